Source: an optimization exercise on an open RTL-to-GDS flow (aim: small area and a short achievable clock period). Production flows keep margins and buffers that such runs may drop. RTL that was checked went through simulation tests only; none was proved equivalent to the original. The runs stand in the order in which they began. Some may have run side by side, so a run need not build on the results above it, and the first need not be the original design. Not every run is shown, and edits may drop behaviour that the tests do not exercise. No functional check of the RTL was part of runs 3 to 5, 7, 10 and 11.

==> flow/run.sh <==
#!/bin/bash
# synth_recipe.tcl (not shown) runs the flow's synth.tcl, then flattens the netlist and writes it again
# the make line also repeats each setting of config.mk as NAME=value (left out here)
make -C /OpenROAD-flow-scripts/flow DESIGN_CONFIG=/design/flow/config.mk WORK_HOME=/design/flow/orfs CLKGATE_MAP_FILE= SYNTH_SCRIPT=/design/flow/synth_recipe.tcl finish
==> flow/config.mk <==
export PLATFORM = sky130hd
export DESIGN_NAME = m2_pingpong_block_buffer
export DESIGN_NICKNAME = m2_pingpong_block_buffer
export VERILOG_FILES = /design/flow/design.v
export SDC_FILE = /design/flow/constraint.sdc
export NUM_CORES = 4
export LEC_CHECK = 0
export CAP_MARGIN = 20
export CELL_PAD_IN_SITES_DETAIL_PLACEMENT = 1
export CELL_PAD_IN_SITES_GLOBAL_PLACEMENT = 2
export CORE_MARGIN = 2
export CORE_UTILIZATION = 30
export PLACE_DENSITY = 0.5
export SLEW_MARGIN = 20
==> flow/constraint.sdc <==
create_clock -name core_clock -period 5.5 [get_ports {CLOCK_I}]
set_input_delay 1.1000 -clock core_clock [delete_from_list [all_inputs] [get_ports {CLOCK_I}]]
set_output_delay 1.1000 -clock core_clock [all_outputs]
set_load 0.01 [all_outputs]
==> flow/design.v <==
module m2_pingpong_block_buffer #(
    parameter int DATA_W  = 32,
    parameter int BLK_DIM = 8
) (
    input  logic              CLOCK_I,
    input  logic              RESETN_I,
    input  logic              WR_VALID_I,
    input  logic [DATA_W-1:0] WR_DATA_I,
    output logic              WR_READY_O,
    output logic              WR_BLOCK_DONE_O,
    input  logic              RD_TRANSPOSE_I,
    output logic              RD_VALID_O,
    output logic [DATA_W-1:0] RD_DATA_O,
    output logic              RD_LAST_O,
    input  logic              RD_READY_I,
    output logic              RD_BLOCK_DONE_O,
    output logic [1:0]        BANK_FULL_O
);
    localparam int WORDS  = BLK_DIM * BLK_DIM;
    localparam int ADDR_W = $clog2(WORDS);
    localparam int LOG_N  = $clog2(BLK_DIM);
    localparam logic [ADDR_W-1:0] LAST_ADDR = ADDR_W'(WORDS - 1);
    typedef enum logic [1:0] {RD_IDLE, RD_ISSUE, RD_DRAIN} rd_state_t;
    logic [DATA_W-1:0] mem [2*WORDS];
    logic [ADDR_W-1:0] wr_cnt;
    logic [ADDR_W-1:0] rd_cnt;
    logic [ADDR_W-1:0] rd_addr;
    logic              wr_bank;
    logic              rd_bank;
    logic              tr_q;
    logic [1:0]        full;
    logic              wr_fire;
    logic              wr_fill;
    logic              rd_free;
    logic              issue;
    logic              pop;
    logic [DATA_W-1:0] fifo_dat [2];
    logic [1:0]        fifo_last;
    logic              wptr;
    logic              rptr;
    logic [1:0]        fifo_cnt;
    rd_state_t         state;
    rd_state_t         state_nxt;
    assign wr_fire = WR_VALID_I & ~full[wr_bank];
    assign wr_fill = wr_fire & (wr_cnt == LAST_ADDR);
    assign pop     = (fifo_cnt != 2'd0) & RD_READY_I;
    assign rd_addr = tr_q ? {rd_cnt[LOG_N-1:0], rd_cnt[ADDR_W-1:LOG_N]} : rd_cnt;
    always_comb begin
        state_nxt = state;
        issue     = 1'b0;
        rd_free   = 1'b0;
        case (state)
            RD_IDLE: begin
                if (full[rd_bank]) state_nxt = RD_ISSUE;
            end
            RD_ISSUE: begin
                if ((fifo_cnt != 2'd2) || pop) begin
                    issue = 1'b1;
                    if (rd_cnt == LAST_ADDR) state_nxt = RD_DRAIN;
                end
            end
            RD_DRAIN: begin
                if (pop && fifo_last[rptr]) begin
                    rd_free   = 1'b1;
                    state_nxt = RD_IDLE;
                end
            end
            default: state_nxt = RD_IDLE;
        endcase
    end
    always_ff @(posedge CLOCK_I) begin
        if (wr_fire) mem[{wr_bank, wr_cnt}] <= WR_DATA_I;
    end
    always_ff @(posedge CLOCK_I or negedge RESETN_I) begin
        if (!RESETN_I) begin
            wr_cnt          <= '0;
            wr_bank         <= 1'b0;
            rd_bank         <= 1'b0;
            rd_cnt          <= '0;
            tr_q            <= 1'b0;
            full            <= 2'b00;
            state           <= RD_IDLE;
            WR_BLOCK_DONE_O <= 1'b0;
            RD_BLOCK_DONE_O <= 1'b0;
            fifo_dat[0]     <= '0;
            fifo_dat[1]     <= '0;
            fifo_last       <= 2'b00;
            wptr            <= 1'b0;
            rptr            <= 1'b0;
            fifo_cnt        <= 2'd0;
        end else begin
            state           <= state_nxt;
            WR_BLOCK_DONE_O <= wr_fill;
            RD_BLOCK_DONE_O <= rd_free;
            if (wr_fire) wr_cnt <= wr_fill ? '0 : wr_cnt + 1'b1;
            if (wr_fill) begin
                wr_bank       <= ~wr_bank;
                full[wr_bank] <= 1'b1;
            end
            if (rd_free) begin
                rd_bank       <= ~rd_bank;
                full[rd_bank] <= 1'b0;
            end
            if (state == RD_IDLE && full[rd_bank]) begin
                tr_q   <= RD_TRANSPOSE_I;
                rd_cnt <= '0;
            end
            if (issue) begin
                rd_cnt          <= rd_cnt + 1'b1;
                fifo_dat[wptr]  <= mem[{rd_bank, rd_addr}];
                fifo_last[wptr] <= (rd_cnt == LAST_ADDR);
                wptr            <= ~wptr;
            end
            if (pop) rptr <= ~rptr;
            fifo_cnt <= fifo_cnt + {1'b0, issue} - {1'b0, pop};
        end
    end
    assign WR_READY_O  = ~full[wr_bank];
    assign RD_VALID_O  = (fifo_cnt != 2'd0);
    assign RD_DATA_O   = fifo_dat[rptr];
    assign RD_LAST_O   = fifo_last[rptr];
    assign BANK_FULL_O = full;
endmodule
==> results of run 1 <==
## kinds of logic (layout without fill, tap and decap cells)
logic type               count (synthesis)  after routing  share of synthesized area
AO/OA/AOI/OAI                         3833           3833                      0.141
XOR/XNOR                                 7              7                   0.000352
adder cells (fa/ha/maj)                  4              4                   0.000288
buffers and inverters                 1044           1908                     0.0260
flip-flops                            4187           4187                      0.720
multiplexers                           665            665                     0.0489
other                                    0             44                          0
AND/OR/NAND/NOR                       2521           2521                     0.0631
## stage by stage
step,std cells,worst slack [ps],hold WS (ps),area [um2],utilization
after floorplan,12300,1680,443,174000,-
after global placement,20000,-471,464,190000,0.329
after detailed placement,20000,151,466,191000,0.330
after CTS,20900,176,12.3,206000,0.356
after global routing,20900,67.0,31.2,206000,0.356
final,20900,81.5,51.6,206000,0.356
## worst min-delay path by stage
stage                               start  depth (start not counted)              end  slack (ps)
final                            RESETN_I                          1      fifo_cnt[1]          50
after floorplan           fifo_dat[1][18]                          2  fifo_dat[1][18]         440
after global routing             RESETN_I                          1      fifo_cnt[1]          30
after CTS                        RESETN_I                          1      fifo_cnt[1]          10
after global placement           register                          2         register         460
after detailed placement  fifo_dat[1][29]                          2  fifo_dat[1][29]         470
## layer usage
layer	wire length [um]	global-route usage
met5	132	0
met4	41800	0.118
met3	54700	0.0368
met2	392000	0.455
met1	363000	0.389
## worst max-delay path, cell delays in order (launching register included)
cell and delay, ps:
sky130_fd_sc_hd__dfrtp_4 800, sky130_fd_sc_hd__buf_4 340, sky130_fd_sc_hd__mux2_8 560, sky130_fd_sc_hd__nand2_2 300, sky130_fd_sc_hd__buf_4 620, sky130_fd_sc_hd__a31oi_1 310, sky130_fd_sc_hd__nor4_1 950, sky130_fd_sc_hd__buf_4 260
sky130_fd_sc_hd__or4_1 690, sky130_fd_sc_hd__a311o_1 310, sky130_fd_sc_hd__mux2_2 160
## cell type report
cell class | count | area share
tap | 7727 | 0.0470
multi-input combinational | 7030 | 0.222
timing repair buffer | 952 | 0.0459
clock buffer | 600 | 0.0610
antenna | 44 | 0.000535
sequential | 4187 | 0.609
inverter | 73 | 0.00151
clock inverter | 283 | 0.0130
## cells in the mapped netlist, types with 91 or more instances
cell / count
sky130_fd_sc_hd__mux4_2: 138
sky130_fd_sc_hd__clkbuf_1: 325
sky130_fd_sc_hd__mux2i_1: 439
sky130_fd_sc_hd__o211ai_1: 162
sky130_fd_sc_hd__nor2_1: 387
sky130_fd_sc_hd__edfxtp_1: 4096
sky130_fd_sc_hd__buf_1: 219
sky130_fd_sc_hd__a22oi_1: 92
sky130_fd_sc_hd__dfrtp_1: 91
sky130_fd_sc_hd__nand2_1: 1302
sky130_fd_sc_hd__nand3_1: 443
sky130_fd_sc_hd__o22ai_1: 263
sky130_fd_sc_hd__a211oi_1: 635
sky130_fd_sc_hd__a31oi_1: 146
sky130_fd_sc_hd__a21oi_1: 1360
sky130_fd_sc_hd__o21ai_0: 411
sky130_fd_sc_hd__buf_2: 406
sky130_fd_sc_hd__a21o_1: 119
## sequential cells by signal (all words and copies together), names as in the netlist, named ones only
signal	cells
wptr	1
state	2
rptr	1
WR_BLOCK_DONE_O	1
mem	4096
rd_bank	1
wr_cnt	6
fifo_dat	64
tr_q	1
fifo_cnt	2
rd_cnt	6
RD_BLOCK_DONE_O	1
full	2
wr_bank	1
==> flow_results.xml, run 1 <==
<?xml version="1.0" encoding="UTF-8"?>
<metrics>
  <group name="outcome">
    <metric name="run_status" unit="">timing/DRC/antenna clean</metric>
  </group>
  <group name="clock_network">
    <metric name="cts_hold_repair.buffers" unit="">0</metric>
    <metric name="clkSinkCount" unit="">4187</metric>
    <metric name="h-tree-depth" unit="">5</metric>
    <metric name="post_cts_resize_count" unit="">0</metric>
    <metric name="cts_inserted_buffers" unit="">483</metric>
    <metric name="cts_root_buf" unit="">sky130_fd_sc_hd__clkbuf_16</metric>
    <metric name="cts_tree" unit="">done</metric>
    <metric name="clk_latency" unit="ps">1090</metric>
    <metric name="cts.repair_timing.setup_buffer_count" unit="">0</metric>
    <metric name="clk_path_buf_depth" unit="">4</metric>
    <metric name="clk_transition_reported_paths" unit="ps">60</metric>
  </group>
  <group name="hold_path">
    <metric name="worst_hold_path_type" unit="">in2async</metric>
  </group>
  <group name="routing">
    <metric name="num_vias" unit="">122000</metric>
    <metric name="drtPass1Iterations" unit="">6</metric>
    <metric name="drc_errors_left" unit="">0</metric>
    <metric name="via_per_inst" unit="">5.85</metric>
    <metric name="wire_per_inst" unit="um">40.8</metric>
    <metric name="detailedRoute.firstIterationViolations" unit="">14800</metric>
    <metric name="final_antenna_net_count" unit="">0</metric>
    <metric name="drt_wl_total" unit="mm">853</metric>
  </group>
  <group name="grt">
    <metric name="gr-total-overflow" unit="">0</metric>
    <metric name="maximum_number_of_pins_on_one_net_before_global_route_repair" unit="">156</metric>
    <metric name="globalRouteTotalUtil" unit="">0.284</metric>
    <metric name="antenna_violations_before_repair" unit="">104</metric>
    <metric name="via_count_of_the_first_global_routing_pass" unit="">123000</metric>
    <metric name="grt_first_pass_wirelength" unit="mm">1140</metric>
  </group>
  <group name="worst_setup_path">
    <metric name="worst-endpoint-arrival" unit="ps">6440</metric>
    <metric name="ff2ff_path_depth" unit="">10</metric>
    <metric name="setup.worst_path.end_class" unit="">register</metric>
    <metric name="critical_path.startpoint" unit="">tr_q</metric>
    <metric name="critical_path.endpoint" unit="">fifo_dat[1][3]</metric>
    <metric name="timing.critical_path.required" unit="ps">6520</metric>
    <metric name="setup.reg_to_reg.worst_slack" unit="ps">80</metric>
    <metric name="crit_path_start_kind" unit="">register</metric>
    <metric name="worstPathMaxFanout" unit="">28</metric>
    <metric name="worst-setup-path-type" unit="">reg2reg</metric>
    <metric name="reg2reg_from" unit="">tr_q</metric>
    <metric name="reg_to_reg_endpoint" unit="">fifo_dat[1][3]</metric>
  </group>
  <group name="layout">
    <metric name="layout.cells.most_common_list" unit="">sky130_fd_sc_hd__edfxtp_1, sky130_fd_sc_hd__a21oi_1, sky130_fd_sc_hd__nand2_1</metric>
    <metric name="filler_cell_count" unit="">59100</metric>
    <metric name="design.final.nets" unit="">12800</metric>
    <metric name="mostFrequentLayoutCell" unit="">sky130_fd_sc_hd__edfxtp_1</metric>
    <metric name="area.growth.synth_to_final" unit="%">18.3</metric>
    <metric name="post_route_cells_drive_above_1_share" unit="">0.157</metric>
    <metric name="multi_input_combinational_cell_area" unit="um2">45800</metric>
    <metric name="sequential_cell_area" unit="um2">125000</metric>
  </group>
  <group name="floorplanning">
    <metric name="num_rows" unit="">279</metric>
    <metric name="core-area" unit="um2">578000</metric>
    <metric name="num_io_pins" unit="">76</metric>
    <metric name="die_width" unit="um">766</metric>
    <metric name="area_of_the_die" unit="um2">586000</metric>
    <metric name="die_height" unit="um">766</metric>
    <metric name="start_util" unit="">0.301</metric>
  </group>
  <group name="place">
    <metric name="buffer_ports.inserted" unit="">75</metric>
    <metric name="routabilityCongestion" unit="">0.875</metric>
    <metric name="post_dp_hpwl" unit="mm">525</metric>
  </group>
  <group name="timing">
    <metric name="maxClockFrequency" unit="GHz">0.185</metric>
    <metric name="timing.final.crit_share" unit="">0.985</metric>
    <metric name="drv_slew" unit="">0</metric>
    <metric name="timing.setup.tns" unit="ps">0</metric>
    <metric name="worst_slew_margin_rel" unit="">0.0112</metric>
    <metric name="finalWorstPathRequiredPeriod" unit="ps">5420</metric>
    <metric name="timing_worst_slew_pin_value" unit="ps">1480</metric>
    <metric name="setup_viol" unit="">0</metric>
    <metric name="finalHoldViolations" unit="">0</metric>
    <metric name="setup_repair_after_global_routing_missed_its_margin" unit="">no</metric>
    <metric name="clock_tree_skew_after_final_layout" unit="ps">71.3</metric>
  </group>
  <group name="synth">
    <metric name="post_synth.cell_area_avg" unit="um2">14.2</metric>
    <metric name="synth_cell_types" unit="">85</metric>
    <metric name="synth_top_flop_cell" unit="">sky130_fd_sc_hd__edfxtp_1</metric>
    <metric name="netlist_instances" unit="">12300</metric>
    <metric name="biggest_area_contributors_in_the_synthesized_netlist" unit="">sky130_fd_sc_hd__edfxtp_1, sky130_fd_sc_hd__a21oi_1, sky130_fd_sc_hd__nand2_1</metric>
    <metric name="post_synth_instance_area" unit="um2">174000</metric>
    <metric name="synth.ff_latch_count" unit="">4187</metric>
    <metric name="synth_top_area_cell" unit="">sky130_fd_sc_hd__edfxtp_1</metric>
    <metric name="ys_async_sr_fraction" unit="">0.0217</metric>
    <metric name="synth-warning-count" unit="">2</metric>
    <metric name="yosysTopAreaCellShare" unit="">0.707</metric>
    <metric name="synth_fp_nets" unit="">12300</metric>
    <metric name="synth_sequential_area_ratio" unit="">0.720</metric>
    <metric name="edff_count_synth" unit="">4096</metric>
  </group>
  <group name="flow_run">
    <metric name="drv.max_cap_violation_count" unit="">0</metric>
  </group>
</metrics>
Power of run 1 is not shown: the default activity estimate is doubtful for this run.
==> run 2: changes to the inputs <==
==> flow/design.v (replaced) <==
module m2_pingpong_block_buffer #(
    parameter int DATA_W  = 32,
    parameter int BLK_DIM = 8
) (
    input  logic              CLOCK_I,
    input  logic              RESETN_I,
    input  logic              WR_VALID_I,
    input  logic [DATA_W-1:0] WR_DATA_I,
    output logic              WR_READY_O,
    output logic              WR_BLOCK_DONE_O,
    input  logic              RD_TRANSPOSE_I,
    output logic              RD_VALID_O,
    output logic [DATA_W-1:0] RD_DATA_O,
    output logic              RD_LAST_O,
    input  logic              RD_READY_I,
    output logic              RD_BLOCK_DONE_O,
    output logic [1:0]        BANK_FULL_O
);
    localparam int WORDS  = BLK_DIM * BLK_DIM;
    localparam int ADDR_W = $clog2(WORDS);
    localparam int LOG_N  = $clog2(BLK_DIM);
    typedef enum logic [1:0] {RD_IDLE, RD_PRE, RD_ACT} rd_state_t;
    logic [DATA_W-1:0] st [2][BLK_DIM][BLK_DIM];
    logic [ADDR_W-1:0] wr_cnt;
    logic              wr_bank;
    logic [1:0]        full;
    logic              wr_rdy;
    logic              wr_fire;
    logic              wr_fill;
    logic              wq_v;
    logic              wq_bank;
    logic [LOG_N-1:0]  wq_row;
    logic [DATA_W-1:0] wq_data;
    rd_state_t         state;
    logic              rd_bank;
    logic              tr_q;
    logic [ADDR_W-1:0] lc;       
    logic [LOG_N-1:0]  lrow;     
    logic              vld;
    logic              last;
    logic [DATA_W-1:0] dout;
    logic              pop;
    logic              load;
    logic              rd_free;
    logic [ADDR_W-1:0] lc_n;
    logic [DATA_W-1:0] head;
    assign wr_fire = WR_VALID_I & wr_rdy;
    assign wr_fill = wr_fire & (wr_cnt == ADDR_W'(WORDS - 1));
    assign pop     = vld & RD_READY_I;
    assign load    = (state == RD_PRE) | (pop & ~last);
    assign rd_free = pop & last;
    assign lc_n    = lc + 1'b1;
    assign head    = st[rd_bank][lrow][0];
    for (genvar b = 0; b < 2; b++) begin : g_bank
        for (genvar r = 0; r < BLK_DIM; r++) begin : g_row
            logic en;
            assign en = (wq_v & (wq_bank == b) & (wq_row == r)) |
                        (load & (rd_bank == b) & (lrow == r));
            always_ff @(posedge CLOCK_I) begin
                if (en) begin
                    for (int j = 0; j < BLK_DIM - 1; j++) st[b][r][j] <= st[b][r][j+1];
                    st[b][r][BLK_DIM-1] <= wq_data;
                end
            end
        end
    end
    always_ff @(posedge CLOCK_I) begin
        wq_data <= WR_DATA_I;
        if (load) dout <= head;
    end
    always_ff @(posedge CLOCK_I or negedge RESETN_I) begin
        if (!RESETN_I) begin
            wr_cnt          <= '0;
            wr_bank         <= 1'b0;
            full            <= 2'b00;
            wr_rdy          <= 1'b1;
            wq_v            <= 1'b0;
            wq_bank         <= 1'b0;
            wq_row          <= '0;
            state           <= RD_IDLE;
            rd_bank         <= 1'b0;
            tr_q            <= 1'b0;
            lc              <= '0;
            lrow            <= '0;
            vld             <= 1'b0;
            last            <= 1'b0;
            WR_BLOCK_DONE_O <= 1'b0;
            RD_BLOCK_DONE_O <= 1'b0;
        end else begin
            logic [1:0] full_n;
            logic       wr_bank_n;
            full_n    = full;
            wr_bank_n = wr_bank;
            if (wr_fill) begin
                wr_bank_n       = ~wr_bank;
                full_n[wr_bank] = 1'b1;
            end
            if (rd_free) full_n[rd_bank] = 1'b0;
            full    <= full_n;
            wr_bank <= wr_bank_n;
            wr_rdy  <= ~full_n[wr_bank_n];
            WR_BLOCK_DONE_O <= wr_fill;
            RD_BLOCK_DONE_O <= rd_free;
            wq_v    <= wr_fire;
            wq_bank <= wr_bank;
            wq_row  <= wr_cnt[ADDR_W-1:LOG_N];
            if (wr_fire) wr_cnt <= wr_cnt + 1'b1;
            case (state)
                RD_IDLE: begin
                    if (full[rd_bank]) begin
                        state <= RD_PRE;
                        tr_q  <= RD_TRANSPOSE_I;
                        lc    <= '0;
                        lrow  <= '0;
                    end
                end
                RD_PRE: begin
                    state <= RD_ACT;
                    vld   <= 1'b1;
                end
                RD_ACT: begin
                    if (rd_free) begin
                        state   <= RD_IDLE;
                        vld     <= 1'b0;
                        rd_bank <= ~rd_bank;
                    end
                end
                default: state <= RD_IDLE;
            endcase
            if (load) begin
                lc   <= lc_n;
                lrow <= tr_q ? lc_n[LOG_N-1:0] : lc_n[ADDR_W-1:LOG_N];
                last <= (lc == ADDR_W'(WORDS - 1));
            end
        end
    end
    assign WR_READY_O  = wr_rdy;
    assign RD_VALID_O  = vld;
    assign RD_DATA_O   = dout;
    assign RD_LAST_O   = last;
    assign BANK_FULL_O = full;
endmodule
==> flow_results.xml, run 2 <==
<?xml version="1.0" encoding="UTF-8"?>
<metrics>
  <group name="clock_network">
    <metric name="cts_hold_repair.buffers" unit="">0</metric>
    <metric name="cts_tree" unit="">done</metric>
    <metric name="clk_path_buf_depth" unit="">4</metric>
    <metric name="clk_latency" unit="ps">970</metric>
    <metric name="clkSinkCount" unit="">4192</metric>
    <metric name="post_cts_resize_count" unit="">0</metric>
    <metric name="clk_transition_reported_paths" unit="ps">60</metric>
    <metric name="h-tree-depth" unit="">5</metric>
    <metric name="cts_root_buf" unit="">sky130_fd_sc_hd__clkbuf_16</metric>
    <metric name="cts.repair_timing.setup_buffer_count" unit="">0</metric>
    <metric name="cts_inserted_buffers" unit="">428</metric>
  </group>
  <group name="timing">
    <metric name="setup_viol" unit="">0</metric>
    <metric name="finalHoldViolations" unit="">0</metric>
    <metric name="worst_hold_slack" unit="ps">279</metric>
    <metric name="setup_repair_after_global_routing_missed_its_margin" unit="">no</metric>
    <metric name="maxClockFrequency" unit="GHz">0.277</metric>
    <metric name="worst_slew_margin_rel" unit="">0.203</metric>
    <metric name="finalWorstPathRequiredPeriod" unit="ps">3620</metric>
    <metric name="drv_slew" unit="">0</metric>
    <metric name="timing_worst_slew_pin_value" unit="ps">1190</metric>
    <metric name="timing.final.crit_share" unit="">0.658</metric>
    <metric name="clock_tree_skew_after_final_layout" unit="ps">81.9</metric>
    <metric name="layout_setup_ws" unit="ps">1880</metric>
  </group>
  <group name="synth">
    <metric name="synth_top_flop_cell" unit="">sky130_fd_sc_hd__edfxtp_1</metric>
    <metric name="synth.ff_latch_count" unit="">4192</metric>
    <metric name="synth_most_common_cell" unit="">sky130_fd_sc_hd__edfxtp_1</metric>
    <metric name="synth-warning-count" unit="">2</metric>
    <metric name="yosysTopAreaCellShare" unit="">0.949</metric>
    <metric name="synth_cell_types" unit="">66</metric>
    <metric name="netlist_instances" unit="">4955</metric>
    <metric name="synth.top_cells.by_count" unit="">sky130_fd_sc_hd__edfxtp_1, sky130_fd_sc_hd__nor2_1, sky130_fd_sc_hd__nand2_1, sky130_fd_sc_hd__a22oi_1</metric>
    <metric name="edff_count_synth" unit="">4128</metric>
    <metric name="synth_sequential_area_ratio" unit="">0.961</metric>
    <metric name="biggest_area_contributors_in_the_synthesized_netlist" unit="">sky130_fd_sc_hd__edfxtp_1, sky130_fd_sc_hd__dfrtp_1, sky130_fd_sc_hd__dfxtp_1</metric>
    <metric name="post_synth.cell_area_avg" unit="um2">26.3</metric>
    <metric name="ys_async_sr_fraction" unit="">0.00763</metric>
    <metric name="post_synth_instance_area" unit="um2">131000</metric>
    <metric name="synth_fp_nets" unit="">4994</metric>
    <metric name="synth_top_area_cell" unit="">sky130_fd_sc_hd__edfxtp_1</metric>
  </group>
  <group name="layout">
    <metric name="post-route-util" unit="">0.354</metric>
    <metric name="layout.cells.most_common_list" unit="">sky130_fd_sc_hd__edfxtp_1, sky130_fd_sc_hd__clkbuf_16, sky130_fd_sc_hd__clkbuf_1</metric>
    <metric name="post_route_cells_drive_above_1_share" unit="">0.142</metric>
    <metric name="largest_register_ff_count" unit="">4096</metric>
    <metric name="mostFrequentLayoutCell" unit="">sky130_fd_sc_hd__edfxtp_1</metric>
    <metric name="biggestRegsByFlops" unit="">st x4096, dout x32, wq_data x32</metric>
    <metric name="final_design_area_no_fill" unit="um2">154000</metric>
    <metric name="largest_register" unit="">st</metric>
    <metric name="design.final.nets" unit="">5542</metric>
    <metric name="area.growth.synth_to_final" unit="%">17.6</metric>
  </group>
  <group name="worst_setup_path">
    <metric name="worstPathMaxFanout" unit="">55</metric>
    <metric name="critPathSlowestCell" unit="">sky130_fd_sc_hd__dfrtp_4</metric>
    <metric name="worst-endpoint-arrival" unit="ps">4160</metric>
    <metric name="crit_path_start_kind" unit="">register</metric>
    <metric name="worst-setup-path-type" unit="">reg2reg</metric>
    <metric name="timing.critical_path.required" unit="ps">6050</metric>
    <metric name="crit_chain" unit="">nand2_1 -&gt; o22ai_4 -&gt; buf_4</metric>
    <metric name="setup.worst_path.end_class" unit="">register</metric>
    <metric name="setup.reg_to_reg.worst_slack" unit="ps">1880</metric>
    <metric name="timing.critical_path.slowest_cell_delay" unit="ps">880</metric>
  </group>
  <group name="routing">
    <metric name="wire_per_inst" unit="um">25.0</metric>
    <metric name="drt_wl_total" unit="mm">290</metric>
    <metric name="final_antenna_net_count" unit="">0</metric>
    <metric name="via_per_inst" unit="">4.32</metric>
    <metric name="detailedRoute.firstIterationViolations" unit="">5757</metric>
    <metric name="num_vias" unit="">50200</metric>
    <metric name="drtPass1Iterations" unit="">6</metric>
    <metric name="drc_errors_left" unit="">0</metric>
  </group>
  <group name="floorplanning">
    <metric name="die_height" unit="um">664</metric>
    <metric name="area_of_the_die" unit="um2">440000</metric>
    <metric name="die_width" unit="um">664</metric>
    <metric name="start_util" unit="">0.301</metric>
    <metric name="num_rows" unit="">242</metric>
    <metric name="num_io_pins" unit="">76</metric>
    <metric name="core-area" unit="um2">434000</metric>
  </group>
  <group name="place">
    <metric name="place_worst_setup_slack" unit="ps">1400</metric>
    <metric name="buffer_ports.inserted" unit="">75</metric>
    <metric name="post_dp_hpwl" unit="mm">173</metric>
    <metric name="dpl_cell_area" unit="um2">140000</metric>
    <metric name="routabilityCongestion" unit="">0.772</metric>
  </group>
  <group name="grt">
    <metric name="via_count_of_the_first_global_routing_pass" unit="">50100</metric>
    <metric name="gr-total-overflow" unit="">0</metric>
    <metric name="grt_first_pass_wirelength" unit="mm">400</metric>
    <metric name="antenna_violations_before_repair" unit="">54</metric>
    <metric name="maximum_number_of_pins_on_one_net_before_global_route_repair" unit="">151</metric>
    <metric name="globalRouteTotalUtil" unit="">0.128</metric>
  </group>
  <group name="hold_path">
    <metric name="worst_hold_path_type" unit="">in2async</metric>
  </group>
  <group name="outcome">
    <metric name="run_status" unit="">timing/DRC/antenna clean</metric>
  </group>
  <group name="flow_run">
    <metric name="drv.max_cap_violation_count" unit="">0</metric>
  </group>
</metrics>
## run 2: cell families after synthesis
logic type,synth area share
AO/OA/AOI/OAI,0.0200
flip-flops,0.961
multiplexers,0.00698
buffers and inverters,0.00376
AND/OR/NAND/NOR,0.00790
XOR/XNOR,0.000671
adder cells (fa/ha/maj),0.000192
## run 2: through the flow
| step | setup TNS [ps] | std cells |
|---|---|---|
| after global routing | 0 | 11600 |
| after floorplan | -3411520 | 4955 |
| after global placement | 0 | 10800 |
| after detailed placement | 0 | 10800 |
| after CTS | 0 | 11600 |
| final | 0 | 11600 |
## run 2: worst paths after layout
check / end / depth (start not counted) / startpoint
min: lc[5] / 1 / RESETN_I
min in group core_clock: st[74][27] / 0 / st[75][27]
max in group asynchronous: rd_bank / 1 / RESETN_I
max reg2reg: st[83][13] / 3 / rd_bank
max: st[83][13] / 3 / rd_bank
min reg2reg: st[74][27] / 0 / st[75][27]
## run 2: cell type report
cell class | instances | area [um2]
fill | 41200 | 280000
sequential | 4192 | 125000
clock buffer | 551 | 11400
tap | 5734 | 7170
multi-input combinational | 672 | 5040
timing repair buffer | 201 | 2350
clock inverter | 239 | 2100
inverter | 8 | 32.5
antenna | 8 | 20.0
## run 2: critical path: cells and delay by family (launching register included)
kind	cells	cell delay (ps)
DFF	1	880
and+or+nand+nor	1	780
AOI/OAI and AO/OA	1	760
buffers and inverters	1	660
## run 2: metal layers
layer  track usage  up-vias  wire length (um)
li1              -    21500                 -
met1         0.178    26900            128000
met2         0.209     1342            139000
met3        0.0204      476             14200
met4        0.0367        0              8610
met5             0        -                 0
Power of run 2 is not shown: the default activity estimate is doubtful for this run.
==> run 3: changes to the inputs <==
==> flow/design.v (replaced) <==
module m2_pingpong_block_buffer #(
    parameter int DATA_W  = 32,
    parameter int BLK_DIM = 8
) (
    input  logic              CLOCK_I,
    input  logic              RESETN_I,
    input  logic              WR_VALID_I,
    input  logic [DATA_W-1:0] WR_DATA_I,
    output logic              WR_READY_O,
    output logic              WR_BLOCK_DONE_O,
    input  logic              RD_TRANSPOSE_I,
    output logic              RD_VALID_O,
    output logic [DATA_W-1:0] RD_DATA_O,
    output logic              RD_LAST_O,
    input  logic              RD_READY_I,
    output logic              RD_BLOCK_DONE_O,
    output logic [1:0]        BANK_FULL_O
);
    localparam int WORDS  = BLK_DIM * BLK_DIM;
    localparam int ADDR_W = $clog2(WORDS);
    localparam int LOG_N  = $clog2(BLK_DIM);
    localparam int ROWS   = 2 * BLK_DIM;    
    logic [DATA_W-1:0] st [ROWS][BLK_DIM];
    logic [ADDR_W-1:0] wr_cnt;
    logic              wr_bank;
    logic [1:0]        full;
    logic              wr_rdy;
    logic              wr_fire;
    logic              wr_fill;
    logic [ROWS-1:0]   wsel;
    logic [DATA_W-1:0] wq_data;
    logic              idle;
    logic              pre;      
    logic              ld_ok;    
    logic              rd_bank;
    logic              tr_q;
    logic [ADDR_W-1:0] lc;       
    logic [ROWS-1:0]   rsel;     
    logic              vld;
    logic              last;
    logic [DATA_W-1:0] dout;
    logic              pop;
    logic              load;
    logic              rd_free;
    logic              start;
    logic [ADDR_W-1:0] lc_n;
    logic [LOG_N-1:0]  lrow_n;
    logic [DATA_W-1:0] head;
    assign wr_fire = WR_VALID_I & wr_rdy;
    assign wr_fill = wr_fire & (wr_cnt == ADDR_W'(WORDS - 1));
    assign pop     = vld & RD_READY_I;
    assign load    = pre | (ld_ok & RD_READY_I);
    assign rd_free = pop & last;
    assign start   = idle & full[rd_bank];
    assign lc_n    = lc + 1'b1;
    assign lrow_n  = tr_q ? lc_n[LOG_N-1:0] : lc_n[ADDR_W-1:LOG_N];
    always_comb begin
        head = '0;
        for (int i = 0; i < ROWS; i++) head = head | ({DATA_W{rsel[i]}} & st[i][0]);
    end
    for (genvar i = 0; i < ROWS; i++) begin : g_row
        logic en;
        assign en = wsel[i] | (rsel[i] & load);
        always_ff @(posedge CLOCK_I) begin
            if (en) begin
                for (int j = 0; j < BLK_DIM - 1; j++) st[i][j] <= st[i][j+1];
                st[i][BLK_DIM-1] <= wq_data;
            end
        end
    end
    always_ff @(posedge CLOCK_I) begin
        wq_data <= WR_DATA_I;
        if (load) dout <= head;
    end
    always_ff @(posedge CLOCK_I) begin
        if (!RESETN_I) begin
            wr_cnt          <= '0;
            wr_bank         <= 1'b0;
            full            <= 2'b00;
            wr_rdy          <= 1'b1;
            wsel            <= '0;
            idle            <= 1'b1;
            pre             <= 1'b0;
            ld_ok           <= 1'b0;
            rd_bank         <= 1'b0;
            tr_q            <= 1'b0;
            lc              <= '0;
            rsel            <= '0;
            vld             <= 1'b0;
            last            <= 1'b0;
            WR_BLOCK_DONE_O <= 1'b0;
            RD_BLOCK_DONE_O <= 1'b0;
        end else begin
            logic [1:0] full_n;
            logic       wr_bank_n;
            full_n    = full;
            wr_bank_n = wr_bank;
            if (wr_fill) begin
                wr_bank_n       = ~wr_bank;
                full_n[wr_bank] = 1'b1;
            end
            if (rd_free) full_n[rd_bank] = 1'b0;
            full    <= full_n;
            wr_bank <= wr_bank_n;
            wr_rdy  <= ~full_n[wr_bank_n];
            WR_BLOCK_DONE_O <= wr_fill;
            RD_BLOCK_DONE_O <= rd_free;
            wsel <= '0;
            if (wr_fire) begin
                wsel[{wr_bank, wr_cnt[ADDR_W-1:LOG_N]}] <= 1'b1;
                wr_cnt <= wr_cnt + 1'b1;
            end
            pre <= start;
            if (start) begin
                idle <= 1'b0;
                tr_q <= RD_TRANSPOSE_I;
                lc   <= '0;
                rsel <= '0;
                rsel[{rd_bank, LOG_N'(0)}] <= 1'b1;
            end
            if (pre) begin
                vld   <= 1'b1;
                ld_ok <= 1'b1;
            end
            if (load) begin
                lc   <= lc_n;
                rsel <= '0;
                rsel[{rd_bank, lrow_n}] <= 1'b1;
                last <= (lc == ADDR_W'(WORDS - 1));
                if (lc == ADDR_W'(WORDS - 1)) ld_ok <= 1'b0;
            end
            if (rd_free) begin
                idle    <= 1'b1;
                vld     <= 1'b0;
                rd_bank <= ~rd_bank;
            end
        end
    end
    assign WR_READY_O  = wr_rdy;
    assign RD_VALID_O  = vld;
    assign RD_DATA_O   = dout;
    assign RD_LAST_O   = last;
    assign BANK_FULL_O = full;
endmodule
==> flow/config.mk (replaced) <==
export PLATFORM = sky130hd
export DESIGN_NAME = m2_pingpong_block_buffer
export DESIGN_NICKNAME = m2_pingpong_block_buffer
export VERILOG_FILES = /design/flow/design.v
export SDC_FILE = /design/flow/constraint.sdc
export NUM_CORES = 4
export LEC_CHECK = 0
export CAP_MARGIN = 20
export CELL_PAD_IN_SITES_DETAIL_PLACEMENT = 0
export CELL_PAD_IN_SITES_GLOBAL_PLACEMENT = 0
export CORE_MARGIN = 2
export CORE_UTILIZATION = 60
export PLACE_DENSITY = 0.75
export SETUP_SLACK_MARGIN = 3.0
export SLEW_MARGIN = 20
==> flow_results.xml, run 3 <==
<?xml version="1.0" encoding="UTF-8"?>
<metrics>
  <group name="layout">
    <metric name="largest_register_ff_count" unit="">4096</metric>
    <metric name="mostFrequentLayoutCell" unit="">sky130_fd_sc_hd__edfxtp_1</metric>
    <metric name="area.growth.synth_to_final" unit="%">14.7</metric>
    <metric name="biggestRegsByFlops" unit="">st x4096, dout x32, wq_data x32</metric>
    <metric name="final_design_area_no_fill" unit="um2">149000</metric>
    <metric name="final_cells" unit="">8543</metric>
    <metric name="post_route_cells_drive_above_1_share" unit="">0.149</metric>
    <metric name="design.final.nets" unit="">5437</metric>
    <metric name="filler_cell_count" unit="">11400</metric>
    <metric name="largest_register" unit="">st</metric>
    <metric name="layout.cells.most_common_list" unit="">sky130_fd_sc_hd__edfxtp_1, sky130_fd_sc_hd__clkbuf_16, sky130_fd_sc_hd__a22o_1</metric>
    <metric name="post-route-util" unit="">0.693</metric>
  </group>
  <group name="routing">
    <metric name="via_per_inst" unit="">6.38</metric>
    <metric name="detailedRoute.firstIterationViolations" unit="">9558</metric>
    <metric name="drtPass1Iterations" unit="">10</metric>
    <metric name="wire_per_inst" unit="um">36.7</metric>
    <metric name="final_antenna_net_count" unit="">0</metric>
    <metric name="drc_errors_left" unit="">0</metric>
    <metric name="drt_wl_total" unit="mm">314</metric>
    <metric name="num_vias" unit="">54500</metric>
  </group>
  <group name="clock_network">
    <metric name="cts_tree" unit="">done</metric>
    <metric name="clk_path_buf_depth" unit="">4</metric>
    <metric name="h-tree-depth" unit="">5</metric>
    <metric name="clk_latency" unit="ps">1000</metric>
    <metric name="cts_hold_repair.buffers" unit="">0</metric>
    <metric name="cts_root_buf" unit="">sky130_fd_sc_hd__clkbuf_16</metric>
    <metric name="clkSinkCount" unit="">4217</metric>
    <metric name="clk_transition_reported_paths" unit="ps">70</metric>
    <metric name="cts_inserted_buffers" unit="">391</metric>
  </group>
  <group name="floorplanning">
    <metric name="die_height" unit="um">469</metric>
    <metric name="num_rows" unit="">170</metric>
    <metric name="area_of_the_die" unit="um2">220000</metric>
    <metric name="die_width" unit="um">469</metric>
    <metric name="core-area" unit="um2">215000</metric>
    <metric name="start_util" unit="">0.604</metric>
    <metric name="num_io_pins" unit="">76</metric>
  </group>
  <group name="synth">
    <metric name="netlist_instances" unit="">4799</metric>
    <metric name="edff_count_synth" unit="">4128</metric>
    <metric name="synth.ff_latch_count" unit="">4217</metric>
    <metric name="post_synth.cell_area_avg" unit="um2">27.1</metric>
    <metric name="synth_sequential_area_ratio" unit="">0.968</metric>
    <metric name="ys_async_sr_fraction" unit="">0</metric>
    <metric name="synth_top_area_cell" unit="">sky130_fd_sc_hd__edfxtp_1</metric>
    <metric name="synth_most_common_cell" unit="">sky130_fd_sc_hd__edfxtp_1</metric>
    <metric name="synth_cell_types" unit="">49</metric>
    <metric name="synth.top_cells.by_count" unit="">sky130_fd_sc_hd__edfxtp_1, sky130_fd_sc_hd__a221oi_1, sky130_fd_sc_hd__a22o_1, sky130_fd_sc_hd__dfxtp_1, sky130_fd_sc_hd__clkbuf_1</metric>
    <metric name="biggest_area_contributors_in_the_synthesized_netlist" unit="">sky130_fd_sc_hd__edfxtp_1, sky130_fd_sc_hd__dfxtp_1, sky130_fd_sc_hd__a221oi_1</metric>
    <metric name="synth-warning-count" unit="">2</metric>
    <metric name="synth_fp_nets" unit="">4843</metric>
    <metric name="synth_top_flop_cell" unit="">sky130_fd_sc_hd__edfxtp_1</metric>
    <metric name="yosysTopAreaCellShare" unit="">0.955</metric>
    <metric name="post_synth_instance_area" unit="um2">130000</metric>
  </group>
  <group name="timing">
    <metric name="finalHoldViolations" unit="">0</metric>
    <metric name="maxClockFrequency" unit="GHz">0.339</metric>
    <metric name="setup_repair_after_global_routing_missed_its_margin" unit="">yes</metric>
    <metric name="clock_tree_skew_after_final_layout" unit="ps">73.3</metric>
    <metric name="drv_slew" unit="">0</metric>
    <metric name="timing.setup.tns" unit="ps">0</metric>
    <metric name="finalWorstPathRequiredPeriod" unit="ps">2950</metric>
    <metric name="timing.final.crit_share" unit="">0.536</metric>
    <metric name="timing_worst_slew_pin_value" unit="ps">1290</metric>
    <metric name="worst_slew_margin_rel" unit="">0.139</metric>
    <metric name="setup_viol" unit="">0</metric>
  </group>
  <group name="place">
    <metric name="dpl_cell_area" unit="um2">135000</metric>
    <metric name="post_dp_hpwl" unit="mm">119</metric>
    <metric name="routabilityCongestion" unit="">0.869</metric>
    <metric name="dp_cells" unit="">7744</metric>
    <metric name="buffer_ports.inserted" unit="">75</metric>
  </group>
  <group name="worst_setup_path">
    <metric name="critical-path-top-delay-family" unit="">flip-flops</metric>
    <metric name="timing.critical_path.required" unit="ps">4400</metric>
    <metric name="crit_path_start_kind" unit="">register</metric>
    <metric name="crit_chain" unit="">buf_2</metric>
    <metric name="timing.critical_path.slowest_cell_delay" unit="ps">640</metric>
    <metric name="setup.reg_to_reg.worst_slack" unit="ps">2720</metric>
    <metric name="setup.worst_path.end_class" unit="">output pin</metric>
    <metric name="worst-endpoint-arrival" unit="ps">1850</metric>
    <metric name="worstPathMaxFanout" unit="">1</metric>
    <metric name="critPathSlowestCell" unit="">sky130_fd_sc_hd__edfxtp_1</metric>
    <metric name="timing.critical_path.buf_inv" unit="">1</metric>
    <metric name="worst-setup-path-type" unit="">reg2out</metric>
  </group>
  <group name="grt">
    <metric name="antenna_violations_before_repair" unit="">22</metric>
    <metric name="grt_first_pass_wirelength" unit="mm">422</metric>
    <metric name="via_count_of_the_first_global_routing_pass" unit="">54700</metric>
    <metric name="gr-total-overflow" unit="">0</metric>
    <metric name="globalRouteTotalUtil" unit="">0.277</metric>
    <metric name="maximum_number_of_pins_on_one_net_before_global_route_repair" unit="">90</metric>
  </group>
  <group name="hold_path">
    <metric name="worst_hold_path_type" unit="">reg2reg</metric>
  </group>
  <group name="flow_run">
    <metric name="drv.max_cap_violation_count" unit="">0</metric>
  </group>
  <group name="outcome">
    <metric name="run_status" unit="">timing/DRC/antenna clean</metric>
  </group>
</metrics>
-- run 3: logic make-up after synthesis --
family	Yosys count	share of synthesized area
mux	3	0.000231
xor+xnor	12	0.000810
fa+ha+maj	7	0.000675
buf+inv	85	0.00254
simple gates	143	0.00567
flops	4217	0.968
compound gates	332	0.0216
-- run 3: layer usage --
metal  GRT usage  wire (um)
met1       0.360     108000
met2       0.448     155000
met3      0.0610      32800
met4       0.144      18700
met5           0        195
-- run 3: final cells by class --
class / count / area [um2] / share of cell area
sequential: 4217 / 126000 / 0.845
clock buffer: 479 / 10300 / 0.0689
multi-input combinational: 523 / 4280 / 0.0288
tap: 2838 / 3550 / 0.0239
timing repair buffer: 251 / 3010 / 0.0202
clock inverter: 208 / 1880 / 0.0126
inverter: 7 / 56.3 / 0.000378
antenna: 18 / 45.0 / 0.000303
timing repair inverter: 2 / 13.8 / 0.0000924
-- run 3: final timing paths --
check	startpoint	end	depth (start not counted)
setup / recovery	dout[2]	RD_DATA_O[2]	1
hold reg to reg	st[55][15]	st[54][15]	0
hold / removal	st[55][15]	st[54][15]	0
setup reg to reg	wr_cnt[3]	wsel[11]	6
-- run 3: repair_timing --
action | in CTS | in global routing
setup buffers | 41 | 18
pin swaps | 10 | 4
endpoints found under the setup margin | 3554 | 2033
cloned | 31 | 4
gates resized for setup | 220 | 40
-- run 3: metrics by stage --
stage | hold WS (ps) | setup WS, ps
floorplan | 400 | 1770
global placement | 400 | 1570
detailed placement | 405 | 1480
CTS | 384 | 2530
global route | 393 | 2520
finish | 383 | 2550
Power of run 3 is not shown: the default activity estimate is doubtful for this run.
==> run 4: changes to the inputs <==
--- a/flow/config.mk
+++ b/flow/config.mk
@@ -10,6 +10,8 @@
 export CELL_PAD_IN_SITES_GLOBAL_PLACEMENT = 0
 export CORE_MARGIN = 2
 export CORE_UTILIZATION = 60
+export CTS_CLUSTER_DIAMETER = 50
+export CTS_CLUSTER_SIZE = 20
 export PLACE_DENSITY = 0.75
-export SETUP_SLACK_MARGIN = 3.0
+export SETUP_SLACK_MARGIN = 2.5
 export SLEW_MARGIN = 20
==> flow_results.xml, run 4 <==
<?xml version="1.0" encoding="UTF-8"?>
<metrics>
  <group name="outcome">
    <metric name="run_status" unit="">timing/DRC/antenna clean</metric>
  </group>
  <group name="synth">
    <metric name="synth-warning-count" unit="">2</metric>
    <metric name="synth.top_cells.by_count" unit="">sky130_fd_sc_hd__edfxtp_1, sky130_fd_sc_hd__a221oi_1, sky130_fd_sc_hd__a22o_1, sky130_fd_sc_hd__dfxtp_1, sky130_fd_sc_hd__clkbuf_1</metric>
    <metric name="post_synth_instance_area" unit="um2">130000</metric>
    <metric name="synth_most_common_cell" unit="">sky130_fd_sc_hd__edfxtp_1</metric>
    <metric name="synth_cell_types" unit="">49</metric>
    <metric name="synth.ff_latch_count" unit="">4217</metric>
    <metric name="yosysTopAreaCellShare" unit="">0.955</metric>
    <metric name="edff_count_synth" unit="">4128</metric>
    <metric name="synth_sequential_area_ratio" unit="">0.968</metric>
    <metric name="post_synth.cell_area_avg" unit="um2">27.1</metric>
    <metric name="synth_fp_nets" unit="">4843</metric>
    <metric name="synth_top_area_cell" unit="">sky130_fd_sc_hd__edfxtp_1</metric>
    <metric name="ys_async_sr_fraction" unit="">0</metric>
    <metric name="netlist_instances" unit="">4799</metric>
    <metric name="synth_top_flop_cell" unit="">sky130_fd_sc_hd__edfxtp_1</metric>
    <metric name="biggest_area_contributors_in_the_synthesized_netlist" unit="">sky130_fd_sc_hd__edfxtp_1, sky130_fd_sc_hd__dfxtp_1, sky130_fd_sc_hd__a221oi_1</metric>
  </group>
  <group name="place">
    <metric name="dp_cells" unit="">7744</metric>
    <metric name="buffer_ports.inserted" unit="">75</metric>
    <metric name="post_dp_hpwl" unit="mm">119</metric>
    <metric name="routabilityCongestion" unit="">0.869</metric>
    <metric name="place_worst_setup_slack" unit="ps">1480</metric>
  </group>
  <group name="grt">
    <metric name="gr-total-overflow" unit="">0</metric>
    <metric name="via_count_of_the_first_global_routing_pass" unit="">49600</metric>
    <metric name="maximum_number_of_pins_on_one_net_before_global_route_repair" unit="">125</metric>
    <metric name="grt_first_pass_wirelength" unit="mm">352</metric>
    <metric name="globalRouteTotalUtil" unit="">0.227</metric>
    <metric name="antenna_violations_before_repair" unit="">20</metric>
  </group>
  <group name="timing">
    <metric name="worst_slew_margin_rel" unit="">0.221</metric>
    <metric name="setup_viol" unit="">0</metric>
    <metric name="maxClockFrequency" unit="GHz">0.332</metric>
    <metric name="timing_worst_slew_pin_value" unit="ps">1170</metric>
    <metric name="setup_repair_after_global_routing_missed_its_margin" unit="">yes</metric>
    <metric name="layout_setup_ws" unit="ps">2490</metric>
    <metric name="clock_tree_skew_after_final_layout" unit="ps">71.9</metric>
    <metric name="timing.final.crit_share" unit="">0.548</metric>
    <metric name="finalWorstPathRequiredPeriod" unit="ps">3020</metric>
    <metric name="timing.setup.tns" unit="ps">0</metric>
    <metric name="drv_slew" unit="">0</metric>
    <metric name="finalHoldViolations" unit="">0</metric>
  </group>
  <group name="clock_network">
    <metric name="cts.repair_timing.setup_buffer_count" unit="">0</metric>
    <metric name="clk_latency" unit="ps">960</metric>
    <metric name="cts_hold_repair.buffers" unit="">0</metric>
    <metric name="h-tree-depth" unit="">5</metric>
    <metric name="cts_tree" unit="">done</metric>
    <metric name="clkSinkCount" unit="">4217</metric>
    <metric name="cts_root_buf" unit="">sky130_fd_sc_hd__clkbuf_16</metric>
    <metric name="clk_transition_reported_paths" unit="ps">80</metric>
    <metric name="clk_path_buf_depth" unit="">4</metric>
    <metric name="cts_inserted_buffers" unit="">288</metric>
  </group>
  <group name="worst_setup_path">
    <metric name="crit_top_cell" unit="">sky130_fd_sc_hd__buf_4</metric>
    <metric name="timing.critical_path.required" unit="ps">6050</metric>
    <metric name="crit_chain" unit="">buf_4 -&gt; a21o_4 -&gt; buf_4</metric>
    <metric name="critical-path-top-delay-family" unit="">buffers and inverters</metric>
    <metric name="crit_path_start_kind" unit="">register</metric>
    <metric name="setup.worst_path.end_class" unit="">register</metric>
    <metric name="worstPathMaxFanout" unit="">57</metric>
    <metric name="timing.critical_path.buf_inv" unit="">2</metric>
    <metric name="worst-setup-path-type" unit="">reg2reg</metric>
    <metric name="critPathSlowestCell" unit="">sky130_fd_sc_hd__dfxtp_2</metric>
    <metric name="timing.critical_path.slowest_cell_delay" unit="ps">740</metric>
    <metric name="worst-endpoint-arrival" unit="ps">3570</metric>
  </group>
  <group name="floorplanning">
    <metric name="core-area" unit="um2">215000</metric>
    <metric name="die_height" unit="um">469</metric>
    <metric name="start_util" unit="">0.604</metric>
    <metric name="num_io_pins" unit="">76</metric>
    <metric name="die_width" unit="um">469</metric>
    <metric name="area_of_the_die" unit="um2">220000</metric>
    <metric name="num_rows" unit="">170</metric>
  </group>
  <group name="routing">
    <metric name="via_per_inst" unit="">6.02</metric>
    <metric name="num_vias" unit="">49200</metric>
    <metric name="wire_per_inst" unit="um">30.5</metric>
    <metric name="drt_wl_total" unit="mm">249</metric>
    <metric name="drtPass1Iterations" unit="">6</metric>
    <metric name="final_antenna_net_count" unit="">0</metric>
    <metric name="drc_errors_left" unit="">0</metric>
    <metric name="detailedRoute.firstIterationViolations" unit="">6919</metric>
  </group>
  <group name="hold_path">
    <metric name="worst_hold_path_type" unit="">reg2reg</metric>
  </group>
  <group name="layout">
    <metric name="post_route_cells_drive_above_1_share" unit="">0.102</metric>
    <metric name="post-route-util" unit="">0.670</metric>
    <metric name="biggestRegsByFlops" unit="">st x4096, dout x32, wq_data x32</metric>
    <metric name="final_cells" unit="">8173</metric>
    <metric name="filler_cell_count" unit="">12100</metric>
    <metric name="largest_register_ff_count" unit="">4096</metric>
    <metric name="layout.cells.most_common_list" unit="">sky130_fd_sc_hd__edfxtp_1, sky130_fd_sc_hd__clkbuf_16, sky130_fd_sc_hd__a22o_1, sky130_fd_sc_hd__a221oi_1, sky130_fd_sc_hd__buf_4</metric>
    <metric name="largest_register" unit="">st</metric>
    <metric name="design.final.nets" unit="">5247</metric>
    <metric name="mostFrequentLayoutCell" unit="">sky130_fd_sc_hd__edfxtp_1</metric>
    <metric name="area.growth.synth_to_final" unit="%">10.8</metric>
  </group>
  <group name="flow_run">
    <metric name="drv.max_cap_violation_count" unit="">0</metric>
  </group>
</metrics>
-- run 4: cell counts after synthesis --
Identical to the previous run, type by type.
-- run 4: cell families after synthesis --
group                    Yosys count  share of synthesized area
flip-flops                      4217                      0.968
AO/OA/AOI/OAI                    332                     0.0216
AND/OR/NAND/NOR                  143                    0.00567
buffers and inverters             85                    0.00254
XOR/XNOR                          12                   0.000810
adder cells (fa/ha/maj)            7                   0.000675
multiplexers                       3                   0.000231
-- run 4: worst paths after layout --
path | end | slack [ps] | from | depth (start not counted)
setup / recovery | st[1][15] | 2490 | rsel[0] | 3
hold / removal | st[22][19] | 370 | st[23][19] | 0
setup reg to reg | st[1][15] | 2490 | rsel[0] | 3
hold reg to reg | st[22][19] | 370 | st[23][19] | 0
-- run 4: cell type report --
cell class	instances	area, um2	share of cell area
diodes	2	5.00	0.0000348
clock buffers	337	7620	0.0530
clock inverters	83	941	0.00654
inverters	7	28.8	0.000200
multi-input cells	502	3940	0.0273
flip-flops and latches	4217	126000	0.874
well taps	2838	3550	0.0247
repair buffers	187	2050	0.0143
-- run 4: metrics by stage --
step | hold WS, ps | area (um2)
6_report | 372 | 144000
5_1_grt | 377 | 144000
4_1_cts | 368 | 144000
3_5_place_dp | 405 | 135000
3_3_place_gp | 400 | 135000
2_1_floorplan | 400 | 130000
-- run 4: per-layer routing --
| layer | wire (um) | track usage |
|---|---|---|
| met5 | 38 | 0.000433 |
| met4 | 8930 | 0.0789 |
| met3 | 20000 | 0.0379 |
| met2 | 126000 | 0.377 |
| met1 | 93800 | 0.309 |
-- run 4: timing repair --
action / CTS / global route
resized for setup: 43 / 4
gates cloned: 4 / 1
setup endpoints to repair: 338 / 366
pin swaps: 2 / 0
Power of run 4 is not shown: the default activity estimate is doubtful for this run.
==> run 5: changes to the inputs <==
--- a/flow/design.v
+++ b/flow/design.v
@@ -27,8 +27,7 @@
     logic              wr_rdy;
     logic              wr_fire;
     logic              wr_fill;
-    logic [ROWS-1:0]   wsel;
-    logic [DATA_W-1:0] wq_data;
+    logic [ROWS-1:0]   wsel;     
     logic              idle;
     logic              pre;      
     logic              ld_ok;    
@@ -60,16 +59,15 @@
     end
     for (genvar i = 0; i < ROWS; i++) begin : g_row
         logic en;
-        assign en = wsel[i] | (rsel[i] & load);
+        assign en = (wsel[i] & wr_fire) | (rsel[i] & load);
         always_ff @(posedge CLOCK_I) begin
             if (en) begin
                 for (int j = 0; j < BLK_DIM - 1; j++) st[i][j] <= st[i][j+1];
-                st[i][BLK_DIM-1] <= wq_data;
+                st[i][BLK_DIM-1] <= WR_DATA_I;
             end
         end
     end
     always_ff @(posedge CLOCK_I) begin
-        wq_data <= WR_DATA_I;
         if (load) dout <= head;
     end
     always_ff @(posedge CLOCK_I) begin
@@ -78,7 +76,7 @@
             wr_bank         <= 1'b0;
             full            <= 2'b00;
             wr_rdy          <= 1'b1;
-            wsel            <= '0;
+            wsel            <= ROWS'(1);
             idle            <= 1'b1;
             pre             <= 1'b0;
             ld_ok           <= 1'b0;
@@ -105,10 +103,12 @@
             wr_rdy  <= ~full_n[wr_bank_n];
             WR_BLOCK_DONE_O <= wr_fill;
             RD_BLOCK_DONE_O <= rd_free;
-            wsel <= '0;
             if (wr_fire) begin
-                wsel[{wr_bank, wr_cnt[ADDR_W-1:LOG_N]}] <= 1'b1;
-                wr_cnt <= wr_cnt + 1'b1;
+                logic [ADDR_W-1:0] wr_cnt_n;
+                wr_cnt_n = wr_cnt + 1'b1;
+                wr_cnt <= wr_cnt_n;
+                wsel   <= '0;
+                wsel[{wr_bank_n, wr_cnt_n[ADDR_W-1:LOG_N]}] <= 1'b1;
             end
             pre <= start;
             if (start) begin
==> flow/flow/run.sh (new file) <==
#!/bin/bash
# The standard ORFS flow (standard.sh), with two changes to how the layout is made:
#  - port buffers are buf_4 cells instead of the delay-type buffer buffer_ports picks by default;
#  - timing repair may resize a cell to any cell of the same function, not only to one of the same
#    footprint, so those buffers and the output registers' drivers can be resized.
# make's full output goes to flow_make.log here; each ORFS step logs under orfs/logs/.
set -euo pipefail
bash standard.sh MATCH_CELL_FOOTPRINT=0 "BUFFER_PORTS_ARGS=-buffer_cell sky130_fd_sc_hd__buf_4" finish > flow_make.log 2>&1
==> flow/standard.sh (new file) <==
#!/bin/bash
# synth_recipe.tcl (not shown) runs the flow's synth.tcl, then flattens the netlist and writes it again
# the make line also repeats each setting of config.mk as NAME=value (left out here)
make -C /OpenROAD-flow-scripts/flow DESIGN_CONFIG=/design/flow/config.mk WORK_HOME=/design/flow/orfs CLKGATE_MAP_FILE= SYNTH_SCRIPT=/design/flow/synth_recipe.tcl "${@:-finish}"
--- a/flow/config.mk
+++ b/flow/config.mk
@@ -10,8 +10,6 @@
 export CELL_PAD_IN_SITES_GLOBAL_PLACEMENT = 0
 export CORE_MARGIN = 2
 export CORE_UTILIZATION = 60
-export CTS_CLUSTER_DIAMETER = 50
-export CTS_CLUSTER_SIZE = 20
 export PLACE_DENSITY = 0.75
-export SETUP_SLACK_MARGIN = 2.5
+export SETUP_SLACK_MARGIN = 3.0
 export SLEW_MARGIN = 20
removed: flow/run.sh
==> flow_results.xml, run 5 <==
<?xml version="1.0" encoding="UTF-8"?>
<metrics>
  <group name="outcome">
    <metric name="run_status" unit="">timing/DRC/antenna clean</metric>
  </group>
  <group name="place">
    <metric name="place_worst_setup_slack" unit="ps">1470</metric>
    <metric name="buffer_ports.inserted" unit="">75</metric>
    <metric name="post_dp_hpwl" unit="mm">117</metric>
    <metric name="dp_cells" unit="">7711</metric>
    <metric name="routabilityCongestion" unit="">0.787</metric>
  </group>
  <group name="timing">
    <metric name="timing_worst_slew_pin_value" unit="ps">1160</metric>
    <metric name="finalWorstPathRequiredPeriod" unit="ps">2830</metric>
    <metric name="setup_viol" unit="">0</metric>
    <metric name="layout_setup_ws" unit="ps">2670</metric>
    <metric name="drv_slew" unit="">0</metric>
    <metric name="timing.setup.tns" unit="ps">0</metric>
    <metric name="setup_repair_after_global_routing_missed_its_margin" unit="">yes</metric>
    <metric name="timing.final.crit_share" unit="">0.514</metric>
    <metric name="worst_slew_margin_rel" unit="">0.228</metric>
    <metric name="finalHoldViolations" unit="">0</metric>
    <metric name="maxClockFrequency" unit="GHz">0.354</metric>
    <metric name="clock_tree_skew_after_final_layout" unit="ps">65.6</metric>
  </group>
  <group name="grt">
    <metric name="via_count_of_the_first_global_routing_pass" unit="">53000</metric>
    <metric name="antenna_violations_before_repair" unit="">7</metric>
    <metric name="maximum_number_of_pins_on_one_net_before_global_route_repair" unit="">113</metric>
    <metric name="globalRouteTotalUtil" unit="">0.263</metric>
    <metric name="grt_first_pass_wirelength" unit="mm">400</metric>
    <metric name="gr-total-overflow" unit="">0</metric>
  </group>
  <group name="layout">
    <metric name="final_cells" unit="">8473</metric>
    <metric name="largest_register" unit="">st</metric>
    <metric name="design.final.nets" unit="">5377</metric>
    <metric name="layout.cells.most_common_list" unit="">sky130_fd_sc_hd__edfxtp_1, sky130_fd_sc_hd__clkbuf_16, sky130_fd_sc_hd__a22o_1</metric>
    <metric name="mostFrequentLayoutCell" unit="">sky130_fd_sc_hd__edfxtp_1</metric>
    <metric name="largest_register_ff_count" unit="">4096</metric>
    <metric name="multi_input_combinational_cell_area" unit="um2">4400</metric>
    <metric name="post_route_cells_drive_above_1_share" unit="">0.143</metric>
    <metric name="filler_cell_count" unit="">11800</metric>
    <metric name="sequential_cell_area" unit="um2">125000</metric>
    <metric name="biggestRegsByFlops" unit="">st x4096, dout x32</metric>
    <metric name="area.growth.synth_to_final" unit="%">14.1</metric>
  </group>
  <group name="synth">
    <metric name="yosys-mux-area-fraction" unit="">0.000242</metric>
    <metric name="synth_top_area_cell" unit="">sky130_fd_sc_hd__edfxtp_1</metric>
    <metric name="post_synth.cell_area_avg" unit="um2">26.9</metric>
    <metric name="synth_fp_nets" unit="">4841</metric>
    <metric name="synth.top_cells.by_count" unit="">sky130_fd_sc_hd__edfxtp_1, sky130_fd_sc_hd__a22o_1, sky130_fd_sc_hd__a221oi_1, sky130_fd_sc_hd__clkbuf_1, sky130_fd_sc_hd__dfxtp_1</metric>
    <metric name="edff_count_synth" unit="">4128</metric>
    <metric name="yosysTopAreaCellShare" unit="">0.959</metric>
    <metric name="ys_async_sr_fraction" unit="">0</metric>
    <metric name="synth_cell_types" unit="">48</metric>
    <metric name="synthAdderAreaFrac" unit="">0.000387</metric>
    <metric name="synth-compound-area-share" unit="">0.0222</metric>
    <metric name="synthesized_area_fraction_occupied_by_xor_and_xnor_cells" unit="">0.000948</metric>
    <metric name="biggest_area_contributors_in_the_synthesized_netlist" unit="">sky130_fd_sc_hd__edfxtp_1, sky130_fd_sc_hd__a22o_1, sky130_fd_sc_hd__dfxtp_1</metric>
    <metric name="netlist_instances" unit="">4800</metric>
    <metric name="synth_sequential_area_ratio" unit="">0.967</metric>
    <metric name="synth_most_common_cell" unit="">sky130_fd_sc_hd__edfxtp_1</metric>
    <metric name="synth_top_flop_cell" unit="">sky130_fd_sc_hd__edfxtp_1</metric>
    <metric name="post_synth_instance_area" unit="um2">129000</metric>
    <metric name="synth.ff_latch_count" unit="">4185</metric>
    <metric name="post_synth_and_or_nand_nor_area_fraction" unit="">0.00614</metric>
    <metric name="synth_comb_area_leader" unit="">compound AO/OA/AOI/OAI gates</metric>
    <metric name="synth-warning-count" unit="">2</metric>
  </group>
  <group name="routing">
    <metric name="num_vias" unit="">52100</metric>
    <metric name="final_antenna_net_count" unit="">0</metric>
    <metric name="via_per_inst" unit="">6.15</metric>
    <metric name="drc_errors_left" unit="">0</metric>
    <metric name="drt_wl_total" unit="mm">290</metric>
    <metric name="drtPass1Iterations" unit="">6</metric>
    <metric name="wire_per_inst" unit="um">34.3</metric>
    <metric name="detailedRoute.firstIterationViolations" unit="">7682</metric>
  </group>
  <group name="worst_setup_path">
    <metric name="setup.worst_path.end_class" unit="">output pin</metric>
    <metric name="worstPathMaxFanout" unit="">1</metric>
    <metric name="worst-setup-path-type" unit="">reg2out</metric>
    <metric name="worst-endpoint-arrival" unit="ps">1730</metric>
    <metric name="crit_path_start_kind" unit="">register</metric>
    <metric name="critical-path-top-delay-family" unit="">flip-flops</metric>
    <metric name="reg2reg_from" unit="">rsel[3]</metric>
    <metric name="timing.critical_path.slowest_cell_delay" unit="ps">570</metric>
    <metric name="timing.critical_path.buf_inv" unit="">1</metric>
    <metric name="critPathSlowestCell" unit="">sky130_fd_sc_hd__edfxtp_1</metric>
    <metric name="timing.critical_path.required" unit="ps">4400</metric>
    <metric name="critical_path.startpoint" unit="">dout[11]</metric>
    <metric name="crit_chain" unit="">buf_6</metric>
  </group>
  <group name="hold_path">
    <metric name="timing.hold.worst.start" unit="">st[19][7]</metric>
    <metric name="worst_hold_path_type" unit="">reg2reg</metric>
  </group>
  <group name="floorplanning">
    <metric name="core-area" unit="um2">214000</metric>
    <metric name="num_rows" unit="">170</metric>
    <metric name="die_height" unit="um">468</metric>
    <metric name="die_width" unit="um">468</metric>
    <metric name="area_of_the_die" unit="um2">219000</metric>
    <metric name="num_io_pins" unit="">76</metric>
    <metric name="start_util" unit="">0.603</metric>
  </group>
  <group name="clock_network">
    <metric name="cts_tree" unit="">done</metric>
    <metric name="clkSinkCount" unit="">4185</metric>
    <metric name="clk_transition_reported_paths" unit="ps">70</metric>
    <metric name="clk_path_buf_depth" unit="">4</metric>
    <metric name="cts_inserted_buffers" unit="">390</metric>
    <metric name="clk_latency" unit="ps">970</metric>
    <metric name="h-tree-depth" unit="">5</metric>
    <metric name="cts_root_buf" unit="">sky130_fd_sc_hd__clkbuf_16</metric>
  </group>
  <group name="flow_run">
    <metric name="drv.max_cap_violation_count" unit="">0</metric>
  </group>
</metrics>
[run 5: changes by cell type in the layout (fill, tap and decap cells not counted), sizes merged, moves of 12 or more]
| cell | delta |
|---|---|
| clkbuf | +156 |
| inv | -20 |
| a22o | +42 |
| buf | +74 |
| clkdlybuf4s50 | -39 |
| clkinv | +119 |
| nand2 | +16 |
| and2 | -12 |
| bufinv | +19 |
| a21o | -22 |
| dlygate4sd2 | -31 |
| dfxtp | -32 |
[run 5: timing repair]
item	4_1_cts	5_1_grt
hold endpoints to repair	0	0
endpoints found under the setup margin	3379	1290
resized for setup	103	25
pin swaps	13	1
setup buffers	18	16
cloned	32	5
hold buffers	0	0
[run 5: per-layer routing]
| metal | share of wire | GRT usage | up-vias | wire, um |
|---|---|---|---|---|
| met5 | 0.000090 | 0 | - | 26 |
| met4 | 0.045 | 0.109 | 4 | 12900 |
| met3 | 0.082 | 0.0472 | 646 | 23700 |
| met2 | 0.52 | 0.448 | 3360 | 150000 |
| met1 | 0.36 | 0.338 | 27100 | 104000 |
| li1 | - | - | 21000 | - |
[run 5: stage by stage]
stage / utilization / instance area, um2 / hold slack [ps]
4_1_cts: 0.686 / 147000 / 354
5_1_grt: 0.688 / 147000 / 378
2_1_floorplan: - / 130000 / 400
3_5_place_dp: 0.626 / 134000 / 405
3_3_place_gp: 0.626 / 134000 / 400
6_report: 0.688 / 148000 / 361
[run 5: final timing paths]
check | cells after the start | slack, ps | to
max | 1 | 2670 | RD_DATA_O[11]
min | 0 | 360 | st[18][7]
max reg2reg | 3 | 2950 | st[29][19]
min reg2reg | 0 | 360 | st[18][7]
[run 5: cell type report]
class | instances | share of cell area
clock buffer | 484 | 0.0693
tap | 2838 | 0.0241
inverter | 8 | 0.000254
antenna | 5 | 0.0000848
clock inverter | 202 | 0.0116
sequential | 4185 | 0.848
multi-input combinational | 554 | 0.0298
timing repair buffer | 197 | 0.0165
[run 5: cell families (layout without fill, tap and decap cells)]
family          count (synthesis)  in the layout
xor+xnor                       14             14
fa+ha+maj                       4              4
other cells                     0              5
simple gates                  163            165
mux                             3              3
compound gates                344            368
flops                        4185           4185
buf+inv                        87            891
Power of run 5 is not shown: the default activity estimate is doubtful for this run.
==> run 6: changes to the inputs <==
--- a/flow/design.v
+++ b/flow/design.v
@@ -29,37 +29,47 @@
     logic              wr_fill;
     logic [ROWS-1:0]   wsel;     
     logic              idle;
-    logic              pre;      
-    logic              ld_ok;    
+    logic              more;     
     logic              rd_bank;
     logic              tr_q;
     logic [ADDR_W-1:0] lc;       
     logic [ROWS-1:0]   rsel;     
-    logic              vld;
-    logic              last;
+    logic [ADDR_W-1:0] pc;       
+    logic              vld;      
+    logic              nvld;     
+    logic              last;     
     logic [DATA_W-1:0] dout;
+    logic [DATA_W-1:0] nx;
     logic              pop;
-    logic              load;
+    logic              xfer;
     logic              rd_free;
     logic              start;
+    logic              dout_from_nx;
+    logic              dout_from_head;
+    logic              dout_hold;
+    logic              nx_load;
     logic [ADDR_W-1:0] lc_n;
     logic [LOG_N-1:0]  lrow_n;
     logic [DATA_W-1:0] head;
     assign wr_fire = WR_VALID_I & wr_rdy;
     assign wr_fill = wr_fire & (wr_cnt == ADDR_W'(WORDS - 1));
     assign pop     = vld & RD_READY_I;
-    assign load    = pre | (ld_ok & RD_READY_I);
+    assign xfer    = more & ~nvld;
     assign rd_free = pop & last;
     assign start   = idle & full[rd_bank];
     assign lc_n    = lc + 1'b1;
     assign lrow_n  = tr_q ? lc_n[LOG_N-1:0] : lc_n[ADDR_W-1:LOG_N];
+    assign dout_from_nx   = nvld & pop;
+    assign dout_from_head = xfer & (~vld | pop);
+    assign dout_hold      = ~dout_from_nx & ~dout_from_head;
+    assign nx_load        = xfer & vld & ~pop;
     always_comb begin
         head = '0;
         for (int i = 0; i < ROWS; i++) head = head | ({DATA_W{rsel[i]}} & st[i][0]);
     end
     for (genvar i = 0; i < ROWS; i++) begin : g_row
         logic en;
-        assign en = (wsel[i] & wr_fire) | (rsel[i] & load);
+        assign en = (wsel[i] & wr_fire) | (rsel[i] & xfer);
         always_ff @(posedge CLOCK_I) begin
             if (en) begin
                 for (int j = 0; j < BLK_DIM - 1; j++) st[i][j] <= st[i][j+1];
@@ -68,7 +78,9 @@
         end
     end
     always_ff @(posedge CLOCK_I) begin
-        if (load) dout <= head;
+        dout <= ({DATA_W{dout_from_nx}} & nx) | ({DATA_W{dout_from_head}} & head) |
+                ({DATA_W{dout_hold}} & dout);
+        if (nx_load) nx <= head;
     end
     always_ff @(posedge CLOCK_I) begin
         if (!RESETN_I) begin
@@ -78,13 +90,14 @@
             wr_rdy          <= 1'b1;
             wsel            <= ROWS'(1);
             idle            <= 1'b1;
-            pre             <= 1'b0;
-            ld_ok           <= 1'b0;
+            more            <= 1'b0;
             rd_bank         <= 1'b0;
             tr_q            <= 1'b0;
             lc              <= '0;
             rsel            <= '0;
+            pc              <= '0;
             vld             <= 1'b0;
+            nvld            <= 1'b0;
             last            <= 1'b0;
             WR_BLOCK_DONE_O <= 1'b0;
             RD_BLOCK_DONE_O <= 1'b0;
@@ -110,28 +123,29 @@
                 wsel   <= '0;
                 wsel[{wr_bank_n, wr_cnt_n[ADDR_W-1:LOG_N]}] <= 1'b1;
             end
-            pre <= start;
             if (start) begin
                 idle <= 1'b0;
+                more <= 1'b1;
                 tr_q <= RD_TRANSPOSE_I;
                 lc   <= '0;
+                pc   <= '0;
                 rsel <= '0;
                 rsel[{rd_bank, LOG_N'(0)}] <= 1'b1;
             end
-            if (pre) begin
-                vld   <= 1'b1;
-                ld_ok <= 1'b1;
-            end
-            if (load) begin
+            if (xfer) begin
                 lc   <= lc_n;
                 rsel <= '0;
                 rsel[{rd_bank, lrow_n}] <= 1'b1;
-                last <= (lc == ADDR_W'(WORDS - 1));
-                if (lc == ADDR_W'(WORDS - 1)) ld_ok <= 1'b0;
+                if (lc == ADDR_W'(WORDS - 1)) more <= 1'b0;
+            end
+            vld  <= (vld & ~(pop & ~nvld & ~xfer)) | (~vld & xfer);
+            nvld <= (nvld & ~pop) | nx_load;
+            if (pop) begin
+                pc   <= pc + 1'b1;
+                last <= (pc == ADDR_W'(WORDS - 2));
             end
             if (rd_free) begin
                 idle    <= 1'b1;
-                vld     <= 1'b0;
                 rd_bank <= ~rd_bank;
             end
         end
--- a/flow/config.mk
+++ b/flow/config.mk
@@ -10,6 +10,8 @@
 export CELL_PAD_IN_SITES_GLOBAL_PLACEMENT = 0
 export CORE_MARGIN = 2
 export CORE_UTILIZATION = 60
+export CTS_CLUSTER_DIAMETER = 50
+export CTS_CLUSTER_SIZE = 20
 export PLACE_DENSITY = 0.75
-export SETUP_SLACK_MARGIN = 3.0
+export SETUP_SLACK_MARGIN = 3.2
 export SLEW_MARGIN = 20
==> flow_results.xml, run 6 <==
<?xml version="1.0" encoding="UTF-8"?>
<metrics>
  <group name="timing">
    <metric name="setup_viol" unit="">0</metric>
    <metric name="timing.final.crit_share" unit="">0.486</metric>
    <metric name="clock_tree_skew_after_final_layout" unit="ps">70.5</metric>
    <metric name="setup_repair_after_global_routing_missed_its_margin" unit="">yes</metric>
    <metric name="timing.setup.tns" unit="ps">0</metric>
    <metric name="timing_worst_slew_pin_value" unit="ps">1080</metric>
    <metric name="maxClockFrequency" unit="GHz">0.374</metric>
    <metric name="finalHoldViolations" unit="">0</metric>
    <metric name="drv_slew" unit="">0</metric>
    <metric name="layout_setup_ws" unit="ps">2830</metric>
    <metric name="worst_hold_slack" unit="ps">378</metric>
    <metric name="finalWorstPathRequiredPeriod" unit="ps">2670</metric>
    <metric name="worst_slew_margin_rel" unit="">0.276</metric>
  </group>
  <group name="synth">
    <metric name="post_synth_and_or_nand_nor_area_fraction" unit="">0.0102</metric>
    <metric name="yosysTopAreaCellShare" unit="">0.947</metric>
    <metric name="synth_top_area_cell" unit="">sky130_fd_sc_hd__edfxtp_1</metric>
    <metric name="netlist_instances" unit="">5014</metric>
    <metric name="post_synth.cell_area_avg" unit="um2">26.1</metric>
    <metric name="synth_most_common_cell" unit="">sky130_fd_sc_hd__edfxtp_1</metric>
    <metric name="synth_cell_types" unit="">58</metric>
    <metric name="synth_fp_nets" unit="">5057</metric>
    <metric name="synth_sequential_area_ratio" unit="">0.961</metric>
    <metric name="synth_comb_area_leader" unit="">compound AO/OA/AOI/OAI gates</metric>
    <metric name="edff_count_synth" unit="">4128</metric>
    <metric name="synth-warning-count" unit="">2</metric>
    <metric name="synth-compound-area-share" unit="">0.0235</metric>
    <metric name="biggest_area_contributors_in_the_synthesized_netlist" unit="">sky130_fd_sc_hd__edfxtp_1, sky130_fd_sc_hd__dfxtp_1, sky130_fd_sc_hd__a22oi_1</metric>
    <metric name="synth.top_cells.by_count" unit="">sky130_fd_sc_hd__edfxtp_1, sky130_fd_sc_hd__a22oi_1, sky130_fd_sc_hd__nand2_1, sky130_fd_sc_hd__dfxtp_1, sky130_fd_sc_hd__a22o_1</metric>
    <metric name="synth_top_flop_cell" unit="">sky130_fd_sc_hd__edfxtp_1</metric>
    <metric name="ys_async_sr_fraction" unit="">0</metric>
    <metric name="yosys-mux-area-fraction" unit="">0.000248</metric>
    <metric name="synthesized_area_fraction_occupied_by_xor_and_xnor_cells" unit="">0.00104</metric>
    <metric name="synthAdderAreaFrac" unit="">0.000573</metric>
    <metric name="synth.ff_latch_count" unit="">4223</metric>
    <metric name="post_synth_instance_area" unit="um2">131000</metric>
  </group>
  <group name="layout">
    <metric name="design.final.nets" unit="">5551</metric>
    <metric name="largest_register_ff_count" unit="">4096</metric>
    <metric name="layout.cells.most_common_list" unit="">sky130_fd_sc_hd__edfxtp_1, sky130_fd_sc_hd__clkbuf_16, sky130_fd_sc_hd__a22oi_1</metric>
    <metric name="filler_cell_count" unit="">12000</metric>
    <metric name="biggestRegsByFlops" unit="">st x4096, dout x32, nx x32</metric>
    <metric name="mostFrequentLayoutCell" unit="">sky130_fd_sc_hd__edfxtp_1</metric>
    <metric name="area.growth.synth_to_final" unit="%">12.5</metric>
    <metric name="sequential_cell_area" unit="um2">126000</metric>
    <metric name="post_route_cells_drive_above_1_share" unit="">0.146</metric>
    <metric name="multi_input_combinational_cell_area" unit="um2">5510</metric>
    <metric name="post-route-util" unit="">0.679</metric>
    <metric name="largest_register" unit="">st</metric>
  </group>
  <group name="grt">
    <metric name="grt_first_pass_wirelength" unit="mm">400</metric>
    <metric name="via_count_of_the_first_global_routing_pass" unit="">53400</metric>
    <metric name="gr-total-overflow" unit="">0</metric>
    <metric name="antenna_violations_before_repair" unit="">14</metric>
    <metric name="maximum_number_of_pins_on_one_net_before_global_route_repair" unit="">96</metric>
    <metric name="globalRouteTotalUtil" unit="">0.259</metric>
  </group>
  <group name="place">
    <metric name="routabilityCongestion" unit="">0.838</metric>
    <metric name="post_dp_hpwl" unit="mm">129</metric>
    <metric name="buffer_ports.inserted" unit="">75</metric>
    <metric name="place_worst_setup_slack" unit="ps">1930</metric>
  </group>
  <group name="outcome">
    <metric name="run_status" unit="">timing/DRC/antenna clean</metric>
  </group>
  <group name="clock_network">
    <metric name="h-tree-depth" unit="">5</metric>
    <metric name="cts_root_buf" unit="">sky130_fd_sc_hd__clkbuf_16</metric>
    <metric name="clk_latency" unit="ps">990</metric>
    <metric name="cts_hold_repair.buffers" unit="">0</metric>
    <metric name="cts_inserted_buffers" unit="">297</metric>
    <metric name="cts_tree" unit="">done</metric>
    <metric name="clkSinkCount" unit="">4223</metric>
    <metric name="clk_path_buf_depth" unit="">4</metric>
    <metric name="clk_transition_reported_paths" unit="ps">90</metric>
  </group>
  <group name="routing">
    <metric name="drtPass1Iterations" unit="">7</metric>
    <metric name="drc_errors_left" unit="">0</metric>
    <metric name="drt_wl_total" unit="mm">295</metric>
    <metric name="wire_per_inst" unit="um">34.6</metric>
    <metric name="detailedRoute.firstIterationViolations" unit="">9410</metric>
    <metric name="via_per_inst" unit="">6.33</metric>
    <metric name="final_antenna_net_count" unit="">0</metric>
    <metric name="num_vias" unit="">54000</metric>
  </group>
  <group name="hold_path">
    <metric name="timing.hold.worst.start" unit="">st[12][1]</metric>
    <metric name="worst_hold_path_type" unit="">reg2reg</metric>
  </group>
  <group name="floorplanning">
    <metric name="num_io_pins" unit="">76</metric>
    <metric name="area_of_the_die" unit="um2">222000</metric>
    <metric name="die_width" unit="um">471</metric>
    <metric name="core-area" unit="um2">217000</metric>
    <metric name="die_height" unit="um">471</metric>
    <metric name="num_rows" unit="">171</metric>
    <metric name="start_util" unit="">0.603</metric>
  </group>
  <group name="worst_setup_path">
    <metric name="timing.critical_path.slowest_cell_delay" unit="ps">460</metric>
    <metric name="crit_path_start_kind" unit="">register</metric>
    <metric name="critical_path.startpoint" unit="">dout[24]</metric>
    <metric name="timing.critical_path.required" unit="ps">4400</metric>
    <metric name="critPathSlowestCell" unit="">sky130_fd_sc_hd__dfxtp_4</metric>
    <metric name="crit_chain" unit="">buf_6</metric>
    <metric name="worstPathMaxFanout" unit="">2</metric>
    <metric name="reg2reg_from" unit="">lc[0]</metric>
    <metric name="setup.worst_path.end_class" unit="">output pin</metric>
    <metric name="worst-endpoint-arrival" unit="ps">1570</metric>
    <metric name="critical-path-top-delay-family" unit="">flip-flops</metric>
    <metric name="timing.critical_path.buf_inv" unit="">1</metric>
    <metric name="worst-setup-path-type" unit="">reg2out</metric>
  </group>
  <group name="flow_run">
    <metric name="drv.max_cap_violation_count" unit="">0</metric>
  </group>
</metrics>
-- run 6: cell types whose count changed in the layout (fill, tap and decap cells not counted), moves of 29 or more --
cell | before | now
sky130_fd_sc_hd__clkinv_2 | 69 | 18
sky130_fd_sc_hd__nand2_1 | 49 | 111
sky130_fd_sc_hd__dfxtp_4 | 4 | 45
sky130_fd_sc_hd__a221oi_1 | 128 | 60
sky130_fd_sc_hd__buf_4 | 97 | 137
sky130_fd_sc_hd__a22o_1 | 130 | 68
sky130_fd_sc_hd__and3_1 | 3 | 35
sky130_fd_sc_hd__a22oi_1 | 0 | 160
sky130_fd_sc_hd__clkinv_1 | 81 | 8
sky130_fd_sc_hd__clkbuf_16 | 406 | 311
sky130_fd_sc_hd__clkbuf_1 | 89 | 48
sky130_fd_sc_hd__buf_12 | 24 | 53
-- run 6: path summary, 6_finish.rpt --
kind / to / slack [ps] / cells after the start
max reg2reg: rsel[8] / 3060 / 9
min reg2reg: st[11][1] / 380 / 0
min: st[11][1] / 380 / 0
max: RD_DATA_O[24] / 2830 / 1
-- run 6: final cells by class --
type	instances	area share
well taps	2854	0.0242
flip-flops and latches	4223	0.856
diodes	9	0.000153
clock buffers	357	0.0534
inverters	9	0.000263
clock inverters	108	0.00804
multi-input cells	723	0.0374
repair buffers	254	0.0209
-- run 6: timing repair --
action	4_1_cts	5_1_grt
gates resized for setup	190	45
pin swaps	16	14
cloned	38	2
setup endpoints to repair	4178	1116
setup buffers	57	32
-- run 6: kinds of logic after synthesis --
group,after synthesis
buffers and inverters,102
adder cells (fa/ha/maj),6
AO/OA/AOI/OAI,395
XOR/XNOR,14
AND/OR/NAND/NOR,271
multiplexers,3
flip-flops,4223
-- run 6: routing by layer --
layer,global-route usage,share of wire
met4,0.125,0.059
met5,0,0.00022
met2,0.413,0.48
met3,0.0564,0.11
met1,0.345,0.35
-- run 6: per-stage QoR --
stage | std cells | instance area (um2)
floorplan | 5014 | 131000
global placement | 7934 | 136000
detailed placement | 7934 | 136000
CTS | 8494 | 147000
global route | 8529 | 147000
finish | 8537 | 147000
Power of run 6 is not shown: the default activity estimate is doubtful for this run.
==> run 7: changes to the inputs <==
--- a/flow/design.v
+++ b/flow/design.v
@@ -34,6 +34,7 @@
     logic              tr_q;
     logic [ADDR_W-1:0] lc;       
     logic [ROWS-1:0]   rsel;     
+    logic [ROWS-1:0]   rsel_rot;
     logic [ADDR_W-1:0] pc;       
     logic              vld;      
     logic              nvld;     
@@ -48,8 +49,7 @@
     logic              dout_from_head;
     logic              dout_hold;
     logic              nx_load;
-    logic [ADDR_W-1:0] lc_n;
-    logic [LOG_N-1:0]  lrow_n;
+    logic [ROWS-1:0]   wsel_rot;
     logic [DATA_W-1:0] head;
     assign wr_fire = WR_VALID_I & wr_rdy;
     assign wr_fill = wr_fire & (wr_cnt == ADDR_W'(WORDS - 1));
@@ -57,8 +57,8 @@
     assign xfer    = more & ~nvld;
     assign rd_free = pop & last;
     assign start   = idle & full[rd_bank];
-    assign lc_n    = lc + 1'b1;
-    assign lrow_n  = tr_q ? lc_n[LOG_N-1:0] : lc_n[ADDR_W-1:LOG_N];
+    assign wsel_rot = {wsel[ROWS-2:0], wsel[ROWS-1]};
+    assign rsel_rot = {rsel[ROWS-2:BLK_DIM], rsel[ROWS-1], rsel[BLK_DIM-2:0], rsel[BLK_DIM-1]};
     assign dout_from_nx   = nvld & pop;
     assign dout_from_head = xfer & (~vld | pop);
     assign dout_hold      = ~dout_from_nx & ~dout_from_head;
@@ -117,11 +117,8 @@
             WR_BLOCK_DONE_O <= wr_fill;
             RD_BLOCK_DONE_O <= rd_free;
             if (wr_fire) begin
-                logic [ADDR_W-1:0] wr_cnt_n;
-                wr_cnt_n = wr_cnt + 1'b1;
-                wr_cnt <= wr_cnt_n;
-                wsel   <= '0;
-                wsel[{wr_bank_n, wr_cnt_n[ADDR_W-1:LOG_N]}] <= 1'b1;
+                wr_cnt <= wr_cnt + 1'b1;
+                if (wr_cnt[LOG_N-1:0] == LOG_N'(BLK_DIM - 1)) wsel <= wsel_rot;
             end
             if (start) begin
                 idle <= 1'b0;
@@ -133,9 +130,8 @@
                 rsel[{rd_bank, LOG_N'(0)}] <= 1'b1;
             end
             if (xfer) begin
-                lc   <= lc_n;
-                rsel <= '0;
-                rsel[{rd_bank, lrow_n}] <= 1'b1;
+                lc <= lc + 1'b1;
+                if (tr_q || lc[LOG_N-1:0] == LOG_N'(BLK_DIM - 1)) rsel <= rsel_rot;
                 if (lc == ADDR_W'(WORDS - 1)) more <= 1'b0;
             end
             vld  <= (vld & ~(pop & ~nvld & ~xfer)) | (~vld & xfer);
==> flow/flow/run.sh (replaced) <==
#!/bin/bash
# The standard ORFS flow (standard.sh), with these changes to how the layout is made:
#  - port buffers are buf_4 cells instead of the delay-type buffer buffer_ports picks by default;
#  - timing repair may resize a cell to any cell of the same function, not only to one of the same
#    footprint, so those buffers and the output registers' drivers can be resized;
#  - after global placement, flow/pin_regs.tcl moves each register that drives an output port
#    next to that port's buffer (detailed placement then legalizes it);
#  - clock tree synthesis clusters up to 25 sinks within 55 um per leaf buffer and spaces the
#    H-tree's buffers 250 um apart, which gives a lower insertion delay with fewer buffers.
# make's full output goes to flow_make.log here; each ORFS step logs under orfs/logs/.
set -euo pipefail
here=$(pwd)
bash standard.sh MATCH_CELL_FOOTPRINT=0 \
  "BUFFER_PORTS_ARGS=-buffer_cell sky130_fd_sc_hd__buf_4" \
  "POST_GLOBAL_PLACE_TCL=$here/flow/pin_regs.tcl" \
  "CTS_ARGS=-sink_clustering_enable -repair_clock_nets -distance_between_buffers 250 -sink_clustering_size 25 -sink_clustering_max_diameter 55" \
  finish > flow_make.log 2>&1
==> flow/flow/pin_regs.tcl (new file) <==
# Move each register that drives an output port's buffer next to that buffer, so the register's
# clock-to-output path has no long wire; its longer input wire then lies on a register-to-register
# path. Detailed placement legalizes the moved registers afterwards.
set block [ord::get_db_block]
set die [$block getDieArea]
set cx [expr {([$die xMin] + [$die xMax]) / 2}]
set cy [expr {([$die yMin] + [$die yMax]) / 2}]
set moved 0
foreach bterm [$block getBTerms] {
  if {[$bterm getIoType] != "OUTPUT"} { continue }
  set net [$bterm getNet]
  if {$net == "NULL"} { continue }
  foreach it [$net getITerms] {
    if {![$it isOutputSignal]} { continue }
    set buf [$it getInst]
    foreach bit [$buf getITerms] {
      if {![$bit isInputSignal]} { continue }
      set n2 [$bit getNet]
      if {$n2 == "NULL"} { continue }
      foreach d [$n2 getITerms] {
        if {![$d isOutputSignal]} { continue }
        set reg [$d getInst]
        set m [[$reg getMaster] getName]
        if {![string match "*df*" $m]} { continue }
        lassign [$buf getLocation] bx by
        # a few microns from the buffer, towards the die centre
        set dx [expr {$cx - $bx}]
        set dy [expr {$cy - $by}]
        set len [expr {sqrt(double($dx) * $dx + double($dy) * $dy)}]
        if {$len < 1} { set len 1 }
        set step 8000
        set nx [expr {int($bx + $step * $dx / $len)}]
        set ny [expr {int($by + $step * $dy / $len)}]
        $reg setLocation $nx $ny
        incr moved
      }
    }
  }
}
puts "pin_regs: moved $moved registers next to their output buffers"
--- a/flow/config.mk
+++ b/flow/config.mk
@@ -10,8 +10,6 @@
 export CELL_PAD_IN_SITES_GLOBAL_PLACEMENT = 0
 export CORE_MARGIN = 2
 export CORE_UTILIZATION = 60
-export CTS_CLUSTER_DIAMETER = 50
-export CTS_CLUSTER_SIZE = 20
 export PLACE_DENSITY = 0.75
-export SETUP_SLACK_MARGIN = 3.2
+export SETUP_SLACK_MARGIN = 3.0
 export SLEW_MARGIN = 20
==> flow_results.xml, run 7 <==
<?xml version="1.0" encoding="UTF-8"?>
<metrics>
  <group name="floorplanning">
    <metric name="die_height" unit="um">471</metric>
    <metric name="die_width" unit="um">471</metric>
    <metric name="num_rows" unit="">171</metric>
    <metric name="num_io_pins" unit="">76</metric>
    <metric name="area_of_the_die" unit="um2">222000</metric>
    <metric name="core-area" unit="um2">217000</metric>
    <metric name="start_util" unit="">0.603</metric>
  </group>
  <group name="hold_path">
    <metric name="worst_hold_path_type" unit="">reg2reg</metric>
    <metric name="number_of_cells_on_the_worst_hold_path" unit="">0</metric>
    <metric name="timing.hold.worst_endpoint" unit="">st[1][28]</metric>
    <metric name="timing.hold.worst.start" unit="">st[2][28]</metric>
  </group>
  <group name="layout">
    <metric name="post_route_cells_drive_above_1_share" unit="">0.117</metric>
    <metric name="biggestRegsByFlops" unit="">st x4096, dout x32, nx x32</metric>
    <metric name="final_cells" unit="">8281</metric>
    <metric name="filler_cell_count" unit="">12500</metric>
    <metric name="largest_register" unit="">st</metric>
    <metric name="design.final.nets" unit="">5340</metric>
    <metric name="post-route-util" unit="">0.662</metric>
    <metric name="layout.cells.most_common_list" unit="">sky130_fd_sc_hd__edfxtp_1, sky130_fd_sc_hd__clkbuf_16, sky130_fd_sc_hd__a22o_1</metric>
    <metric name="mostFrequentLayoutCell" unit="">sky130_fd_sc_hd__edfxtp_1</metric>
    <metric name="largest_register_ff_count" unit="">4096</metric>
    <metric name="area.growth.synth_to_final" unit="%">9.74</metric>
  </group>
  <group name="place">
    <metric name="dp_cells" unit="">7836</metric>
    <metric name="buffer_ports.inserted" unit="">75</metric>
    <metric name="place_worst_setup_slack" unit="ps">2000</metric>
    <metric name="post_dp_hpwl" unit="mm">131</metric>
  </group>
  <group name="synth">
    <metric name="post_synth_instance_area" unit="um2">131000</metric>
    <metric name="post_synth.cell_area_avg" unit="um2">26.6</metric>
    <metric name="ys_async_sr_fraction" unit="">0</metric>
    <metric name="edff_count_synth" unit="">4128</metric>
    <metric name="synth-warning-count" unit="">2</metric>
    <metric name="biggest_area_contributors_in_the_synthesized_netlist" unit="">sky130_fd_sc_hd__edfxtp_1, sky130_fd_sc_hd__dfxtp_1, sky130_fd_sc_hd__a22o_1</metric>
    <metric name="synth.ff_latch_count" unit="">4223</metric>
    <metric name="synth_top_flop_cell" unit="">sky130_fd_sc_hd__edfxtp_1</metric>
    <metric name="synth_most_common_cell" unit="">sky130_fd_sc_hd__edfxtp_1</metric>
    <metric name="yosysTopAreaCellShare" unit="">0.947</metric>
    <metric name="synth_sequential_area_ratio" unit="">0.962</metric>
    <metric name="synth.top_cells.by_count" unit="">sky130_fd_sc_hd__edfxtp_1, sky130_fd_sc_hd__a22o_1, sky130_fd_sc_hd__a221oi_1, sky130_fd_sc_hd__dfxtp_1, sky130_fd_sc_hd__nand2_1</metric>
    <metric name="synth_fp_nets" unit="">4961</metric>
    <metric name="synth_cell_types" unit="">40</metric>
    <metric name="synth_top_area_cell" unit="">sky130_fd_sc_hd__edfxtp_1</metric>
    <metric name="netlist_instances" unit="">4918</metric>
  </group>
  <group name="grt">
    <metric name="antenna_violations_before_repair" unit="">8</metric>
    <metric name="grt_first_pass_wirelength" unit="mm">361</metric>
    <metric name="via_count_of_the_first_global_routing_pass" unit="">49400</metric>
    <metric name="maximum_number_of_pins_on_one_net_before_global_route_repair" unit="">104</metric>
    <metric name="gr-total-overflow" unit="">0</metric>
    <metric name="globalRouteTotalUtil" unit="">0.232</metric>
  </group>
  <group name="worst_setup_path">
    <metric name="reg2reg_from" unit="">rsel[5]</metric>
    <metric name="setup.reg_to_reg.worst_slack" unit="ps">2890</metric>
    <metric name="worst-setup-path-type" unit="">reg2reg</metric>
    <metric name="reg_to_reg_endpoint" unit="">dout[23]</metric>
    <metric name="timing.critical_path.required" unit="ps">6290</metric>
    <metric name="worst-endpoint-arrival" unit="ps">3410</metric>
    <metric name="setup.worst_path.end_class" unit="">register</metric>
    <metric name="worstPathMaxFanout" unit="">21</metric>
    <metric name="crit_path_start_kind" unit="">register</metric>
    <metric name="ff2ff_path_depth" unit="">5</metric>
  </group>
  <group name="clock_network">
    <metric name="h-tree-depth" unit="">4</metric>
    <metric name="cts_root_buf" unit="">sky130_fd_sc_hd__clkbuf_16</metric>
    <metric name="clkSinkCount" unit="">4223</metric>
    <metric name="cts_inserted_buffers" unit="">213</metric>
    <metric name="cts_tree" unit="">done</metric>
    <metric name="clk_latency" unit="ps">940</metric>
    <metric name="cts_hold_repair.buffers" unit="">0</metric>
    <metric name="clk_path_buf_depth" unit="">4</metric>
    <metric name="clk_transition_reported_paths" unit="ps">110</metric>
  </group>
  <group name="timing">
    <metric name="clock_tree_skew_after_final_layout" unit="ps">81.8</metric>
    <metric name="drv_slew" unit="">0</metric>
    <metric name="maxClockFrequency" unit="GHz">0.383</metric>
    <metric name="timing.setup.tns" unit="ps">0</metric>
    <metric name="setup_repair_after_global_routing_missed_its_margin" unit="">yes</metric>
    <metric name="timing_worst_slew_pin_value" unit="ps">1180</metric>
    <metric name="worst_slew_margin_rel" unit="">0.212</metric>
    <metric name="setup_viol" unit="">0</metric>
    <metric name="timing.final.crit_share" unit="">0.475</metric>
    <metric name="finalWorstPathRequiredPeriod" unit="ps">2610</metric>
    <metric name="finalHoldViolations" unit="">0</metric>
    <metric name="layout_setup_ws" unit="ps">2890</metric>
  </group>
  <group name="routing">
    <metric name="via_per_inst" unit="">6.12</metric>
    <metric name="detailedRoute.firstIterationViolations" unit="">7988</metric>
    <metric name="num_vias" unit="">50700</metric>
    <metric name="wire_per_inst" unit="um">31.7</metric>
    <metric name="drc_errors_left" unit="">0</metric>
    <metric name="final_antenna_net_count" unit="">0</metric>
    <metric name="drt_wl_total" unit="mm">263</metric>
    <metric name="drtPass1Iterations" unit="">14</metric>
  </group>
  <group name="outcome">
    <metric name="run_status" unit="">timing/DRC/antenna clean</metric>
  </group>
  <group name="flow_run">
    <metric name="drv.max_cap_violation_count" unit="">0</metric>
  </group>
</metrics>
-- run 7: worst max-delay path by stage --
stage	start	end	slack (ps)	cells after the start
6_report	rsel[5]	dout[23]	2890	5
5_1_grt	dout[17]	RD_DATA_O[17]	2940	1
4_1_cts	more	st[28][2]	2890	5
3_5_place_dp	WR_VALID_I	st[3][30]	2000	4
2_1_floorplan	WR_VALID_I	st[0][0]	1780	4
3_3_place_gp	RD_READY_I	dout[15]	1650	5
-- run 7: cell type report --
type,instances,area (um2),share of cell area
diodes,3,7.51,0.0000523
clock inverters,79,953,0.00664
repair buffers,235,2690,0.0187
multi-input cells,620,4770,0.0332
clock buffers,263,5600,0.0390
flip-flops and latches,4223,126000,0.877
well taps,2854,3570,0.0249
inverters,4,15.0,0.000105
-- run 7: stage by stage --
| stage | hold WS (ps) | area, um2 |
|---|---|---|
| after floorplan | 400 | 131000 |
| after global placement | 400 | 136000 |
| after detailed placement | 405 | 136000 |
| after CTS | 374 | 143000 |
| after global routing | 397 | 144000 |
| final | 374 | 144000 |
-- run 7: per-layer routing --
layer  track usage  wire length (um)
met1         0.322             98700
met2         0.366            125000
met3        0.0447             25600
met4         0.101             13100
met5             0                17
-- run 7: what timing repair did --
action,4_1_cts,5_1_grt
setup buffers,41,24
pin swaps,15,2
gates cloned,30,5
endpoints found under the setup margin,3343,1187
gates resized for setup,129,12
-- run 7: critical path, cell delays in order (launching register included) --
cell                       delay [ps]
sky130_fd_sc_hd__dfxtp_2          550
sky130_fd_sc_hd__buf_4            350
sky130_fd_sc_hd__a22o_1           280
sky130_fd_sc_hd__a221oi_1         530
sky130_fd_sc_hd__nand4_1          320
sky130_fd_sc_hd__a31o_1           370
-- run 7: logic make-up after synthesis --
family | count (synthesis) | share of synthesized area
adder cells (fa/ha/maj) | 6 | 0.000574
XOR/XNOR | 5 | 0.000335
buffers and inverters | 103 | 0.00533
AO/OA/AOI/OAI | 404 | 0.0254
AND/OR/NAND/NOR | 173 | 0.00622
multiplexers | 4 | 0.000325
flip-flops | 4223 | 0.962
Power of run 7 is not shown: the default activity estimate is doubtful for this run.
==> run 8: changes to the inputs <==
--- a/flow/design.v
+++ b/flow/design.v
@@ -28,48 +28,38 @@
     logic              wr_fire;
     logic              wr_fill;
     logic [ROWS-1:0]   wsel;     
+    logic [ROWS-1:0]   wsel_rot;
     logic              idle;
-    logic              more;     
+    logic              pre;      
+    logic              ld_ok;    
     logic              rd_bank;
     logic              tr_q;
     logic [ADDR_W-1:0] lc;       
     logic [ROWS-1:0]   rsel;     
     logic [ROWS-1:0]   rsel_rot;
-    logic [ADDR_W-1:0] pc;       
-    logic              vld;      
-    logic              nvld;     
-    logic              last;     
+    logic              vld;
+    logic              last;
     logic [DATA_W-1:0] dout;
-    logic [DATA_W-1:0] nx;
     logic              pop;
-    logic              xfer;
+    logic              load;
     logic              rd_free;
     logic              start;
-    logic              dout_from_nx;
-    logic              dout_from_head;
-    logic              dout_hold;
-    logic              nx_load;
-    logic [ROWS-1:0]   wsel_rot;
     logic [DATA_W-1:0] head;
     assign wr_fire = WR_VALID_I & wr_rdy;
     assign wr_fill = wr_fire & (wr_cnt == ADDR_W'(WORDS - 1));
     assign pop     = vld & RD_READY_I;
-    assign xfer    = more & ~nvld;
+    assign load    = pre | (ld_ok & RD_READY_I);
     assign rd_free = pop & last;
     assign start   = idle & full[rd_bank];
     assign wsel_rot = {wsel[ROWS-2:0], wsel[ROWS-1]};
     assign rsel_rot = {rsel[ROWS-2:BLK_DIM], rsel[ROWS-1], rsel[BLK_DIM-2:0], rsel[BLK_DIM-1]};
-    assign dout_from_nx   = nvld & pop;
-    assign dout_from_head = xfer & (~vld | pop);
-    assign dout_hold      = ~dout_from_nx & ~dout_from_head;
-    assign nx_load        = xfer & vld & ~pop;
     always_comb begin
         head = '0;
         for (int i = 0; i < ROWS; i++) head = head | ({DATA_W{rsel[i]}} & st[i][0]);
     end
     for (genvar i = 0; i < ROWS; i++) begin : g_row
         logic en;
-        assign en = (wsel[i] & wr_fire) | (rsel[i] & xfer);
+        assign en = (wsel[i] & wr_fire) | (rsel[i] & load);
         always_ff @(posedge CLOCK_I) begin
             if (en) begin
                 for (int j = 0; j < BLK_DIM - 1; j++) st[i][j] <= st[i][j+1];
@@ -78,9 +68,7 @@
         end
     end
     always_ff @(posedge CLOCK_I) begin
-        dout <= ({DATA_W{dout_from_nx}} & nx) | ({DATA_W{dout_from_head}} & head) |
-                ({DATA_W{dout_hold}} & dout);
-        if (nx_load) nx <= head;
+        dout <= ({DATA_W{load}} & head) | ({DATA_W{~load}} & dout);
     end
     always_ff @(posedge CLOCK_I) begin
         if (!RESETN_I) begin
@@ -90,14 +78,13 @@
             wr_rdy          <= 1'b1;
             wsel            <= ROWS'(1);
             idle            <= 1'b1;
-            more            <= 1'b0;
+            pre             <= 1'b0;
+            ld_ok           <= 1'b0;
             rd_bank         <= 1'b0;
             tr_q            <= 1'b0;
             lc              <= '0;
             rsel            <= '0;
-            pc              <= '0;
             vld             <= 1'b0;
-            nvld            <= 1'b0;
             last            <= 1'b0;
             WR_BLOCK_DONE_O <= 1'b0;
             RD_BLOCK_DONE_O <= 1'b0;
@@ -120,28 +107,27 @@
                 wr_cnt <= wr_cnt + 1'b1;
                 if (wr_cnt[LOG_N-1:0] == LOG_N'(BLK_DIM - 1)) wsel <= wsel_rot;
             end
+            pre <= start;
             if (start) begin
                 idle <= 1'b0;
-                more <= 1'b1;
                 tr_q <= RD_TRANSPOSE_I;
                 lc   <= '0;
-                pc   <= '0;
                 rsel <= '0;
                 rsel[{rd_bank, LOG_N'(0)}] <= 1'b1;
             end
-            if (xfer) begin
-                lc <= lc + 1'b1;
+            if (pre) begin
+                vld   <= 1'b1;
+                ld_ok <= 1'b1;
+            end
+            if (load) begin
+                lc   <= lc + 1'b1;
                 if (tr_q || lc[LOG_N-1:0] == LOG_N'(BLK_DIM - 1)) rsel <= rsel_rot;
-                if (lc == ADDR_W'(WORDS - 1)) more <= 1'b0;
-            end
-            vld  <= (vld & ~(pop & ~nvld & ~xfer)) | (~vld & xfer);
-            nvld <= (nvld & ~pop) | nx_load;
-            if (pop) begin
-                pc   <= pc + 1'b1;
-                last <= (pc == ADDR_W'(WORDS - 2));
+                last <= (lc == ADDR_W'(WORDS - 1));
+                if (lc == ADDR_W'(WORDS - 1)) ld_ok <= 1'b0;
             end
             if (rd_free) begin
                 idle    <= 1'b1;
+                vld     <= 1'b0;
                 rd_bank <= ~rd_bank;
             end
         end
==> flow_results.xml, run 8 <==
<?xml version="1.0" encoding="UTF-8"?>
<metrics>
  <group name="routing">
    <metric name="drt_wl_total" unit="mm">240</metric>
    <metric name="final_antenna_net_count" unit="">0</metric>
    <metric name="drc_errors_left" unit="">0</metric>
    <metric name="num_vias" unit="">48000</metric>
    <metric name="via_per_inst" unit="">5.97</metric>
    <metric name="detailedRoute.firstIterationViolations" unit="">6842</metric>
    <metric name="drtPass1Iterations" unit="">6</metric>
    <metric name="wire_per_inst" unit="um">29.9</metric>
  </group>
  <group name="worst_setup_path">
    <metric name="worst-setup-path-type" unit="">reg2out</metric>
    <metric name="ff2ff_path_depth" unit="">4</metric>
    <metric name="crit_chain" unit="">buf_6</metric>
    <metric name="critPathSlowestCell" unit="">sky130_fd_sc_hd__edfxtp_1</metric>
    <metric name="worst-endpoint-arrival" unit="ps">1520</metric>
    <metric name="critical-path-top-delay-family" unit="">flip-flops</metric>
    <metric name="setup.worst_path.end_class" unit="">output pin</metric>
    <metric name="timing.critical_path.required" unit="ps">4400</metric>
    <metric name="timing.critical_path.buf_inv" unit="">1</metric>
    <metric name="setup.reg_to_reg.worst_slack" unit="ps">2990</metric>
    <metric name="timing.critical_path.slowest_cell_delay" unit="ps">470</metric>
    <metric name="reg2reg_from" unit="">rsel[4]</metric>
    <metric name="worstPathMaxFanout" unit="">1</metric>
    <metric name="crit_path_start_kind" unit="">register</metric>
  </group>
  <group name="synth">
    <metric name="synth_cell_types" unit="">45</metric>
    <metric name="synth-warning-count" unit="">2</metric>
    <metric name="synth.ff_latch_count" unit="">4185</metric>
    <metric name="ys_async_sr_fraction" unit="">0</metric>
    <metric name="netlist_instances" unit="">4738</metric>
    <metric name="post_synth.cell_area_avg" unit="um2">27.3</metric>
    <metric name="synth_sequential_area_ratio" unit="">0.969</metric>
    <metric name="yosysTopAreaCellShare" unit="">0.960</metric>
    <metric name="synth_fp_nets" unit="">4779</metric>
    <metric name="synth_top_area_cell" unit="">sky130_fd_sc_hd__edfxtp_1</metric>
    <metric name="biggest_area_contributors_in_the_synthesized_netlist" unit="">sky130_fd_sc_hd__edfxtp_1, sky130_fd_sc_hd__a22o_1, sky130_fd_sc_hd__dfxtp_1</metric>
    <metric name="post_synth_instance_area" unit="um2">129000</metric>
    <metric name="synth.top_cells.by_count" unit="">sky130_fd_sc_hd__edfxtp_1, sky130_fd_sc_hd__a22o_1, sky130_fd_sc_hd__a221oi_1, sky130_fd_sc_hd__dfxtp_1, sky130_fd_sc_hd__nand2_1</metric>
    <metric name="synth_top_flop_cell" unit="">sky130_fd_sc_hd__edfxtp_1</metric>
    <metric name="edff_count_synth" unit="">4128</metric>
    <metric name="synth_most_common_cell" unit="">sky130_fd_sc_hd__edfxtp_1</metric>
  </group>
  <group name="layout">
    <metric name="layout.cells.most_common_list" unit="">sky130_fd_sc_hd__edfxtp_1, sky130_fd_sc_hd__clkbuf_16, sky130_fd_sc_hd__a22o_1</metric>
    <metric name="mostFrequentLayoutCell" unit="">sky130_fd_sc_hd__edfxtp_1</metric>
    <metric name="final_cells" unit="">8029</metric>
    <metric name="largest_register" unit="">st</metric>
    <metric name="area.growth.synth_to_final" unit="%">9.57</metric>
    <metric name="post_route_cells_drive_above_1_share" unit="">0.109</metric>
    <metric name="design.final.nets" unit="">5112</metric>
    <metric name="biggestRegsByFlops" unit="">st x4096, rsel x16, wsel x16</metric>
    <metric name="post-route-util" unit="">0.661</metric>
    <metric name="largest_register_ff_count" unit="">4096</metric>
  </group>
  <group name="timing">
    <metric name="setup_repair_after_global_routing_missed_its_margin" unit="">yes</metric>
    <metric name="finalWorstPathRequiredPeriod" unit="ps">2620</metric>
    <metric name="timing.final.crit_share" unit="">0.476</metric>
    <metric name="timing_worst_slew_pin_value" unit="ps">1010</metric>
    <metric name="timing.setup.tns" unit="ps">0</metric>
    <metric name="worst_hold_slack" unit="ps">391</metric>
    <metric name="finalHoldViolations" unit="">0</metric>
    <metric name="maxClockFrequency" unit="GHz">0.382</metric>
    <metric name="worst_slew_margin_rel" unit="">0.322</metric>
    <metric name="drv_slew" unit="">0</metric>
    <metric name="clock_tree_skew_after_final_layout" unit="ps">66.8</metric>
    <metric name="setup_viol" unit="">0</metric>
  </group>
  <group name="clock_network">
    <metric name="h-tree-depth" unit="">4</metric>
    <metric name="clk_path_buf_depth" unit="">4</metric>
    <metric name="clk_latency" unit="ps">910</metric>
    <metric name="cts_root_buf" unit="">sky130_fd_sc_hd__clkbuf_16</metric>
    <metric name="cts_tree" unit="">done</metric>
    <metric name="cts_inserted_buffers" unit="">215</metric>
    <metric name="clkSinkCount" unit="">4185</metric>
    <metric name="cts_hold_repair.buffers" unit="">0</metric>
    <metric name="clk_transition_reported_paths" unit="ps">100</metric>
  </group>
  <group name="place">
    <metric name="buffer_ports.inserted" unit="">75</metric>
    <metric name="post_dp_hpwl" unit="mm">118</metric>
    <metric name="dp_cells" unit="">7665</metric>
  </group>
  <group name="hold_path">
    <metric name="worst_hold_path_type" unit="">reg2reg</metric>
    <metric name="timing.hold.worst.start" unit="">st[70][6]</metric>
    <metric name="timing.hold.worst_endpoint" unit="">st[69][6]</metric>
    <metric name="number_of_cells_on_the_worst_hold_path" unit="">0</metric>
  </group>
  <group name="grt">
    <metric name="grt_first_pass_wirelength" unit="mm">338</metric>
    <metric name="maximum_number_of_pins_on_one_net_before_global_route_repair" unit="">137</metric>
    <metric name="via_count_of_the_first_global_routing_pass" unit="">46900</metric>
    <metric name="globalRouteTotalUtil" unit="">0.219</metric>
    <metric name="antenna_violations_before_repair" unit="">18</metric>
    <metric name="gr-total-overflow" unit="">0</metric>
  </group>
  <group name="floorplanning">
    <metric name="area_of_the_die" unit="um2">219000</metric>
    <metric name="die_height" unit="um">468</metric>
    <metric name="die_width" unit="um">468</metric>
    <metric name="core-area" unit="um2">214000</metric>
    <metric name="num_io_pins" unit="">76</metric>
    <metric name="num_rows" unit="">170</metric>
    <metric name="start_util" unit="">0.603</metric>
  </group>
  <group name="outcome">
    <metric name="run_status" unit="">timing/DRC/antenna clean</metric>
  </group>
  <group name="flow_run">
    <metric name="drv.max_cap_violation_count" unit="">0</metric>
  </group>
</metrics>
[run 8: cell types whose count changed in the layout (fill, tap and decap cells not counted), moves of 14 or more]
cell and delta:
sky130_fd_sc_hd__nand3_1 -18, sky130_fd_sc_hd__a22o_1 -32, sky130_fd_sc_hd__a31o_1 -32, sky130_fd_sc_hd__dfxtp_4 -19
sky130_fd_sc_hd__nand2_1 -21, sky130_fd_sc_hd__clkbuf_1 -15, sky130_fd_sc_hd__buf_4 -48, sky130_fd_sc_hd__dfxtp_2 -14
sky130_fd_sc_hd__a21oi_1 -23
[run 8: cells by family after synthesis]
kind of cell	share of synthesized area
AND/OR/NAND/NOR	0.00538
XOR/XNOR	0.000475
adder cells (fa/ha/maj)	0.000388
buffers and inverters	0.00328
AO/OA/AOI/OAI	0.0215
multiplexers	0.000388
flip-flops	0.969
[run 8: routing by layer]
layer / vias to the layer above / GRT usage / routed length (um) / share of wire
met5: - / 0 / 45 / 0.00019
met4: 6 / 0.0835 / 9790 / 0.041
met3: 508 / 0.0320 / 19000 / 0.079
met2: 2541 / 0.353 / 117000 / 0.49
met1: 24800 / 0.309 / 94500 / 0.39
li1: 20100 / - / - / -
[run 8: worst max path at each step]
stage | start | endpoint | slack, ps | cells past startpoint
floorplan | RD_READY_I | st[0][0] | 1720 | 5
global placement | WR_VALID_I | st[80][6] | 1500 | 4
detailed placement | RD_READY_I | st[80][2] | 1410 | 5
CTS | register | RD_DATA_O[18] | 2840 | 1
global route | register | RD_DATA_O[18] | 2830 | 1
finish | register | RD_DATA_O[18] | 2880 | 1
[run 8: through the flow]
step	setup WS, ps	cell area (um2)
after floorplan	1720	129000
after global placement	1500	134000
after detailed placement	1410	134000
after CTS	2840	141000
after global routing	2830	142000
final	2880	142000
[run 8: what timing repair did]
item                                     CTS  global route
endpoints found under the setup margin  4102           810
pin swaps                                 12             3
resized for setup                         54            16
setup buffers                              8             1
gates cloned                              17             1
[run 8: final cells by class]
class / instances / area [um2]
clock buffers: 252 / 5630
multi-input cells: 488 / 3960
fillers: 12200 / 72700
well taps: 2838 / 3550
diodes: 6 / 15.0
repair inverters: 1 / 8.76
flip-flops and latches: 4185 / 125000
clock inverters: 79 / 1120
repair buffers: 177 / 2060
inverters: 3 / 23.8
Power of run 8 is not shown: the default activity estimate is doubtful for this run.
==> run 9: changes to the inputs <==
==> flow/flow/run.sh (replaced) <==
#!/bin/bash
# The standard ORFS flow (standard.sh), with these changes to how the layout is made:
#  - port buffers are buf_4 cells instead of the delay-type buffer buffer_ports picks by default;
#  - timing repair may resize a cell to any cell of the same function, not only to one of the same
#    footprint, so those buffers and the output registers' drivers can be resized;
#  - after global placement, flow/pin_regs.tcl moves each register that drives an output port
#    next to that port's buffer (detailed placement then legalizes it);
#  - clock tree synthesis clusters up to 30 sinks within 55 um per leaf buffer and spaces the
#    H-tree's buffers 250 um apart, which gives a lower insertion delay with fewer buffers.
# make's full output goes to flow_make.log here; each ORFS step logs under orfs/logs/.
set -euo pipefail
here=$(pwd)
bash standard.sh MATCH_CELL_FOOTPRINT=0 \
  "BUFFER_PORTS_ARGS=-buffer_cell sky130_fd_sc_hd__buf_4" \
  "POST_GLOBAL_PLACE_TCL=$here/flow/pin_regs.tcl" \
  "CTS_ARGS=-sink_clustering_enable -repair_clock_nets -distance_between_buffers 250 -sink_clustering_size 30 -sink_clustering_max_diameter 55" \
  finish > flow_make.log 2>&1
==> flow_results.xml, run 9 <==
<?xml version="1.0" encoding="UTF-8"?>
<metrics>
  <group name="outcome">
    <metric name="run_status" unit="">timing/DRC/antenna clean</metric>
  </group>
  <group name="timing">
    <metric name="setup_repair_after_global_routing_missed_its_margin" unit="">yes</metric>
    <metric name="finalHoldViolations" unit="">0</metric>
    <metric name="drv_slew" unit="">0</metric>
    <metric name="worst_slew_margin_rel" unit="">0.269</metric>
    <metric name="timing_worst_slew_pin_value" unit="ps">1100</metric>
    <metric name="clock_tree_skew_after_final_layout" unit="ps">44.8</metric>
    <metric name="maxClockFrequency" unit="GHz">0.385</metric>
    <metric name="timing.final.crit_share" unit="">0.472</metric>
    <metric name="finalWorstPathRequiredPeriod" unit="ps">2600</metric>
    <metric name="timing.setup.tns" unit="ps">0</metric>
    <metric name="setup_viol" unit="">0</metric>
  </group>
  <group name="floorplanning">
    <metric name="die_height" unit="um">468</metric>
    <metric name="area_of_the_die" unit="um2">219000</metric>
    <metric name="start_util" unit="">0.603</metric>
    <metric name="core-area" unit="um2">214000</metric>
    <metric name="die_width" unit="um">468</metric>
    <metric name="num_rows" unit="">170</metric>
    <metric name="num_io_pins" unit="">76</metric>
  </group>
  <group name="layout">
    <metric name="biggestRegsByFlops" unit="">st x4096, rsel x16, wsel x16</metric>
    <metric name="final_design_area_no_fill" unit="um2">142000</metric>
    <metric name="design.final.nets" unit="">5102</metric>
    <metric name="largest_register_ff_count" unit="">4096</metric>
    <metric name="filler_cell_count" unit="">12200</metric>
    <metric name="post_route_cells_drive_above_1_share" unit="">0.116</metric>
    <metric name="layout.cells.most_common_list" unit="">sky130_fd_sc_hd__edfxtp_1, sky130_fd_sc_hd__clkbuf_16, sky130_fd_sc_hd__a22o_1</metric>
    <metric name="sequential_cell_area" unit="um2">125000</metric>
    <metric name="largest_register" unit="">st</metric>
    <metric name="multi_input_combinational_cell_area" unit="um2">4020</metric>
    <metric name="area.growth.synth_to_final" unit="%">9.69</metric>
    <metric name="mostFrequentLayoutCell" unit="">sky130_fd_sc_hd__edfxtp_1</metric>
  </group>
  <group name="hold_path">
    <metric name="worst_hold_path_type" unit="">reg2reg</metric>
  </group>
  <group name="clock_network">
    <metric name="cts_root_buf" unit="">sky130_fd_sc_hd__clkbuf_16</metric>
    <metric name="cts_inserted_buffers" unit="">201</metric>
    <metric name="clk_latency" unit="ps">880</metric>
    <metric name="cts_hold_repair.buffers" unit="">0</metric>
    <metric name="cts_tree" unit="">done</metric>
    <metric name="clk_path_buf_depth" unit="">4</metric>
    <metric name="clk_transition_reported_paths" unit="ps">100</metric>
    <metric name="h-tree-depth" unit="">4</metric>
    <metric name="clkSinkCount" unit="">4185</metric>
  </group>
  <group name="routing">
    <metric name="drtPass1Iterations" unit="">6</metric>
    <metric name="wire_per_inst" unit="um">29.8</metric>
    <metric name="via_per_inst" unit="">5.95</metric>
    <metric name="drc_errors_left" unit="">0</metric>
    <metric name="final_antenna_net_count" unit="">0</metric>
    <metric name="drt_wl_total" unit="mm">240</metric>
    <metric name="num_vias" unit="">47800</metric>
    <metric name="detailedRoute.firstIterationViolations" unit="">6487</metric>
  </group>
  <group name="place">
    <metric name="dpl_cell_area" unit="um2">134000</metric>
    <metric name="buffer_ports.inserted" unit="">75</metric>
    <metric name="post_dp_hpwl" unit="mm">118</metric>
  </group>
  <group name="synth">
    <metric name="post_synth_instance_area" unit="um2">129000</metric>
    <metric name="ys_async_sr_fraction" unit="">0</metric>
    <metric name="edff_count_synth" unit="">4128</metric>
    <metric name="synth.top_cells.by_count" unit="">sky130_fd_sc_hd__edfxtp_1, sky130_fd_sc_hd__a22o_1, sky130_fd_sc_hd__a221oi_1, sky130_fd_sc_hd__dfxtp_1, sky130_fd_sc_hd__nand2_1</metric>
    <metric name="synth_top_area_cell" unit="">sky130_fd_sc_hd__edfxtp_1</metric>
    <metric name="synth_sequential_area_ratio" unit="">0.969</metric>
    <metric name="biggest_area_contributors_in_the_synthesized_netlist" unit="">sky130_fd_sc_hd__edfxtp_1, sky130_fd_sc_hd__a22o_1, sky130_fd_sc_hd__dfxtp_1</metric>
    <metric name="post_synth.cell_area_avg" unit="um2">27.3</metric>
    <metric name="synth-warning-count" unit="">2</metric>
    <metric name="synth_fp_nets" unit="">4779</metric>
    <metric name="synth_cell_types" unit="">45</metric>
    <metric name="synth.ff_latch_count" unit="">4185</metric>
    <metric name="yosysTopAreaCellShare" unit="">0.960</metric>
    <metric name="synth_most_common_cell" unit="">sky130_fd_sc_hd__edfxtp_1</metric>
    <metric name="netlist_instances" unit="">4738</metric>
    <metric name="synth_top_flop_cell" unit="">sky130_fd_sc_hd__edfxtp_1</metric>
  </group>
  <group name="grt">
    <metric name="gr-total-overflow" unit="">0</metric>
    <metric name="grt_most_used_layer" unit="">met2</metric>
    <metric name="grt_first_pass_wirelength" unit="mm">337</metric>
    <metric name="antenna_violations_before_repair" unit="">19</metric>
    <metric name="met2_usage" unit="">0.353</metric>
    <metric name="via_count_of_the_first_global_routing_pass" unit="">47000</metric>
    <metric name="gr_util_met3" unit="">0.0348</metric>
    <metric name="globalRouteMet1Util" unit="">0.308</metric>
    <metric name="globalRouteTotalUtil" unit="">0.219</metric>
    <metric name="maximum_number_of_pins_on_one_net_before_global_route_repair" unit="">137</metric>
  </group>
  <group name="worst_setup_path">
    <metric name="timing.critical_path.slowest_cell_delay" unit="ps">470</metric>
    <metric name="worstPathMaxFanout" unit="">1</metric>
    <metric name="crit_path_start_kind" unit="">register</metric>
    <metric name="timing.critical_path.buf_inv" unit="">1</metric>
    <metric name="critical-path-top-delay-family" unit="">flip-flops</metric>
    <metric name="worst-setup-path-type" unit="">reg2out</metric>
    <metric name="timing.critical_path.required" unit="ps">4400</metric>
    <metric name="critPathSlowestCell" unit="">sky130_fd_sc_hd__edfxtp_1</metric>
    <metric name="crit_chain" unit="">buf_6</metric>
    <metric name="worst-endpoint-arrival" unit="ps">1500</metric>
    <metric name="setup.worst_path.end_class" unit="">output pin</metric>
  </group>
  <group name="flow_run">
    <metric name="drv.max_cap_violation_count" unit="">0</metric>
  </group>
</metrics>
## run 9: cell counts after synthesis
Identical to the previous run, type by type.
## run 9: logic make-up after synthesis
group,synth area share
AOI/OAI and AO/OA,0.0215
xor gates and xnor gates,0.000475
adders and majority gates,0.000388
buffers and inverters,0.00328
DFF,0.969
muxes,0.000388
and+or+nand+nor,0.00538
## run 9: layout make-up
cell class                      count  share of cell area
Clock buffer                      211              0.0364
Timing Repair Buffer              178              0.0146
Multi-Input combinational cell    492              0.0284
Sequential cell                  4185               0.883
Clock inverter                    125              0.0118
Tap cell                         2838              0.0251
Inverter                            3            0.000265
Antenna cell                        4           0.0000707
## run 9: stage by stage
step | hold WS [ps] | utilization | setup slack (ps) | instances
final | 394 | 0.661 | 2900 | 8036
after global routing | 388 | 0.661 | 2860 | 8034
after CTS | 389 | 0.661 | 2860 | 8029
after detailed placement | 405 | 0.627 | 1410 | 7665
after global placement | 400 | 0.627 | 1500 | 7665
after floorplan | 400 | - | 1720 | 4738
## run 9: path summary, 6_finish.rpt
path	startpoint	endpoint	slack, ps	depth (start not counted)
worst max-delay path	register	RD_DATA_O[18]	2900	1
worst min register to register	st[58][6]	st[57][6]	390	0
worst max register to register	rsel[9]	register	2980	4
worst min-delay path	st[58][6]	st[57][6]	390	0
## run 9: per-layer routing
layer / vias up / part of all wire
met2: 2630 / 0.48
met5: - / 0.00020
li1: 20100 / -
met3: 524 / 0.083
met4: 6 / 0.041
met1: 24600 / 0.39
## run 9: timing repair
action / in CTS / in global routing
gates cloned: 20 / 1
resized for setup: 56 / 16
pin swaps: 13 / 2
setup endpoints to repair: 4117 / 718
setup buffers: 8 / 2
Power of run 9 is not shown: the default activity estimate is doubtful for this run.
==> run 10: changes to the inputs <==
--- a/flow/design.v
+++ b/flow/design.v
@@ -68,9 +68,6 @@
         end
     end
     always_ff @(posedge CLOCK_I) begin
-        dout <= ({DATA_W{load}} & head) | ({DATA_W{~load}} & dout);
-    end
-    always_ff @(posedge CLOCK_I) begin
         if (!RESETN_I) begin
             wr_cnt          <= '0;
             wr_bank         <= 1'b0;
@@ -88,6 +85,7 @@
             last            <= 1'b0;
             WR_BLOCK_DONE_O <= 1'b0;
             RD_BLOCK_DONE_O <= 1'b0;
+            dout            <= '0;
         end else begin
             logic [1:0] full_n;
             logic       wr_bank_n;
@@ -125,6 +123,7 @@
                 last <= (lc == ADDR_W'(WORDS - 1));
                 if (lc == ADDR_W'(WORDS - 1)) ld_ok <= 1'b0;
             end
+            if (load) dout <= head;
             if (rd_free) begin
                 idle    <= 1'b1;
                 vld     <= 1'b0;
==> flow/flow/run.sh (replaced) <==
#!/bin/bash
# The standard ORFS flow (standard.sh), with these changes to how the layout is made:
#  - port buffers are buf_4 cells instead of the delay-type buffer buffer_ports picks by default;
#  - timing repair may resize a cell to any cell of the same function, not only to one of the same
#    footprint, so those buffers and the output registers' drivers can be resized;
#  - after global placement, flow/pin_regs.tcl moves each register that drives an output port
#    next to that port's buffer (detailed placement then legalizes it);
#  - clock tree synthesis clusters up to 25 sinks within 55 um per leaf buffer and spaces the
#    H-tree's buffers 250 um apart, which gives a lower insertion delay with fewer buffers.
# make's full output goes to flow_make.log here; each ORFS step logs under orfs/logs/.
set -euo pipefail
here=$(pwd)
bash standard.sh MATCH_CELL_FOOTPRINT=0 \
  "BUFFER_PORTS_ARGS=-buffer_cell sky130_fd_sc_hd__buf_4" \
  "POST_GLOBAL_PLACE_TCL=$here/flow/pin_regs.tcl" \
  "CTS_ARGS=-sink_clustering_enable -repair_clock_nets -distance_between_buffers 250 -sink_clustering_size 25 -sink_clustering_max_diameter 55" \
  finish > flow_make.log 2>&1
==> flow_results.xml, run 10 <==
<?xml version="1.0" encoding="UTF-8"?>
<metrics>
  <group name="floorplanning">
    <metric name="die_width" unit="um">468</metric>
    <metric name="num_rows" unit="">170</metric>
    <metric name="num_io_pins" unit="">76</metric>
    <metric name="die_height" unit="um">468</metric>
    <metric name="start_util" unit="">0.603</metric>
    <metric name="area_of_the_die" unit="um2">219000</metric>
    <metric name="core-area" unit="um2">214000</metric>
  </group>
  <group name="timing">
    <metric name="timing.final.crit_share" unit="">0.475</metric>
    <metric name="timing_worst_slew_pin_value" unit="ps">1110</metric>
    <metric name="clock_tree_skew_after_final_layout" unit="ps">65.7</metric>
    <metric name="maxClockFrequency" unit="GHz">0.383</metric>
    <metric name="drv_slew" unit="">0</metric>
    <metric name="setup_repair_after_global_routing_missed_its_margin" unit="">yes</metric>
    <metric name="timing.setup.tns" unit="ps">0</metric>
    <metric name="finalWorstPathRequiredPeriod" unit="ps">2610</metric>
    <metric name="worst_hold_slack" unit="ps">387</metric>
    <metric name="setup_viol" unit="">0</metric>
    <metric name="worst_slew_margin_rel" unit="">0.258</metric>
    <metric name="finalHoldViolations" unit="">0</metric>
  </group>
  <group name="routing">
    <metric name="via_per_inst" unit="">6.07</metric>
    <metric name="drtPass1Iterations" unit="">6</metric>
    <metric name="drc_errors_left" unit="">0</metric>
    <metric name="final_antenna_net_count" unit="">0</metric>
    <metric name="num_vias" unit="">49300</metric>
    <metric name="drt_wl_total" unit="mm">253</metric>
    <metric name="detailedRoute.firstIterationViolations" unit="">7693</metric>
    <metric name="wire_per_inst" unit="um">31.1</metric>
  </group>
  <group name="synth">
    <metric name="synth_sequential_area_ratio" unit="">0.966</metric>
    <metric name="ys_async_sr_fraction" unit="">0</metric>
    <metric name="edff_count_synth" unit="">4096</metric>
    <metric name="yosysTopAreaCellShare" unit="">0.952</metric>
    <metric name="netlist_instances" unit="">4812</metric>
    <metric name="post_synth.cell_area_avg" unit="um2">26.9</metric>
    <metric name="post_synth_instance_area" unit="um2">129000</metric>
    <metric name="synth_fp_nets" unit="">4853</metric>
    <metric name="synth-warning-count" unit="">2</metric>
    <metric name="synth_top_area_cell" unit="">sky130_fd_sc_hd__edfxtp_1</metric>
    <metric name="synth.top_cells.by_count" unit="">sky130_fd_sc_hd__edfxtp_1, sky130_fd_sc_hd__a22o_1, sky130_fd_sc_hd__dfxtp_1, sky130_fd_sc_hd__a221oi_1, sky130_fd_sc_hd__a22oi_1</metric>
    <metric name="synth_top_flop_cell" unit="">sky130_fd_sc_hd__edfxtp_1</metric>
    <metric name="synth.ff_latch_count" unit="">4185</metric>
    <metric name="biggest_area_contributors_in_the_synthesized_netlist" unit="">sky130_fd_sc_hd__edfxtp_1, sky130_fd_sc_hd__dfxtp_1, sky130_fd_sc_hd__a22o_1</metric>
    <metric name="synth_most_common_cell" unit="">sky130_fd_sc_hd__edfxtp_1</metric>
    <metric name="synth_cell_types" unit="">44</metric>
  </group>
  <group name="flow_run">
    <metric name="drv.max_cap_violation_count" unit="">0</metric>
  </group>
  <group name="layout">
    <metric name="filler_cell_count" unit="">12400</metric>
    <metric name="area.growth.synth_to_final" unit="%">9.52</metric>
    <metric name="biggestRegsByFlops" unit="">st x4096, dout x32</metric>
    <metric name="largest_register_ff_count" unit="">4096</metric>
    <metric name="post_route_cells_drive_above_1_share" unit="">0.113</metric>
    <metric name="multi_input_combinational_cell_area" unit="um2">4390</metric>
    <metric name="mostFrequentLayoutCell" unit="">sky130_fd_sc_hd__edfxtp_1</metric>
    <metric name="post-route-util" unit="">0.660</metric>
    <metric name="sequential_cell_area" unit="um2">125000</metric>
    <metric name="largest_register" unit="">st</metric>
    <metric name="design.final.nets" unit="">5197</metric>
    <metric name="layout.cells.most_common_list" unit="">sky130_fd_sc_hd__edfxtp_1, sky130_fd_sc_hd__clkbuf_16, sky130_fd_sc_hd__buf_4</metric>
  </group>
  <group name="worst_setup_path">
    <metric name="worst-endpoint-arrival" unit="ps">3110</metric>
    <metric name="worstPathMaxFanout" unit="">82</metric>
    <metric name="setup.worst_path.end_class" unit="">register</metric>
    <metric name="crit_path_start_kind" unit="">register</metric>
    <metric name="worst-setup-path-type" unit="">reg2reg</metric>
    <metric name="timing.critical_path.required" unit="ps">6000</metric>
  </group>
  <group name="clock_network">
    <metric name="cts_tree" unit="">done</metric>
    <metric name="cts_root_buf" unit="">sky130_fd_sc_hd__clkbuf_16</metric>
    <metric name="h-tree-depth" unit="">4</metric>
    <metric name="clk_transition_reported_paths" unit="ps">100</metric>
    <metric name="clk_latency" unit="ps">900</metric>
    <metric name="clk_path_buf_depth" unit="">4</metric>
    <metric name="cts_inserted_buffers" unit="">213</metric>
    <metric name="clkSinkCount" unit="">4185</metric>
    <metric name="cts_hold_repair.buffers" unit="">0</metric>
  </group>
  <group name="grt">
    <metric name="globalRouteTotalUtil" unit="">0.227</metric>
    <metric name="maximum_number_of_pins_on_one_net_before_global_route_repair" unit="">161</metric>
    <metric name="via_count_of_the_first_global_routing_pass" unit="">47800</metric>
    <metric name="grt_first_pass_wirelength" unit="mm">348</metric>
    <metric name="gr-total-overflow" unit="">0</metric>
    <metric name="antenna_violations_before_repair" unit="">14</metric>
  </group>
  <group name="place">
    <metric name="post_dp_hpwl" unit="mm">126</metric>
    <metric name="buffer_ports.inserted" unit="">75</metric>
  </group>
  <group name="hold_path">
    <metric name="worst_hold_path_type" unit="">reg2reg</metric>
  </group>
  <group name="outcome">
    <metric name="run_status" unit="">timing/DRC/antenna clean</metric>
  </group>
</metrics>
==> run 10: cell types whose count changed after synthesis, moves of 10 or more <==
cell	previous run	this run
sky130_fd_sc_hd__a22oi_1	4	78
sky130_fd_sc_hd__a221oi_1	128	88
sky130_fd_sc_hd__o21ai_0	2	37
sky130_fd_sc_hd__a22o_1	144	112
sky130_fd_sc_hd__a41oi_1	0	32
sky130_fd_sc_hd__dfxtp_1	57	89
sky130_fd_sc_hd__edfxtp_1	4128	4096
sky130_fd_sc_hd__nand4_1	35	4
sky130_fd_sc_hd__and3_1	3	33
sky130_fd_sc_hd__nor2_1	17	31
sky130_fd_sc_hd__buf_2	42	55
sky130_fd_sc_hd__nor2_2	13	1
sky130_fd_sc_hd__a22oi_2	10	0
==> run 10: routing by layer <==
layer  share of wire  track usage  vias to the layer above
li1                -            -                    20400
met1            0.38        0.315                    25400
met2            0.49        0.367                     2947
met3           0.094       0.0421                      542
met4           0.043       0.0818                        8
met5         0.00017            0                        -
==> run 10: cell type report <==
cell class              instances  area share
multi-input cells             560      0.0310
clock buffers                 268      0.0395
flip-flops and latches       4185       0.883
well taps                    2838      0.0251
inverters                       2   0.0000530
clock inverters                74     0.00621
repair buffers                194      0.0154
diodes                          8    0.000141
==> run 10: path summary, 6_finish.rpt <==
kind / startpoint / to / slack [ps] / cells past startpoint
setup reg to reg: wr_rdy / st[113][27] / 2890 / 4
hold / removal: st[22][1] / st[21][1] / 390 / 0
setup / recovery: wr_rdy / st[113][27] / 2890 / 4
hold reg to reg: st[22][1] / st[21][1] / 390 / 0
==> run 10: through the flow <==
step	instance area (um2)	cells	worst slack (ps)
6_report	142000	8129	2890
5_1_grt	142000	8123	2920
4_1_cts	141000	8115	2940
3_5_place_dp	134000	7713	1630
3_3_place_gp	134000	7713	1750
2_1_floorplan	129000	4812	1780
==> run 10: cells by family after synthesis <==
| logic type | after synthesis | share of synthesized area |
|---|---|---|
| compound gates | 389 | 0.0244 |
| fa+ha+maj | 4 | 0.000387 |
| xor+xnor | 5 | 0.000339 |
| mux | 5 | 0.000436 |
| simple gates | 133 | 0.00496 |
| buf+inv | 91 | 0.00396 |
| flops | 4185 | 0.966 |
==> run 10: repair_timing <==
action,4_1_cts,5_1_grt
setup endpoints to repair,2959,260
setup buffers,38,2
gates resized for setup,121,7
pin swaps,13,2
cloned,22,4
==> run 10: critical path, cell delays in order (launching register included) <==
cell,delay (ps)
sky130_fd_sc_hd__dfxtp_4,370
sky130_fd_sc_hd__buf_4,170
sky130_fd_sc_hd__and2_4,560
sky130_fd_sc_hd__a22o_4,510
sky130_fd_sc_hd__buf_12,440
Power of run 10 is not shown: the default activity estimate is doubtful for this run.
==> run 11: changes to the inputs <==
--- a/flow/design.v
+++ b/flow/design.v
@@ -29,6 +29,8 @@
     logic              wr_fill;
     logic [ROWS-1:0]   wsel;     
     logic [ROWS-1:0]   wsel_rot;
+    logic [ROWS-1:0]   wen_q;
+    logic [DATA_W-1:0] wq_data;
     logic              idle;
     logic              pre;      
     logic              ld_ok;    
@@ -59,13 +61,16 @@
     end
     for (genvar i = 0; i < ROWS; i++) begin : g_row
         logic en;
-        assign en = (wsel[i] & wr_fire) | (rsel[i] & load);
+        assign en = wen_q[i] | (rsel[i] & load);
         always_ff @(posedge CLOCK_I) begin
             if (en) begin
                 for (int j = 0; j < BLK_DIM - 1; j++) st[i][j] <= st[i][j+1];
-                st[i][BLK_DIM-1] <= WR_DATA_I;
+                st[i][BLK_DIM-1] <= wq_data;
             end
         end
+    end
+    always_ff @(posedge CLOCK_I) begin
+        wq_data <= WR_DATA_I;
     end
     always_ff @(posedge CLOCK_I) begin
         if (!RESETN_I) begin
@@ -74,6 +79,7 @@
             full            <= 2'b00;
             wr_rdy          <= 1'b1;
             wsel            <= ROWS'(1);
+            wen_q           <= '0;
             idle            <= 1'b1;
             pre             <= 1'b0;
             ld_ok           <= 1'b0;
@@ -101,6 +107,7 @@
             wr_rdy  <= ~full_n[wr_bank_n];
             WR_BLOCK_DONE_O <= wr_fill;
             RD_BLOCK_DONE_O <= rd_free;
+            wen_q <= wsel & {ROWS{wr_fire}};
             if (wr_fire) begin
                 wr_cnt <= wr_cnt + 1'b1;
                 if (wr_cnt[LOG_N-1:0] == LOG_N'(BLK_DIM - 1)) wsel <= wsel_rot;
--- a/flow/flow/run.sh
+++ b/flow/flow/run.sh
@@ -3,8 +3,8 @@
 #  - port buffers are buf_4 cells instead of the delay-type buffer buffer_ports picks by default;
 #  - timing repair may resize a cell to any cell of the same function, not only to one of the same
 #    footprint, so those buffers and the output registers' drivers can be resized;
-#  - after global placement, flow/pin_regs.tcl moves each register that drives an output port
-#    next to that port's buffer (detailed placement then legalizes it);
+#  - after global placement, flow/pin_regs.tcl moves each output port's buffer, and the register driving it,
+#    next to the port's pin (detailed placement then legalizes them);
 #  - clock tree synthesis clusters up to 25 sinks within 55 um per leaf buffer and spaces the
 #    H-tree's buffers 250 um apart, which gives a lower insertion delay with fewer buffers.
 # make's full output goes to flow_make.log here; each ORFS step logs under orfs/logs/.
==> flow/flow/pin_regs.tcl (replaced) <==
# Move each output port's buffer, and the register that drives it, next to the port's pin, so the
# register's clock-to-output path has no long wire; the register's longer input wire then lies on a
# register-to-register path. Detailed placement legalizes the moved cells afterwards.
set block [ord::get_db_block]
set die [$block getDieArea]
set moved 0
foreach bterm [$block getBTerms] {
  if {[$bterm getIoType] != "OUTPUT"} { continue }
  set net [$bterm getNet]
  if {$net == "NULL"} { continue }
  lassign [$bterm getFirstPinLocation] ok px py
  if {!$ok} { continue }
  # inward unit vector from the die edge the pin sits on
  set ux 0
  set uy 0
  if {$px - [$die xMin] < 1000} { set ux 1 } elseif {[$die xMax] - $px < 1000} { set ux -1 } \
  elseif {$py - [$die yMin] < 1000} { set uy 1 } else { set uy -1 }
  foreach it [$net getITerms] {
    if {![$it isOutputSignal]} { continue }
    set buf [$it getInst]
    $buf setLocation [expr {$px + $ux * 4000}] [expr {$py + $uy * 4000}]
    foreach bit [$buf getITerms] {
      if {![$bit isInputSignal]} { continue }
      set n2 [$bit getNet]
      if {$n2 == "NULL"} { continue }
      foreach d [$n2 getITerms] {
        if {![$d isOutputSignal]} { continue }
        set reg [$d getInst]
        if {![string match "*df*" [[$reg getMaster] getName]]} { continue }
        $reg setLocation [expr {$px + $ux * 9000}] [expr {$py + $uy * 9000}]
        incr moved
      }
    }
  }
}
puts "pin_regs: moved $moved output buffers and their registers next to the pins"
==> flow_results.xml, run 11 <==
<?xml version="1.0" encoding="UTF-8"?>
<metrics>
  <group name="clock_network">
    <metric name="clk_path_buf_depth" unit="">4</metric>
    <metric name="cts_inserted_buffers" unit="">224</metric>
    <metric name="cts_tree" unit="">done</metric>
    <metric name="clkSinkCount" unit="">4233</metric>
    <metric name="h-tree-depth" unit="">4</metric>
    <metric name="cts_root_buf" unit="">sky130_fd_sc_hd__clkbuf_16</metric>
    <metric name="clk_transition_reported_paths" unit="ps">90</metric>
    <metric name="clk_latency" unit="ps">940</metric>
    <metric name="cts_hold_repair.buffers" unit="">0</metric>
  </group>
  <group name="layout">
    <metric name="multi_input_combinational_cell_area" unit="um2">4540</metric>
    <metric name="post_route_cells_drive_above_1_share" unit="">0.128</metric>
    <metric name="design.final.nets" unit="">5306</metric>
    <metric name="sequential_cell_area" unit="um2">126000</metric>
    <metric name="mostFrequentLayoutCell" unit="">sky130_fd_sc_hd__edfxtp_1</metric>
    <metric name="filler_cell_count" unit="">12300</metric>
    <metric name="area.growth.synth_to_final" unit="%">10.4</metric>
    <metric name="largest_register_ff_count" unit="">4096</metric>
    <metric name="largest_register" unit="">st</metric>
    <metric name="biggestRegsByFlops" unit="">st x4096, dout x32, wq_data x32</metric>
    <metric name="layout.cells.most_common_list" unit="">sky130_fd_sc_hd__edfxtp_1, sky130_fd_sc_hd__clkbuf_16, sky130_fd_sc_hd__buf_4</metric>
  </group>
  <group name="grt">
    <metric name="maximum_number_of_pins_on_one_net_before_global_route_repair" unit="">113</metric>
    <metric name="antenna_violations_before_repair" unit="">29</metric>
    <metric name="via_count_of_the_first_global_routing_pass" unit="">48600</metric>
    <metric name="globalRouteTotalUtil" unit="">0.231</metric>
    <metric name="grt_first_pass_wirelength" unit="mm">360</metric>
    <metric name="gr-total-overflow" unit="">0</metric>
  </group>
  <group name="synth">
    <metric name="ys_async_sr_fraction" unit="">0</metric>
    <metric name="yosys-mux-area-fraction" unit="">0.000202</metric>
    <metric name="synthAdderAreaFrac" unit="">0.000384</metric>
    <metric name="edff_count_synth" unit="">4096</metric>
    <metric name="biggest_area_contributors_in_the_synthesized_netlist" unit="">sky130_fd_sc_hd__edfxtp_1, sky130_fd_sc_hd__dfxtp_1, sky130_fd_sc_hd__a22o_1</metric>
    <metric name="synth_sequential_area_ratio" unit="">0.965</metric>
    <metric name="synthesized_area_fraction_occupied_by_xor_and_xnor_cells" unit="">0.000336</metric>
    <metric name="synth.top_cells.by_count" unit="">sky130_fd_sc_hd__edfxtp_1, sky130_fd_sc_hd__dfxtp_1, sky130_fd_sc_hd__a22o_1, sky130_fd_sc_hd__a22oi_1, sky130_fd_sc_hd__a221oi_1</metric>
    <metric name="synth-warning-count" unit="">2</metric>
    <metric name="post_synth_instance_area" unit="um2">130000</metric>
    <metric name="synth_top_flop_cell" unit="">sky130_fd_sc_hd__edfxtp_1</metric>
    <metric name="synth_comb_area_leader" unit="">compound AO/OA/AOI/OAI gates</metric>
    <metric name="post_synth_and_or_nand_nor_area_fraction" unit="">0.00573</metric>
    <metric name="netlist_instances" unit="">4882</metric>
    <metric name="synth.ff_latch_count" unit="">4233</metric>
    <metric name="synth_top_area_cell" unit="">sky130_fd_sc_hd__edfxtp_1</metric>
    <metric name="synth_cell_types" unit="">41</metric>
    <metric name="synth_fp_nets" unit="">4923</metric>
    <metric name="synth-compound-area-share" unit="">0.0248</metric>
    <metric name="synth_most_common_cell" unit="">sky130_fd_sc_hd__edfxtp_1</metric>
    <metric name="post_synth.cell_area_avg" unit="um2">26.7</metric>
    <metric name="yosysTopAreaCellShare" unit="">0.944</metric>
  </group>
  <group name="routing">
    <metric name="num_vias" unit="">50000</metric>
    <metric name="drt_wl_total" unit="mm">261</metric>
    <metric name="detailedRoute.firstIterationViolations" unit="">7874</metric>
    <metric name="final_antenna_net_count" unit="">0</metric>
    <metric name="drtPass1Iterations" unit="">7</metric>
    <metric name="via_per_inst" unit="">6.04</metric>
    <metric name="drc_errors_left" unit="">0</metric>
    <metric name="wire_per_inst" unit="um">31.5</metric>
  </group>
  <group name="outcome">
    <metric name="run_status" unit="">timing/DRC/antenna clean</metric>
  </group>
  <group name="floorplanning">
    <metric name="num_io_pins" unit="">76</metric>
    <metric name="core-area" unit="um2">217000</metric>
    <metric name="die_width" unit="um">470</metric>
    <metric name="area_of_the_die" unit="um2">221000</metric>
    <metric name="num_rows" unit="">171</metric>
    <metric name="die_height" unit="um">470</metric>
    <metric name="start_util" unit="">0.602</metric>
  </group>
  <group name="worst_setup_path">
    <metric name="worst-setup-path-type" unit="">reg2reg</metric>
    <metric name="crit_chain" unit="">a21o_4 -&gt; buf_6 -&gt; a21o_4 -&gt; buf_16</metric>
    <metric name="reg2reg_from" unit="">ld_ok</metric>
    <metric name="crit_top_cell" unit="">sky130_fd_sc_hd__a21o_4</metric>
    <metric name="reg_to_reg_endpoint" unit="">st[94][22]</metric>
    <metric name="timing.critical_path.slowest_cell_delay" unit="ps">600</metric>
    <metric name="setup.reg_to_reg.worst_slack" unit="ps">2930</metric>
    <metric name="worst-endpoint-arrival" unit="ps">3100</metric>
    <metric name="critical-path-top-delay-family" unit="">compound AO/OA/AOI/OAI gates</metric>
    <metric name="timing.critical_path.buf_inv" unit="">2</metric>
    <metric name="timing.critical_path.required" unit="ps">6030</metric>
    <metric name="setup.worst_path.end_class" unit="">register</metric>
    <metric name="critPathSlowestCell" unit="">sky130_fd_sc_hd__dfxtp_2</metric>
    <metric name="ff2ff_path_depth" unit="">4</metric>
    <metric name="crit_path_start_kind" unit="">register</metric>
    <metric name="worstPathMaxFanout" unit="">76</metric>
  </group>
  <group name="hold_path">
    <metric name="worst_hold_path_type" unit="">in2reg</metric>
    <metric name="timing.hold.worst_endpoint" unit="">wq_data[4]</metric>
    <metric name="number_of_cells_on_the_worst_hold_path" unit="">1</metric>
    <metric name="timing.hold.worst.start" unit="">WR_DATA_I[4]</metric>
  </group>
  <group name="timing">
    <metric name="maxClockFrequency" unit="GHz">0.389</metric>
    <metric name="timing.setup.tns" unit="ps">0</metric>
    <metric name="setup_viol" unit="">0</metric>
    <metric name="finalHoldViolations" unit="">0</metric>
    <metric name="worst_slew_margin_rel" unit="">0.277</metric>
    <metric name="timing_worst_slew_pin_value" unit="ps">1080</metric>
    <metric name="setup_repair_after_global_routing_missed_its_margin" unit="">yes</metric>
    <metric name="finalWorstPathRequiredPeriod" unit="ps">2570</metric>
    <metric name="timing.final.crit_share" unit="">0.467</metric>
    <metric name="clock_tree_skew_after_final_layout" unit="ps">94.5</metric>
    <metric name="drv_slew" unit="">0</metric>
  </group>
  <group name="place">
    <metric name="buffer_ports.inserted" unit="">75</metric>
    <metric name="post_dp_hpwl" unit="mm">123</metric>
  </group>
  <group name="flow_run">
    <metric name="drv.max_cap_violation_count" unit="">0</metric>
  </group>
</metrics>
run 11: changes by cell type in the layout (fill, tap and decap cells not counted), sizes merged, moves of 3 or more:
cell / previous run / this run
a21o: 3 / 36
a21oi: 21 / 24
a22o: 133 / 96
and3: 33 / 50
buf: 192 / 227
clkbuf: 270 / 291
clkinv: 36 / 41
clkinvlp: 7 / 10
dfxtp: 89 / 137
inv: 26 / 37
mux2i: 3 / 0
nand2: 45 / 53
nor2: 32 / 28
run 11: per-stage QoR:
stage | hold WS, ps | worst slack, ps | utilization | cell area, um2 | cells
2_1_floorplan | 400 | 1820 | - | 130000 | 4882
3_3_place_gp | 400 | 1750 | 0.625 | 135000 | 7815
3_5_place_dp | 405 | 1670 | 0.625 | 135000 | 7815
4_1_cts | 194 | 2880 | 0.663 | 144000 | 8264
5_1_grt | 216 | 2940 | 0.664 | 144000 | 8278
6_report | 252 | 2930 | 0.665 | 144000 | 8285
run 11: cell type report:
type	instances	share of cell area
inverter	2	0.0000522
timing repair buffer	229	0.0180
multi-input combinational	575	0.0315
clock buffer	289	0.0414
tap	2854	0.0248
antenna	8	0.000139
sequential	4233	0.875
clock inverter	95	0.00877
run 11: worst max path at each step:
stage	from	end	slack, ps	depth (start not counted)
3_3_place_gp	RD_READY_I	st[95][17]	1750	5
6_report	ld_ok	st[94][22]	2930	4
5_1_grt	dout[29]	RD_DATA_O[29]	2940	1
4_1_cts	last	RD_LAST_O	2880	1
2_1_floorplan	RD_READY_I	st[32][0]	1820	4
3_5_place_dp	RD_READY_I	st[95][17]	1670	5
run 11: cells by family after synthesis:
family | Yosys count
flops | 4233
compound gates | 393
buf+inv | 93
mux | 2
simple gates | 152
fa+ha+maj | 4
xor+xnor | 5
run 11: timing repair:
| item | in CTS | in global routing |
|---|---|---|
| gates resized for setup | 147 | 16 |
| cloned | 17 | 4 |
| endpoints found under the hold margin | 0 | 0 |
| setup endpoints to repair | 3371 | 1231 |
| pin swaps | 7 | 0 |
| setup buffers | 48 | 9 |
run 11: worst reg2reg max path, delay by kind of cell (launching register included):
family / cells / cell delay (ps)
flip-flops: 1 / 600
AO/OA/AOI/OAI: 2 / 690
buffers and inverters: 2 / 700
run 11: metal layers:
layer / up-vias / track usage / wire length (um)
li1: 20700 / - / -
met1: 25700 / 0.325 / 98400
met2: 3112 / 0.369 / 126000
met3: 525 / 0.0482 / 26000
met4: 6 / 0.0784 / 10100
met5: - / 0 / 31
Power of run 11 is not shown: the default activity estimate is doubtful for this run.
==> run 12: changes to the inputs <==
--- a/flow/design.v
+++ b/flow/design.v
@@ -29,8 +29,7 @@
     logic              wr_fill;
     logic [ROWS-1:0]   wsel;     
     logic [ROWS-1:0]   wsel_rot;
-    logic [ROWS-1:0]   wen_q;
-    logic [DATA_W-1:0] wq_data;
+    logic [ROWS-1:0]   wsel_ok;  
     logic              idle;
     logic              pre;      
     logic              ld_ok;    
@@ -39,6 +38,7 @@
     logic [ADDR_W-1:0] lc;       
     logic [ROWS-1:0]   rsel;     
     logic [ROWS-1:0]   rsel_rot;
+    logic [ROWS-1:0]   rsel_ok;  
     logic              vld;
     logic              last;
     logic [DATA_W-1:0] dout;
@@ -61,16 +61,13 @@
     end
     for (genvar i = 0; i < ROWS; i++) begin : g_row
         logic en;
-        assign en = wen_q[i] | (rsel[i] & load);
+        assign en = (wsel_ok[i] & WR_VALID_I) | (rsel_ok[i] & RD_READY_I) | (rsel[i] & pre);
         always_ff @(posedge CLOCK_I) begin
             if (en) begin
                 for (int j = 0; j < BLK_DIM - 1; j++) st[i][j] <= st[i][j+1];
-                st[i][BLK_DIM-1] <= wq_data;
+                st[i][BLK_DIM-1] <= WR_DATA_I;
             end
         end
-    end
-    always_ff @(posedge CLOCK_I) begin
-        wq_data <= WR_DATA_I;
     end
     always_ff @(posedge CLOCK_I) begin
         if (!RESETN_I) begin
@@ -79,7 +76,8 @@
             full            <= 2'b00;
             wr_rdy          <= 1'b1;
             wsel            <= ROWS'(1);
-            wen_q           <= '0;
+            wsel_ok         <= ROWS'(1);
+            rsel_ok         <= '0;
             idle            <= 1'b1;
             pre             <= 1'b0;
             ld_ok           <= 1'b0;
@@ -107,7 +105,6 @@
             wr_rdy  <= ~full_n[wr_bank_n];
             WR_BLOCK_DONE_O <= wr_fill;
             RD_BLOCK_DONE_O <= rd_free;
-            wen_q <= wsel & {ROWS{wr_fire}};
             if (wr_fire) begin
                 wr_cnt <= wr_cnt + 1'b1;
                 if (wr_cnt[LOG_N-1:0] == LOG_N'(BLK_DIM - 1)) wsel <= wsel_rot;
@@ -131,6 +128,24 @@
                 if (lc == ADDR_W'(WORDS - 1)) ld_ok <= 1'b0;
             end
             if (load) dout <= head;
+            begin
+                logic [ROWS-1:0] wsel_n;
+                logic [ROWS-1:0] rsel_n;
+                logic            ld_ok_n;
+                wsel_n = wsel;
+                if (wr_fire && wr_cnt[LOG_N-1:0] == LOG_N'(BLK_DIM - 1)) wsel_n = wsel_rot;
+                wsel_ok <= wsel_n & {ROWS{~full_n[wr_bank_n]}};
+                rsel_n = rsel;
+                if (start) begin
+                    rsel_n = '0;
+                    rsel_n[{rd_bank, LOG_N'(0)}] = 1'b1;
+                end
+                if (load && (tr_q || lc[LOG_N-1:0] == LOG_N'(BLK_DIM - 1))) rsel_n = rsel_rot;
+                ld_ok_n = ld_ok;
+                if (pre) ld_ok_n = 1'b1;
+                if (load && lc == ADDR_W'(WORDS - 1)) ld_ok_n = 1'b0;
+                rsel_ok <= rsel_n & {ROWS{ld_ok_n}};
+            end
             if (rd_free) begin
                 idle    <= 1'b1;
                 vld     <= 1'b0;
==> flow_results.xml, run 12 <==
<?xml version="1.0" encoding="UTF-8"?>
<metrics>
  <group name="floorplanning">
    <metric name="start_util" unit="">0.605</metric>
    <metric name="die_height" unit="um">470</metric>
    <metric name="num_rows" unit="">170</metric>
    <metric name="die_width" unit="um">470</metric>
    <metric name="area_of_the_die" unit="um2">221000</metric>
    <metric name="core-area" unit="um2">215000</metric>
    <metric name="num_io_pins" unit="">76</metric>
  </group>
  <group name="worst_setup_path">
    <metric name="worst-endpoint-arrival" unit="ps">3120</metric>
    <metric name="critical-path-top-delay-family" unit="">buffers and inverters</metric>
    <metric name="worstPathMaxFanout" unit="">82</metric>
    <metric name="worst-setup-path-type" unit="">reg2reg</metric>
    <metric name="ff2ff_path_depth" unit="">4</metric>
    <metric name="critPathSlowestCell" unit="">sky130_fd_sc_hd__a222oi_1</metric>
    <metric name="timing.critical_path.required" unit="ps">6010</metric>
    <metric name="crit_path_start_kind" unit="">register</metric>
    <metric name="setup.reg_to_reg.worst_slack" unit="ps">2880</metric>
    <metric name="timing.critical_path.buf_inv" unit="">3</metric>
    <metric name="reg2reg_from" unit="">rsel[10]</metric>
    <metric name="crit_chain" unit="">a222oi_1 -&gt; clkinvlp_4 -&gt; buf_12 -&gt; buf_16</metric>
    <metric name="timing.critical_path.slowest_cell_delay" unit="ps">540</metric>
    <metric name="reg_to_reg_endpoint" unit="">st[85][19]</metric>
    <metric name="setup.worst_path.end_class" unit="">register</metric>
  </group>
  <group name="synth">
    <metric name="post_synth_instance_area" unit="um2">130000</metric>
    <metric name="synth_sequential_area_ratio" unit="">0.964</metric>
    <metric name="netlist_instances" unit="">4891</metric>
    <metric name="synth_cell_types" unit="">50</metric>
    <metric name="synth.ff_latch_count" unit="">4217</metric>
    <metric name="post_synth.cell_area_avg" unit="um2">26.6</metric>
    <metric name="ys_async_sr_fraction" unit="">0</metric>
    <metric name="synth_fp_nets" unit="">4932</metric>
    <metric name="biggest_area_contributors_in_the_synthesized_netlist" unit="">sky130_fd_sc_hd__edfxtp_1, sky130_fd_sc_hd__dfxtp_1, sky130_fd_sc_hd__a221oi_1</metric>
    <metric name="synth.top_cells.by_count" unit="">sky130_fd_sc_hd__edfxtp_1, sky130_fd_sc_hd__dfxtp_1, sky130_fd_sc_hd__a221oi_1, sky130_fd_sc_hd__a22o_1, sky130_fd_sc_hd__a22oi_1</metric>
    <metric name="synth_most_common_cell" unit="">sky130_fd_sc_hd__edfxtp_1</metric>
    <metric name="synth_top_flop_cell" unit="">sky130_fd_sc_hd__edfxtp_1</metric>
    <metric name="edff_count_synth" unit="">4096</metric>
    <metric name="yosysTopAreaCellShare" unit="">0.945</metric>
    <metric name="synth_top_area_cell" unit="">sky130_fd_sc_hd__edfxtp_1</metric>
    <metric name="synth-warning-count" unit="">2</metric>
  </group>
  <group name="layout">
    <metric name="post_route_cells_drive_above_1_share" unit="">0.122</metric>
    <metric name="area.growth.synth_to_final" unit="%">9.96</metric>
    <metric name="mostFrequentLayoutCell" unit="">sky130_fd_sc_hd__edfxtp_1</metric>
    <metric name="final_cells" unit="">8253</metric>
    <metric name="design.final.nets" unit="">5313</metric>
    <metric name="multi_input_combinational_cell_area" unit="um2">4310</metric>
    <metric name="filler_cell_count" unit="">12300</metric>
    <metric name="largest_register" unit="">st</metric>
    <metric name="largest_register_ff_count" unit="">4096</metric>
    <metric name="layout.cells.most_common_list" unit="">sky130_fd_sc_hd__edfxtp_1, sky130_fd_sc_hd__clkbuf_16, sky130_fd_sc_hd__buf_4</metric>
    <metric name="biggestRegsByFlops" unit="">st x4096, dout x32</metric>
    <metric name="sequential_cell_area" unit="um2">126000</metric>
  </group>
  <group name="clock_network">
    <metric name="cts_inserted_buffers" unit="">217</metric>
    <metric name="cts_root_buf" unit="">sky130_fd_sc_hd__clkbuf_16</metric>
    <metric name="clkSinkCount" unit="">4217</metric>
    <metric name="cts_tree" unit="">done</metric>
    <metric name="h-tree-depth" unit="">4</metric>
    <metric name="clk_transition_reported_paths" unit="ps">100</metric>
    <metric name="clk_latency" unit="ps">920</metric>
    <metric name="clk_path_buf_depth" unit="">4</metric>
    <metric name="cts_hold_repair.buffers" unit="">0</metric>
  </group>
  <group name="routing">
    <metric name="drt_wl_total" unit="mm">248</metric>
    <metric name="wire_per_inst" unit="um">30.0</metric>
    <metric name="drtPass1Iterations" unit="">9</metric>
    <metric name="via_per_inst" unit="">6.01</metric>
    <metric name="drc_errors_left" unit="">0</metric>
    <metric name="final_antenna_net_count" unit="">0</metric>
    <metric name="num_vias" unit="">49600</metric>
    <metric name="detailedRoute.firstIterationViolations" unit="">7138</metric>
  </group>
  <group name="grt">
    <metric name="via_count_of_the_first_global_routing_pass" unit="">48600</metric>
    <metric name="globalRouteTotalUtil" unit="">0.221</metric>
    <metric name="grt_first_pass_wirelength" unit="mm">348</metric>
    <metric name="antenna_violations_before_repair" unit="">23</metric>
    <metric name="gr-total-overflow" unit="">0</metric>
    <metric name="maximum_number_of_pins_on_one_net_before_global_route_repair" unit="">153</metric>
  </group>
  <group name="timing">
    <metric name="clock_tree_skew_after_final_layout" unit="ps">64.6</metric>
    <metric name="setup_viol" unit="">0</metric>
    <metric name="timing.final.crit_share" unit="">0.476</metric>
    <metric name="drv_slew" unit="">0</metric>
    <metric name="setup_repair_after_global_routing_missed_its_margin" unit="">yes</metric>
    <metric name="worst_slew_margin_rel" unit="">0.234</metric>
    <metric name="finalHoldViolations" unit="">0</metric>
    <metric name="timing_worst_slew_pin_value" unit="ps">1150</metric>
    <metric name="maxClockFrequency" unit="GHz">0.382</metric>
    <metric name="finalWorstPathRequiredPeriod" unit="ps">2620</metric>
    <metric name="layout_setup_ws" unit="ps">2880</metric>
  </group>
  <group name="outcome">
    <metric name="run_status" unit="">timing/DRC/antenna clean</metric>
  </group>
  <group name="hold_path">
    <metric name="worst_hold_path_type" unit="">reg2reg</metric>
    <metric name="number_of_cells_on_the_worst_hold_path" unit="">0</metric>
    <metric name="timing.hold.worst_endpoint" unit="">st[84][19]</metric>
    <metric name="timing.hold.worst.start" unit="">st[85][19]</metric>
  </group>
  <group name="place">
    <metric name="place_worst_setup_slack" unit="ps">1630</metric>
    <metric name="dp_cells" unit="">7798</metric>
    <metric name="buffer_ports.inserted" unit="">75</metric>
    <metric name="post_dp_hpwl" unit="mm">120</metric>
  </group>
  <group name="flow_run">
    <metric name="drv.max_cap_violation_count" unit="">0</metric>
  </group>
</metrics>
run 12: worst max-delay path by stage:
stage	depth (start not counted)	from	endpoint	slack (ps)
after global routing	1	dout[19]	RD_DATA_O[19]	2940
final	4	rsel[10]	st[85][19]	2880
after CTS	1	dout[19]	RD_DATA_O[19]	2940
after floorplan	4	WR_VALID_I	st[0][0]	-640
after global placement	4	WR_VALID_I	st[40][21]	1710
after detailed placement	4	WR_VALID_I	st[41][21]	1630
run 12: repair_timing:
item / in CTS / in global routing
pin swaps: 6 / 1
endpoints found under the setup margin: 3575 / 532
endpoints found under the hold margin: 0 / 0
gates cloned: 7 / 2
setup buffers: 83 / 0
resized for setup: 127 / 11
run 12: per-stage QoR:
stage	hold slack [ps]	setup TNS [ps]	util	cell area, um2
after floorplan	400	-2454020	-	130000
after global placement	400	0	0.628	135000
after detailed placement	405	0	0.628	135000
after CTS	385	0	0.665	143000
after global routing	400	0	0.665	143000
final	387	0	0.665	143000
run 12: kinds of logic after synthesis:
group                      share of synthesized area
DFF                                            0.964
xor gates and xnor gates                    0.000269
adders and majority gates                   0.000385
and+or+nand+nor                              0.00601
AOI/OAI and AO/OA                             0.0240
muxes                                        0.00149
buffers and inverters                        0.00375
run 12: layer usage:
metal | wire [um] | GRT usage
met2 | 120000 | 0.352
met5 | 21 | 0
met1 | 99300 | 0.324
met4 | 6780 | 0.0647
met3 | 21600 | 0.0348
run 12: area by class of cell:
class / count / area share
Clock inverter: 74 / 0.00760
Timing Repair inverter: 6 / 0.000280
Antenna cell: 8 / 0.000140
Timing Repair Buffer: 250 / 0.0177
Tap cell: 2838 / 0.0248
Sequential cell: 4217 / 0.878
Clock buffer: 280 / 0.0406
Multi-Input combinational cell: 561 / 0.0301
Inverter: 19 / 0.000918
Power of run 12 is not shown: the default activity estimate is doubtful for this run.
==> run 13: changes to the inputs <==
--- a/flow/config.mk
+++ b/flow/config.mk
@@ -11,5 +11,5 @@
 export CORE_MARGIN = 2
 export CORE_UTILIZATION = 60
 export PLACE_DENSITY = 0.75
-export SETUP_SLACK_MARGIN = 3.0
+export SETUP_SLACK_MARGIN = 3.3
 export SLEW_MARGIN = 20
==> flow_results.xml, run 13 <==
<?xml version="1.0" encoding="UTF-8"?>
<metrics>
  <group name="layout">
    <metric name="filler_cell_count" unit="">12200</metric>
    <metric name="sequential_cell_area" unit="um2">126000</metric>
    <metric name="area.growth.synth_to_final" unit="%">10.5</metric>
    <metric name="post_route_cells_drive_above_1_share" unit="">0.131</metric>
    <metric name="multi_input_combinational_cell_area" unit="um2">4440</metric>
    <metric name="largest_register_ff_count" unit="">4096</metric>
    <metric name="largest_register" unit="">st</metric>
    <metric name="design.final.nets" unit="">5352</metric>
    <metric name="layout.cells.most_common_list" unit="">sky130_fd_sc_hd__edfxtp_1, sky130_fd_sc_hd__clkbuf_16, sky130_fd_sc_hd__buf_4</metric>
    <metric name="mostFrequentLayoutCell" unit="">sky130_fd_sc_hd__edfxtp_1</metric>
    <metric name="biggestRegsByFlops" unit="">st x4096, dout x32</metric>
  </group>
  <group name="synth">
    <metric name="synth_top_flop_cell" unit="">sky130_fd_sc_hd__edfxtp_1</metric>
    <metric name="edff_count_synth" unit="">4096</metric>
    <metric name="netlist_instances" unit="">4891</metric>
    <metric name="post_synth_instance_area" unit="um2">130000</metric>
    <metric name="ys_async_sr_fraction" unit="">0</metric>
    <metric name="synth_cell_types" unit="">50</metric>
    <metric name="synth_top_area_cell" unit="">sky130_fd_sc_hd__edfxtp_1</metric>
    <metric name="synth-warning-count" unit="">2</metric>
    <metric name="biggest_area_contributors_in_the_synthesized_netlist" unit="">sky130_fd_sc_hd__edfxtp_1, sky130_fd_sc_hd__dfxtp_1, sky130_fd_sc_hd__a221oi_1</metric>
    <metric name="synth_sequential_area_ratio" unit="">0.964</metric>
    <metric name="synth.top_cells.by_count" unit="">sky130_fd_sc_hd__edfxtp_1, sky130_fd_sc_hd__dfxtp_1, sky130_fd_sc_hd__a221oi_1, sky130_fd_sc_hd__a22o_1, sky130_fd_sc_hd__a22oi_1</metric>
    <metric name="synth.ff_latch_count" unit="">4217</metric>
    <metric name="synth_most_common_cell" unit="">sky130_fd_sc_hd__edfxtp_1</metric>
    <metric name="synth_fp_nets" unit="">4932</metric>
    <metric name="post_synth.cell_area_avg" unit="um2">26.6</metric>
    <metric name="yosysTopAreaCellShare" unit="">0.945</metric>
  </group>
  <group name="floorplanning">
    <metric name="die_height" unit="um">470</metric>
    <metric name="area_of_the_die" unit="um2">221000</metric>
    <metric name="core-area" unit="um2">215000</metric>
    <metric name="start_util" unit="">0.605</metric>
    <metric name="num_io_pins" unit="">76</metric>
    <metric name="die_width" unit="um">470</metric>
    <metric name="num_rows" unit="">170</metric>
  </group>
  <group name="place">
    <metric name="post_dp_hpwl" unit="mm">120</metric>
    <metric name="buffer_ports.inserted" unit="">75</metric>
  </group>
  <group name="grt">
    <metric name="maximum_number_of_pins_on_one_net_before_global_route_repair" unit="">153</metric>
    <metric name="antenna_violations_before_repair" unit="">28</metric>
    <metric name="grt_first_pass_wirelength" unit="mm">353</metric>
    <metric name="globalRouteTotalUtil" unit="">0.225</metric>
    <metric name="via_count_of_the_first_global_routing_pass" unit="">48900</metric>
    <metric name="gr-total-overflow" unit="">0</metric>
  </group>
  <group name="worst_setup_path">
    <metric name="crit_path_start_kind" unit="">register</metric>
    <metric name="critical_path.startpoint" unit="">dout[19]</metric>
    <metric name="timing.critical_path.buf_inv" unit="">1</metric>
    <metric name="worstPathMaxFanout" unit="">2</metric>
    <metric name="reg2reg_from" unit="">pre</metric>
    <metric name="timing.critical_path.required" unit="ps">4400</metric>
    <metric name="crit_chain" unit="">buf_6</metric>
    <metric name="critical-path-top-delay-family" unit="">flip-flops</metric>
    <metric name="setup.worst_path.end_class" unit="">output pin</metric>
    <metric name="critPathSlowestCell" unit="">sky130_fd_sc_hd__dfxtp_4</metric>
    <metric name="cp.depth" unit="">1</metric>
    <metric name="worst-endpoint-arrival" unit="ps">1420</metric>
    <metric name="worst-setup-path-type" unit="">reg2out</metric>
    <metric name="ff2ff_path_depth" unit="">6</metric>
    <metric name="timing.critical_path.slowest_cell_delay" unit="ps">370</metric>
  </group>
  <group name="outcome">
    <metric name="run_status" unit="">timing/DRC/antenna clean</metric>
  </group>
  <group name="clock_network">
    <metric name="cts_tree" unit="">done</metric>
    <metric name="cts_inserted_buffers" unit="">217</metric>
    <metric name="cts_root_buf" unit="">sky130_fd_sc_hd__clkbuf_16</metric>
    <metric name="clk_path_buf_depth" unit="">4</metric>
    <metric name="clk_latency" unit="ps">930</metric>
    <metric name="clk_transition_reported_paths" unit="ps">100</metric>
    <metric name="clkSinkCount" unit="">4217</metric>
    <metric name="h-tree-depth" unit="">4</metric>
    <metric name="cts_hold_repair.buffers" unit="">0</metric>
  </group>
  <group name="timing">
    <metric name="setup_viol" unit="">0</metric>
    <metric name="finalHoldViolations" unit="">0</metric>
    <metric name="setup_repair_after_global_routing_missed_its_margin" unit="">yes</metric>
    <metric name="maxClockFrequency" unit="GHz">0.397</metric>
    <metric name="drv_slew" unit="">0</metric>
    <metric name="timing.final.crit_share" unit="">0.458</metric>
    <metric name="timing_worst_slew_pin_value" unit="ps">968</metric>
    <metric name="worst_slew_margin_rel" unit="">0.354</metric>
    <metric name="clock_tree_skew_after_final_layout" unit="ps">73.4</metric>
    <metric name="worst_hold_slack" unit="ps">387</metric>
    <metric name="finalWorstPathRequiredPeriod" unit="ps">2520</metric>
  </group>
  <group name="hold_path">
    <metric name="worst_hold_path_type" unit="">reg2reg</metric>
    <metric name="timing.hold.worst.start" unit="">st[85][19]</metric>
    <metric name="number_of_cells_on_the_worst_hold_path" unit="">0</metric>
  </group>
  <group name="flow_run">
    <metric name="drv.max_cap_violation_count" unit="">0</metric>
  </group>
  <group name="routing">
    <metric name="num_vias" unit="">50100</metric>
    <metric name="drtPass1Iterations" unit="">9</metric>
    <metric name="wire_per_inst" unit="um">30.7</metric>
    <metric name="detailedRoute.firstIterationViolations" unit="">7676</metric>
    <metric name="via_per_inst" unit="">6.05</metric>
    <metric name="final_antenna_net_count" unit="">0</metric>
    <metric name="drt_wl_total" unit="mm">254</metric>
    <metric name="drc_errors_left" unit="">0</metric>
  </group>
</metrics>
-- run 13: through the flow --
| step | cell area (um2) | cells | setup slack [ps] | utilization | setup TNS, ps |
|---|---|---|---|---|---|
| 2_1_floorplan | 130000 | 4891 | -642 | - | -2454020 |
| 3_3_place_gp | 135000 | 7798 | 1710 | 0.628 | 0 |
| 3_5_place_dp | 135000 | 7798 | 1630 | 0.628 | 0 |
| 4_1_cts | 143000 | 8255 | 2940 | 0.667 | 0 |
| 5_1_grt | 144000 | 8287 | 2940 | 0.668 | 0 |
| 6_report | 144000 | 8287 | 2980 | 0.668 | 0 |
-- run 13: area by class of cell --
| cell class | count | share of cell area |
|---|---|---|
| antenna | 3 | 0.0000522 |
| clock buffer | 280 | 0.0404 |
| clock inverter | 74 | 0.00756 |
| inverter | 19 | 0.000914 |
| multi-input combinational | 562 | 0.0309 |
| sequential | 4217 | 0.874 |
| tap | 2838 | 0.0247 |
| timing repair buffer | 288 | 0.0215 |
| timing repair inverter | 6 | 0.000279 |
-- run 13: cells by family after synthesis --
family                     after synthesis  synth area share
DFF                                   4217             0.964
AOI/OAI and AO/OA                      387            0.0240
and+or+nand+nor                        147           0.00601
buffers and inverters                  114           0.00375
muxes                                   18           0.00149
xor gates and xnor gates                 4          0.000269
adders and majority gates                4          0.000385
-- run 13: routing by layer --
metal / share of wire / GRT usage
met3: 0.092 / 0.0385
met2: 0.48 / 0.358
met1: 0.39 / 0.326
met5: 0.00020 / 0.000433
met4: 0.030 / 0.0700
-- run 13: worst reg2reg max path, cell delays in order (launching register included) --
cell                         delay (ps)
sky130_fd_sc_hd__dfxtp_4            420
sky130_fd_sc_hd__buf_6              200
sky130_fd_sc_hd__a222oi_1           390
sky130_fd_sc_hd__buf_4              240
sky130_fd_sc_hd__clkinvlp_4          80
sky130_fd_sc_hd__buf_4              190
sky130_fd_sc_hd__buf_12             230
-- run 13: final timing paths --
path | endpoint | slack, ps
worst max-delay path | RD_DATA_O[19] | 2980
worst max register to register | st[79][11] | 3190
worst min-delay path | st[84][19] | 390
worst min register to register | st[84][19] | 390
-- run 13: repair_timing --
action / in CTS / in global routing
gates cloned: 11 / 4
endpoints found under the hold margin: 0 / 0
setup buffers: 92 / 25
pin swaps: 9 / 8
gates resized for setup: 184 / 18
endpoints found under the setup margin: 4142 / 1011
Power of run 13 is not shown: the default activity estimate is doubtful for this run.
==> run 14: changes to the inputs <==
--- a/flow/flow/run.sh
+++ b/flow/flow/run.sh
@@ -6,12 +6,12 @@
 #  - after global placement, flow/pin_regs.tcl moves each output port's buffer, and the register driving it,
 #    next to the port's pin (detailed placement then legalizes them);
 #  - clock tree synthesis clusters up to 25 sinks within 55 um per leaf buffer and spaces the
-#    H-tree's buffers 250 um apart, which gives a lower insertion delay with fewer buffers.
+#    H-tree's buffers 250 um apart, which gives a lower insertion delay with fewer buffers; it adds no dummy loads.
 # make's full output goes to flow_make.log here; each ORFS step logs under orfs/logs/.
 set -euo pipefail
 here=$(pwd)
 bash standard.sh MATCH_CELL_FOOTPRINT=0 \
   "BUFFER_PORTS_ARGS=-buffer_cell sky130_fd_sc_hd__buf_4" \
   "POST_GLOBAL_PLACE_TCL=$here/flow/pin_regs.tcl" \
-  "CTS_ARGS=-sink_clustering_enable -repair_clock_nets -distance_between_buffers 250 -sink_clustering_size 25 -sink_clustering_max_diameter 55" \
+  "CTS_ARGS=-sink_clustering_enable -repair_clock_nets -distance_between_buffers 250 -sink_clustering_size 25 -sink_clustering_max_diameter 55 -dont_use_dummy_load" \
   finish > flow_make.log 2>&1
==> flow_results.xml, run 14 <==
<?xml version="1.0" encoding="UTF-8"?>
<metrics>
  <group name="synth">
    <metric name="synth_most_common_cell" unit="">sky130_fd_sc_hd__edfxtp_1</metric>
    <metric name="synth.top_cells.by_count" unit="">sky130_fd_sc_hd__edfxtp_1, sky130_fd_sc_hd__dfxtp_1, sky130_fd_sc_hd__a221oi_1, sky130_fd_sc_hd__a22o_1, sky130_fd_sc_hd__a22oi_1</metric>
    <metric name="synth_top_flop_cell" unit="">sky130_fd_sc_hd__edfxtp_1</metric>
    <metric name="yosys-mux-area-fraction" unit="">0.00149</metric>
    <metric name="synth.ff_latch_count" unit="">4217</metric>
    <metric name="synth_fp_nets" unit="">4932</metric>
    <metric name="post_synth_instance_area" unit="um2">130000</metric>
    <metric name="synth_cell_types" unit="">50</metric>
    <metric name="synth-compound-area-share" unit="">0.0240</metric>
    <metric name="synth_sequential_area_ratio" unit="">0.964</metric>
    <metric name="synth-warning-count" unit="">2</metric>
    <metric name="post_synth_and_or_nand_nor_area_fraction" unit="">0.00601</metric>
    <metric name="netlist_instances" unit="">4891</metric>
    <metric name="synthAdderAreaFrac" unit="">0.000385</metric>
    <metric name="synth_top_area_cell" unit="">sky130_fd_sc_hd__edfxtp_1</metric>
    <metric name="post_synth.cell_area_avg" unit="um2">26.6</metric>
    <metric name="ys_async_sr_fraction" unit="">0</metric>
    <metric name="synthesized_area_fraction_occupied_by_xor_and_xnor_cells" unit="">0.000269</metric>
    <metric name="biggest_area_contributors_in_the_synthesized_netlist" unit="">sky130_fd_sc_hd__edfxtp_1, sky130_fd_sc_hd__dfxtp_1, sky130_fd_sc_hd__a221oi_1</metric>
    <metric name="edff_count_synth" unit="">4096</metric>
    <metric name="yosysTopAreaCellShare" unit="">0.945</metric>
    <metric name="synth_comb_area_leader" unit="">compound AO/OA/AOI/OAI gates</metric>
  </group>
  <group name="worst_setup_path">
    <metric name="critical_path.startpoint" unit="">dout[0]</metric>
    <metric name="setup.worst_path.end_class" unit="">output pin</metric>
    <metric name="timing.critical_path.slowest_cell_delay" unit="ps">370</metric>
    <metric name="timing.critical_path.buf_inv" unit="">1</metric>
    <metric name="ff2ff_path_depth" unit="">4</metric>
    <metric name="critPathSlowestCell" unit="">sky130_fd_sc_hd__dfxtp_4</metric>
    <metric name="critical-path-top-delay-family" unit="">flip-flops</metric>
    <metric name="reg_to_reg_endpoint" unit="">st[87][13]</metric>
    <metric name="critical_path.endpoint" unit="">RD_DATA_O[0]</metric>
    <metric name="reg2reg_from" unit="">rsel[10]</metric>
    <metric name="timing.critical_path.required" unit="ps">4400</metric>
    <metric name="worst-endpoint-arrival" unit="ps">1420</metric>
    <metric name="crit_path_start_kind" unit="">register</metric>
    <metric name="setup.reg_to_reg.worst_slack" unit="ps">3140</metric>
    <metric name="worstPathMaxFanout" unit="">2</metric>
    <metric name="crit_chain" unit="">buf_6</metric>
    <metric name="cp.depth" unit="">1</metric>
    <metric name="worst-setup-path-type" unit="">reg2out</metric>
  </group>
  <group name="hold_path">
    <metric name="number_of_cells_on_the_worst_hold_path" unit="">0</metric>
    <metric name="worst_hold_path_type" unit="">reg2reg</metric>
  </group>
  <group name="timing">
    <metric name="finalWorstPathRequiredPeriod" unit="ps">2520</metric>
    <metric name="worst_hold_slack" unit="ps">341</metric>
    <metric name="drv_slew" unit="">0</metric>
    <metric name="worst_slew_margin_rel" unit="">0.348</metric>
    <metric name="layout_setup_ws" unit="ps">2980</metric>
    <metric name="clock_tree_skew_after_final_layout" unit="ps">136</metric>
    <metric name="setup_repair_after_global_routing_missed_its_margin" unit="">yes</metric>
    <metric name="finalHoldViolations" unit="">0</metric>
    <metric name="maxClockFrequency" unit="GHz">0.397</metric>
    <metric name="timing.final.crit_share" unit="">0.458</metric>
    <metric name="setup_viol" unit="">0</metric>
    <metric name="timing_worst_slew_pin_value" unit="ps">978</metric>
    <metric name="timing.setup.tns" unit="ps">0</metric>
  </group>
  <group name="layout">
    <metric name="largest_register_ff_count" unit="">4096</metric>
    <metric name="area.growth.synth_to_final" unit="%">9.43</metric>
    <metric name="largest_register" unit="">st</metric>
    <metric name="post-route-util" unit="">0.662</metric>
    <metric name="layout.cells.most_common_list" unit="">sky130_fd_sc_hd__edfxtp_1, sky130_fd_sc_hd__clkbuf_16, sky130_fd_sc_hd__buf_4</metric>
    <metric name="post_route_cells_drive_above_1_share" unit="">0.121</metric>
    <metric name="biggestRegsByFlops" unit="">st x4096, dout x32</metric>
    <metric name="design.final.nets" unit="">5351</metric>
    <metric name="mostFrequentLayoutCell" unit="">sky130_fd_sc_hd__edfxtp_1</metric>
    <metric name="filler_cell_count" unit="">12400</metric>
  </group>
  <group name="place">
    <metric name="post_dp_hpwl" unit="mm">120</metric>
    <metric name="buffer_ports.inserted" unit="">75</metric>
    <metric name="place_worst_setup_slack" unit="ps">1630</metric>
  </group>
  <group name="clock_network">
    <metric name="clk_transition_reported_paths" unit="ps">90</metric>
    <metric name="clkSinkCount" unit="">4217</metric>
    <metric name="cts_root_buf" unit="">sky130_fd_sc_hd__clkbuf_16</metric>
    <metric name="clk_latency" unit="ps">940</metric>
    <metric name="cts_tree" unit="">done</metric>
    <metric name="cts_hold_repair.buffers" unit="">0</metric>
    <metric name="cts_inserted_buffers" unit="">217</metric>
    <metric name="clk_path_buf_depth" unit="">4</metric>
    <metric name="h-tree-depth" unit="">4</metric>
  </group>
  <group name="outcome">
    <metric name="run_status" unit="">timing/DRC/antenna clean</metric>
  </group>
  <group name="routing">
    <metric name="drt_wl_total" unit="mm">252</metric>
    <metric name="detail_route.wirelength.met1" unit="mm">101</metric>
    <metric name="num_vias" unit="">49900</metric>
    <metric name="met2_wirelength" unit="mm">121</metric>
    <metric name="wire_per_inst" unit="um">30.9</metric>
    <metric name="routed.top_layer" unit="">met5</metric>
    <metric name="detailedRoute.firstIterationViolations" unit="">7343</metric>
    <metric name="route.met3.wl" unit="mm">23.7</metric>
    <metric name="via_per_inst" unit="">6.11</metric>
    <metric name="drc_errors_left" unit="">0</metric>
    <metric name="drtPass1Iterations" unit="">9</metric>
    <metric name="final_antenna_net_count" unit="">0</metric>
  </group>
  <group name="floorplanning">
    <metric name="num_io_pins" unit="">76</metric>
    <metric name="die_height" unit="um">470</metric>
    <metric name="start_util" unit="">0.605</metric>
    <metric name="num_rows" unit="">170</metric>
    <metric name="core-area" unit="um2">215000</metric>
    <metric name="area_of_the_die" unit="um2">221000</metric>
    <metric name="die_width" unit="um">470</metric>
  </group>
  <group name="grt">
    <metric name="via_count_of_the_first_global_routing_pass" unit="">48500</metric>
    <metric name="gr-total-overflow" unit="">0</metric>
    <metric name="globalRouteTotalUtil" unit="">0.223</metric>
    <metric name="antenna_violations_before_repair" unit="">21</metric>
    <metric name="grt_first_pass_wirelength" unit="mm">351</metric>
    <metric name="maximum_number_of_pins_on_one_net_before_global_route_repair" unit="">145</metric>
  </group>
  <group name="flow_run">
    <metric name="drv.max_cap_violation_count" unit="">0</metric>
  </group>
</metrics>
## run 14: routing by layer
metal | GRT usage | up-vias
met5 | 0 | -
met4 | 0.0607 | 2
met3 | 0.0325 | 436
met2 | 0.354 | 2928
met1 | 0.331 | 25900
li1 | - | 20600
## run 14: what timing repair did
item / 4_1_cts / 5_1_grt
setup buffers: 92 / 24
pin swaps: 9 / 6
endpoints found under the setup margin: 4136 / 1003
gates resized for setup: 192 / 25
cloned: 11 / 4
## run 14: worst min path at each step
stage,startpoint,to,slack [ps]
3_3_place_gp,st[63][20],st[62][20],400
6_report,st[99][7],st[98][7],340
2_1_floorplan,st[1][0],st[0][0],400
5_1_grt,st[99][7],st[98][7],350
4_1_cts,st[99][7],st[98][7],350
3_5_place_dp,st[101][9],st[100][9],400
## run 14: kinds of logic after synthesis
group	after synthesis
AOI/OAI and AO/OA	387
and+or+nand+nor	147
buffers and inverters	114
muxes	18
xor gates and xnor gates	4
adders and majority gates	4
DFF	4217
## run 14: final cells by class
cell class	count	area, um2	area share
repair inverters	6	42.5	0.000299
flip-flops and latches	4217	126000	0.882
clock buffers	217	5430	0.0381
inverters	19	131	0.000923
repair buffers	287	3080	0.0216
well taps	2838	3550	0.0249
diodes	12	30.0	0.000211
multi-input cells	562	4500	0.0316
## run 14: stage by stage
stage,cells,instance area [um2]
floorplan,4891,130000
global placement,7798,135000
detailed placement,7798,135000
CTS,8118,142000
global route,8147,142000
finish,8158,142000
Power of run 14 is not shown: the default activity estimate is doubtful for this run.

## separate check: timing with driven ports
How much do the figures lean on ideal ports? The routed layouts below were timed once more, with nothing changed but the port constraints. Step 1, drivers: a clkbuf_16 drives CLOCK_I and a buf_2 each remaining input, both assumed. Step 2, shift: input delay + t, output delay - t, t = (earliest + latest rising clock arrival at the registers) / 2. This alone moves slack from input paths to output paths. Slacks: ideal / step 1 / step 2; pairs: ideal / step 1.
run | t (ns) | setup slack, ns | hold slack, ns | worst register clock-pin slew, ns | worst data-port slew with drivers (ns)
run 1 | 1.175 | 0.081 / 0.081 / 0.081 | 0.052 / -0.046 / 0.481 | 0.07 / 0.07 | 0.18
run 2 | 1.032 | 1.884 / 1.884 / 1.462 | 0.279 / 0.230 / 0.363 | 0.08 / 0.08 | 0.05
run 3 | 1.052 | 2.552 / 2.321 / 1.269 | 0.383 / 0.383 / 0.383 | 0.09 / 0.09 | 0.46
run 4 | 1.023 | 2.485 / 2.473 / 1.537 | 0.372 / 0.372 / 0.372 | 0.09 / 0.09 | 0.36
run 5 | 1.038 | 2.672 / 2.581 / 2.189 | 0.361 / 0.347 / 0.361 | 0.09 / 0.09 | 0.17
run 6 | 1.038 | 2.826 / 2.745 / 2.267 | 0.378 / 0.378 / 0.378 | 0.10 / 0.10 | 0.23
run 7 | 1.007 | 2.886 / 2.862 / 2.312 | 0.374 / 0.349 / 0.374 | 0.11 / 0.11 | 0.04
run 8 | 0.976 | 2.881 / 2.785 / 2.018 | 0.391 / 0.391 / 0.391 | 0.11 / 0.11 | 0.18
run 9 | 0.963 | 2.903 / 2.809 / 2.105 | 0.394 / 0.394 / 0.394 | 0.12 / 0.12 | 0.19
run 10 | 0.962 | 2.888 / 2.888 / 2.050 | 0.387 / 0.387 / 0.387 | 0.12 / 0.12 | 0.14
run 11 | 0.993 | 2.931 / 2.887 / 2.164 | 0.252 / 0.196 / 0.368 | 0.11 / 0.11 | 0.10
run 12 | 0.978 | 2.883 / 2.883 / 2.029 | 0.387 / 0.387 / 0.387 | 0.12 / 0.12 | 0.19
run 13 | 0.967 | 2.983 / 2.913 / 2.269 | 0.387 / 0.387 / 0.387 | 0.11 / 0.11 | 0.19
run 14 | 0.955 | 2.983 / 2.903 / 2.291 | 0.341 / 0.341 / 0.341 | 0.12 / 0.12 | 0.20
After both steps every run listed still meets setup and hold. For run 3, which loses most, drivers alone change the setup slack by -0.231 ns; drivers and shift together by -1.283 ns.
